Context: an optimization exercise on an open-source flow, tuned for small area, a short achievable clock period and few clock cycles per item. The choices shown serve that exercise and are no tape-out recipe. In this exercise RTL edits were held to simulation tests only and were not proved equivalent to the original. The runs stand in the order in which they began. Some may have run side by side, so a run need not build on the results above it, and the first need not be the original design. The series may have gaps, and a smaller design here may also do less where the tests do not look. Power figures rest on the tool's default switching activity, not on a simulated workload.

$ cat design/flow/run.sh
#!/bin/bash
# synth_recipe.tcl (not shown) runs the flow's synth.tcl, then flattens the netlist and writes it again
# the make line also repeats each setting of config.mk as NAME=value (left out here)
make -C /OpenROAD-flow-scripts/flow DESIGN_CONFIG=/design/flow/config.mk WORK_HOME=/design/flow/orfs CLKGATE_MAP_FILE= SYNTH_SCRIPT=/design/flow/synth_recipe.tcl finish
$ cat design/flow/config.mk
export PLATFORM = sky130hd
export DESIGN_NAME = lru_value_tracker
export DESIGN_NICKNAME = lru_value_tracker
export VERILOG_FILES = /design/flow/design.v
export SDC_FILE = /design/flow/constraint.sdc
export NUM_CORES = 4
export LEC_CHECK = 0
export CAP_MARGIN = 20
export CORE_MARGIN = 2
export CORE_UTILIZATION = 40
export SLEW_MARGIN = 20
$ cat design/flow/constraint.sdc
create_clock -name core_clock -period 4.4 [get_ports {i_clk}]
set_input_delay 0.8800 -clock core_clock [delete_from_list [all_inputs] [get_ports {i_clk}]]
set_output_delay 0.8800 -clock core_clock [all_outputs]
set_load 0.01 [all_outputs]
$ cat design/flow/design.v
package lvt_pkg;
    localparam int CAP_W   = 5;
    localparam int FIELD_W = 32;
    localparam logic [CAP_W-1:0] CAP_RESET = 5'd16;
    typedef enum logic [1:0] {
        ST_IDLE,
        ST_SEARCH,
        ST_APPLY
    } t_state;
    typedef struct packed {
        logic load_key;
        logic search;
        logic apply;
    } t_cmd;
    typedef struct packed {
        logic hit;
        logic error;
    } t_stat;
endpackage
module lvt_ctrl #(
    parameter int RES_W = 40
) (
    input  logic             i_clk,
    input  logic             i_rst_n,
    input  logic             i_push,
    input  logic [RES_W-1:0] i_res,
    input  logic             i_out_stall,
    output logic             o_hold,
    output logic             o_valid,
    output logic [RES_W-1:0] o_res
);
    logic             r_ov;
    logic             r_sv;
    logic [RES_W-1:0] r_out;
    logic [RES_W-1:0] r_skid;
    logic             pop;
    assign pop = r_ov && !i_out_stall;
    always_ff @(posedge i_clk) begin
        if (!i_rst_n) begin
            r_ov <= 1'b0;
            r_sv <= 1'b0;
        end else begin
            r_ov <= r_sv || i_push || (r_ov && !pop);
            r_sv <= r_ov && !pop && (r_sv || i_push);
        end
    end
    always_ff @(posedge i_clk) begin
        if (!r_sv) r_skid <= i_res;
        if (!r_ov || !i_out_stall) r_out <= r_sv ? r_skid : i_res;
    end
    assign o_hold  = r_sv;
    assign o_valid = r_ov;
    assign o_res   = r_out;
endmodule
module lvt_datapath #(
    parameter int DEPTH      = 16,
    parameter int VALUE_BITS = 32
) (
    input  logic                          i_clk,
    input  logic                          i_rst_n,
    input  logic                          i_cfg_we,
    input  logic [lvt_pkg::CAP_W-1:0]     i_cfg_wdata,
    input  logic                          i_hold,
    input  logic                          i_valid,
    input  logic [lvt_pkg::FIELD_W-1:0]   i_key_value,
    output logic                          o_push,
    output logic                          o_status,
    output logic                          o_hit,
    output logic                          o_evicted_valid,
    output logic [lvt_pkg::FIELD_W-1:0]   o_evicted_value,
    output logic [lvt_pkg::CAP_W-1:0]     o_occupancy
);
    localparam int CNT_W = $clog2(DEPTH + 1);
    logic [VALUE_BITS-1:0] r_list [DEPTH];
    logic [CNT_W-1:0]      r_cnt;
    logic [lvt_pkg::CAP_W-1:0] r_cap;
    logic                  r_va;
    logic [VALUE_BITS-1:0] r_ka;
    logic                  r_vb;
    logic [VALUE_BITS-1:0] r_kb;
    logic [DEPTH-1:0]      r_mb;
    logic                  go;
    logic [DEPTH:0]        lv;
    logic                  cap0;
    logic                  full;
    logic                  found;
    logic                  is_evict;
    logic                  is_insert;
    logic [DEPTH-1:0]      sfx;
    logic [DEPTH-1:0]      missv;
    logic [DEPTH-1:0]      en;
    logic [DEPTH-1:0]      mv;
    logic [DEPTH-1:0]      ma;
    logic                  eqb;
    logic [VALUE_BITS-1:0] last;
    assign go = r_vb && !i_hold;
    always_comb begin
        for (int i = 0; i <= DEPTH; i++) lv[i] = (r_cnt > CNT_W'(i));
        cap0      = (r_cap == '0);
        full      = (r_cnt >= CNT_W'(DEPTH)) || ({1'b0, r_cnt} >= {1'b0, r_cap});
        found     = |r_mb;
        is_evict  = !found && !cap0 && full;
        is_insert = !found && !cap0 && !full;
        for (int i = 0; i < DEPTH; i++) begin
            sfx[i]   = |(r_mb >> i);
            missv[i] = !cap0 && (full ? lv[i] : ((i == 0) ? 1'b1 : lv[(i == 0) ? 0 : i - 1]));
            en[i]    = go && (sfx[i] || (!found && missv[i]));
        end
    end
    always_comb begin
        for (int i = 0; i < DEPTH; i++) mv[i] = (r_list[i] == r_ka) && lv[i];
        eqb = (r_ka == r_kb);
        for (int i = 0; i < DEPTH; i++)
            ma[i] = en[i] ? ((i == 0) ? eqb : mv[(i == 0) ? 0 : i - 1]) : mv[i];
    end
    always_comb begin
        last = '0;
        for (int i = 0; i < DEPTH; i++)
            if (lv[i] && !lv[i + 1]) last = last | r_list[i];
    end
    always_ff @(posedge i_clk) begin
        if (!i_rst_n) begin
            r_cnt <= '0;
            r_cap <= lvt_pkg::CAP_RESET;
            r_va  <= 1'b0;
            r_vb  <= 1'b0;
        end else begin
            if (i_cfg_we) r_cap <= i_cfg_wdata;
            if (go && is_insert) r_cnt <= r_cnt + CNT_W'(1);
            if (!i_hold) begin
                r_va <= i_valid;
                r_vb <= r_va;
            end
        end
    end
    always_ff @(posedge i_clk) begin
        for (int i = 0; i < DEPTH; i++)
            if (en[i]) r_list[i] <= (i == 0) ? r_kb : r_list[(i == 0) ? 0 : i - 1];
        if (!i_hold) begin
            r_ka <= i_key_value;
            r_kb <= r_ka;
            r_mb <= ma;
        end
    end
    assign o_push          = go;
    assign o_status        = !found && cap0;
    assign o_hit           = found;
    assign o_evicted_valid = is_evict;
    assign o_evicted_value = is_evict ? last : '0;
    assign o_occupancy     = lvt_pkg::CAP_W'(r_cnt + CNT_W'(is_insert));
endmodule
module lru_value_tracker #(
    parameter int DEPTH      = 16,
    parameter int VALUE_BITS = 32
) (
    input  logic                               i_clk,
    input  logic                               i_rst_n,
    input  logic                               i_cfg_we,
    input  logic [lvt_pkg::CAP_W-1:0]          i_cfg_wdata,
    input  logic                               i_valid,
    output logic                               o_stall,
    input  logic signed [lvt_pkg::FIELD_W-1:0] i_key_value,
    output logic                               o_valid,
    input  logic                               i_stall,
    output logic                               o_status,
    output logic                               o_hit,
    output logic                               o_evicted_valid,
    output logic signed [lvt_pkg::FIELD_W-1:0] o_evicted_value,
    output logic [lvt_pkg::CAP_W-1:0]          o_occupancy
);
    localparam int RES_W = 3 + lvt_pkg::FIELD_W + lvt_pkg::CAP_W;
    logic             hold;
    logic             push;
    logic             st, hit, evv;
    logic [lvt_pkg::FIELD_W-1:0] evval;
    logic [lvt_pkg::CAP_W-1:0]   occ;
    logic [RES_W-1:0] res;
    lvt_datapath #(
        .DEPTH      (DEPTH),
        .VALUE_BITS (VALUE_BITS)
    ) u_datapath (
        .i_clk           (i_clk),
        .i_rst_n         (i_rst_n),
        .i_cfg_we        (i_cfg_we),
        .i_cfg_wdata     (i_cfg_wdata),
        .i_hold          (hold),
        .i_valid         (i_valid),
        .i_key_value     (i_key_value),
        .o_push          (push),
        .o_status        (st),
        .o_hit           (hit),
        .o_evicted_valid (evv),
        .o_evicted_value (evval),
        .o_occupancy     (occ)
    );
    lvt_ctrl #(
        .RES_W (RES_W)
    ) u_ctrl (
        .i_clk       (i_clk),
        .i_rst_n     (i_rst_n),
        .i_push      (push),
        .i_res       ({st, hit, evv, evval, occ}),
        .i_out_stall (i_stall),
        .o_hold      (hold),
        .o_valid     (o_valid),
        .o_res       (res)
    );
    assign o_stall = hold;
    assign {o_status, o_hit, o_evicted_valid, o_evicted_value, o_occupancy} = res;
endmodule
==> results of run 1 <==
## power by group
part | internal, mW | switching (mW)
sequential | 7.14 | 0.162
combinational | 0.338 | 0.618
clock | 3.91 | 2.79
total | 11.4 | 3.57
## cells by family (layout without fill, tap and decap cells)
logic type      Yosys count  in the layout
compound gates          352            352
simple gates            400            400
other cells               0              1
xor+xnor                551            551
buf+inv                 146            332
fa+ha+maj                11             11
mux                      44             44
flops                   686            686
## cells in the mapped netlist, drive strengths merged (7+ instances only)
library cell	number	area share, %
buf	71	1.2
clkbuf	65	0.79
nand4	130	2.6
xor2	71	2.0
a21boi	23	0.56
a22oi	131	3.2
a2111oi	7	0.20
o21ai	29	0.47
a222oi	49	1.6
and3	11	0.22
nor3	23	0.44
a22o	14	0.40
edfxtp	632	61
nor4	48	1.0
inv	9	0.11
nor2b	8	0.17
dfxtp	54	3.5
nor2	21	0.25
nand2	95	1.1
a211oi	20	0.48
mux2i	40	1.3
ha	11	0.44
a21oi	25	0.40
nand2b	9	0.18
a32oi	26	0.73
xnor2	480	14
nand3	39	0.63
## worst min-delay path: cells and delay by family (launching register included)
kind / cells / cell delay (ps)
simple gates: 2 / 110
flops: 1 / 310
## worst paths after layout
path	from	end	slack (ps)	depth (start not counted)
max	u_datapath.r_ka[29]	u_datapath.r_mb[11]	650	5
min	u_ctrl.r_skid[37]	u_ctrl.r_skid[37]	440	2
min reg2reg	u_ctrl.r_skid[37]	u_ctrl.r_skid[37]	440	2
max reg2reg	u_datapath.r_ka[29]	u_datapath.r_mb[11]	650	5
## flip-flops by register name, summed over array words and instances, names as in the netlist
| register | count |
|---|---|
| u_datapath.r_list | 512 |
| u_ctrl.r_out | 40 |
| u_ctrl.r_skid | 40 |
| u_datapath.r_ka | 32 |
| u_datapath.r_kb | 32 |
| u_datapath.r_mb | 16 |
| u_datapath.r_cap | 5 |
| u_datapath.r_cnt | 5 |
| u_ctrl.r_ov | 1 |
| u_ctrl.r_sv | 1 |
| u_datapath.r_va | 1 |
| u_datapath.r_vb | 1 |
## metal layers
metal  up-vias  GRT usage [%]
met5         -              0
met4        12           20.0
met3       330           9.99
met2      1959           51.9
met1     11300           47.6
li1       8684              -
## area by class of cell
class / count / share of cell area, %
sequential: 686 / 55.2
multi-input combinational: 1358 / 29.2
clock buffer: 98 / 5.65
timing repair buffer: 182 / 4.91
tap: 1040 / 3.58
clock inverter: 42 / 1.38
inverter: 10 / 0.110
antenna: 1 / 0.00688
==> run notes, run 1 <==
# TYPE chip_impl_metric gauge
chip_impl_info{name="status",value="finished clean"} 1
chip_impl_metric{name="ys_warns",unit=""} 3
chip_impl_metric{name="portBuffers",unit=""} 83
chip_impl_metric{name="clkSlewWorstSetupHoldPaths",unit="ps"} 60
chip_impl_metric{name="fraction_of_the_mapped_netlist_area_in_simple_logic_gates",unit="%"} 7.10
chip_impl_metric{name="grt.total_usage",unit="%"} 35.5
chip_impl_metric{name="cp_data_required_time",unit="ps"} 4830
chip_impl_metric{name="placedCellCount",unit=""} 3275
chip_impl_info{name="setup.worst_path.class",value="register to register"} 1
chip_impl_metric{name="overflow",unit=""} 0
chip_impl_metric{name="place.gp.congestion",unit=""} 1.09
chip_impl_metric{name="design.portCount",unit=""} 84
chip_impl_metric{name="synth-edff-count",unit=""} 632
chip_impl_info{name="mostFrequentLayoutCell",value="sky130_fd_sc_hd__edfxtp_1"} 1
chip_impl_metric{name="viasPerCell",unit=""} 6.51
chip_impl_metric{name="avgSynthCellArea",unit="sq um"} 14.2
chip_impl_metric{name="cap_viol_max_count",unit=""} 0
chip_impl_metric{name="die_y",unit="um"} 283
chip_impl_metric{name="cts_made_buffers",unit=""} 77
chip_impl_metric{name="place_ws",unit="ps"} 831
chip_impl_metric{name="h-tree-depth",unit=""} 3
chip_impl_metric{name="worst-path-max-fanout",unit=""} 10
chip_impl_metric{name="setup_viol_count_final",unit=""} 0
chip_impl_metric{name="static-leakage-power",unit="nW"} 11.3
chip_impl_metric{name="seq_area_frac_synth",unit="%"} 64.6
chip_impl_metric{name="remaining_number_of_nets_flagged_by_the_antenna_check_after_routing",unit=""} 0
chip_impl_info{name="synth_comb_area_leader",value="XOR/XNOR gates"} 1
chip_impl_metric{name="power_density",unit="mW/mm^2"} 411
chip_impl_metric{name="layout.nets",unit=""} 2368
chip_impl_metric{name="first_global_vias",unit=""} 20800
chip_impl_metric{name="maxClockFrequency",unit="GHz"} 0.267
chip_impl_metric{name="die-area",unit="sq mm"} 0.0798
chip_impl_info{name="critical_path_cell_by_cell",value="xnor2_1, nand4_1, nor4_1, nand3_1, mux2i_1"} 1
chip_impl_info{name="synth_top_flop_cell",value="sky130_fd_sc_hd__edfxtp_1"} 1
chip_impl_info{name="crit_path_start_kind",value="register"} 1
chip_impl_metric{name="cts_setup_buffers",unit=""} 0
chip_impl_metric{name="critPathBufInv",unit=""} 0
chip_impl_metric{name="max_slew.worst_pin.slew",unit="ps"} 1220
chip_impl_metric{name="firstDrtPassIters",unit=""} 10
chip_impl_metric{name="cts_max_path_buffers",unit=""} 3
chip_impl_metric{name="post_cts_hold_buffer_count",unit=""} 0
chip_impl_metric{name="timing_max_transition_violations_final",unit=""} 0
chip_impl_info{name="clockRootBuffer",value="sky130_fd_sc_hd__clkbuf_16"} 1
chip_impl_info{name="cpLargestDelayFamily",value="simple AND/OR/NAND/NOR gates"} 1
chip_impl_metric{name="fp.coreArea",unit="sq mm"} 0.0771
chip_impl_metric{name="placedInstanceArea",unit="sq mm"} 0.0338
chip_impl_metric{name="setup-tns-final",unit="ps"} 0
chip_impl_metric{name="total_power",unit="mW"} 15.0
chip_impl_metric{name="post_synth_instance_area",unit="sq mm"} 0.0310
chip_impl_metric{name="finalHoldViolCount",unit=""} 0
chip_impl_metric{name="clock-sinks",unit=""} 686
chip_impl_metric{name="flow.area_growth_from_synthesis",unit="%"} 17.2
chip_impl_metric{name="detailroute.wirelength.met2",unit="mm"} 60.5
chip_impl_metric{name="timing.final.ws_setup",unit="ps"} 652
chip_impl_info{name="final_cell_mix",value="632 x sky130_fd_sc_hd__edfxtp_1, 479 x sky130_fd_sc_hd__xnor2_1, 131 x sky130_fd_sc_hd__a22oi_1, 130 x sky130_fd_sc_hd__nand4_1, 94 x sky130_fd_sc_hd__nand2_1"} 1
chip_impl_metric{name="synth_compound_area_share",unit="%"} 8.73
chip_impl_metric{name="synth_cells",unit=""} 2190
chip_impl_metric{name="cts-resized-gates",unit=""} 0
chip_impl_metric{name="fin_worst_hold_slack",unit="ps"} 443
chip_impl_metric{name="synth-seq-cells",unit=""} 686
chip_impl_metric{name="yosys.area_share.adder",unit="%"} 0.444
chip_impl_info{name="cts_tree",value="done"} 1
chip_impl_metric{name="synthXorXnorAreaFrac",unit="%"} 15.6
chip_impl_info{name="critical_path_endpoint_category",value="register"} 1
chip_impl_info{name="rsz_0062_raised_after_global_routing",value="no"} 1
chip_impl_metric{name="yosys.cell_types.count",unit=""} 61
chip_impl_metric{name="drt_iter0_markers",unit=""} 4509
chip_impl_metric{name="sequential_cell_area",unit="sq mm"} 0.0201
chip_impl_metric{name="num_vias",unit=""} 22200
chip_impl_metric{name="wl_met3",unit="mm"} 18.7
chip_impl_metric{name="worst_relative_slew_slack",unit="%"} 18.8
chip_impl_metric{name="place_hpwl",unit="mm"} 103
chip_impl_metric{name="floorplan.rows",unit=""} 102
chip_impl_metric{name="dr_drc_count",unit=""} 0
chip_impl_metric{name="multi_input_area",unit="sq mm"} 0.0106
chip_impl_metric{name="layout.filler_cells",unit=""} 6810
chip_impl_metric{name="syn-num-nets",unit=""} 2243
chip_impl_metric{name="initial_antenna_violation_count",unit=""} 8
chip_impl_metric{name="wl_met1",unit="mm"} 53.4
chip_impl_metric{name="drive_gt1_share",unit="%"} 10.8
chip_impl_metric{name="postLayoutCellArea",unit="sq mm"} 0.0364
chip_impl_metric{name="floorplan.initialDensity",unit="%"} 40.3
chip_impl_metric{name="timing.critical_path.arrival",unit="ps"} 4170
chip_impl_metric{name="grt_pass1_wl",unit="mm"} 189
chip_impl_metric{name="routed_wirelength",unit="mm"} 142
chip_impl_metric{name="final_critical_path_share_of_the_clock_period",unit="%"} 85.2
chip_impl_metric{name="wl_per_cell",unit="um"} 41.6
chip_impl_metric{name="worst_skew_pair.late_latency",unit="ps"} 640
chip_impl_metric{name="async_reset_ff_share",unit="%"} 0
chip_impl_info{name="timing.hold.worst.class",value="register to register"} 1
chip_impl_metric{name="die_width",unit="um"} 283
chip_impl_metric{name="fin_cells",unit=""} 3417
chip_impl_metric{name="grt_start_max_net_pins",unit=""} 61
chip_impl_metric{name="synth.area.mux_share",unit="%"} 1.44
chip_impl_metric{name="critPathMaxStageDelay",unit="ps"} 980
chip_impl_metric{name="power.ir.vdd_worst",unit="V"} 0.000247
chip_impl_metric{name="post_layout_utilization_of_the_core",unit="%"} 47.2
chip_impl_metric{name="period_minus_slack",unit="ps"} 3750
chip_impl_info{name="critPathSlowestCell",value="sky130_fd_sc_hd__xnor2_1"} 1
chip_impl_info{name="highest-signal-layer",value="met5"} 1
chip_impl_metric{name="worst_skew",unit="ps"} 28.2
Testbench counts, summed over its fixed seeds: cycles 16,024, items 16,000.
==> run 2: changes to the inputs <==
--- a/design/flow/design.v
+++ b/design/flow/design.v
@@ -27,4 +27,5 @@
     input  logic             i_out_stall,
     output logic             o_hold,
+    output logic             o_stall,
     output logic             o_valid,
     output logic [RES_W-1:0] o_res
@@ -32,22 +33,34 @@
     logic             r_ov;
     logic             r_sv;
+    logic             r_stall;
     logic [RES_W-1:0] r_out;
     logic [RES_W-1:0] r_skid;
     logic             pop;
-    assign pop = r_ov && !i_out_stall;
+    logic             keep;
+    logic             n_ov;
+    logic             n_sv;
+    logic [RES_W-1:0] in_res;
+    assign pop  = r_ov && !i_out_stall;
+    assign keep = r_ov && i_out_stall;
+    assign n_ov = r_sv || i_push || keep;
+    assign n_sv = keep && (r_sv || i_push);
     always_ff @(posedge i_clk) begin
         if (!i_rst_n) begin
-            r_ov <= 1'b0;
-            r_sv <= 1'b0;
+            r_ov    <= 1'b0;
+            r_sv    <= 1'b0;
+            r_stall <= 1'b0;
         end else begin
-            r_ov <= r_sv || i_push || (r_ov && !pop);
-            r_sv <= r_ov && !pop && (r_sv || i_push);
-        end
-    end
+            r_ov    <= n_ov;
+            r_sv    <= n_sv;
+            r_stall <= n_sv || (n_ov && i_out_stall);
+        end
+    end
+    assign in_res = r_sv ? r_skid : i_res;
     always_ff @(posedge i_clk) begin
         if (!r_sv) r_skid <= i_res;
-        if (!r_ov || !i_out_stall) r_out <= r_sv ? r_skid : i_res;
+        r_out <= ({RES_W{keep}} & r_out) | ({RES_W{!keep}} & in_res);
     end
     assign o_hold  = r_sv;
+    assign o_stall = r_stall;
     assign o_valid = r_ov;
     assign o_res   = r_out;
@@ -72,63 +85,119 @@
 );
     localparam int CNT_W = $clog2(DEPTH + 1);
-    logic [VALUE_BITS-1:0] r_list [DEPTH];
-    logic [CNT_W-1:0]      r_cnt;
+    localparam int LO_W  = VALUE_BITS / 2;
+    logic [VALUE_BITS-1:0]     r_list [DEPTH];
+    logic [CNT_W-1:0]          r_cnt;
     logic [lvt_pkg::CAP_W-1:0] r_cap;
-    logic                  r_va;
-    logic [VALUE_BITS-1:0] r_ka;
+    logic [DEPTH-1:0]      r_lv;
+    logic                  r_full;
+    logic [DEPTH-1:0]      r_missv;
+    logic                  r_v2;
+    logic [VALUE_BITS-1:0] r_k2;
+    logic [DEPTH-1:0]      r_hlo2;
+    logic [DEPTH-1:0]      r_hhi2;
+    logic                  r_eq2;
     logic                  r_vb;
     logic [VALUE_BITS-1:0] r_kb;
-    logic [DEPTH-1:0]      r_mb;
+    logic [DEPTH-1:0]      r_sb;    
     logic                  go;
-    logic [DEPTH:0]        lv;
     logic                  cap0;
-    logic                  full;
-    logic                  found;
     logic                  is_evict;
     logic                  is_insert;
-    logic [DEPTH-1:0]      sfx;
-    logic [DEPTH-1:0]      missv;
+    logic                  found;
     logic [DEPTH-1:0]      en;
-    logic [DEPTH-1:0]      mv;
-    logic [DEPTH-1:0]      ma;
-    logic                  eqb;
+    logic [DEPTH-1:0]      hlo;
+    logic [DEPTH-1:0]      hhi;
+    logic [DEPTH-1:0]      hlo1;
+    logic [DEPTH-1:0]      hhi1;
+    logic                  eqb_lo;
+    logic                  eqb_hi;
+    logic                  eq12;
+    logic [DEPTH-1:0]      m2;
+    logic [DEPTH-1:0]      s2;
+    logic [DEPTH-1:0]      s2s;
     logic [VALUE_BITS-1:0] last;
     assign go = r_vb && !i_hold;
     always_comb begin
-        for (int i = 0; i <= DEPTH; i++) lv[i] = (r_cnt > CNT_W'(i));
+        found     = r_sb[0];
         cap0      = (r_cap == '0);
-        full      = (r_cnt >= CNT_W'(DEPTH)) || ({1'b0, r_cnt} >= {1'b0, r_cap});
-        found     = |r_mb;
-        is_evict  = !found && !cap0 && full;
-        is_insert = !found && !cap0 && !full;
-        for (int i = 0; i < DEPTH; i++) begin
-            sfx[i]   = |(r_mb >> i);
-            missv[i] = !cap0 && (full ? lv[i] : ((i == 0) ? 1'b1 : lv[(i == 0) ? 0 : i - 1]));
-            en[i]    = go && (sfx[i] || (!found && missv[i]));
-        end
-    end
-    always_comb begin
-        for (int i = 0; i < DEPTH; i++) mv[i] = (r_list[i] == r_ka) && lv[i];
-        eqb = (r_ka == r_kb);
-        for (int i = 0; i < DEPTH; i++)
-            ma[i] = en[i] ? ((i == 0) ? eqb : mv[(i == 0) ? 0 : i - 1]) : mv[i];
+        is_evict  = !found && !cap0 && r_full;
+        is_insert = !found && !cap0 && !r_full;
+        for (int i = 0; i < DEPTH; i++)
+            en[i] = go && (r_sb[i] || (!found && r_missv[i]));
+    end
+    logic [DEPTH-1:0] capsel;
+    logic [DEPTH-1:0] lv_ins;
+    logic             full_ins;
+    logic             full_same;
+    logic [DEPTH-1:0] missv_ins;
+    logic [DEPTH-1:0] missv_same;
+    logic             ins_now;
+    always_comb begin
+        for (int i = 0; i < DEPTH; i++)
+            capsel[i] = (i == DEPTH - 1) ? (r_cap >= lvt_pkg::CAP_W'(DEPTH)) : (r_cap == lvt_pkg::CAP_W'(i + 1));
+        lv_ins    = {r_lv[DEPTH-2:0], 1'b1};
+        full_ins  = |(lv_ins & capsel);
+        full_same = |(r_lv & capsel);
+        for (int i = 0; i < DEPTH; i++) begin
+            missv_ins[i]  = !cap0 && (full_ins ? lv_ins[i] : ((i == 0) ? 1'b1 : lv_ins[(i == 0) ? 0 : i - 1]));
+            missv_same[i] = !cap0 && (full_same ? r_lv[i] : ((i == 0) ? 1'b1 : r_lv[(i == 0) ? 0 : i - 1]));
+        end
+        ins_now = go && is_insert;
+    end
+    always_comb begin
+        for (int i = 0; i < DEPTH; i++) begin
+            hlo[i] = (r_list[i][LO_W-1:0] == i_key_value[LO_W-1:0]);
+            hhi[i] = (r_list[i][VALUE_BITS-1:LO_W] == i_key_value[VALUE_BITS-1:LO_W]);
+        end
+        eqb_lo = (r_kb[LO_W-1:0] == i_key_value[LO_W-1:0]);
+        eqb_hi = (r_kb[VALUE_BITS-1:LO_W] == i_key_value[VALUE_BITS-1:LO_W]);
+        eq12   = (r_k2 == i_key_value);
+        for (int i = 0; i < DEPTH; i++) begin
+            hlo1[i] = en[i] ? ((i == 0) ? eqb_lo : hlo[(i == 0) ? 0 : i - 1]) : hlo[i];
+            hhi1[i] = en[i] ? ((i == 0) ? eqb_hi : hhi[(i == 0) ? 0 : i - 1]) : hhi[i];
+        end
+    end
+    logic [DEPTH-1:0] lastsel;
+    logic             last2;
+    logic             drop2;
+    always_comb begin
+        m2 = r_hlo2 & r_hhi2 & r_lv;
+        for (int i = 0; i < DEPTH; i++) begin
+            s2[i]      = |(m2 >> i);
+            lastsel[i] = r_lv[i] && ((i == DEPTH - 1) || !r_lv[(i == DEPTH - 1) ? i : i + 1]);
+        end
+        last2 = |(m2 & lastsel);
+        drop2 = found ? r_eq2 : (is_evict && last2);
+        for (int i = 0; i < DEPTH; i++)
+            s2s[i] = en[i] ? (((i == 0) && r_eq2) || (s2[(i == 0) ? 0 : i - 1] && !drop2)) : s2[i];
     end
     always_comb begin
         last = '0;
         for (int i = 0; i < DEPTH; i++)
-            if (lv[i] && !lv[i + 1]) last = last | r_list[i];
+            if (lastsel[i]) last = last | r_list[i];
     end
     always_ff @(posedge i_clk) begin
         if (!i_rst_n) begin
-            r_cnt <= '0;
-            r_cap <= lvt_pkg::CAP_RESET;
-            r_va  <= 1'b0;
-            r_vb  <= 1'b0;
+            r_cnt   <= '0;
+            r_cap   <= lvt_pkg::CAP_RESET;
+            r_lv    <= '0;
+            r_full  <= 1'b0;
+            r_missv <= DEPTH'(1);
+            r_v2    <= 1'b0;
+            r_vb    <= 1'b0;
         end else begin
             if (i_cfg_we) r_cap <= i_cfg_wdata;
-            if (go && is_insert) r_cnt <= r_cnt + CNT_W'(1);
+            if (ins_now) begin
+                r_cnt   <= r_cnt + CNT_W'(1);
+                r_lv    <= lv_ins;
+                r_full  <= full_ins;
+                r_missv <= missv_ins;
+            end else begin
+                r_full  <= full_same;
+                r_missv <= missv_same;
+            end
             if (!i_hold) begin
-                r_va <= i_valid;
-                r_vb <= r_va;
+                r_v2 <= i_valid;
+                r_vb <= r_v2;
             end
         end
@@ -138,7 +207,10 @@
             if (en[i]) r_list[i] <= (i == 0) ? r_kb : r_list[(i == 0) ? 0 : i - 1];
         if (!i_hold) begin
-            r_ka <= i_key_value;
-            r_kb <= r_ka;
-            r_mb <= ma;
+            r_k2   <= i_key_value;
+            r_hlo2 <= hlo1;
+            r_hhi2 <= hhi1;
+            r_eq2  <= eq12;
+            r_kb   <= r_k2;
+            r_sb   <= s2s;
         end
     end
@@ -185,5 +257,5 @@
         .i_cfg_wdata     (i_cfg_wdata),
         .i_hold          (hold),
-        .i_valid         (i_valid),
+        .i_valid         (i_valid && !o_stall),
         .i_key_value     (i_key_value),
         .o_push          (push),
@@ -203,8 +275,8 @@
         .i_out_stall (i_stall),
         .o_hold      (hold),
+        .o_stall     (o_stall),
         .o_valid     (o_valid),
         .o_res       (res)
     );
-    assign o_stall = hold;
     assign {o_status, o_hit, o_evicted_valid, o_evicted_value, o_occupancy} = res;
 endmodule
--- a/design/flow/config.mk
+++ b/design/flow/config.mk
@@ -9,3 +9,6 @@
 export CORE_MARGIN = 2
 export CORE_UTILIZATION = 40
+export CTS_CLUSTER_DIAMETER = 100
+export CTS_CLUSTER_SIZE = 20
+export SETUP_SLACK_MARGIN = 2.2
 export SLEW_MARGIN = 20
==> run 2 against run 1 <==
  * Still clean
  * Sequential power increased by 7.1%
  * Die area increased by 10%
  * Area after synthesis increased by 10%
  * Utilization increased by 0.71 points
  * Routed wire length decreased by 12%
  * Clock-buffer cell count decreased by 40
  * First-iteration DRC count decreased by 32%
  * Clock power decreased by 36%
  * Critical path depth increased by 1
  * Largest power group unchanged
  * Highest routed layer unchanged
==> run notes, run 2 <==
# TYPE chip_impl_metric gauge
chip_impl_info{name="status",value="finished clean"} 1
chip_impl_metric{name="grt.total_usage",unit="%"} 28.1
chip_impl_metric{name="ys_warns",unit=""} 3
chip_impl_metric{name="worst_skew",unit="ps"} 22.7
chip_impl_metric{name="layout.nets",unit=""} 2738
chip_impl_metric{name="period_minus_slack",unit="ps"} 2240
chip_impl_info{name="synth_area_leaders",value="sky130_fd_sc_hd__edfxtp_1 58%, sky130_fd_sc_hd__xor2_1 13%, sky130_fd_sc_hd__dfxtp_1 5.2%"} 1
chip_impl_metric{name="async_reset_ff_share",unit="%"} 0
chip_impl_metric{name="synth-edff-count",unit=""} 665
chip_impl_metric{name="place.gp.congestion",unit=""} 0.990
chip_impl_metric{name="yosys.cell_types.count",unit=""} 69
chip_impl_metric{name="portBuffers",unit=""} 83
chip_impl_info{name="clockRootBuffer",value="sky130_fd_sc_hd__clkbuf_16"} 1
chip_impl_info{name="mostFrequentLayoutCell",value="sky130_fd_sc_hd__edfxtp_1"} 1
chip_impl_info{name="largest-register",value="u_datapath.r_list"} 1
chip_impl_info{name="synth.cells.most_frequent",value="665 x sky130_fd_sc_hd__edfxtp_1, 514 x sky130_fd_sc_hd__xor2_1, 220 x sky130_fd_sc_hd__a22oi_1"} 1
chip_impl_metric{name="wl_per_cell",unit="um"} 32.6
chip_impl_metric{name="clkSlewWorstSetupHoldPaths",unit="ps"} 90
chip_impl_metric{name="globalRouteMet3Util",unit="%"} 6.63
chip_impl_metric{name="placedInstanceArea",unit="sq mm"} 0.0369
chip_impl_metric{name="maxClockFrequency",unit="GHz"} 0.447
chip_impl_metric{name="setup-tns-final",unit="ps"} 0
chip_impl_info{name="crit_path_start_kind",value="register"} 1
chip_impl_metric{name="worst_skew_pair.late_latency",unit="ps"} 630
chip_impl_metric{name="die_width",unit="um"} 296
chip_impl_metric{name="drt_iter0_markers",unit=""} 3044
chip_impl_metric{name="syn-num-nets",unit=""} 2544
chip_impl_metric{name="overflow",unit=""} 0
chip_impl_info{name="critical_path_endpoint_category",value="register"} 1
chip_impl_metric{name="remaining_number_of_nets_flagged_by_the_antenna_check_after_routing",unit=""} 0
chip_impl_metric{name="timing_max_transition_violations_final",unit=""} 0
chip_impl_info{name="synth_top_flop_cell",value="sky130_fd_sc_hd__edfxtp_1"} 1
chip_impl_metric{name="post_synth_instance_area",unit="sq mm"} 0.0342
chip_impl_info{name="setup.worst_path.class",value="register to register"} 1
chip_impl_info{name="final_cell_mix",value="665 x sky130_fd_sc_hd__edfxtp_1, 514 x sky130_fd_sc_hd__xor2_1, 202 x sky130_fd_sc_hd__a22oi_1, 177 x sky130_fd_sc_hd__buf_4, 99 x sky130_fd_sc_hd__nor4_1"} 1
chip_impl_metric{name="worst_relative_slew_slack",unit="%"} 35.5
chip_impl_metric{name="clock-sinks",unit=""} 753
chip_impl_info{name="endpoint",value="u_datapath.r_sb[0]"} 1
chip_impl_info{name="synthDominantAreaCellType",value="sky130_fd_sc_hd__edfxtp_1"} 1
chip_impl_metric{name="grt_pass1_wl",unit="mm"} 173
chip_impl_info{name="timing.rr.start",value="u_datapath.r_hhi2[5]"} 1
chip_impl_metric{name="flow.area_growth_from_synthesis",unit="%"} 19.0
chip_impl_metric{name="die_y",unit="um"} 296
chip_impl_metric{name="global_route.usage.met2",unit="%"} 41.9
chip_impl_metric{name="finalHoldViolCount",unit=""} 0
chip_impl_metric{name="num_vias",unit=""} 23500
chip_impl_metric{name="worst-path-max-fanout",unit=""} 3
chip_impl_metric{name="fin_cells",unit=""} 3854
chip_impl_metric{name="global_route.usage.met1",unit="%"} 40.7
chip_impl_info{name="critPathLaunch",value="u_datapath.r_hhi2[5]"} 1
chip_impl_metric{name="timing.critical_path.arrival",unit="ps"} 2620
chip_impl_metric{name="largest_register_ffs",unit=""} 512
chip_impl_info{name="r2r-end",value="u_datapath.r_sb[0]"} 1
chip_impl_metric{name="dr_drc_count",unit=""} 0
chip_impl_metric{name="seq_area_frac_synth",unit="%"} 63.5
chip_impl_metric{name="setup_viol_count_final",unit=""} 0
chip_impl_metric{name="postLayoutCellArea",unit="sq mm"} 0.0407
chip_impl_metric{name="design.portCount",unit=""} 84
chip_impl_metric{name="static-leakage-power",unit="nW"} 13.8
chip_impl_metric{name="floorplan.initialDensity",unit="%"} 40.2
chip_impl_metric{name="worst_r2r_path_depth",unit=""} 6
chip_impl_metric{name="max_slew.worst_pin.slew",unit="ps"} 967
chip_impl_metric{name="h-tree-depth",unit=""} 2
chip_impl_metric{name="post_layout_utilization_of_the_core",unit="%"} 47.9
chip_impl_metric{name="die-area",unit="sq mm"} 0.0879
chip_impl_metric{name="drive_gt1_share",unit="%"} 20.4
chip_impl_metric{name="power_density",unit="mW/mm^2"} 319
chip_impl_metric{name="antenna_diode_count",unit=""} 0
chip_impl_metric{name="synth_cells",unit=""} 2499
chip_impl_metric{name="place_hpwl",unit="mm"} 89.3
chip_impl_metric{name="final_critical_path_share_of_the_clock_period",unit="%"} 50.9
chip_impl_info{name="timing.hold.worst.class",value="register to register"} 1
chip_impl_metric{name="total_power",unit="mW"} 13.0
chip_impl_metric{name="grt_start_max_net_pins",unit=""} 84
chip_impl_metric{name="viasPerCell",unit=""} 6.11
chip_impl_metric{name="cap_viol_max_count",unit=""} 0
chip_impl_metric{name="cp_data_required_time",unit="ps"} 4780
chip_impl_metric{name="cts_made_buffers",unit=""} 43
chip_impl_metric{name="initial_antenna_violation_count",unit=""} 2
chip_impl_metric{name="avgSynthCellArea",unit="sq um"} 13.7
chip_impl_metric{name="cts_max_path_buffers",unit=""} 3
chip_impl_info{name="cts_tree",value="done"} 1
chip_impl_metric{name="routed_wirelength",unit="mm"} 126
chip_impl_metric{name="setup.reg_to_reg.worst_slack",unit="ps"} 2160
chip_impl_metric{name="first_global_vias",unit=""} 22700
chip_impl_metric{name="placedCellCount",unit=""} 3670
chip_impl_info{name="largestRegisters",value="u_datapath.r_list x512, u_ctrl.r_skid x40"} 1
chip_impl_metric{name="post_cts_hold_buffer_count",unit=""} 0
chip_impl_metric{name="firstDrtPassIters",unit=""} 5
chip_impl_metric{name="power.ir.vdd_worst",unit="V"} 0.000238
chip_impl_metric{name="floorplan.rows",unit=""} 107
chip_impl_info{name="rsz_0062_raised_after_global_routing",value="yes"} 1
chip_impl_info{name="grt.busiest_layer",value="met2"} 1
chip_impl_metric{name="synth_top_cell_area_share",unit="%"} 58.4
chip_impl_info{name="post-synth-top-count-cell",value="sky130_fd_sc_hd__edfxtp_1"} 1
chip_impl_metric{name="fp.coreArea",unit="sq mm"} 0.0850
chip_impl_metric{name="synth-seq-cells",unit=""} 753
==> run 2: worst max-delay path: stages (launching register included) <==
cell and delay (ps):
sky130_fd_sc_hd__edfxtp_1 540, sky130_fd_sc_hd__and3_4 250, sky130_fd_sc_hd__a31o_2 250, sky130_fd_sc_hd__or3b_2 530, sky130_fd_sc_hd__nor3_4 170, sky130_fd_sc_hd__a22oi_2 70
sky130_fd_sc_hd__a21o_1 190
==> run 2: kinds of logic after synthesis <==
kind of cell    count (synthesis)  synth area share (%)
compound gates                429                  9.13
xor+xnor                      583                  14.9
fa+ha+maj                       3                 0.110
buf+inv                       186                  2.27
flops                         753                  63.5
mux                            69                  2.21
simple gates                  476                  7.80
==> run 2: per-stage QoR <==
stage                     hold WS, ps  setup WS (ps)
after global placement            448            926
after floorplan                   427           1050
after global routing              476           2100
after detailed placement          454            886
after CTS                         460           2180
final                             454           2160
==> run 2: how the worst min path moves through the flow <==
stage	start	depth (start not counted)	slack, ps	to
floorplan	u_ctrl.r_skid[11]	2	430	u_ctrl.r_skid[11]
global placement	u_ctrl.r_skid[22]	2	450	u_ctrl.r_skid[22]
detailed placement	u_ctrl.r_skid[21]	2	450	u_ctrl.r_skid[21]
CTS	u_ctrl.r_skid[10]	2	460	u_ctrl.r_skid[10]
global route	u_ctrl.r_skid[10]	2	480	u_ctrl.r_skid[10]
finish	u_ctrl.r_skid[11]	2	450	u_ctrl.r_skid[11]
==> run 2: layout make-up <==
type / instances / area (sq um)
fill: 7516 / 44300
sequential: 753 / 21800
multi-input combinational: 1565 / 13100
timing repair buffer: 323 / 3160
tap: 1144 / 1430
clock buffer: 58 / 1150
clock inverter: 4 / 50.0
inverter: 7 / 33.8
==> run 2: routing by layer <==
metal  share of wire [%]  vias to the layer above  routed length, um
li1                    -                     9874                  -
met1                  42                    12000              53100
met2                  43                     1460              54400
met3                  11                      198              14000
met4                 3.2                        2               3990
met5              0.0088                        -                 11
==> run 2: timing repair <==
item,CTS,global route
resized for setup,334,139
pin swaps,37,52
setup buffers,77,36
gates cloned,8,1
hold endpoints to repair,0,0
setup endpoints to repair,772,168
==> run 2: report_power, final <==
| part | leakage [nW] | internal [mW] | total [mW] | switching (mW) |
|---|---|---|---|---|
| combinational | 6.14 | 0.321 | 0.861 | 0.540 |
| sequential | 7.10 | 7.76 | 7.83 | 0.0750 |
| clock | 0.583 | 1.87 | 4.28 | 2.40 |
| total | 13.8 | 9.95 | 13.0 | 3.02 |
Testbench counts for the RTL of run 2, summed over its fixed seeds: cycles 16,024, items 16,000.
==> run 3: changes to the inputs <==
--- a/design/flow/design.v
+++ b/design/flow/design.v
@@ -91,5 +91,4 @@
     logic [DEPTH-1:0]      r_lv;
     logic                  r_full;
-    logic [DEPTH-1:0]      r_missv;
     logic                  r_v2;
     logic [VALUE_BITS-1:0] r_k2;
@@ -105,4 +104,5 @@
     logic                  is_insert;
     logic                  found;
+    logic [DEPTH-1:0]      missv;
     logic [DEPTH-1:0]      en;
     logic [DEPTH-1:0]      hlo;
@@ -124,5 +124,7 @@
         is_insert = !found && !cap0 && !r_full;
         for (int i = 0; i < DEPTH; i++)
-            en[i] = go && (r_sb[i] || (!found && r_missv[i]));
+            missv[i] = !cap0 && (r_full ? r_lv[i] : ((i == 0) ? 1'b1 : r_lv[(i == 0) ? 0 : i - 1]));
+        for (int i = 0; i < DEPTH; i++)
+            en[i] = go && (r_sb[i] || (!found && missv[i]));
     end
     logic [DEPTH-1:0] capsel;
@@ -130,6 +132,4 @@
     logic             full_ins;
     logic             full_same;
-    logic [DEPTH-1:0] missv_ins;
-    logic [DEPTH-1:0] missv_same;
     logic             ins_now;
     always_comb begin
@@ -139,8 +139,4 @@
         full_ins  = |(lv_ins & capsel);
         full_same = |(r_lv & capsel);
-        for (int i = 0; i < DEPTH; i++) begin
-            missv_ins[i]  = !cap0 && (full_ins ? lv_ins[i] : ((i == 0) ? 1'b1 : lv_ins[(i == 0) ? 0 : i - 1]));
-            missv_same[i] = !cap0 && (full_same ? r_lv[i] : ((i == 0) ? 1'b1 : r_lv[(i == 0) ? 0 : i - 1]));
-        end
         ins_now = go && is_insert;
     end
@@ -183,5 +179,4 @@
             r_lv    <= '0;
             r_full  <= 1'b0;
-            r_missv <= DEPTH'(1);
             r_v2    <= 1'b0;
             r_vb    <= 1'b0;
@@ -192,8 +187,6 @@
                 r_lv    <= lv_ins;
                 r_full  <= full_ins;
-                r_missv <= missv_ins;
             end else begin
                 r_full  <= full_same;
-                r_missv <= missv_same;
             end
             if (!i_hold) begin
==> run 3 against run 2 <==
  * Sequential share of layout area is 1.2 points higher
  * Synthesized cell count down 2.3%
  * Sequential cell count is 16 lower
  * Still clean on timing, DRC and antenna
  * Area after synthesis shrank 1.4%
  * Cell count decreased by 3.6%
  * Final area shrank 3.5%
  * Worst setup slack worse by 48 ps
  * Non-clock buffer count is 38 lower
  * Routed wire length decreased by 8.8%
==> run notes, run 3 <==
# TYPE chip_impl_metric gauge
chip_impl_metric{name="worst-path-max-fanout",unit=""} 3
chip_impl_info{name="synth_comb_area_leader",value="XOR/XNOR gates"} 1
chip_impl_metric{name="grt.total_usage",unit="%"} 25.6
chip_impl_metric{name="finalHoldViolCount",unit=""} 0
chip_impl_info{name="synthDominantAreaCellType",value="sky130_fd_sc_hd__edfxtp_1"} 1
chip_impl_metric{name="synth_compound_area_share",unit="%"} 8.92
chip_impl_metric{name="h-tree-depth",unit=""} 2
chip_impl_metric{name="placedCellCount",unit=""} 3543
chip_impl_metric{name="max_slew.worst_pin.slew",unit="ps"} 1010
chip_impl_metric{name="avgSynthCellArea",unit="sq um"} 13.8
chip_impl_metric{name="critPathBufInv",unit=""} 1
chip_impl_metric{name="fp.coreArea",unit="sq mm"} 0.0836
chip_impl_metric{name="period_minus_slack",unit="ps"} 2290
chip_impl_metric{name="cts_made_buffers",unit=""} 42
chip_impl_metric{name="worst_r2r_path_depth",unit=""} 6
chip_impl_info{name="synth_top_flop_cell",value="sky130_fd_sc_hd__edfxtp_1"} 1
chip_impl_metric{name="cap_viol_max_count",unit=""} 0
chip_impl_metric{name="worst_relative_slew_slack",unit="%"} 32.3
chip_impl_metric{name="design.portCount",unit=""} 84
chip_impl_metric{name="floorplan.rows",unit=""} 106
chip_impl_metric{name="critPathMaxStageDelay",unit="ps"} 500
chip_impl_info{name="rsz_0062_raised_after_global_routing",value="yes"} 1
chip_impl_info{name="synth_area_leaders",value="sky130_fd_sc_hd__edfxtp_1 59%, sky130_fd_sc_hd__xor2_1 14%, sky130_fd_sc_hd__a22oi_1 5.2%"} 1
chip_impl_metric{name="antenna_diode_count",unit=""} 0
chip_impl_metric{name="grt_start_max_net_pins",unit=""} 80
chip_impl_metric{name="timing.critical_path.depth",unit=""} 6
chip_impl_metric{name="async_reset_ff_share",unit="%"} 0
chip_impl_metric{name="postLayoutCellArea",unit="sq mm"} 0.0393
chip_impl_metric{name="ys_warns",unit=""} 3
chip_impl_info{name="clockRootBuffer",value="sky130_fd_sc_hd__clkbuf_16"} 1
chip_impl_metric{name="num_vias",unit=""} 22900
chip_impl_metric{name="synth-edff-count",unit=""} 665
chip_impl_metric{name="place_hpwl",unit="mm"} 81.8
chip_impl_info{name="mostFrequentLayoutCell",value="sky130_fd_sc_hd__edfxtp_1"} 1
chip_impl_metric{name="die_width",unit="um"} 294
chip_impl_metric{name="worst_skew_pair.late_latency",unit="ps"} 620
chip_impl_metric{name="grt_pass1_wl",unit="mm"} 159
chip_impl_metric{name="first_global_vias",unit=""} 21900
chip_impl_metric{name="routed_wirelength",unit="mm"} 114
chip_impl_metric{name="worst_skew",unit="ps"} 34.0
chip_impl_metric{name="largest_register_ffs",unit=""} 512
chip_impl_metric{name="place_ws",unit="ps"} 990
chip_impl_metric{name="timing.final.ws_setup",unit="ps"} 2110
chip_impl_info{name="largest-register",value="u_datapath.r_list"} 1
chip_impl_metric{name="flow.area_growth_from_synthesis",unit="%"} 16.4
chip_impl_metric{name="clkSlewWorstSetupHoldPaths",unit="ps"} 90
chip_impl_info{name="timing.hold.worst.class",value="register to register"} 1
chip_impl_info{name="setup.worst_path.class",value="register to register"} 1
chip_impl_metric{name="final_critical_path_share_of_the_clock_period",unit="%"} 52.0
chip_impl_info{name="critical_path_cell_by_cell",value="nand4b_1, nand4_1, nor4_4, o21ai_4, buf_4, a32oi_4"} 1
chip_impl_metric{name="place.gp.congestion",unit=""} 0.976
chip_impl_metric{name="cp_data_required_time",unit="ps"} 4800
chip_impl_metric{name="power.ir.vdd_worst",unit="V"} 0.000221
chip_impl_metric{name="fin_cells",unit=""} 3716
chip_impl_metric{name="overflow",unit=""} 0
chip_impl_metric{name="layout.nets",unit=""} 2648
chip_impl_metric{name="setup_viol_count_final",unit=""} 0
chip_impl_metric{name="die_y",unit="um"} 294
chip_impl_metric{name="syn-num-nets",unit=""} 2486
chip_impl_metric{name="post_cts_hold_buffer_count",unit=""} 0
chip_impl_metric{name="viasPerCell",unit=""} 6.16
chip_impl_metric{name="yosys.area_share.adder",unit="%"} 0.111
chip_impl_metric{name="post_layout_utilization_of_the_core",unit="%"} 47.0
chip_impl_metric{name="cts_max_path_buffers",unit=""} 3
chip_impl_metric{name="floorplan.initialDensity",unit="%"} 40.4
chip_impl_info{name="status",value="finished clean"} 1
chip_impl_metric{name="synth-seq-cells",unit=""} 737
chip_impl_info{name="synth.cells.most_frequent",value="665 x sky130_fd_sc_hd__edfxtp_1, 547 x sky130_fd_sc_hd__xor2_1, 235 x sky130_fd_sc_hd__a22oi_1"} 1
chip_impl_metric{name="fraction_of_the_mapped_netlist_area_in_simple_logic_gates",unit="%"} 8.13
chip_impl_info{name="cpLargestDelayFamily",value="simple AND/OR/NAND/NOR gates"} 1
chip_impl_info{name="final_cell_mix",value="665 x sky130_fd_sc_hd__edfxtp_1, 546 x sky130_fd_sc_hd__xor2_1, 213 x sky130_fd_sc_hd__a22oi_1, 143 x sky130_fd_sc_hd__buf_4, 141 x sky130_fd_sc_hd__nand2_1"} 1
chip_impl_metric{name="synthXorXnorAreaFrac",unit="%"} 15.1
chip_impl_metric{name="initial_antenna_violation_count",unit=""} 6
chip_impl_info{name="critPathSlowestCell",value="sky130_fd_sc_hd__edfxtp_1"} 1
chip_impl_metric{name="static-leakage-power",unit="nW"} 13.3
chip_impl_metric{name="firstDrtPassIters",unit=""} 9
chip_impl_metric{name="worst_hold_path.num_cells",unit=""} 2
chip_impl_metric{name="total_power",unit="mW"} 12.6
chip_impl_metric{name="portBuffers",unit=""} 83
chip_impl_metric{name="timing_max_transition_violations_final",unit=""} 0
chip_impl_metric{name="wl_per_cell",unit="um"} 30.8
chip_impl_metric{name="drive_gt1_share",unit="%"} 16.2
chip_impl_info{name="cts_tree",value="done"} 1
chip_impl_metric{name="synth_cells",unit=""} 2441
chip_impl_metric{name="dr_drc_count",unit=""} 0
chip_impl_info{name="critical_path_endpoint_category",value="register"} 1
chip_impl_metric{name="post_synth_instance_area",unit="sq mm"} 0.0337
chip_impl_info{name="post-synth-top-count-cell",value="sky130_fd_sc_hd__edfxtp_1"} 1
chip_impl_metric{name="yosys.cell_types.count",unit=""} 66
chip_impl_metric{name="clock-sinks",unit=""} 737
chip_impl_metric{name="setup-tns-final",unit="ps"} 0
chip_impl_metric{name="placedInstanceArea",unit="sq mm"} 0.0362
chip_impl_metric{name="setup.reg_to_reg.worst_slack",unit="ps"} 2110
chip_impl_metric{name="timing.critical_path.arrival",unit="ps"} 2690
chip_impl_metric{name="synth.area.mux_share",unit="%"} 1.70
chip_impl_metric{name="fin_worst_hold_slack",unit="ps"} 450
chip_impl_metric{name="die-area",unit="sq mm"} 0.0866
chip_impl_info{name="largestRegisters",value="u_datapath.r_list x512, u_ctrl.r_skid x40"} 1
chip_impl_metric{name="seq_area_frac_synth",unit="%"} 63.5
chip_impl_metric{name="synth_top_cell_area_share",unit="%"} 59.2
chip_impl_metric{name="remaining_number_of_nets_flagged_by_the_antenna_check_after_routing",unit=""} 0
chip_impl_metric{name="maxClockFrequency",unit="GHz"} 0.437
chip_impl_metric{name="power_density",unit="mW/mm^2"} 321
chip_impl_info{name="crit_path_start_kind",value="register"} 1
chip_impl_metric{name="drt_iter0_markers",unit=""} 3384
## run 3: path summary, 6_finish.rpt
path,startpoint,end
worst max register to register,u_datapath.r_hlo2[10],u_datapath.r_sb[1]
worst min register to register,u_ctrl.r_skid[22],u_ctrl.r_skid[22]
worst max-delay path,u_datapath.r_hlo2[10],u_datapath.r_sb[1]
worst min-delay path,u_ctrl.r_skid[22],u_ctrl.r_skid[22]
## run 3: worst min-delay path, stage by stage (launching register included)
cell and delay [ps]:
sky130_fd_sc_hd__dfxtp_1 310, sky130_fd_sc_hd__nand2_1 50, sky130_fd_sc_hd__nand2_1 60
## run 3: report_power, final
| group | total [mW] | switching, mW | internal, mW | leakage (nW) |
|---|---|---|---|---|
| Clock | 4.17 | 2.31 | 1.86 | 0.576 |
| Combinational | 0.778 | 0.482 | 0.295 | 5.81 |
| Sequential | 7.65 | 0.0609 | 7.59 | 6.97 |
## run 3: metal layers
metal	part of all wire, %	track usage, %	wire (um)
met1	40	36.1	46300
met4	3.4	7.18	3840
met3	12	6.98	13900
met2	44	38.7	50400
met5	0.080	0.510	92
## run 3: cells by family (layout without fill, tap and decap cells)
family / after synthesis / in the layout
flops: 737 / 737
compound gates: 400 / 400
buf+inv: 175 / 367
simple gates: 486 / 489
mux: 57 / 57
fa+ha+maj: 3 / 3
xor+xnor: 583 / 583
## run 3: timing repair
item | 4_1_cts | 5_1_grt
gates cloned | 3 | 3
gates resized for setup | 249 | 116
endpoints found under the setup margin | 756 | 248
setup buffers | 64 | 26
pin swaps | 18 | 21
## run 3: cell type report
type                       count  area [sq um]
clock buffer                  75          1200
clock inverter                 2          13.8
fill                        7333         44300
inverter                       5          30.0
multi-input combinational   1532         12300
sequential                   737         21500
tap                         1080          1350
timing repair buffer         285          2890
Testbench counts for the RTL of run 3, summed over its fixed seeds: cycles 16,024, items 16,000.
==> run 4: changes to the inputs <==
--- a/design/flow/design.v
+++ b/design/flow/design.v
@@ -85,5 +85,4 @@
 );
     localparam int CNT_W = $clog2(DEPTH + 1);
-    localparam int LO_W  = VALUE_BITS / 2;
     logic [VALUE_BITS-1:0]     r_list [DEPTH];
     logic [CNT_W-1:0]          r_cnt;
@@ -93,6 +92,5 @@
     logic                  r_v2;
     logic [VALUE_BITS-1:0] r_k2;
-    logic [DEPTH-1:0]      r_hlo2;
-    logic [DEPTH-1:0]      r_hhi2;
+    logic [DEPTH-1:0]      r_m2;
     logic                  r_eq2;
     logic                  r_vb;
@@ -106,10 +104,7 @@
     logic [DEPTH-1:0]      missv;
     logic [DEPTH-1:0]      en;
-    logic [DEPTH-1:0]      hlo;
-    logic [DEPTH-1:0]      hhi;
-    logic [DEPTH-1:0]      hlo1;
-    logic [DEPTH-1:0]      hhi1;
-    logic                  eqb_lo;
-    logic                  eqb_hi;
+    logic [DEPTH-1:0]      mk;
+    logic [DEPTH-1:0]      mk1;
+    logic                  eqb;
     logic                  eq12;
     logic [DEPTH-1:0]      m2;
@@ -142,15 +137,10 @@
     end
     always_comb begin
-        for (int i = 0; i < DEPTH; i++) begin
-            hlo[i] = (r_list[i][LO_W-1:0] == i_key_value[LO_W-1:0]);
-            hhi[i] = (r_list[i][VALUE_BITS-1:LO_W] == i_key_value[VALUE_BITS-1:LO_W]);
-        end
-        eqb_lo = (r_kb[LO_W-1:0] == i_key_value[LO_W-1:0]);
-        eqb_hi = (r_kb[VALUE_BITS-1:LO_W] == i_key_value[VALUE_BITS-1:LO_W]);
-        eq12   = (r_k2 == i_key_value);
-        for (int i = 0; i < DEPTH; i++) begin
-            hlo1[i] = en[i] ? ((i == 0) ? eqb_lo : hlo[(i == 0) ? 0 : i - 1]) : hlo[i];
-            hhi1[i] = en[i] ? ((i == 0) ? eqb_hi : hhi[(i == 0) ? 0 : i - 1]) : hhi[i];
-        end
+        for (int i = 0; i < DEPTH; i++)
+            mk[i] = (r_list[i] == i_key_value[VALUE_BITS-1:0]);
+        eqb  = (r_kb == i_key_value[VALUE_BITS-1:0]);
+        eq12 = (r_k2 == i_key_value[VALUE_BITS-1:0]);
+        for (int i = 0; i < DEPTH; i++)
+            mk1[i] = en[i] ? ((i == 0) ? eqb : mk[(i == 0) ? 0 : i - 1]) : mk[i];
     end
     logic [DEPTH-1:0] lastsel;
@@ -158,5 +148,5 @@
     logic             drop2;
     always_comb begin
-        m2 = r_hlo2 & r_hhi2 & r_lv;
+        m2 = r_m2 & r_lv;
         for (int i = 0; i < DEPTH; i++) begin
             s2[i]      = |(m2 >> i);
@@ -201,6 +191,5 @@
         if (!i_hold) begin
             r_k2   <= i_key_value;
-            r_hlo2 <= hlo1;
-            r_hhi2 <= hhi1;
+            r_m2   <= mk1;
             r_eq2  <= eq12;
             r_kb   <= r_k2;
==> design/flow/flow/run.sh (new file) <==
#!/bin/bash
set -euo pipefail
cd "$(dirname "$0")/.."
bash standard.sh "BUFFER_PORTS_ARGS=-buffer_cell sky130_fd_sc_hd__buf_4" finish > run_standard.log 2>&1
==> design/flow/standard.sh (new file) <==
#!/bin/bash
# synth_recipe.tcl (not shown) runs the flow's synth.tcl, then flattens the netlist and writes it again
# the make line also repeats each setting of config.mk as NAME=value (left out here)
make -C /OpenROAD-flow-scripts/flow DESIGN_CONFIG=/design/flow/config.mk WORK_HOME=/design/flow/orfs CLKGATE_MAP_FILE= SYNTH_SCRIPT=/design/flow/synth_recipe.tcl "${@:-finish}"
removed: design/flow/run.sh
==> run 4 against run 3 <==
  * Still clean
  * Sequential cell count down 16
  * First-iteration DRC count up 20%
  * Fmax down 1.0%
  * Clock power up 2%
  * Global-route usage up 7.0 points
  * Sequential power down 2%
  * Clock-buffer cell count down 10
  * Clock skew down 6.6 ps
  * Synthesized cell count down 0.74%
  * Via count up 2.8%
  * Register-to-register slack worse by 20 ps
  * Worst setup slack worse by 24 ps
  * Largest power group unchanged
  * Highest routed layer unchanged
==> run notes, run 4 <==
# TYPE chip_impl_metric gauge
chip_impl_info{name="status",value="finished clean"} 1
chip_impl_metric{name="die_y",unit="um"} 291
chip_impl_info{name="critical_path_endpoint_category",value="register"} 1
chip_impl_metric{name="power_switching",unit="mW"} 3.03
chip_impl_metric{name="worst-path-max-fanout",unit=""} 2
chip_impl_metric{name="design.portCount",unit=""} 84
chip_impl_metric{name="synth-seq-cells",unit=""} 721
chip_impl_info{name="hold_path.startpoint",value="u_ctrl.r_skid[17]"} 1
chip_impl_metric{name="portBuffers",unit=""} 83
chip_impl_info{name="synth.cells.most_frequent",value="649 x sky130_fd_sc_hd__edfxtp_1, 548 x sky130_fd_sc_hd__xnor2_1, 250 x sky130_fd_sc_hd__a22oi_1"} 1
chip_impl_metric{name="cp_data_required_time",unit="ps"} 4720
chip_impl_metric{name="final_critical_path_share_of_the_clock_period",unit="%"} 52.5
chip_impl_info{name="cts_tree",value="done"} 1
chip_impl_metric{name="viasPerCell",unit=""} 6.43
chip_impl_metric{name="h-tree-depth",unit=""} 2
chip_impl_metric{name="dr_drc_count",unit=""} 0
chip_impl_metric{name="floorplan.initialDensity",unit="%"} 40.2
chip_impl_info{name="mostFrequentLayoutCell",value="sky130_fd_sc_hd__edfxtp_1"} 1
chip_impl_metric{name="worst_r2r_path_depth",unit=""} 4
chip_impl_info{name="post-synth-top-count-cell",value="sky130_fd_sc_hd__edfxtp_1"} 1
chip_impl_metric{name="synth_top_cell_area_share",unit="%"} 59.2
chip_impl_metric{name="worst_relative_slew_slack",unit="%"} 51.3
chip_impl_metric{name="timing_max_transition_violations_final",unit=""} 0
chip_impl_metric{name="largest_register_ffs",unit=""} 512
chip_impl_metric{name="worst_skew_pair.late_latency",unit="ps"} 610
chip_impl_info{name="synth_top_flop_cell",value="sky130_fd_sc_hd__edfxtp_1"} 1
chip_impl_metric{name="fin_worst_hold_slack",unit="ps"} 451
chip_impl_info{name="min_to",value="u_ctrl.r_skid[17]"} 1
chip_impl_metric{name="clock-sinks",unit=""} 721
chip_impl_metric{name="avgSynthCellArea",unit="sq um"} 13.6
chip_impl_metric{name="drive_gt1_share",unit="%"} 19.9
chip_impl_metric{name="p_int",unit="mW"} 9.67
chip_impl_metric{name="maxClockFrequency",unit="GHz"} 0.433
chip_impl_metric{name="drt_iter0_markers",unit=""} 4062
chip_impl_metric{name="fp.coreArea",unit="sq mm"} 0.0818
chip_impl_metric{name="fin_cells",unit=""} 3655
chip_impl_metric{name="clkSlewWorstSetupHoldPaths",unit="ps"} 80
chip_impl_metric{name="floorplan.rows",unit=""} 105
chip_impl_metric{name="period_minus_slack",unit="ps"} 2310
chip_impl_info{name="synth_area_leaders",value="sky130_fd_sc_hd__edfxtp_1 59%, sky130_fd_sc_hd__xnor2_1 15%, sky130_fd_sc_hd__a22oi_1 5.7%"} 1
chip_impl_metric{name="remaining_number_of_nets_flagged_by_the_antenna_check_after_routing",unit=""} 0
chip_impl_metric{name="place_hpwl",unit="mm"} 101
chip_impl_info{name="setup.worst_path.class",value="register to register"} 1
chip_impl_metric{name="power.ir.vdd_worst",unit="V"} 0.000267
chip_impl_metric{name="timing.critical_path.arrival",unit="ps"} 2630
chip_impl_info{name="timing.rr.start",value="u_datapath.r_list[15][28]"} 1
chip_impl_metric{name="setup_viol_count_final",unit=""} 0
chip_impl_info{name="largestRegisters",value="u_datapath.r_list x512, u_ctrl.r_skid x40"} 1
chip_impl_metric{name="synth-edff-count",unit=""} 649
chip_impl_metric{name="placedCellCount",unit=""} 3462
chip_impl_metric{name="yosys.cell_types.count",unit=""} 62
chip_impl_metric{name="max_slew.worst_pin.slew",unit="ps"} 726
chip_impl_metric{name="finalHoldViolCount",unit=""} 0
chip_impl_metric{name="setup-tns-final",unit="ps"} 0
chip_impl_metric{name="synth_cells",unit=""} 2423
chip_impl_info{name="synthDominantAreaCellType",value="sky130_fd_sc_hd__edfxtp_1"} 1
chip_impl_metric{name="timing.final.ws_setup",unit="ps"} 2090
chip_impl_metric{name="grt_start_max_net_pins",unit=""} 74
chip_impl_metric{name="power_density",unit="mW/mm^2"} 330
chip_impl_info{name="rsz_0062_raised_after_global_routing",value="yes"} 1
chip_impl_metric{name="grt_pass1_wl",unit="mm"} 189
chip_impl_metric{name="initial_antenna_violation_count",unit=""} 11
chip_impl_metric{name="post_synth_instance_area",unit="sq mm"} 0.0329
chip_impl_info{name="clockRootBuffer",value="sky130_fd_sc_hd__clkbuf_16"} 1
chip_impl_metric{name="pwr-share-comb",unit="%"} 7.6
chip_impl_metric{name="place.gp.congestion",unit=""} 1.12
chip_impl_metric{name="grt.total_usage",unit="%"} 32.6
chip_impl_metric{name="setup.reg_to_reg.worst_slack",unit="ps"} 2090
chip_impl_metric{name="layout.nets",unit=""} 2605
chip_impl_metric{name="static-leakage-power",unit="nW"} 11.9
chip_impl_metric{name="seq_power_share",unit="%"} 59.0
chip_impl_metric{name="routed_wirelength",unit="mm"} 143
chip_impl_metric{name="place_ws",unit="ps"} 965
chip_impl_metric{name="first_global_vias",unit=""} 22400
chip_impl_metric{name="total_power",unit="mW"} 12.7
chip_impl_metric{name="die_width",unit="um"} 291
chip_impl_metric{name="flow.area_growth_from_synthesis",unit="%"} 16.9
chip_impl_metric{name="async_reset_ff_share",unit="%"} 0
chip_impl_info{name="crit_path_start_kind",value="register"} 1
chip_impl_metric{name="firstDrtPassIters",unit=""} 8
chip_impl_metric{name="syn-num-nets",unit=""} 2468
chip_impl_metric{name="cts_made_buffers",unit=""} 42
chip_impl_metric{name="share_clk_of_total_power",unit="%"} 33.4
chip_impl_metric{name="overflow",unit=""} 0
chip_impl_metric{name="wl_per_cell",unit="um"} 39.2
chip_impl_metric{name="seq_area_frac_synth",unit="%"} 63.6
chip_impl_metric{name="netSwitchingFraction",unit="%"} 23.8
chip_impl_metric{name="num_vias",unit=""} 23500
chip_impl_metric{name="cap_viol_max_count",unit=""} 0
chip_impl_info{name="timing.hold.worst.class",value="register to register"} 1
chip_impl_metric{name="cts_max_path_buffers",unit=""} 3
chip_impl_info{name="largest-register",value="u_datapath.r_list"} 1
chip_impl_metric{name="worst_hold_path.num_cells",unit=""} 2
chip_impl_metric{name="ys_warns",unit=""} 3
chip_impl_metric{name="worst_skew",unit="ps"} 27.4
chip_impl_metric{name="die-area",unit="sq mm"} 0.0846
chip_impl_info{name="final_cell_mix",value="649 x sky130_fd_sc_hd__edfxtp_1, 535 x sky130_fd_sc_hd__xnor2_1, 201 x sky130_fd_sc_hd__buf_4, 197 x sky130_fd_sc_hd__a22oi_1, 191 x sky130_fd_sc_hd__nand4_1"} 1
==> run 4: cell families after synthesis <==
family | share of synthesized area, %
compound gates | 9.30
xor+xnor | 15.5
fa+ha+maj | 0.114
buf+inv | 2.30
flops | 63.6
mux | 1.20
simple gates | 7.99
==> run 4: layout make-up <==
cell class                 count  area, sq um
fill                        7150        43400
sequential                   721        21000
multi-input combinational   1530        12400
timing repair buffer         257         2450
tap                         1070         1340
clock buffer                  65         1200
inverter                       8         46.3
clock inverter                 3         23.8
antenna                        1         2.50
==> run 4: worst max path at each step <==
| stage | from | endpoint | slack [ps] | cells after the start |
|---|---|---|---|---|
| 6_report | u_datapath.r_list[15][28] | register | 2090 | 4 |
| 5_1_grt | u_datapath.r_m2[8] | u_datapath.r_sb[0] | 2090 | 6 |
| 4_1_cts | u_datapath.r_sb[0] | register | 2140 | 7 |
| 3_5_place_dp | i_key_value[11] | u_datapath.r_m2[8] | 960 | 7 |
| 3_3_place_gp | i_key_value[11] | u_datapath.r_m2[7] | 970 | 7 |
| 2_1_floorplan | u_datapath.r_vb | u_datapath.r_sb[1] | 2040 | 5 |
==> run 4: what timing repair did <==
| item | in CTS | in global routing |
|---|---|---|
| endpoints found under the setup margin | 694 | 202 |
| pin swaps | 36 | 40 |
| cloned | 9 | 7 |
| hold buffers | 0 | 0 |
| resized for setup | 206 | 110 |
| setup buffers | 65 | 43 |
==> run 4: power groups by stage <==
| stage | combinational [mW] | sequential (mW) | clock, mW |
|---|---|---|---|
| final | 0.969 | 7.49 | 4.24 |
| after global placement | 0.825 | 7.66 | 0 |
| after floorplan | 0.496 | 7.63 | 0 |
| after detailed placement | 0.823 | 7.66 | 0 |
| after CTS | 0.913 | 7.49 | 4.29 |
| after global routing | 0.990 | 7.50 | 4.49 |
==> run 4: metal layers <==
metal / GRT usage (%) / vias to the layer above / part of all wire [%]
li1: - / 9475 / -
met4: 17.5 / 10 / 6.9
met3: 9.22 / 346 / 12
met5: 0 / - / 0.049
met1: 43.9 / 11900 / 38
met2: 47.9 / 1771 / 42
==> run 4: stage by stage <==
step / util (%) / cell area, sq um
floorplan: - / 33100
CTS: 45.8 / 37500
finish: 47.0 / 38500
detailed placement: 42.4 / 34700
global placement: 42.4 / 34700
global route: 47.0 / 38500
==> run 4: critical path, stage by stage (launching register included) <==
cell	delay [ps]
sky130_fd_sc_hd__edfxtp_1	550
sky130_fd_sc_hd__a22oi_2	410
sky130_fd_sc_hd__nand4_1	480
sky130_fd_sc_hd__nor4_4	470
sky130_fd_sc_hd__o31ai_2	120
Testbench counts for the RTL of run 4, summed over its fixed seeds: cycles 16,024, items 16,000.
==> run 5: changes to the inputs <==
--- a/design/flow/design.v
+++ b/design/flow/design.v
@@ -26,43 +26,22 @@
     input  logic [RES_W-1:0] i_res,
     input  logic             i_out_stall,
-    output logic             o_hold,
-    output logic             o_stall,
+    output logic             o_freeze,
     output logic             o_valid,
     output logic [RES_W-1:0] o_res
 );
     logic             r_ov;
-    logic             r_sv;
-    logic             r_stall;
     logic [RES_W-1:0] r_out;
-    logic [RES_W-1:0] r_skid;
-    logic             pop;
-    logic             keep;
-    logic             n_ov;
-    logic             n_sv;
-    logic [RES_W-1:0] in_res;
-    assign pop  = r_ov && !i_out_stall;
-    assign keep = r_ov && i_out_stall;
-    assign n_ov = r_sv || i_push || keep;
-    assign n_sv = keep && (r_sv || i_push);
-    always_ff @(posedge i_clk) begin
-        if (!i_rst_n) begin
-            r_ov    <= 1'b0;
-            r_sv    <= 1'b0;
-            r_stall <= 1'b0;
-        end else begin
-            r_ov    <= n_ov;
-            r_sv    <= n_sv;
-            r_stall <= n_sv || (n_ov && i_out_stall);
-        end
-    end
-    assign in_res = r_sv ? r_skid : i_res;
-    always_ff @(posedge i_clk) begin
-        if (!r_sv) r_skid <= i_res;
-        r_out <= ({RES_W{keep}} & r_out) | ({RES_W{!keep}} & in_res);
-    end
-    assign o_hold  = r_sv;
-    assign o_stall = r_stall;
-    assign o_valid = r_ov;
-    assign o_res   = r_out;
+    logic             freeze;
+    assign freeze = r_ov && i_out_stall;
+    always_ff @(posedge i_clk) begin
+        if (!i_rst_n) r_ov <= 1'b0;
+        else          r_ov <= freeze || i_push;
+    end
+    always_ff @(posedge i_clk) begin
+        if (!freeze) r_out <= i_res;
+    end
+    assign o_freeze = freeze;
+    assign o_valid  = r_ov;
+    assign o_res    = r_out;
 endmodule
 module lvt_datapath #(
@@ -85,4 +64,5 @@
 );
     localparam int CNT_W = $clog2(DEPTH + 1);
+    localparam int LO_W  = VALUE_BITS / 2;
     logic [VALUE_BITS-1:0]     r_list [DEPTH];
     logic [CNT_W-1:0]          r_cnt;
@@ -92,5 +72,6 @@
     logic                  r_v2;
     logic [VALUE_BITS-1:0] r_k2;
-    logic [DEPTH-1:0]      r_m2;
+    logic [DEPTH-1:0]      r_hlo2;
+    logic [DEPTH-1:0]      r_hhi2;
     logic                  r_eq2;
     logic                  r_vb;
@@ -104,7 +85,10 @@
     logic [DEPTH-1:0]      missv;
     logic [DEPTH-1:0]      en;
-    logic [DEPTH-1:0]      mk;
-    logic [DEPTH-1:0]      mk1;
-    logic                  eqb;
+    logic [DEPTH-1:0]      hlo;
+    logic [DEPTH-1:0]      hhi;
+    logic [DEPTH-1:0]      hlo1;
+    logic [DEPTH-1:0]      hhi1;
+    logic                  eqb_lo;
+    logic                  eqb_hi;
     logic                  eq12;
     logic [DEPTH-1:0]      m2;
@@ -137,10 +121,15 @@
     end
     always_comb begin
-        for (int i = 0; i < DEPTH; i++)
-            mk[i] = (r_list[i] == i_key_value[VALUE_BITS-1:0]);
-        eqb  = (r_kb == i_key_value[VALUE_BITS-1:0]);
-        eq12 = (r_k2 == i_key_value[VALUE_BITS-1:0]);
-        for (int i = 0; i < DEPTH; i++)
-            mk1[i] = en[i] ? ((i == 0) ? eqb : mk[(i == 0) ? 0 : i - 1]) : mk[i];
+        for (int i = 0; i < DEPTH; i++) begin
+            hlo[i] = (r_list[i][LO_W-1:0] == i_key_value[LO_W-1:0]);
+            hhi[i] = (r_list[i][VALUE_BITS-1:LO_W] == i_key_value[VALUE_BITS-1:LO_W]);
+        end
+        eqb_lo = (r_kb[LO_W-1:0] == i_key_value[LO_W-1:0]);
+        eqb_hi = (r_kb[VALUE_BITS-1:LO_W] == i_key_value[VALUE_BITS-1:LO_W]);
+        eq12   = (r_k2 == i_key_value);
+        for (int i = 0; i < DEPTH; i++) begin
+            hlo1[i] = en[i] ? ((i == 0) ? eqb_lo : hlo[(i == 0) ? 0 : i - 1]) : hlo[i];
+            hhi1[i] = en[i] ? ((i == 0) ? eqb_hi : hhi[(i == 0) ? 0 : i - 1]) : hhi[i];
+        end
     end
     logic [DEPTH-1:0] lastsel;
@@ -148,5 +137,5 @@
     logic             drop2;
     always_comb begin
-        m2 = r_m2 & r_lv;
+        m2 = r_hlo2 & r_hhi2 & r_lv;
         for (int i = 0; i < DEPTH; i++) begin
             s2[i]      = |(m2 >> i);
@@ -191,5 +180,6 @@
         if (!i_hold) begin
             r_k2   <= i_key_value;
-            r_m2   <= mk1;
+            r_hlo2 <= hlo1;
+            r_hhi2 <= hhi1;
             r_eq2  <= eq12;
             r_kb   <= r_k2;
@@ -239,5 +229,5 @@
         .i_cfg_wdata     (i_cfg_wdata),
         .i_hold          (hold),
-        .i_valid         (i_valid && !o_stall),
+        .i_valid         (i_valid),
         .i_key_value     (i_key_value),
         .o_push          (push),
@@ -256,9 +246,9 @@
         .i_res       ({st, hit, evv, evval, occ}),
         .i_out_stall (i_stall),
-        .o_hold      (hold),
-        .o_stall     (o_stall),
+        .o_freeze    (hold),
         .o_valid     (o_valid),
         .o_res       (res)
     );
+    assign o_stall = hold;
     assign {o_status, o_hit, o_evicted_valid, o_evicted_value, o_occupancy} = res;
 endmodule
==> run 5 against run 4 <==
  * Worst setup slack improved by 50 ps
  * Critical path depth grew 1
  * Sequential share of layout area grew 1.2 points
  * Worst hold slack better by 20 ps
  * Sequential power down 2%
  * Die area fell by 1.5%
  * Critical path type is now input pin to register
  * Still clean
  * Area after synthesis down 1.5%
  * Largest power group unchanged
  * Fmax rose by 2.2%
  * Synthesized cell count decreased by 5.7%
  * Clock skew grew 14 ps
  * Utilization is 1.0 points lower
  * Via count fell by 3.1%
==> run notes, run 5 <==
# TYPE chip_impl_metric gauge
chip_impl_info{name="status",value="finished clean"} 1
chip_impl_metric{name="worst_relative_slew_slack",unit="%"} 37.8
chip_impl_metric{name="avgSynthCellArea",unit="sq um"} 14.2
chip_impl_info{name="post-synth-top-count-cell",value="sky130_fd_sc_hd__edfxtp_1"} 1
chip_impl_info{name="synthDominantAreaCellType",value="sky130_fd_sc_hd__edfxtp_1"} 1
chip_impl_metric{name="h-tree-depth",unit=""} 2
chip_impl_metric{name="share_clk_of_total_power",unit="%"} 33.7
chip_impl_info{name="critPathSlowestCell",value="sky130_fd_sc_hd__nor4_1"} 1
chip_impl_metric{name="synth-seq-cells",unit=""} 695
chip_impl_info{name="clockRootBuffer",value="sky130_fd_sc_hd__clkbuf_16"} 1
chip_impl_metric{name="power_density",unit="mW/mm^2"} 330
chip_impl_metric{name="max_slew.worst_pin.slew",unit="ps"} 933
chip_impl_metric{name="yosys.cell_types.count",unit=""} 58
chip_impl_metric{name="static-leakage-power",unit="nW"} 12.4
chip_impl_metric{name="remaining_number_of_nets_flagged_by_the_antenna_check_after_routing",unit=""} 0
chip_impl_metric{name="floorplan.initialDensity",unit="%"} 40.3
chip_impl_metric{name="initial_antenna_violation_count",unit=""} 6
chip_impl_metric{name="overflow",unit=""} 0
chip_impl_metric{name="fp.coreArea",unit="sq mm"} 0.0804
chip_impl_metric{name="setup_viol_count_final",unit=""} 0
chip_impl_info{name="critical_path_endpoint_category",value="register"} 1
chip_impl_metric{name="clock-sinks",unit=""} 695
chip_impl_metric{name="period_minus_slack",unit="ps"} 2260
chip_impl_info{name="rsz_0062_raised_after_global_routing",value="no"} 1
chip_impl_metric{name="timing_max_transition_violations_final",unit=""} 0
chip_impl_info{name="setup.worst_path.class",value="input pin to register"} 1
chip_impl_metric{name="synth-edff-count",unit=""} 665
chip_impl_metric{name="routed_wirelength",unit="mm"} 121
chip_impl_metric{name="pwr-share-comb",unit="%"} 6.0
chip_impl_metric{name="post_synth_instance_area",unit="sq mm"} 0.0324
chip_impl_metric{name="num_vias",unit=""} 22800
chip_impl_metric{name="cap_viol_max_count",unit=""} 0
chip_impl_metric{name="worst_skew_pair.late_latency",unit="ps"} 640
chip_impl_metric{name="p_int",unit="mW"} 9.31
chip_impl_metric{name="drive_gt1_share",unit="%"} 16.3
chip_impl_metric{name="worst_r2r_path_depth",unit=""} 8
chip_impl_metric{name="clkSlewWorstSetupHoldPaths",unit="ps"} 90
chip_impl_metric{name="critPathBufInv",unit=""} 1
chip_impl_metric{name="power_switching",unit="mW"} 2.88
chip_impl_info{name="synth.cells.most_frequent",value="665 x sky130_fd_sc_hd__edfxtp_1, 530 x sky130_fd_sc_hd__xor2_1, 134 x sky130_fd_sc_hd__nor4_1"} 1
chip_impl_metric{name="worst_hold_path.num_cells",unit=""} 0
chip_impl_metric{name="seq_power_share",unit="%"} 60.3
chip_impl_metric{name="grt_start_max_net_pins",unit=""} 139
chip_impl_metric{name="die_y",unit="um"} 289
chip_impl_metric{name="timing.critical_path.depth",unit=""} 5
chip_impl_info{name="cpLargestDelayFamily",value="simple AND/OR/NAND/NOR gates"} 1
chip_impl_metric{name="dr_drc_count",unit=""} 0
chip_impl_metric{name="place_hpwl",unit="mm"} 80.8
chip_impl_metric{name="wl_per_cell",unit="um"} 34.6
chip_impl_metric{name="flow.area_growth_from_synthesis",unit="%"} 14.0
chip_impl_info{name="crit_path_start_kind",value="input pin"} 1
chip_impl_metric{name="power.ir.vdd_worst",unit="V"} 0.000293
chip_impl_metric{name="layout.filler_cells",unit=""} 7111
chip_impl_metric{name="firstDrtPassIters",unit=""} 6
chip_impl_metric{name="timing.critical_path.arrival",unit="ps"} 2710
chip_impl_metric{name="cts_max_path_buffers",unit=""} 3
chip_impl_info{name="mostFrequentLayoutCell",value="sky130_fd_sc_hd__edfxtp_1"} 1
chip_impl_metric{name="die-area",unit="sq mm"} 0.0834
chip_impl_metric{name="seq_area_frac_synth",unit="%"} 63.4
chip_impl_metric{name="critPathMaxStageDelay",unit="ps"} 580
chip_impl_metric{name="finalHoldViolCount",unit=""} 0
chip_impl_info{name="synth_top_flop_cell",value="sky130_fd_sc_hd__edfxtp_1"} 1
chip_impl_metric{name="grt_pass1_wl",unit="mm"} 167
chip_impl_metric{name="viasPerCell",unit=""} 6.51
chip_impl_metric{name="largest_register_ffs",unit=""} 512
chip_impl_metric{name="syn-num-nets",unit=""} 2330
chip_impl_info{name="critical_path_cell_by_cell",value="buf_4, xor2_1, nor4_1, nand4_1, mux2i_1"} 1
chip_impl_metric{name="worst-path-max-fanout",unit=""} 19
chip_impl_metric{name="synth_top_cell_area_share",unit="%"} 61.6
chip_impl_info{name="final_cell_mix",value="665 x sky130_fd_sc_hd__edfxtp_1, 530 x sky130_fd_sc_hd__xor2_1, 200 x sky130_fd_sc_hd__buf_4, 122 x sky130_fd_sc_hd__nor4_1, 89 x sky130_fd_sc_hd__a22oi_1"} 1
chip_impl_metric{name="worst_skew",unit="ps"} 41.0
chip_impl_metric{name="drt_iter0_markers",unit=""} 4405
chip_impl_info{name="largest-register",value="u_datapath.r_list"} 1
chip_impl_metric{name="place.gp.congestion",unit=""} 1.01
chip_impl_metric{name="setup-tns-final",unit="ps"} 0
chip_impl_metric{name="design.portCount",unit=""} 84
chip_impl_info{name="cts_tree",value="done"} 1
chip_impl_metric{name="first_global_vias",unit=""} 21400
chip_impl_metric{name="layout.nets",unit=""} 2468
chip_impl_metric{name="cp_data_required_time",unit="ps"} 4850
chip_impl_metric{name="maxClockFrequency",unit="GHz"} 0.442
chip_impl_metric{name="cts_made_buffers",unit=""} 42
chip_impl_metric{name="netSwitchingFraction",unit="%"} 23.6
chip_impl_info{name="largestRegisters",value="u_datapath.r_list x512, u_ctrl.r_out x40"} 1
chip_impl_metric{name="async_reset_ff_share",unit="%"} 0
chip_impl_metric{name="portBuffers",unit=""} 83
chip_impl_metric{name="final_critical_path_share_of_the_clock_period",unit="%"} 51.4
chip_impl_metric{name="floorplan.rows",unit=""} 104
chip_impl_metric{name="post_layout_utilization_of_the_core",unit="%"} 46.0
chip_impl_metric{name="synth_cells",unit=""} 2285
chip_impl_info{name="synth_area_leaders",value="sky130_fd_sc_hd__edfxtp_1 62%, sky130_fd_sc_hd__xor2_1 14%, sky130_fd_sc_hd__nor4_1 2.6%"} 1
chip_impl_metric{name="grt.total_usage",unit="%"} 28.4
chip_impl_info{name="timing.hold.worst.class",value="register to register"} 1
chip_impl_metric{name="die_width",unit="um"} 289
chip_impl_metric{name="ys_warns",unit=""} 3
==> run 5: changes by cell type after synthesis, moves of 31 or more <==
cell,delta
sky130_fd_sc_hd__buf_2,+59
sky130_fd_sc_hd__and3_1,+31
sky130_fd_sc_hd__a221oi_1,+74
sky130_fd_sc_hd__a22oi_1,-160
sky130_fd_sc_hd__xnor2_1,-495
sky130_fd_sc_hd__dfxtp_1,-42
sky130_fd_sc_hd__xor2_1,+495
sky130_fd_sc_hd__clkbuf_1,-90
sky130_fd_sc_hd__nor4_1,+89
sky130_fd_sc_hd__a22o_1,+74
sky130_fd_sc_hd__nand4_1,-130
sky130_fd_sc_hd__nand2_1,-86
==> run 5: worst reg2reg max path, delay by kind of cell (launching register included) <==
kind | cells | cell delay [ps]
buffers and inverters | 3 | 480
AND/OR/NAND/NOR | 4 | 760
AO/OA/AOI/OAI | 1 | 470
flip-flops | 1 | 310
==> run 5: what timing repair did <==
item                       4_1_cts  5_1_grt
setup endpoints to repair      596      520
gates cloned                    21        0
hold buffers                     0        0
setup buffers                  108        1
resized for setup               64       26
pin swaps                        5        3
==> run 5: logic make-up (layout without fill, tap and decap cells) <==
family	Yosys count	in the layout	synth area share [%]
xor+xnor	583	583	15.7
simple gates	396	401	7.12
compound gates	377	378	9.23
mux	54	54	1.67
buf+inv	177	321	2.67
other cells	0	3	0
fa+ha+maj	3	3	0.116
flops	695	695	63.4
==> run 5: final cells by class <==
| class | instances | area (sq um) | share of cell area (%) |
|---|---|---|---|
| inverters | 20 | 131 | 0.355 |
| well taps | 1060 | 1330 | 3.59 |
| clock inverters | 7 | 87.6 | 0.237 |
| diodes | 3 | 7.51 | 0.0203 |
| repair inverters | 15 | 113 | 0.305 |
| multi-input cells | 1419 | 11500 | 31.1 |
| clock buffers | 49 | 1100 | 2.97 |
| flip-flops and latches | 695 | 20600 | 55.8 |
| repair buffers | 230 | 2080 | 5.64 |
==> run 5: final timing paths <==
path | startpoint | endpoint | slack, ps
min reg2reg | u_datapath.r_k2[20] | u_datapath.r_kb[20] | 470
min | u_datapath.r_k2[20] | u_datapath.r_kb[20] | 470
max reg2reg | u_datapath.r_lv[4] | u_ctrl.r_out[33] | 2140
max | i_key_value[12] | u_datapath.r_hlo2[13] | 2140
==> run 5: stage by stage <==
| step | instances | area, sq um | power [mW] | setup slack, ps | hold WS, ps |
|---|---|---|---|---|---|
| after floorplan | 2285 | 32600 | 7.91 | 1430 | 441 |
| after global placement | 3309 | 34200 | 8.18 | 1300 | 452 |
| after detailed placement | 3309 | 34200 | 8.18 | 1230 | 454 |
| after CTS | 3494 | 36800 | 12.2 | 2210 | 473 |
| after global routing | 3495 | 37000 | 12.5 | 2170 | 481 |
| final | 3498 | 37000 | 12.2 | 2140 | 471 |
==> run 5: power groups by stage <==
stage	sequential, mW	combinational (mW)	clock, mW
2_1_floorplan	7.46	0.450	0
3_3_place_gp	7.50	0.675	0
3_5_place_dp	7.50	0.679	0
4_1_cts	7.35	0.711	4.15
5_1_grt	7.36	0.767	4.34
6_report	7.35	0.728	4.11
==> run 5: metal layers <==
layer	track usage [%]	up-vias	wire, um
met5	0	-	27
met4	10.2	4	5150
met3	8.91	325	16700
met2	42.3	1894	51900
met1	39.2	11500	47100
li1	-	9031	-
Testbench counts for the RTL of run 5, summed over its fixed seeds: cycles 16,024, items 16,000.
==> run 6: changes to the inputs <==
--- a/design/flow/design.v
+++ b/design/flow/design.v
@@ -68,5 +68,7 @@
     logic [CNT_W-1:0]          r_cnt;
     logic [lvt_pkg::CAP_W-1:0] r_cap;
+    logic                      r_cap0;    
     logic [DEPTH-1:0]      r_lv;
+    logic [DEPTH-1:0]      r_ls;
     logic                  r_full;
     logic                  r_v2;
@@ -99,5 +101,5 @@
     always_comb begin
         found     = r_sb[0];
-        cap0      = (r_cap == '0);
+        cap0      = r_cap0;
         is_evict  = !found && !cap0 && r_full;
         is_insert = !found && !cap0 && !r_full;
@@ -133,14 +135,11 @@
         end
     end
-    logic [DEPTH-1:0] lastsel;
     logic             last2;
     logic             drop2;
     always_comb begin
         m2 = r_hlo2 & r_hhi2 & r_lv;
-        for (int i = 0; i < DEPTH; i++) begin
-            s2[i]      = |(m2 >> i);
-            lastsel[i] = r_lv[i] && ((i == DEPTH - 1) || !r_lv[(i == DEPTH - 1) ? i : i + 1]);
-        end
-        last2 = |(m2 & lastsel);
+        for (int i = 0; i < DEPTH; i++)
+            s2[i] = |(m2 >> i);
+        last2 = |(m2 & r_ls);
         drop2 = found ? r_eq2 : (is_evict && last2);
         for (int i = 0; i < DEPTH; i++)
@@ -150,5 +149,5 @@
         last = '0;
         for (int i = 0; i < DEPTH; i++)
-            if (lastsel[i]) last = last | r_list[i];
+            if (r_ls[i]) last = last | r_list[i];
     end
     always_ff @(posedge i_clk) begin
@@ -156,13 +155,19 @@
             r_cnt   <= '0;
             r_cap   <= lvt_pkg::CAP_RESET;
+            r_cap0  <= 1'b0;
             r_lv    <= '0;
+            r_ls    <= '0;
             r_full  <= 1'b0;
             r_v2    <= 1'b0;
             r_vb    <= 1'b0;
         end else begin
-            if (i_cfg_we) r_cap <= i_cfg_wdata;
+            if (i_cfg_we) begin
+                r_cap  <= i_cfg_wdata;
+                r_cap0 <= (i_cfg_wdata == '0);
+            end
             if (ins_now) begin
                 r_cnt   <= r_cnt + CNT_W'(1);
                 r_lv    <= lv_ins;
+                r_ls    <= {r_ls[DEPTH-2:0], r_ls == '0};
                 r_full  <= full_ins;
             end else begin
@@ -229,5 +234,5 @@
         .i_cfg_wdata     (i_cfg_wdata),
         .i_hold          (hold),
-        .i_valid         (i_valid),
+        .i_valid         (i_valid && !i_stall),
         .i_key_value     (i_key_value),
         .o_push          (push),
@@ -250,5 +255,5 @@
         .o_res       (res)
     );
-    assign o_stall = hold;
+    assign o_stall = i_stall;
     assign {o_status, o_hit, o_evicted_valid, o_evicted_value, o_occupancy} = res;
 endmodule
==> run 6 against run 5 <==
  * Cell count down 1.5%
  * Worst setup slack worse by 9.1 ps
  * Sequential share of layout area up 1.4 points
  * Largest power group unchanged
  * Highest routed layer unchanged
  * Clock-buffer cell count up 7
  * Global-route usage down 0.96 points
  * Fmax down 0.40%
==> run notes, run 6 <==
# TYPE chip_impl_metric gauge
chip_impl_info{name="status",value="finished clean"} 1
chip_impl_info{name="synth_top_flop_cell",value="sky130_fd_sc_hd__edfxtp_1"} 1
chip_impl_metric{name="finalHoldViolCount",unit=""} 0
chip_impl_metric{name="routed_wirelength",unit="mm"} 119
chip_impl_metric{name="floorplan.rows",unit=""} 104
chip_impl_metric{name="final_critical_path_share_of_the_clock_period",unit="%"} 51.6
chip_impl_metric{name="h-tree-depth",unit=""} 2
chip_impl_metric{name="power.ir.vdd_worst",unit="V"} 0.000285
chip_impl_metric{name="synth-seq-cells",unit=""} 712
chip_impl_metric{name="first_global_vias",unit=""} 21200
chip_impl_metric{name="largest_register_ffs",unit=""} 512
chip_impl_info{name="synth.cells.most_frequent",value="665 x sky130_fd_sc_hd__edfxtp_1, 545 x sky130_fd_sc_hd__xor2_1, 143 x sky130_fd_sc_hd__nor4_1"} 1
chip_impl_info{name="critical_path_endpoint_category",value="register"} 1
chip_impl_metric{name="postLayoutCellArea",unit="sq mm"} 0.0367
chip_impl_metric{name="timing.critical_path.arrival",unit="ps"} 2710
chip_impl_metric{name="design.portCount",unit=""} 84
chip_impl_metric{name="drive_gt1_share",unit="%"} 13.5
chip_impl_metric{name="place.gp.congestion",unit=""} 0.994
chip_impl_metric{name="synth_top_cell_area_share",unit="%"} 60.9
chip_impl_metric{name="initial_antenna_violation_count",unit=""} 9
chip_impl_metric{name="grt.total_usage",unit="%"} 27.5
chip_impl_metric{name="cap_viol_max_count",unit=""} 0
chip_impl_metric{name="post_layout_utilization_of_the_core",unit="%"} 45.4
chip_impl_metric{name="avgSynthCellArea",unit="sq um"} 14.2
chip_impl_metric{name="flow.area_growth_from_synthesis",unit="%"} 11.9
chip_impl_info{name="mostFrequentLayoutCell",value="sky130_fd_sc_hd__edfxtp_1"} 1
chip_impl_metric{name="max_slew.worst_pin.slew",unit="ps"} 1020
chip_impl_info{name="synthDominantAreaCellType",value="sky130_fd_sc_hd__edfxtp_1"} 1
chip_impl_metric{name="firstDrtPassIters",unit=""} 6
chip_impl_metric{name="clkSlewWorstSetupHoldPaths",unit="ps"} 90
chip_impl_metric{name="ys_warns",unit=""} 3
chip_impl_metric{name="die_y",unit="um"} 290
chip_impl_metric{name="placedCellCount",unit=""} 3322
chip_impl_info{name="cts_tree",value="done"} 1
chip_impl_metric{name="critPathMaxStageDelay",unit="ps"} 550
chip_impl_metric{name="post_synth_instance_area",unit="sq mm"} 0.0328
chip_impl_info{name="largestRegisters",value="u_datapath.r_list x512, u_ctrl.r_out x40"} 1
chip_impl_info{name="synth_area_leaders",value="sky130_fd_sc_hd__edfxtp_1 61%, sky130_fd_sc_hd__xor2_1 15%, sky130_fd_sc_hd__dfxtp_1 2.9%"} 1
chip_impl_info{name="critical_path_cell_by_cell",value="buf_4, inv_1, a21oi_2, o21a_4, a2111oi_4, a31oi_1"} 1
chip_impl_metric{name="cts_max_path_buffers",unit=""} 3
chip_impl_metric{name="worst_skew",unit="ps"} 59.7
chip_impl_metric{name="cp_data_required_time",unit="ps"} 4850
chip_impl_metric{name="static-leakage-power",unit="nW"} 12.0
chip_impl_metric{name="worst_relative_slew_slack",unit="%"} 32.2
chip_impl_metric{name="timing_max_transition_violations_final",unit=""} 0
chip_impl_metric{name="total_power",unit="mW"} 12.2
chip_impl_metric{name="grt_pass1_wl",unit="mm"} 164
chip_impl_metric{name="maxClockFrequency",unit="GHz"} 0.441
chip_impl_metric{name="yosys.cell_types.count",unit=""} 57
chip_impl_metric{name="fin_cells",unit=""} 3444
chip_impl_metric{name="worst_skew_pair.late_latency",unit="ps"} 640
chip_impl_metric{name="placedInstanceArea",unit="sq mm"} 0.0345
chip_impl_info{name="rsz_0062_raised_after_global_routing",value="yes"} 1
chip_impl_metric{name="grt_start_max_net_pins",unit=""} 155
chip_impl_info{name="critPathSlowestCell",value="sky130_fd_sc_hd__a21oi_2"} 1
chip_impl_metric{name="worst-path-max-fanout",unit=""} 19
chip_impl_metric{name="seq_area_frac_synth",unit="%"} 63.8
chip_impl_metric{name="place_hpwl",unit="mm"} 84.4
chip_impl_metric{name="viasPerCell",unit=""} 6.38
chip_impl_metric{name="setup_viol_count_final",unit=""} 0
chip_impl_info{name="timing.hold.worst.class",value="register to register"} 1
chip_impl_info{name="setup.worst_path.class",value="register to register"} 1
chip_impl_info{name="largest-register",value="u_datapath.r_list"} 1
chip_impl_metric{name="async_reset_ff_share",unit="%"} 0
chip_impl_metric{name="synth-edff-count",unit=""} 665
chip_impl_metric{name="remaining_number_of_nets_flagged_by_the_antenna_check_after_routing",unit=""} 0
chip_impl_info{name="crit_path_start_kind",value="register"} 1
chip_impl_metric{name="cts_made_buffers",unit=""} 43
chip_impl_metric{name="drt_iter0_markers",unit=""} 3112
chip_impl_metric{name="portBuffers",unit=""} 83
chip_impl_metric{name="period_minus_slack",unit="ps"} 2270
chip_impl_info{name="post-synth-top-count-cell",value="sky130_fd_sc_hd__edfxtp_1"} 1
chip_impl_metric{name="synth_cells",unit=""} 2304
chip_impl_metric{name="fp.coreArea",unit="sq mm"} 0.0808
chip_impl_metric{name="power_density",unit="mW/mm^2"} 334
chip_impl_metric{name="layout.nets",unit=""} 2411
chip_impl_info{name="clockRootBuffer",value="sky130_fd_sc_hd__clkbuf_16"} 1
chip_impl_metric{name="die_width",unit="um"} 290
chip_impl_metric{name="num_vias",unit=""} 22000
chip_impl_metric{name="wl_per_cell",unit="um"} 34.7
chip_impl_metric{name="clock-sinks",unit=""} 712
chip_impl_metric{name="die-area",unit="sq mm"} 0.0842
chip_impl_metric{name="overflow",unit=""} 0
chip_impl_info{name="final_cell_mix",value="665 x sky130_fd_sc_hd__edfxtp_1, 545 x sky130_fd_sc_hd__xor2_1, 149 x sky130_fd_sc_hd__buf_4, 141 x sky130_fd_sc_hd__nor4_1, 96 x sky130_fd_sc_hd__a22o_1"} 1
chip_impl_metric{name="floorplan.initialDensity",unit="%"} 40.5
chip_impl_metric{name="dr_drc_count",unit=""} 0
chip_impl_metric{name="setup-tns-final",unit="ps"} 0
chip_impl_metric{name="syn-num-nets",unit=""} 2349
chip_impl_metric{name="post_cts_hold_buffer_count",unit=""} 0
[run 6: changes by cell type after synthesis, moves of 16 or more]
cell                       change
sky130_fd_sc_hd__a21boi_0     +17
sky130_fd_sc_hd__a21oi_1      +16
sky130_fd_sc_hd__a221oi_1     +23
sky130_fd_sc_hd__a22oi_1      -24
sky130_fd_sc_hd__buf_2        -27
sky130_fd_sc_hd__clkbuf_1     +38
sky130_fd_sc_hd__dfxtp_1      +17
sky130_fd_sc_hd__nand2_1      +23
sky130_fd_sc_hd__nand4b_1     -16
sky130_fd_sc_hd__nor2_1       -19
[run 6: per-stage QoR]
stage | hold WS [ps] | setup slack, ps
floorplan | 444 | 1450
global placement | 450 | 1380
detailed placement | 455 | 1350
CTS | 473 | 2110
global route | 481 | 2120
finish | 473 | 2130
[run 6: cells by family (layout without fill, tap and decap cells)]
kind of cell / after synthesis / count (layout) / share of synthesized area (%)
other: 0 / 1 / 0
AOI/OAI and AO/OA: 392 / 393 / 9.69
adders and majority gates: 3 / 3 / 0.115
buffers and inverters: 168 / 235 / 2.29
xor gates and xnor gates: 583 / 583 / 15.6
and+or+nand+nor: 405 / 416 / 7.25
DFF: 712 / 712 / 63.8
muxes: 41 / 41 / 1.26
[run 6: final timing paths]
kind	slack, ps	to	depth (start not counted)	from
worst max-delay path	2130	u_datapath.r_sb[0]	6	u_datapath.r_lv[0]
worst min-delay path	470	u_datapath.r_kb[11]	0	u_datapath.r_k2[11]
worst max register to register	2130	u_datapath.r_sb[0]	6	u_datapath.r_lv[0]
worst min register to register	470	u_datapath.r_kb[11]	0	u_datapath.r_k2[11]
[run 6: cell type report]
cell class	count	area, sq um
antenna	1	2.50
clock buffer	56	1150
clock inverter	6	86.3
fill	7103	44100
inverter	8	60.1
multi-input combinational	1436	11700
sequential	712	21000
tap	1060	1330
timing repair buffer	164	1410
timing repair inverter	1	7.51
[run 6: per-layer routing]
metal | share of wire (%) | GRT usage [%] | vias to the layer above
met1 | 42 | 39.9 | 11300
met3 | 14 | 8.90 | 157
met4 | 2.3 | 6.81 | 2
li1 | - | - | 9002
met2 | 42 | 39.7 | 1522
met5 | 0.011 | 0 | -
[run 6: power breakdown]
group	leakage, nW	switching, mW	internal, mW
Clock	0.598	2.33	1.87
Combinational	4.65	0.414	0.207
Sequential	6.76	0.0631	7.36
Total	12.0	2.80	9.44
[run 6: timing repair]
item / CTS / global route
endpoints found under the setup margin: 581 / 177
pin swaps: 23 / 10
gates resized for setup: 51 / 29
setup buffers: 39 / 7
gates cloned: 12 / 1
[run 6: critical path: cells and delay by family (launching register included)]
kind,cells,cell delay (ps)
flip-flops,1,310
buffers and inverters,2,340
AO/OA/AOI/OAI,4,1410
Testbench counts for the RTL of run 6, summed over its fixed seeds: cycles 16,024, items 16,000.
==> run 7: changes to the inputs <==
--- a/design/flow/config.mk
+++ b/design/flow/config.mk
@@ -11,4 +11,4 @@
 export CTS_CLUSTER_DIAMETER = 100
 export CTS_CLUSTER_SIZE = 20
-export SETUP_SLACK_MARGIN = 2.2
+export SETUP_SLACK_MARGIN = 2.3
 export SLEW_MARGIN = 20
==> run 7 against run 6 <==
  * Sequential power barely moved
  * Clock power decreased by 2%
  * Still clean
  * Utilization grew 0.89 points
  * Final area increased by 2.0%
  * Worst setup slack worse by 87 ps
  * Clock-buffer cell count shrank 6
  * Sequential share of layout area decreased by 1.1 points
==> run notes, run 7 <==
# TYPE chip_impl_metric gauge
chip_impl_metric{name="floorplan.rows",unit=""} 104
chip_impl_metric{name="wl_met1",unit="mm"} 50.5
chip_impl_info{name="cpLargestDelayFamily",value="simple AND/OR/NAND/NOR gates"} 1
chip_impl_metric{name="clock-sinks",unit=""} 712
chip_impl_info{name="cts_tree",value="done"} 1
chip_impl_metric{name="worst_hold_path.num_cells",unit=""} 0
chip_impl_metric{name="layout.filler_cells",unit=""} 7014
chip_impl_metric{name="wl_per_cell",unit="um"} 36.3
chip_impl_info{name="synth_top_flop_cell",value="sky130_fd_sc_hd__edfxtp_1"} 1
chip_impl_info{name="rsz_0062_raised_after_global_routing",value="yes"} 1
chip_impl_metric{name="synth_top_cell_area_share",unit="%"} 60.9
chip_impl_info{name="synthDominantAreaCellType",value="sky130_fd_sc_hd__edfxtp_1"} 1
chip_impl_info{name="synth.cells.most_frequent",value="665 x sky130_fd_sc_hd__edfxtp_1, 545 x sky130_fd_sc_hd__xor2_1, 143 x sky130_fd_sc_hd__nor4_1"} 1
chip_impl_metric{name="remaining_number_of_nets_flagged_by_the_antenna_check_after_routing",unit=""} 0
chip_impl_metric{name="setup.reg_to_reg.worst_slack",unit="ps"} 2040
chip_impl_metric{name="firstDrtPassIters",unit=""} 6
chip_impl_metric{name="static-leakage-power",unit="nW"} 12.2
chip_impl_metric{name="design.portCount",unit=""} 84
chip_impl_metric{name="num_vias",unit=""} 22600
chip_impl_info{name="largestRegisters",value="u_datapath.r_list x512, u_ctrl.r_out x40"} 1
chip_impl_metric{name="floorplan.initialDensity",unit="%"} 40.5
chip_impl_metric{name="cap_viol_max_count",unit=""} 0
chip_impl_metric{name="critPathMaxStageDelay",unit="ps"} 650
chip_impl_metric{name="ys_warns",unit=""} 3
chip_impl_metric{name="grt_pass1_wl",unit="mm"} 172
chip_impl_metric{name="detailroute.wirelength.met2",unit="mm"} 53.2
chip_impl_info{name="mostFrequentLayoutCell",value="sky130_fd_sc_hd__edfxtp_1"} 1
chip_impl_metric{name="syn-num-nets",unit=""} 2349
chip_impl_metric{name="multi_input_area",unit="sq mm"} 0.0119
chip_impl_metric{name="async_reset_ff_share",unit="%"} 0
chip_impl_metric{name="timing.critical_path.depth",unit=""} 5
chip_impl_metric{name="place_hpwl",unit="mm"} 85.3
chip_impl_metric{name="timing_max_transition_violations_final",unit=""} 0
chip_impl_metric{name="setup-tns-final",unit="ps"} 0
chip_impl_metric{name="post_cts_hold_buffer_count",unit=""} 0
chip_impl_metric{name="grt_start_max_net_pins",unit=""} 137
chip_impl_metric{name="power_density",unit="mW/mm^2"} 326
chip_impl_metric{name="max_slew.worst_pin.slew",unit="ps"} 920
chip_impl_info{name="clockRootBuffer",value="sky130_fd_sc_hd__clkbuf_16"} 1
chip_impl_metric{name="synth-edff-count",unit=""} 665
chip_impl_metric{name="synth-seq-cells",unit=""} 712
chip_impl_info{name="synth_area_leaders",value="sky130_fd_sc_hd__edfxtp_1 61%, sky130_fd_sc_hd__xor2_1 15%, sky130_fd_sc_hd__dfxtp_1 2.9%"} 1
chip_impl_metric{name="largest_register_ffs",unit=""} 512
chip_impl_metric{name="seq_area_frac_synth",unit="%"} 63.8
chip_impl_metric{name="sequential_cell_area",unit="sq mm"} 0.0210
chip_impl_metric{name="wl_met3",unit="mm"} 17.7
chip_impl_metric{name="placedInstanceArea",unit="sq mm"} 0.0344
chip_impl_metric{name="yosys.cell_types.count",unit=""} 57
chip_impl_metric{name="layout.nets",unit=""} 2442
chip_impl_info{name="status",value="finished clean"} 1
chip_impl_metric{name="cts_made_buffers",unit=""} 43
chip_impl_metric{name="cp_data_required_time",unit="ps"} 4720
chip_impl_metric{name="flow.area_growth_from_synthesis",unit="%"} 14.1
chip_impl_info{name="timing.hold.worst.class",value="register to register"} 1
chip_impl_info{name="critPathSlowestCell",value="sky130_fd_sc_hd__a2111oi_4"} 1
chip_impl_metric{name="first_global_vias",unit=""} 21700
chip_impl_metric{name="critPathBufInv",unit=""} 0
chip_impl_metric{name="fp.coreArea",unit="sq mm"} 0.0808
chip_impl_metric{name="worst_relative_slew_slack",unit="%"} 38.7
chip_impl_metric{name="final_critical_path_share_of_the_clock_period",unit="%"} 53.6
chip_impl_metric{name="worst-path-max-fanout",unit=""} 3
chip_impl_metric{name="finalHoldViolCount",unit=""} 0
chip_impl_metric{name="dr_drc_count",unit=""} 0
chip_impl_metric{name="worst_skew_pair.late_latency",unit="ps"} 620
chip_impl_metric{name="worst_skew",unit="ps"} 27.8
chip_impl_metric{name="worst_r2r_path_depth",unit=""} 5
chip_impl_metric{name="postLayoutCellArea",unit="sq mm"} 0.0374
chip_impl_info{name="post-synth-top-count-cell",value="sky130_fd_sc_hd__edfxtp_1"} 1
chip_impl_metric{name="synth_cells",unit=""} 2304
chip_impl_metric{name="timing.critical_path.arrival",unit="ps"} 2670
chip_impl_metric{name="maxClockFrequency",unit="GHz"} 0.424
chip_impl_metric{name="overflow",unit=""} 0
chip_impl_metric{name="power.ir.vdd_worst",unit="V"} 0.000406
chip_impl_metric{name="h-tree-depth",unit=""} 2
chip_impl_info{name="crit_path_start_kind",value="register"} 1
chip_impl_metric{name="clkSlewWorstSetupHoldPaths",unit="ps"} 90
chip_impl_info{name="largest-register",value="u_datapath.r_list"} 1
chip_impl_info{name="setup.worst_path.class",value="register to register"} 1
chip_impl_metric{name="die_y",unit="um"} 290
chip_impl_info{name="critical_path_cell_by_cell",value="and3_4, nor4_4, nand4_4, a2111oi_4, a31oi_1"} 1
chip_impl_metric{name="place.gp.congestion",unit=""} 1.02
chip_impl_metric{name="avgSynthCellArea",unit="sq um"} 14.2
chip_impl_metric{name="die-area",unit="sq mm"} 0.0842
chip_impl_metric{name="portBuffers",unit=""} 83
chip_impl_metric{name="setup_viol_count_final",unit=""} 0
chip_impl_metric{name="initial_antenna_violation_count",unit=""} 6
chip_impl_metric{name="die_width",unit="um"} 290
chip_impl_info{name="critical_path_endpoint_category",value="register"} 1
chip_impl_metric{name="period_minus_slack",unit="ps"} 2360
chip_impl_metric{name="cts_max_path_buffers",unit=""} 3
chip_impl_metric{name="viasPerCell",unit=""} 6.52
chip_impl_metric{name="drt_iter0_markers",unit=""} 3519
chip_impl_info{name="highest-signal-layer",value="met5"} 1
chip_impl_metric{name="post_synth_instance_area",unit="sq mm"} 0.0328
chip_impl_info{name="final_cell_mix",value="665 x sky130_fd_sc_hd__edfxtp_1, 545 x sky130_fd_sc_hd__xor2_1, 141 x sky130_fd_sc_hd__nor4_1, 141 x sky130_fd_sc_hd__buf_4, 96 x sky130_fd_sc_hd__a22o_1"} 1
chip_impl_metric{name="drive_gt1_share",unit="%"} 15.7
chip_impl_metric{name="routed_wirelength",unit="mm"} 126
chip_impl_metric{name="grt.total_usage",unit="%"} 28.9
-- run 7: where the power goes --
part / leakage, nW / switching (mW) / internal, mW / total, mW
clock network: 0.576 / 2.30 / 1.82 / 4.12
registers: 6.76 / 0.0658 / 7.36 / 7.43
logic: 4.89 / 0.428 / 0.221 / 0.649
-- run 7: cell type report --
cell class | count | area share [%]
clock inverters | 7 | 0.191
repair inverters | 2 | 0.0636
well taps | 1060 | 3.55
inverters | 8 | 0.134
multi-input cells | 1439 | 31.8
clock buffers | 50 | 2.98
flip-flops and latches | 712 | 56.1
diodes | 3 | 0.0201
repair buffers | 191 | 5.13
-- run 7: worst paths after layout --
kind / startpoint / end
worst max-delay path: u_datapath.r_hhi2[7] / u_datapath.r_sb[0]
worst min-delay path: u_datapath.r_kb[12] / u_datapath.r_list[0][12]
worst max register to register: u_datapath.r_hhi2[7] / u_datapath.r_sb[0]
worst min register to register: u_datapath.r_kb[12] / u_datapath.r_list[0][12]
-- run 7: logic make-up after synthesis --
kind of cell	count (synthesis)	share of synthesized area, %
compound gates	392	9.69
xor+xnor	583	15.6
fa+ha+maj	3	0.115
buf+inv	168	2.29
flops	712	63.8
mux	41	1.26
simple gates	405	7.25
-- run 7: stage by stage --
stage,utilization [%],worst slack (ps),power [mW],hold slack (ps),instances
finish,46.3,2040,12.2,468,3472
global route,46.2,2090,12.5,482,3469
CTS,45.6,2270,12.2,474,3443
detailed placement,42.5,1310,8.19,455,3313
global placement,42.5,1410,8.18,452,3313
floorplan,-,1450,7.96,444,2304
-- run 7: timing repair --
item,in CTS,in global routing
hold endpoints to repair,0,0
gates cloned,17,1
setup endpoints to repair,594,312
resized for setup,96,49
pin swaps,28,14
setup buffers,56,25
-- run 7: worst reg2reg max path: stages (launching register included) --
cell                        delay [ps]
sky130_fd_sc_hd__edfxtp_1          450
sky130_fd_sc_hd__and3_4            220
sky130_fd_sc_hd__nor4_4            390
sky130_fd_sc_hd__nand4_4           240
sky130_fd_sc_hd__a2111oi_4         660
sky130_fd_sc_hd__a31oi_1           110
-- run 7: metal layers --
metal  vias to the layer above  track usage (%)
met1                     11500             40.9
li1                       9068                -
met2                      1766             41.9
met3                       254             9.69
met4                        14             8.82
met5                         -                0
==> run 8: changes to the inputs <==
--- a/design/flow/config.mk
+++ b/design/flow/config.mk
@@ -11,4 +11,4 @@
 export CTS_CLUSTER_DIAMETER = 100
 export CTS_CLUSTER_SIZE = 20
-export SETUP_SLACK_MARGIN = 2.3
+export SETUP_SLACK_MARGIN = 2.1
 export SLEW_MARGIN = 20
==> run 8 against run 7 <==
  * Routed wire length is 5.3% lower
  * Utilization fell by 0.98 points
  * Critical path type unchanged
  * Clock skew increased by 14 ps
  * First-iteration DRC count down 0.51%
  * Via count decreased by 2.8%
  * Clock power increased by 2%
  * Area after synthesis is the same
  * Sequential share of layout area rose by 1.2 points
  * Critical endpoint is now u_ctrl.r_out[13]
  * Power up 0.25%
  * Critical path depth unchanged
  * Combinational power is 6.2% lower
  * Cell count is 0.95% lower
==> run notes, run 8 <==
# TYPE chip_impl_metric gauge
chip_impl_info{name="status",value="finished clean"} 1
chip_impl_metric{name="detailroute.wirelength.met2",unit="mm"} 51.0
chip_impl_metric{name="ys_warns",unit=""} 3
chip_impl_info{name="r2r-end",value="u_ctrl.r_out[13]"} 1
chip_impl_metric{name="firstDrtPassIters",unit=""} 7
chip_impl_metric{name="total_power",unit="mW"} 12.2
chip_impl_metric{name="floorplan.initialDensity",unit="%"} 40.5
chip_impl_metric{name="drive_gt1_share",unit="%"} 12.7
chip_impl_metric{name="setup_viol_count_final",unit=""} 0
chip_impl_metric{name="critPathBufInv",unit=""} 1
chip_impl_metric{name="wl_met1",unit="mm"} 48.8
chip_impl_info{name="final_cell_mix",value="665 x sky130_fd_sc_hd__edfxtp_1, 545 x sky130_fd_sc_hd__xor2_1, 142 x sky130_fd_sc_hd__nor4_1, 142 x sky130_fd_sc_hd__buf_4"} 1
chip_impl_metric{name="postLayoutCellArea",unit="sq mm"} 0.0366
chip_impl_metric{name="synth-seq-cells",unit=""} 712
chip_impl_metric{name="cap_viol_max_count",unit=""} 0
chip_impl_metric{name="cp_data_required_time",unit="ps"} 4740
chip_impl_metric{name="fp.coreArea",unit="sq mm"} 0.0808
chip_impl_metric{name="grt.total_usage",unit="%"} 27.5
chip_impl_metric{name="post_synth_instance_area",unit="sq mm"} 0.0328
chip_impl_metric{name="first_global_vias",unit=""} 21300
chip_impl_info{name="setup.worst_path.class",value="register to register"} 1
chip_impl_metric{name="floorplan.rows",unit=""} 104
chip_impl_info{name="critPathSlowestCell",value="sky130_fd_sc_hd__a221oi_1"} 1
chip_impl_metric{name="setup-tns-final",unit="ps"} 0
chip_impl_metric{name="synth-edff-count",unit=""} 665
chip_impl_metric{name="post_layout_utilization_of_the_core",unit="%"} 45.3
chip_impl_metric{name="synth_cells",unit=""} 2304
chip_impl_metric{name="die-area",unit="sq mm"} 0.0842
chip_impl_metric{name="initial_antenna_violation_count",unit=""} 8
chip_impl_metric{name="sequential_cell_area",unit="sq mm"} 0.0210
chip_impl_metric{name="num_vias",unit=""} 22000
chip_impl_metric{name="cts_made_buffers",unit=""} 43
chip_impl_metric{name="die_y",unit="um"} 290
chip_impl_metric{name="worst_r2r_path_depth",unit=""} 5
chip_impl_metric{name="seq_area_frac_synth",unit="%"} 63.8
chip_impl_info{name="mostFrequentLayoutCell",value="sky130_fd_sc_hd__edfxtp_1"} 1
chip_impl_metric{name="power.ir.vdd_worst",unit="V"} 0.000263
chip_impl_metric{name="viasPerCell",unit=""} 6.40
chip_impl_info{name="cpLargestDelayFamily",value="compound AO/OA/AOI/OAI gates"} 1
chip_impl_metric{name="syn-num-nets",unit=""} 2349
chip_impl_metric{name="placedCellCount",unit=""} 3321
chip_impl_info{name="synthDominantAreaCellType",value="sky130_fd_sc_hd__edfxtp_1"} 1
chip_impl_metric{name="die_width",unit="um"} 290
chip_impl_metric{name="avgSynthCellArea",unit="sq um"} 14.2
chip_impl_metric{name="dr_drc_count",unit=""} 0
chip_impl_metric{name="yosys.cell_types.count",unit=""} 57
chip_impl_metric{name="async_reset_ff_share",unit="%"} 0
chip_impl_metric{name="routed_wirelength",unit="mm"} 119
chip_impl_metric{name="portBuffers",unit=""} 83
chip_impl_metric{name="overflow",unit=""} 0
chip_impl_metric{name="maxClockFrequency",unit="GHz"} 0.426
chip_impl_metric{name="power_density",unit="mW/mm^2"} 334
chip_impl_info{name="critical_path_cell_by_cell",value="buf_4, a22o_1, a221oi_1, and3_1, a31oi_1"} 1
chip_impl_metric{name="drt_iter0_markers",unit=""} 3501
chip_impl_metric{name="remaining_number_of_nets_flagged_by_the_antenna_check_after_routing",unit=""} 0
chip_impl_metric{name="worst-path-max-fanout",unit=""} 35
chip_impl_info{name="crit_path_start_kind",value="register"} 1
chip_impl_metric{name="largest_register_ffs",unit=""} 512
chip_impl_metric{name="place.gp.congestion",unit=""} 0.978
chip_impl_metric{name="clock-sinks",unit=""} 712
chip_impl_metric{name="design.portCount",unit=""} 84
chip_impl_metric{name="timing_max_transition_violations_final",unit=""} 0
chip_impl_info{name="post-synth-top-count-cell",value="sky130_fd_sc_hd__edfxtp_1"} 1
chip_impl_metric{name="static-leakage-power",unit="nW"} 12.0
chip_impl_info{name="timing.hold.worst.class",value="register to register"} 1
chip_impl_metric{name="placedInstanceArea",unit="sq mm"} 0.0344
chip_impl_metric{name="worst_relative_slew_slack",unit="%"} 30.8
chip_impl_metric{name="synth_top_cell_area_share",unit="%"} 60.9
chip_impl_info{name="largestRegisters",value="u_datapath.r_list x512, u_ctrl.r_out x40"} 1
chip_impl_metric{name="grt_pass1_wl",unit="mm"} 165
chip_impl_metric{name="grt_start_max_net_pins",unit=""} 155
chip_impl_info{name="timing.rr.start",value="u_datapath.r_ls[2]"} 1
chip_impl_info{name="clockRootBuffer",value="sky130_fd_sc_hd__clkbuf_16"} 1
chip_impl_metric{name="worst_skew_pair.late_latency",unit="ps"} 630
chip_impl_metric{name="worst_hold_path.num_cells",unit=""} 0
chip_impl_metric{name="finalHoldViolCount",unit=""} 0
chip_impl_metric{name="wl_met3",unit="mm"} 16.3
chip_impl_info{name="min_to",value="u_datapath.r_list[0][31]"} 1
chip_impl_metric{name="worst_skew",unit="ps"} 41.4
chip_impl_metric{name="fin_cells",unit=""} 3439
chip_impl_info{name="critical_path_endpoint_category",value="register"} 1
chip_impl_metric{name="cts_max_path_buffers",unit=""} 3
chip_impl_metric{name="place_hpwl",unit="mm"} 84.4
chip_impl_info{name="hold_path.startpoint",value="u_datapath.r_kb[31]"} 1
chip_impl_metric{name="multi_input_area",unit="sq mm"} 0.0116
chip_impl_metric{name="clkSlewWorstSetupHoldPaths",unit="ps"} 80
chip_impl_info{name="synth.cells.most_frequent",value="665 x sky130_fd_sc_hd__edfxtp_1, 545 x sky130_fd_sc_hd__xor2_1, 143 x sky130_fd_sc_hd__nor4_1"} 1
chip_impl_metric{name="critPathMaxStageDelay",unit="ps"} 600
chip_impl_metric{name="h-tree-depth",unit=""} 2
chip_impl_metric{name="final_critical_path_share_of_the_clock_period",unit="%"} 53.3
chip_impl_metric{name="setup.reg_to_reg.worst_slack",unit="ps"} 2050
chip_impl_info{name="synth_top_flop_cell",value="sky130_fd_sc_hd__edfxtp_1"} 1
chip_impl_metric{name="timing.critical_path.arrival",unit="ps"} 2680
chip_impl_info{name="highest-signal-layer",value="met5"} 1
chip_impl_metric{name="layout.filler_cells",unit=""} 7056
chip_impl_metric{name="period_minus_slack",unit="ps"} 2350
chip_impl_metric{name="fin_worst_hold_slack",unit="ps"} 465
chip_impl_info{name="cts_tree",value="done"} 1
chip_impl_metric{name="max_slew.worst_pin.slew",unit="ps"} 1040
chip_impl_info{name="synth_area_leaders",value="sky130_fd_sc_hd__edfxtp_1 61%, sky130_fd_sc_hd__xor2_1 15%, sky130_fd_sc_hd__dfxtp_1 2.9%"} 1
chip_impl_metric{name="layout.nets",unit=""} 2408
chip_impl_metric{name="timing.final.ws_setup",unit="ps"} 2050
chip_impl_metric{name="place_ws",unit="ps"} 1350
chip_impl_metric{name="wl_per_cell",unit="um"} 34.7
chip_impl_info{name="largest-register",value="u_datapath.r_list"} 1
chip_impl_metric{name="flow.area_growth_from_synthesis",unit="%"} 11.7
chip_impl_info{name="rsz_0062_raised_after_global_routing",value="yes"} 1
## run 8: cell count changes in the layout (fill, tap and decap cells not counted), moves of 3 or more
cell,before,now
sky130_fd_sc_hd__buf_12,32,16
sky130_fd_sc_hd__buf_6,16,1
sky130_fd_sc_hd__dfxtp_1,15,29
sky130_fd_sc_hd__dfxtp_2,23,11
sky130_fd_sc_hd__a221oi_1,88,96
sky130_fd_sc_hd__and3_1,38,45
sky130_fd_sc_hd__a221oi_4,16,10
sky130_fd_sc_hd__a31oi_1,26,31
sky130_fd_sc_hd__a31oi_2,8,3
sky130_fd_sc_hd__and3_2,4,0
sky130_fd_sc_hd__and3_4,5,2
## run 8: worst register-to-register path, delay by kind of cell (launching register included)
kind | cells | cell delay (ps)
flip-flops | 1 | 380
buffers and inverters | 1 | 320
AND/OR/NAND/NOR | 1 | 290
AO/OA/AOI/OAI | 3 | 1100
## run 8: worst max path at each step
stage	startpoint	end	slack [ps]	cells after the start
after floorplan	i_stall	u_datapath.r_sb[12]	1450	5
after global placement	i_stall	u_datapath.r_cnt[3]	1410	6
after detailed placement	i_stall	u_datapath.r_ls[11]	1350	6
after CTS	u_datapath.r_sb[0]	u_datapath.r_sb[13]	1960	8
after global routing	u_datapath.r_sb[0]	u_datapath.r_sb[8]	2080	8
final	u_datapath.r_ls[2]	u_ctrl.r_out[13]	2050	5
## run 8: kinds of logic (layout without fill, tap and decap cells)
kind of cell	Yosys count	count (layout)	synth area share, %
AO/OA/AOI/OAI	392	392	9.69
XOR/XNOR	583	583	15.6
adder cells (fa/ha/maj)	3	3	0.115
buffers and inverters	168	226	2.29
flip-flops	712	712	63.8
multiplexers	41	41	1.26
other	0	4	0
AND/OR/NAND/NOR	405	418	7.25
## run 8: per-layer routing
layer,vias to the layer above,GRT usage (%)
met3,174,9.13
met5,-,0
li1,9002,-
met2,1590,40.3
met4,4,6.80
met1,11200,39.3
## run 8: final cells by class
type                       instances  share of cell area, %
timing repair buffer             160                   3.90
clock buffer                      51                   3.17
timing repair inverter             1                 0.0205
multi-input combinational       1437                   31.7
antenna                            4                 0.0274
clock inverter                     6                  0.168
inverter                           8                  0.127
sequential                       712                   57.3
tap                             1060                   3.63
## run 8: repair_timing
item | in CTS | in global routing
gates resized for setup | 41 | 13
pin swaps | 18 | 4
hold buffers | 0 | 0
endpoints found under the setup margin | 610 | 361
gates cloned | 13 | 1
hold endpoints to repair | 0 | 0
setup buffers | 36 | 7
## run 8: where the power goes
part | switching (mW) | internal, mW
combinational | 0.403 | 0.206
sequential | 0.0670 | 7.37
clock | 2.31 | 1.88
total | 2.78 | 9.46
==> run 9: changes to the inputs <==
--- a/design/flow/config.mk
+++ b/design/flow/config.mk
@@ -8,7 +8,7 @@
 export CAP_MARGIN = 20
 export CORE_MARGIN = 2
-export CORE_UTILIZATION = 40
+export CORE_UTILIZATION = 50
 export CTS_CLUSTER_DIAMETER = 100
 export CTS_CLUSTER_SIZE = 20
-export SETUP_SLACK_MARGIN = 2.1
+export SETUP_SLACK_MARGIN = 2.2
 export SLEW_MARGIN = 20
==> run 9 against run 8 <==
  * Still clean
  * First-iteration DRC count rose by 7.5%
  * Sequential share of layout area rose by 0.61 points
  * Final area shrank 1.0%
  * Fmax grew 3.0%
  * Clock skew down 14 ps
  * Utilization grew 11 points
  * Global-route usage up 5.5 points
  * Combinational power down 1%
  * Area after synthesis is the same
  * Die area decreased by 20%
==> run notes, run 9 <==
# TYPE chip_impl_metric gauge
chip_impl_info{name="status",value="finished clean"} 1
chip_impl_info{name="cts_tree",value="done"} 1
chip_impl_metric{name="fin_cells",unit=""} 3228
chip_impl_metric{name="post_layout_utilization_of_the_core",unit="%"} 56.1
chip_impl_metric{name="die-area",unit="sq mm"} 0.0676
chip_impl_metric{name="num_vias",unit=""} 21700
chip_impl_metric{name="die_y",unit="um"} 260
chip_impl_metric{name="yosys.cell_types.count",unit=""} 57
chip_impl_metric{name="max_slew.worst_pin.slew",unit="ps"} 987
chip_impl_info{name="synth.cells.most_frequent",value="665 x sky130_fd_sc_hd__edfxtp_1, 545 x sky130_fd_sc_hd__xor2_1, 143 x sky130_fd_sc_hd__nor4_1"} 1
chip_impl_metric{name="wl_met3",unit="mm"} 17.9
chip_impl_metric{name="fraction_of_the_mapped_netlist_area_in_simple_logic_gates",unit="%"} 7.25
chip_impl_metric{name="remaining_number_of_nets_flagged_by_the_antenna_check_after_routing",unit=""} 0
chip_impl_metric{name="maxClockFrequency",unit="GHz"} 0.439
chip_impl_metric{name="viasPerCell",unit=""} 6.72
chip_impl_metric{name="place_ws",unit="ps"} 1400
chip_impl_info{name="post-synth-top-count-cell",value="sky130_fd_sc_hd__edfxtp_1"} 1
chip_impl_metric{name="syn-num-nets",unit=""} 2349
chip_impl_metric{name="avgSynthCellArea",unit="sq um"} 14.2
chip_impl_metric{name="place.gp.congestion",unit=""} 0.978
chip_impl_metric{name="overflow",unit=""} 0
chip_impl_metric{name="synth_cells",unit=""} 2304
chip_impl_metric{name="power.ir.vdd_worst",unit="V"} 0.000423
chip_impl_info{name="mostFrequentLayoutCell",value="sky130_fd_sc_hd__edfxtp_1"} 1
chip_impl_info{name="final_cell_mix",value="665 x sky130_fd_sc_hd__edfxtp_1, 545 x sky130_fd_sc_hd__xor2_1, 142 x sky130_fd_sc_hd__nor4_1, 132 x sky130_fd_sc_hd__buf_4, 96 x sky130_fd_sc_hd__a22o_1"} 1
chip_impl_info{name="synth_top_flop_cell",value="sky130_fd_sc_hd__edfxtp_1"} 1
chip_impl_metric{name="critPathMaxStageDelay",unit="ps"} 600
chip_impl_metric{name="grt.total_usage",unit="%"} 33.0
chip_impl_metric{name="initial_antenna_violation_count",unit=""} 7
chip_impl_metric{name="setup-tns-final",unit="ps"} 0
chip_impl_metric{name="cts_made_buffers",unit=""} 41
chip_impl_metric{name="floorplan.rows",unit=""} 93
chip_impl_metric{name="clock-sinks",unit=""} 712
chip_impl_metric{name="routed_wirelength",unit="mm"} 113
chip_impl_info{name="rsz_0062_raised_after_global_routing",value="yes"} 1
chip_impl_info{name="timing.rr.start",value="u_datapath.r_lv[15]"} 1
chip_impl_metric{name="sequential_cell_area",unit="sq mm"} 0.0210
chip_impl_metric{name="flow.area_growth_from_synthesis",unit="%"} 10.5
chip_impl_info{name="timing.hold.worst.class",value="register to register"} 1
chip_impl_metric{name="firstDrtPassIters",unit=""} 6
chip_impl_metric{name="floorplan.initialDensity",unit="%"} 50.7
chip_impl_metric{name="async_reset_ff_share",unit="%"} 0
chip_impl_metric{name="h-tree-depth",unit=""} 2
chip_impl_info{name="critPathSlowestCell",value="sky130_fd_sc_hd__a2111oi_4"} 1
chip_impl_info{name="clockRootBuffer",value="sky130_fd_sc_hd__clkbuf_16"} 1
chip_impl_metric{name="cts_max_path_buffers",unit=""} 3
chip_impl_metric{name="layout.nets",unit=""} 2399
chip_impl_metric{name="cp_data_required_time",unit="ps"} 4740
chip_impl_metric{name="synthXorXnorAreaFrac",unit="%"} 15.6
chip_impl_metric{name="detailroute.wirelength.met2",unit="mm"} 47.0
chip_impl_metric{name="worst_r2r_path_depth",unit=""} 5
chip_impl_metric{name="wl_met1",unit="mm"} 45.6
chip_impl_metric{name="seq_area_frac_synth",unit="%"} 63.8
chip_impl_metric{name="drive_gt1_share",unit="%"} 12.9
chip_impl_info{name="largestRegisters",value="u_datapath.r_list x512, u_ctrl.r_out x40"} 1
chip_impl_metric{name="grt_pass1_wl",unit="mm"} 156
chip_impl_info{name="setup.worst_path.class",value="register to register"} 1
chip_impl_metric{name="finalHoldViolCount",unit=""} 0
chip_impl_metric{name="layout.filler_cells",unit=""} 5236
chip_impl_metric{name="static-leakage-power",unit="nW"} 11.9
chip_impl_metric{name="clkSlewWorstSetupHoldPaths",unit="ps"} 80
chip_impl_metric{name="synth-seq-cells",unit=""} 712
chip_impl_metric{name="period_minus_slack",unit="ps"} 2280
chip_impl_metric{name="dr_drc_count",unit=""} 0
chip_impl_info{name="crit_path_start_kind",value="register"} 1
chip_impl_info{name="critical_path_endpoint_category",value="register"} 1
chip_impl_metric{name="drt_iter0_markers",unit=""} 3764
chip_impl_metric{name="die_width",unit="um"} 260
chip_impl_info{name="critical_path_cell_by_cell",value="and3_1, nor4_4, nand4_4, a2111oi_4, a31oi_1"} 1
chip_impl_info{name="highest-signal-layer",value="met5"} 1
chip_impl_metric{name="worst-path-max-fanout",unit=""} 6
chip_impl_metric{name="worst_skew_pair.late_latency",unit="ps"} 630
chip_impl_metric{name="synth-edff-count",unit=""} 665
chip_impl_metric{name="portBuffers",unit=""} 83
chip_impl_metric{name="synth_top_cell_area_share",unit="%"} 60.9
chip_impl_metric{name="first_global_vias",unit=""} 20900
chip_impl_metric{name="worst_relative_slew_slack",unit="%"} 34.2
chip_impl_metric{name="timing.final.ws_setup",unit="ps"} 2120
chip_impl_info{name="synthDominantAreaCellType",value="sky130_fd_sc_hd__edfxtp_1"} 1
chip_impl_metric{name="design.portCount",unit=""} 84
chip_impl_metric{name="placedCellCount",unit=""} 3109
chip_impl_info{name="largest-register",value="u_datapath.r_list"} 1
chip_impl_metric{name="place_hpwl",unit="mm"} 81.3
chip_impl_metric{name="timing_max_transition_violations_final",unit=""} 0
chip_impl_metric{name="power_density",unit="mW/mm^2"} 334
chip_impl_metric{name="synth_compound_area_share",unit="%"} 9.69
chip_impl_metric{name="setup_viol_count_final",unit=""} 0
chip_impl_metric{name="total_power",unit="mW"} 12.1
chip_impl_metric{name="worst_skew",unit="ps"} 27.2
chip_impl_metric{name="ys_warns",unit=""} 3
chip_impl_metric{name="fp.coreArea",unit="sq mm"} 0.0646
chip_impl_metric{name="grt_start_max_net_pins",unit=""} 155
chip_impl_metric{name="worst_hold_path.num_cells",unit=""} 0
chip_impl_metric{name="largest_register_ffs",unit=""} 512
chip_impl_info{name="synth_comb_area_leader",value="XOR/XNOR gates"} 1
chip_impl_metric{name="synth.area.mux_share",unit="%"} 1.26
chip_impl_metric{name="final_critical_path_share_of_the_clock_period",unit="%"} 51.8
chip_impl_metric{name="yosys.area_share.adder",unit="%"} 0.115
chip_impl_metric{name="cap_viol_max_count",unit=""} 0
chip_impl_metric{name="wl_per_cell",unit="um"} 34.9
chip_impl_metric{name="post_synth_instance_area",unit="sq mm"} 0.0328
chip_impl_info{name="hold_path.startpoint",value="u_datapath.r_kb[9]"} 1
chip_impl_metric{name="timing.critical_path.arrival",unit="ps"} 2610
chip_impl_metric{name="multi_input_area",unit="sq mm"} 0.0116
chip_impl_info{name="critPathLaunch",value="u_datapath.r_lv[15]"} 1
chip_impl_info{name="synth_area_leaders",value="sky130_fd_sc_hd__edfxtp_1 61%, sky130_fd_sc_hd__xor2_1 15%, sky130_fd_sc_hd__dfxtp_1 2.9%"} 1
## run 9: cell counts after synthesis
Identical to the previous run, type by type.
## run 9: worst paths after layout
check | endpoint | slack [ps]
worst max register to register | u_datapath.r_sb[0] | 2120
worst min-delay path | u_datapath.r_list[0][9] | 470
worst min register to register | u_datapath.r_list[0][9] | 470
worst max-delay path | u_datapath.r_sb[0] | 2120
## run 9: area by class of cell
type / count / area share, %
diodes: 2 / 0.0138
clock buffers: 58 / 3.19
clock inverters: 2 / 0.0380
inverters: 8 / 0.107
multi-input cells: 1437 / 32.0
flip-flops and latches: 712 / 57.9
well taps: 855 / 2.95
repair buffers: 153 / 3.83
repair inverters: 1 / 0.0207
## run 9: cell families after synthesis
group                    after synthesis
multiplexers                          41
flip-flops                           712
XOR/XNOR                             583
AND/OR/NAND/NOR                      405
AO/OA/AOI/OAI                        392
buffers and inverters                168
adder cells (fa/ha/maj)                3
## run 9: through the flow
step	instance area, sq um	hold WS, ps
after floorplan	32900	444
after global placement	34100	452
after detailed placement	34100	456
after CTS	36000	473
after global routing	36200	473
final	36200	473
## run 9: routing by layer
| layer | GRT usage [%] | vias up |
|---|---|---|
| met5 | 0 | - |
| met4 | 6.10 | 8 |
| met3 | 13.0 | 130 |
| met2 | 46.4 | 1489 |
| met1 | 48.5 | 11100 |
| li1 | - | 8978 |
## run 9: worst max-delay path, delay by kind of cell, from the launching register on
| family | cells | cell delay, ps |
|---|---|---|
| AOI/OAI and AO/OA | 2 | 680 |
| DFF | 1 | 460 |
| and+or+nand+nor | 3 | 860 |
## run 9: power breakdown
| part | leakage, nW | switching [mW] | total (mW) | internal [mW] |
|---|---|---|---|---|
| clock network | 0.567 | 2.25 | 4.08 | 1.83 |
| logic | 4.60 | 0.398 | 0.602 | 0.203 |
| registers | 6.76 | 0.0643 | 7.43 | 7.37 |
| total | 11.9 | 2.71 | 12.1 | 9.40 |
## run 9: timing repair
item                       CTS  global route
gates cloned                14             0
resized for setup           40            27
hold buffers                 0             0
pin swaps                   22             6
setup buffers               37             6
setup endpoints to repair  585           222
==> run 10: changes to the inputs <==
--- a/design/flow/config.mk
+++ b/design/flow/config.mk
@@ -11,4 +11,5 @@
 export CTS_CLUSTER_DIAMETER = 100
 export CTS_CLUSTER_SIZE = 20
+export PLACE_DENSITY = 0.75
 export SETUP_SLACK_MARGIN = 2.2
 export SLEW_MARGIN = 20
==> run 10 against run 9 <==
  * Clock skew fell by 3.3 ps
  * Via count is 4.3% higher
  * First-iteration DRC count grew 9.4%
  * Still clean on timing, DRC and antenna
  * Register-to-register slack got worse by 50 ps
  * Final area increased by 1.3%
  * Sequential cell count stayed put
  * Utilization grew 0.74 points
  * Worst hold slack got worse by 3.6 ps
  * Non-clock buffer count rose by 28
  * Fmax decreased by 2.1%
  * Worst setup slack worse by 48 ps
==> run notes, run 10 <==
# TYPE chip_impl_metric gauge
chip_impl_metric{name="synth_cells",unit=""} 2304
chip_impl_metric{name="clock-sinks",unit=""} 712
chip_impl_metric{name="static-leakage-power",unit="nW"} 12.1
chip_impl_metric{name="overflow",unit=""} 0
chip_impl_info{name="largest-register",value="u_datapath.r_list"} 1
chip_impl_metric{name="async_reset_ff_share",unit="%"} 0
chip_impl_info{name="crit_path_start_kind",value="register"} 1
chip_impl_metric{name="grt_pass1_wl",unit="mm"} 158
chip_impl_metric{name="routed_wirelength",unit="mm"} 114
chip_impl_info{name="min_to",value="u_datapath.r_kb[14]"} 1
chip_impl_metric{name="grt_start_max_net_pins",unit=""} 155
chip_impl_metric{name="h-tree-depth",unit=""} 2
chip_impl_metric{name="worst_relative_slew_slack",unit="%"} 30.3
chip_impl_metric{name="setup.reg_to_reg.worst_slack",unit="ps"} 2080
chip_impl_info{name="clockRootBuffer",value="sky130_fd_sc_hd__clkbuf_16"} 1
chip_impl_metric{name="clkSlewWorstSetupHoldPaths",unit="ps"} 90
chip_impl_metric{name="drt_iter0_markers",unit=""} 4116
chip_impl_metric{name="multi_input_area",unit="sq mm"} 0.0117
chip_impl_metric{name="floorplan.initialDensity",unit="%"} 50.7
chip_impl_metric{name="period_minus_slack",unit="ps"} 2320
chip_impl_metric{name="avgSynthCellArea",unit="sq um"} 14.2
chip_impl_info{name="status",value="finished clean"} 1
chip_impl_info{name="post-synth-top-count-cell",value="sky130_fd_sc_hd__edfxtp_1"} 1
chip_impl_metric{name="maxClockFrequency",unit="GHz"} 0.430
chip_impl_metric{name="worst_r2r_path_depth",unit=""} 5
chip_impl_metric{name="max_slew.worst_pin.slew",unit="ps"} 1040
chip_impl_metric{name="initial_antenna_violation_count",unit=""} 4
chip_impl_metric{name="synth-edff-count",unit=""} 665
chip_impl_metric{name="viasPerCell",unit=""} 6.95
chip_impl_metric{name="num_vias",unit=""} 22600
chip_impl_metric{name="floorplan.rows",unit=""} 93
chip_impl_info{name="critical_path_endpoint_category",value="register"} 1
chip_impl_metric{name="place.gp.congestion",unit=""} 1.00
chip_impl_info{name="synth.cells.most_frequent",value="665 x sky130_fd_sc_hd__edfxtp_1, 545 x sky130_fd_sc_hd__xor2_1, 143 x sky130_fd_sc_hd__nor4_1"} 1
chip_impl_metric{name="cap_viol_max_count",unit=""} 0
chip_impl_metric{name="ys_warns",unit=""} 3
chip_impl_metric{name="die-area",unit="sq mm"} 0.0676
chip_impl_info{name="synthDominantAreaCellType",value="sky130_fd_sc_hd__edfxtp_1"} 1
chip_impl_metric{name="worst_skew_pair.late_latency",unit="ps"} 600
chip_impl_metric{name="setup-tns-final",unit="ps"} 0
chip_impl_metric{name="first_global_vias",unit=""} 21500
chip_impl_info{name="synth_top_flop_cell",value="sky130_fd_sc_hd__edfxtp_1"} 1
chip_impl_info{name="setup.worst_path.class",value="register to register"} 1
chip_impl_metric{name="die_width",unit="um"} 260
chip_impl_metric{name="syn-num-nets",unit=""} 2349
chip_impl_info{name="timing.hold.worst.class",value="register to register"} 1
chip_impl_metric{name="sequential_cell_area",unit="sq mm"} 0.0210
chip_impl_metric{name="seq_area_frac_synth",unit="%"} 63.8
chip_impl_metric{name="fp.coreArea",unit="sq mm"} 0.0646
chip_impl_info{name="final_cell_mix",value="665 x sky130_fd_sc_hd__edfxtp_1, 545 x sky130_fd_sc_hd__xor2_1, 140 x sky130_fd_sc_hd__nor4_1, 138 x sky130_fd_sc_hd__buf_4, 96 x sky130_fd_sc_hd__a22o_1"} 1
chip_impl_metric{name="power.ir.vdd_worst",unit="V"} 0.000444
chip_impl_metric{name="cts_max_path_buffers",unit=""} 3
chip_impl_metric{name="dr_drc_count",unit=""} 0
chip_impl_metric{name="grt.total_usage",unit="%"} 33.0
chip_impl_metric{name="post_synth_instance_area",unit="sq mm"} 0.0328
chip_impl_metric{name="layout.nets",unit=""} 2428
chip_impl_metric{name="finalHoldViolCount",unit=""} 0
chip_impl_metric{name="power_density",unit="mW/mm^2"} 326
chip_impl_metric{name="flow.area_growth_from_synthesis",unit="%"} 12.0
chip_impl_metric{name="layout.filler_cells",unit=""} 5072
chip_impl_info{name="hold_path.startpoint",value="u_datapath.r_k2[14]"} 1
chip_impl_metric{name="largest_register_ffs",unit=""} 512
chip_impl_info{name="cts_tree",value="done"} 1
chip_impl_metric{name="die_y",unit="um"} 260
chip_impl_metric{name="remaining_number_of_nets_flagged_by_the_antenna_check_after_routing",unit=""} 0
chip_impl_metric{name="yosys.cell_types.count",unit=""} 57
chip_impl_metric{name="worst_skew",unit="ps"} 23.8
chip_impl_metric{name="firstDrtPassIters",unit=""} 9
chip_impl_metric{name="synth_top_cell_area_share",unit="%"} 60.9
chip_impl_metric{name="cts_made_buffers",unit=""} 41
chip_impl_metric{name="worst_hold_path.num_cells",unit=""} 0
chip_impl_metric{name="final_critical_path_share_of_the_clock_period",unit="%"} 52.8
chip_impl_metric{name="cp_data_required_time",unit="ps"} 4720
chip_impl_metric{name="timing_max_transition_violations_final",unit=""} 0
chip_impl_info{name="r2r-end",value="u_datapath.r_sb[0]"} 1
chip_impl_metric{name="total_power",unit="mW"} 12.0
chip_impl_info{name="largestRegisters",value="u_datapath.r_list x512, u_ctrl.r_out x40"} 1
chip_impl_metric{name="timing.critical_path.arrival",unit="ps"} 2650
chip_impl_info{name="synth_area_leaders",value="sky130_fd_sc_hd__edfxtp_1 61%, sky130_fd_sc_hd__xor2_1 15%, sky130_fd_sc_hd__dfxtp_1 2.9%"} 1
chip_impl_info{name="mostFrequentLayoutCell",value="sky130_fd_sc_hd__edfxtp_1"} 1
chip_impl_metric{name="setup_viol_count_final",unit=""} 0
chip_impl_metric{name="drive_gt1_share",unit="%"} 14.1
chip_impl_info{name="timing.rr.start",value="u_datapath.r_lv[15]"} 1
chip_impl_metric{name="portBuffers",unit=""} 83
chip_impl_info{name="rsz_0062_raised_after_global_routing",value="yes"} 1
chip_impl_metric{name="design.portCount",unit=""} 84
chip_impl_metric{name="synth-seq-cells",unit=""} 712
chip_impl_metric{name="wl_per_cell",unit="um"} 34.9
chip_impl_metric{name="worst-path-max-fanout",unit=""} 5
chip_impl_metric{name="place_hpwl",unit="mm"} 78.4
-- run 10: logic make-up after synthesis --
group / share of synthesized area [%]
AOI/OAI and AO/OA: 9.69
xor gates and xnor gates: 15.6
adders and majority gates: 0.115
buffers and inverters: 2.29
DFF: 63.8
muxes: 1.26
and+or+nand+nor: 7.25
-- run 10: critical path: stages (launching register included) --
cell,delay [ps]
sky130_fd_sc_hd__dfxtp_1,500
sky130_fd_sc_hd__and3_2,350
sky130_fd_sc_hd__nor4_4,250
sky130_fd_sc_hd__nand4_4,200
sky130_fd_sc_hd__a2111oi_4,630
sky130_fd_sc_hd__a31oi_1,120
-- run 10: cell type report --
| type | count | share of cell area (%) |
|---|---|---|
| antenna | 2 | 0.0136 |
| timing repair buffer | 181 | 4.93 |
| clock buffer | 57 | 2.96 |
| tap | 855 | 2.92 |
| inverter | 8 | 0.126 |
| sequential | 712 | 57.1 |
| clock inverter | 1 | 0.0239 |
| multi-input combinational | 1438 | 31.9 |
| timing repair inverter | 1 | 0.0205 |
-- run 10: layer usage --
layer	part of all wire (%)	wire [um]	global-route usage, %	vias to the layer above
met5	0.076	86	0.641	-
met4	3.4	3900	9.67	6
met3	17	18900	12.6	269
met2	42	47400	46.7	1972
met1	38	43300	47.2	11300
li1	-	-	-	9036
-- run 10: report_power, final --
part,switching [mW],internal (mW),leakage [nW]
Sequential,0.0687,7.37,6.76
Clock,2.19,1.73,0.529
Combinational,0.403,0.214,4.80
-- run 10: how the worst max path moves through the flow --
stage                              startpoint                   endpoint  slack [ps]  cells after the start
after floorplan                       i_stall        u_datapath.r_sb[12]        1450                      5
after global placement        i_key_value[11]      u_datapath.r_hlo2[14]        1380                      5
after detailed placement   u_datapath.r_sb[0]        u_datapath.r_sb[15]        1360                      7
after CTS                  u_datapath.r_sb[0]  u_datapath.r_list[10][17]        2090                     10
after global routing      u_datapath.r_lv[15]         u_datapath.r_sb[0]        2040                      5
final                     u_datapath.r_lv[15]         u_datapath.r_sb[0]        2080                      5
-- run 10: metrics by stage --
stage | area, sq um | std cells | setup slack, ps | utilization, % | hold slack [ps]
floorplan | 32900 | 2304 | 1450 | - | 444
global placement | 34100 | 3106 | 1380 | 52.8 | 451
detailed placement | 34100 | 3106 | 1360 | 52.8 | 455
CTS | 36400 | 3243 | 2090 | 56.3 | 473
global route | 36700 | 3253 | 2040 | 56.8 | 479
finish | 36700 | 3255 | 2080 | 56.8 | 470
-- run 10: repair_timing --
item                                    CTS  global route
hold buffers                              0             0
pin swaps                                29            10
resized for setup                        61            40
setup buffers                            64             8
gates cloned                             15             2
endpoints found under the setup margin  564           210
==> run 11: changes to the inputs <==
--- a/design/flow/design.v
+++ b/design/flow/design.v
@@ -80,4 +80,5 @@
     logic [VALUE_BITS-1:0] r_kb;
     logic [DEPTH-1:0]      r_sb;    
+    logic                  r_nf;    
     logic                  go;
     logic                  cap0;
@@ -102,10 +103,10 @@
         found     = r_sb[0];
         cap0      = r_cap0;
-        is_evict  = !found && !cap0 && r_full;
-        is_insert = !found && !cap0 && !r_full;
+        is_evict  = r_nf && !cap0 && r_full;
+        is_insert = r_nf && !cap0 && !r_full;
         for (int i = 0; i < DEPTH; i++)
             missv[i] = !cap0 && (r_full ? r_lv[i] : ((i == 0) ? 1'b1 : r_lv[(i == 0) ? 0 : i - 1]));
         for (int i = 0; i < DEPTH; i++)
-            en[i] = go && (r_sb[i] || (!found && missv[i]));
+            en[i] = go && (r_sb[i] || (r_nf && missv[i]));
     end
     logic [DEPTH-1:0] capsel;
@@ -142,5 +143,5 @@
             s2[i] = |(m2 >> i);
         last2 = |(m2 & r_ls);
-        drop2 = found ? r_eq2 : (is_evict && last2);
+        drop2 = r_nf ? (is_evict && last2) : r_eq2;
         for (int i = 0; i < DEPTH; i++)
             s2s[i] = en[i] ? (((i == 0) && r_eq2) || (s2[(i == 0) ? 0 : i - 1] && !drop2)) : s2[i];
@@ -190,8 +191,9 @@
             r_kb   <= r_k2;
             r_sb   <= s2s;
+            r_nf   <= !s2s[0];
         end
     end
     assign o_push          = go;
-    assign o_status        = !found && cap0;
+    assign o_status        = r_nf && cap0;
     assign o_hit           = found;
     assign o_evicted_valid = is_evict;
--- a/design/flow/config.mk
+++ b/design/flow/config.mk
@@ -11,5 +11,4 @@
 export CTS_CLUSTER_DIAMETER = 100
 export CTS_CLUSTER_SIZE = 20
-export PLACE_DENSITY = 0.75
 export SETUP_SLACK_MARGIN = 2.2
 export SLEW_MARGIN = 20
==> run 11 against run 10 <==
  * Still clean on timing, DRC and antenna
  * Power increased by 0.67%
  * Combinational power increased by 1%
  * Synthesized cell count rose by 0.22%
  * Utilization fell by 0.30 points
  * Die area shrank 0.15%
  * Cell count decreased by 0.40%
  * Non-clock buffer count fell by 6
  * Critical path depth increased by 3
  * Sequential cell count is 1 higher
  * Critical path type unchanged
  * Largest cell class unchanged
==> run notes, run 11 <==
# TYPE chip_impl_metric gauge
chip_impl_info{name="status",value="finished clean"} 1
chip_impl_metric{name="finalHoldViolCount",unit=""} 0
chip_impl_metric{name="p_int",unit="mW"} 9.29
chip_impl_metric{name="power_switching",unit="mW"} 2.76
chip_impl_metric{name="fraction_of_the_mapped_netlist_area_in_simple_logic_gates",unit="%"} 7.10
chip_impl_info{name="synth_top_flop_cell",value="sky130_fd_sc_hd__edfxtp_1"} 1
chip_impl_metric{name="synth_compound_area_share",unit="%"} 9.60
chip_impl_info{name="synth_area_leaders",value="sky130_fd_sc_hd__edfxtp_1 61%, sky130_fd_sc_hd__xor2_1 15%, sky130_fd_sc_hd__a221oi_1 3.0%"} 1
chip_impl_metric{name="floorplan.rows",unit=""} 93
chip_impl_metric{name="final_critical_path_share_of_the_clock_period",unit="%"} 51.6
chip_impl_metric{name="syn-num-nets",unit=""} 2354
chip_impl_metric{name="timing_max_transition_violations_final",unit=""} 0
chip_impl_metric{name="num_vias",unit=""} 22600
chip_impl_metric{name="netSwitchingFraction",unit="%"} 22.9
chip_impl_metric{name="synth-seq-cells",unit=""} 713
chip_impl_info{name="setup.worst_path.class",value="register to register"} 1
chip_impl_metric{name="period_minus_slack",unit="ps"} 2270
chip_impl_metric{name="overflow",unit=""} 0
chip_impl_info{name="synth_comb_area_leader",value="XOR/XNOR gates"} 1
chip_impl_info{name="crit_path_start_kind",value="register"} 1
chip_impl_metric{name="die_y",unit="um"} 260
chip_impl_info{name="rsz_0062_raised_after_global_routing",value="yes"} 1
chip_impl_metric{name="ys_warns",unit=""} 3
chip_impl_metric{name="routed_wirelength",unit="mm"} 121
chip_impl_info{name="largest-register",value="u_datapath.r_list"} 1
chip_impl_info{name="largestRegisters",value="u_datapath.r_list x512, u_ctrl.r_out x40"} 1
chip_impl_metric{name="yosys.cell_types.count",unit=""} 56
chip_impl_metric{name="place_hpwl",unit="mm"} 83.1
chip_impl_metric{name="pwr-share-comb",unit="%"} 5.2
chip_impl_metric{name="synth.area.mux_share",unit="%"} 1.33
chip_impl_metric{name="power_density",unit="mW/mm^2"} 330
chip_impl_metric{name="floorplan.initialDensity",unit="%"} 50.7
chip_impl_metric{name="synth-edff-count",unit=""} 666
chip_impl_metric{name="grt_pass1_wl",unit="mm"} 167
chip_impl_metric{name="first_global_vias",unit=""} 21100
chip_impl_metric{name="cap_viol_max_count",unit=""} 0
chip_impl_metric{name="cts_max_path_buffers",unit=""} 3
chip_impl_metric{name="worst_relative_slew_slack",unit="%"} 30.4
chip_impl_metric{name="avgSynthCellArea",unit="sq um"} 14.2
chip_impl_metric{name="worst_skew",unit="ps"} 32.9
chip_impl_info{name="timing.hold.worst.class",value="register to register"} 1
chip_impl_metric{name="post_synth_instance_area",unit="sq mm"} 0.0327
chip_impl_metric{name="synth_top_cell_area_share",unit="%"} 61.1
chip_impl_metric{name="drt_iter0_markers",unit=""} 3717
chip_impl_metric{name="grt_start_max_net_pins",unit=""} 75
chip_impl_metric{name="flow.area_growth_from_synthesis",unit="%"} 11.6
chip_impl_metric{name="fin_cells",unit=""} 3242
chip_impl_metric{name="drive_gt1_share",unit="%"} 13.9
chip_impl_metric{name="share_clk_of_total_power",unit="%"} 33.0
chip_impl_metric{name="cp_data_required_time",unit="ps"} 4870
chip_impl_metric{name="initial_antenna_violation_count",unit=""} 5
chip_impl_metric{name="clkSlewWorstSetupHoldPaths",unit="ps"} 90
chip_impl_metric{name="max_slew.worst_pin.slew",unit="ps"} 1040
chip_impl_metric{name="wl_per_cell",unit="um"} 37.3
chip_impl_metric{name="seq_power_share",unit="%"} 61.8
chip_impl_metric{name="layout.filler_cells",unit=""} 5247
chip_impl_info{name="synth.cells.most_frequent",value="666 x sky130_fd_sc_hd__edfxtp_1, 545 x sky130_fd_sc_hd__xor2_1, 144 x sky130_fd_sc_hd__nor4_1"} 1
chip_impl_metric{name="maxClockFrequency",unit="GHz"} 0.440
chip_impl_metric{name="die_width",unit="um"} 260
chip_impl_metric{name="viasPerCell",unit=""} 6.96
chip_impl_metric{name="seq_area_frac_synth",unit="%"} 64.0
chip_impl_metric{name="synthXorXnorAreaFrac",unit="%"} 15.6
chip_impl_metric{name="place.gp.congestion",unit=""} 0.974
chip_impl_metric{name="post_cts_hold_buffer_count",unit=""} 0
chip_impl_metric{name="remaining_number_of_nets_flagged_by_the_antenna_check_after_routing",unit=""} 0
chip_impl_metric{name="dr_drc_count",unit=""} 0
chip_impl_metric{name="clock-sinks",unit=""} 713
chip_impl_info{name="cts_tree",value="done"} 1
chip_impl_metric{name="async_reset_ff_share",unit="%"} 0
chip_impl_info{name="synthDominantAreaCellType",value="sky130_fd_sc_hd__edfxtp_1"} 1
chip_impl_metric{name="firstDrtPassIters",unit=""} 6
chip_impl_metric{name="worst_skew_pair.late_latency",unit="ps"} 620
chip_impl_metric{name="synth_cells",unit=""} 2309
chip_impl_metric{name="worst-path-max-fanout",unit=""} 10
chip_impl_metric{name="total_power",unit="mW"} 12.1
chip_impl_metric{name="timing.critical_path.arrival",unit="ps"} 2740
chip_impl_metric{name="yosys.area_share.adder",unit="%"} 0.115
chip_impl_metric{name="h-tree-depth",unit=""} 2
chip_impl_info{name="clockRootBuffer",value="sky130_fd_sc_hd__clkbuf_16"} 1
chip_impl_metric{name="design.portCount",unit=""} 84
chip_impl_metric{name="setup-tns-final",unit="ps"} 0
chip_impl_metric{name="static-leakage-power",unit="nW"} 12.0
chip_impl_metric{name="largest_register_ffs",unit=""} 512
chip_impl_metric{name="die-area",unit="sq mm"} 0.0675
chip_impl_metric{name="setup_viol_count_final",unit=""} 0
chip_impl_metric{name="layout.nets",unit=""} 2422
chip_impl_metric{name="placedCellCount",unit=""} 3129
chip_impl_info{name="mostFrequentLayoutCell",value="sky130_fd_sc_hd__edfxtp_1"} 1
chip_impl_info{name="post-synth-top-count-cell",value="sky130_fd_sc_hd__edfxtp_1"} 1
chip_impl_metric{name="cts_made_buffers",unit=""} 41
chip_impl_metric{name="power.ir.vdd_worst",unit="V"} 0.000348
chip_impl_metric{name="portBuffers",unit=""} 83
chip_impl_info{name="final_cell_mix",value="666 x sky130_fd_sc_hd__edfxtp_1, 545 x sky130_fd_sc_hd__xor2_1, 153 x sky130_fd_sc_hd__buf_4, 135 x sky130_fd_sc_hd__nor4_1, 97 x sky130_fd_sc_hd__a22o_1"} 1
chip_impl_info{name="critical_path_endpoint_category",value="register"} 1
chip_impl_metric{name="fp.coreArea",unit="sq mm"} 0.0646
chip_impl_metric{name="grt.total_usage",unit="%"} 35.3
[run 11: changes by cell type after synthesis, sizes merged, moves of 4 or more]
cell,change
o21ai,-4
nand3,+4
buf,-34
clkbuf,+37
nor2b,-6
[run 11: power by group through the flow]
stage | Combinational [mW] | Sequential [mW] | Clock (mW)
floorplan | 0.392 | 7.57 | 0
global placement | 0.586 | 7.60 | 0
detailed placement | 0.589 | 7.60 | 0
CTS | 0.609 | 7.44 | 4.01
global route | 0.657 | 7.45 | 4.22
finish | 0.625 | 7.45 | 3.98
[run 11: layout make-up]
class | count | area [sq um] | share of cell area (%)
diodes | 1 | 2.50 | 0.00686
well taps | 855 | 1070 | 2.93
inverters | 7 | 33.8 | 0.0926
repair buffers | 175 | 1550 | 4.25
multi-input cells | 1439 | 11700 | 32.2
clock inverters | 4 | 50.0 | 0.137
clock buffers | 48 | 1050 | 2.88
flip-flops and latches | 713 | 21000 | 57.5
[run 11: metal layers]
metal / routed length, um / part of all wire [%] / GRT usage, % / vias up
met5: 12 / 0.0099 / 0 / -
met4: 4490 / 3.7 / 10.6 / 2
met3: 16300 / 13 / 9.62 / 262
met2: 51600 / 43 / 51.3 / 1821
met1: 48500 / 40 / 51.6 / 11400
li1: - / - / - / 9051
[run 11: critical path, cell delays in order (launching register included)]
cell                       delay (ps)
sky130_fd_sc_hd__edfxtp_1         410
sky130_fd_sc_hd__nor3b_4          260
sky130_fd_sc_hd__buf_12           210
sky130_fd_sc_hd__buf_12           130
sky130_fd_sc_hd__buf_4            150
sky130_fd_sc_hd__nand2_1          110
sky130_fd_sc_hd__or3_1            420
sky130_fd_sc_hd__o41ai_2          360
sky130_fd_sc_hd__a21oi_1           90
[run 11: logic make-up after synthesis]
| kind of cell | after synthesis |
|---|---|
| AOI/OAI and AO/OA | 394 |
| muxes | 43 |
| DFF | 713 |
| and+or+nand+nor | 403 |
| buffers and inverters | 170 |
| adders and majority gates | 3 |
| xor gates and xnor gates | 583 |
[run 11: timing repair]
action | 4_1_cts | 5_1_grt
gates cloned | 13 | 1
resized for setup | 44 | 44
setup buffers | 28 | 18
setup endpoints to repair | 576 | 391
pin swaps | 17 | 9
[run 11: metrics by stage]
stage,util (%),cell area [sq um],setup WS [ps],hold WS (ps)
floorplan,-,32900,1390,427
global placement,53.0,34300,1240,450
detailed placement,53.1,34300,1390,455
CTS,55.8,36000,2010,472
global route,56.5,36500,2070,482
finish,56.5,36500,2130,470
[run 11: path summary, 6_finish.rpt]
check        depth (start not counted)                       to          startpoint  slack (ps)
max reg2reg                          8        u_datapath.r_full     u_datapath.r_nf        2130
max                                  8        u_datapath.r_full     u_datapath.r_nf        2130
min                                  0  u_datapath.r_list[0][3]  u_datapath.r_kb[3]         470
min reg2reg                          0  u_datapath.r_list[0][3]  u_datapath.r_kb[3]         470
Testbench counts for the RTL of run 11, summed over its fixed seeds: cycles 16,024, items 16,000.
==> run 12: changes to the inputs <==
--- a/design/flow/design.v
+++ b/design/flow/design.v
@@ -64,5 +64,4 @@
 );
     localparam int CNT_W = $clog2(DEPTH + 1);
-    localparam int LO_W  = VALUE_BITS / 2;
     logic [VALUE_BITS-1:0]     r_list [DEPTH];
     logic [CNT_W-1:0]          r_cnt;
@@ -74,6 +73,5 @@
     logic                  r_v2;
     logic [VALUE_BITS-1:0] r_k2;
-    logic [DEPTH-1:0]      r_hlo2;
-    logic [DEPTH-1:0]      r_hhi2;
+    logic [DEPTH-1:0]      r_m2;
     logic                  r_eq2;
     logic                  r_vb;
@@ -88,10 +86,7 @@
     logic [DEPTH-1:0]      missv;
     logic [DEPTH-1:0]      en;
-    logic [DEPTH-1:0]      hlo;
-    logic [DEPTH-1:0]      hhi;
-    logic [DEPTH-1:0]      hlo1;
-    logic [DEPTH-1:0]      hhi1;
-    logic                  eqb_lo;
-    logic                  eqb_hi;
+    logic [DEPTH-1:0]      mk;
+    logic [DEPTH-1:0]      mk1;
+    logic                  eqb;
     logic                  eq12;
     logic [DEPTH-1:0]      m2;
@@ -124,20 +119,15 @@
     end
     always_comb begin
-        for (int i = 0; i < DEPTH; i++) begin
-            hlo[i] = (r_list[i][LO_W-1:0] == i_key_value[LO_W-1:0]);
-            hhi[i] = (r_list[i][VALUE_BITS-1:LO_W] == i_key_value[VALUE_BITS-1:LO_W]);
-        end
-        eqb_lo = (r_kb[LO_W-1:0] == i_key_value[LO_W-1:0]);
-        eqb_hi = (r_kb[VALUE_BITS-1:LO_W] == i_key_value[VALUE_BITS-1:LO_W]);
-        eq12   = (r_k2 == i_key_value);
-        for (int i = 0; i < DEPTH; i++) begin
-            hlo1[i] = en[i] ? ((i == 0) ? eqb_lo : hlo[(i == 0) ? 0 : i - 1]) : hlo[i];
-            hhi1[i] = en[i] ? ((i == 0) ? eqb_hi : hhi[(i == 0) ? 0 : i - 1]) : hhi[i];
-        end
+        for (int i = 0; i < DEPTH; i++)
+            mk[i] = (r_list[i] == i_key_value[VALUE_BITS-1:0]);
+        eqb  = (r_kb == i_key_value[VALUE_BITS-1:0]);
+        eq12 = (r_k2 == i_key_value[VALUE_BITS-1:0]);
+        for (int i = 0; i < DEPTH; i++)
+            mk1[i] = en[i] ? ((i == 0) ? eqb : mk[(i == 0) ? 0 : i - 1]) : mk[i];
     end
     logic             last2;
     logic             drop2;
     always_comb begin
-        m2 = r_hlo2 & r_hhi2 & r_lv;
+        m2 = r_m2 & r_lv;
         for (int i = 0; i < DEPTH; i++)
             s2[i] = |(m2 >> i);
@@ -186,6 +176,5 @@
         if (!i_hold) begin
             r_k2   <= i_key_value;
-            r_hlo2 <= hlo1;
-            r_hhi2 <= hhi1;
+            r_m2   <= mk1;
             r_eq2  <= eq12;
             r_kb   <= r_k2;
==> run 12 against run 11 <==
  * Utilization decreased by 0.58 points
  * Clock-buffer cell count increased by 1
  * Global-route usage increased by 5.3 points
  * Critical path type is now input pin to register
  * Largest power group unchanged
  * Cell count decreased by 0.80%
  * Sequential cell count decreased by 16
  * Highest routed layer unchanged
==> run notes, run 12 <==
# TYPE chip_impl_metric gauge
chip_impl_info{name="status",value="finished clean"} 1
chip_impl_metric{name="postLayoutCellArea",unit="sq mm"} 0.0359
chip_impl_metric{name="clock-sinks",unit=""} 697
chip_impl_metric{name="drive_gt1_share",unit="%"} 13.6
chip_impl_metric{name="synth_top_cell_area_share",unit="%"} 60.6
chip_impl_metric{name="remaining_number_of_nets_flagged_by_the_antenna_check_after_routing",unit=""} 0
chip_impl_metric{name="maxClockFrequency",unit="GHz"} 0.424
chip_impl_info{name="mostFrequentLayoutCell",value="sky130_fd_sc_hd__edfxtp_1"} 1
chip_impl_metric{name="grt_start_max_net_pins",unit=""} 89
chip_impl_metric{name="wl_per_cell",unit="um"} 42.6
chip_impl_metric{name="seq_area_frac_synth",unit="%"} 63.5
chip_impl_info{name="cts_tree",value="done"} 1
chip_impl_metric{name="clkSlewWorstSetupHoldPaths",unit="ps"} 90
chip_impl_metric{name="worst_skew_pair.late_latency",unit="ps"} 630
chip_impl_metric{name="place.gp.congestion",unit=""} 1.06
chip_impl_metric{name="layout.nets",unit=""} 2395
chip_impl_metric{name="dr_drc_count",unit=""} 0
chip_impl_metric{name="floorplan.rows",unit=""} 93
chip_impl_info{name="final_cell_mix",value="650 x sky130_fd_sc_hd__edfxtp_1, 527 x sky130_fd_sc_hd__xnor2_1, 146 x sky130_fd_sc_hd__nand4_1, 141 x sky130_fd_sc_hd__buf_4, 102 x sky130_fd_sc_hd__nand2_1"} 1
chip_impl_info{name="setup.worst_path.class",value="input pin to register"} 1
chip_impl_metric{name="yosys.cell_types.count",unit=""} 55
chip_impl_metric{name="max_slew.worst_pin.slew",unit="ps"} 893
chip_impl_info{name="clockRootBuffer",value="sky130_fd_sc_hd__clkbuf_16"} 1
chip_impl_info{name="synth.cells.most_frequent",value="650 x sky130_fd_sc_hd__edfxtp_1, 550 x sky130_fd_sc_hd__xnor2_1, 146 x sky130_fd_sc_hd__nand4_1"} 1
chip_impl_metric{name="routed_wirelength",unit="mm"} 137
chip_impl_metric{name="syn-num-nets",unit=""} 2347
chip_impl_metric{name="fin_worst_hold_slack",unit="ps"} 470
chip_impl_metric{name="post_synth_instance_area",unit="sq mm"} 0.0322
chip_impl_info{name="synth_top_flop_cell",value="sky130_fd_sc_hd__edfxtp_1"} 1
chip_impl_metric{name="cp_data_required_time",unit="ps"} 4830
chip_impl_metric{name="die-area",unit="sq mm"} 0.0665
chip_impl_metric{name="synth_cells",unit=""} 2302
chip_impl_metric{name="first_global_vias",unit=""} 21400
chip_impl_metric{name="static-leakage-power",unit="nW"} 10.6
chip_impl_metric{name="h-tree-depth",unit=""} 2
chip_impl_metric{name="worst_skew",unit="ps"} 30.5
chip_impl_metric{name="setup-tns-final",unit="ps"} 0
chip_impl_metric{name="timing_max_transition_violations_final",unit=""} 0
chip_impl_metric{name="timing.critical_path.arrival",unit="ps"} 2790
chip_impl_metric{name="placedCellCount",unit=""} 3113
chip_impl_metric{name="largest_register_ffs",unit=""} 512
chip_impl_info{name="largestRegisters",value="u_datapath.r_list x512, u_ctrl.r_out x40"} 1
chip_impl_info{name="largest-register",value="u_datapath.r_list"} 1
chip_impl_info{name="synthDominantAreaCellType",value="sky130_fd_sc_hd__edfxtp_1"} 1
chip_impl_metric{name="viasPerCell",unit=""} 7.22
chip_impl_metric{name="async_reset_ff_share",unit="%"} 0
chip_impl_metric{name="layout.filler_cells",unit=""} 5292
chip_impl_metric{name="setup.reg_to_reg.worst_slack",unit="ps"} 2090
chip_impl_metric{name="cts_max_path_buffers",unit=""} 3
chip_impl_info{name="post-synth-top-count-cell",value="sky130_fd_sc_hd__edfxtp_1"} 1
chip_impl_metric{name="overflow",unit=""} 0
chip_impl_metric{name="initial_antenna_violation_count",unit=""} 6
chip_impl_metric{name="cts_made_buffers",unit=""} 40
chip_impl_metric{name="design.portCount",unit=""} 84
chip_impl_metric{name="grt.total_usage",unit="%"} 40.5
chip_impl_info{name="crit_path_start_kind",value="input pin"} 1
chip_impl_info{name="synth_area_leaders",value="sky130_fd_sc_hd__edfxtp_1 61%, sky130_fd_sc_hd__xnor2_1 15%, sky130_fd_sc_hd__dfxtp_1 2.9%"} 1
chip_impl_metric{name="synth-seq-cells",unit=""} 697
chip_impl_metric{name="drt_iter0_markers",unit=""} 4353
chip_impl_metric{name="flow.area_growth_from_synthesis",unit="%"} 11.4
chip_impl_metric{name="firstDrtPassIters",unit=""} 6
chip_impl_metric{name="fin_cells",unit=""} 3216
chip_impl_metric{name="synth-edff-count",unit=""} 650
chip_impl_metric{name="ys_warns",unit=""} 3
chip_impl_metric{name="placedInstanceArea",unit="sq mm"} 0.0336
chip_impl_metric{name="grt_pass1_wl",unit="mm"} 184
chip_impl_metric{name="avgSynthCellArea",unit="sq um"} 14.0
chip_impl_info{name="critical_path_endpoint_category",value="register"} 1
chip_impl_metric{name="fp.coreArea",unit="sq mm"} 0.0641
chip_impl_metric{name="final_critical_path_share_of_the_clock_period",unit="%"} 53.6
chip_impl_metric{name="place_hpwl",unit="mm"} 92.5
chip_impl_metric{name="num_vias",unit=""} 23200
chip_impl_metric{name="period_minus_slack",unit="ps"} 2360
chip_impl_info{name="rsz_0062_raised_after_global_routing",value="yes"} 1
chip_impl_metric{name="die_y",unit="um"} 258
chip_impl_metric{name="floorplan.initialDensity",unit="%"} 50.2
chip_impl_metric{name="finalHoldViolCount",unit=""} 0
chip_impl_metric{name="post_layout_utilization_of_the_core",unit="%"} 55.9
chip_impl_metric{name="power_density",unit="mW/mm^2"} 337
chip_impl_metric{name="worst_relative_slew_slack",unit="%"} 40.0
chip_impl_info{name="timing.hold.worst.class",value="register to register"} 1
chip_impl_metric{name="cap_viol_max_count",unit=""} 0
chip_impl_metric{name="setup_viol_count_final",unit=""} 0
chip_impl_metric{name="die_width",unit="um"} 258
chip_impl_metric{name="power.ir.vdd_worst",unit="V"} 0.000262
chip_impl_metric{name="portBuffers",unit=""} 83
chip_impl_metric{name="worst-path-max-fanout",unit=""} 19
[run 12: changes by cell type after synthesis, moves of 15 or more]
cell | before | now
sky130_fd_sc_hd__buf_2 | 43 | 68
sky130_fd_sc_hd__clkbuf_1 | 107 | 81
sky130_fd_sc_hd__edfxtp_1 | 666 | 650
sky130_fd_sc_hd__nand2_1 | 79 | 104
sky130_fd_sc_hd__nand3_1 | 13 | 28
sky130_fd_sc_hd__nand4_1 | 61 | 146
sky130_fd_sc_hd__nor4_1 | 144 | 48
sky130_fd_sc_hd__xnor2_1 | 38 | 550
sky130_fd_sc_hd__xor2_1 | 545 | 33
[run 12: metal layers]
| layer | track usage [%] | vias up | wire length (um) |
|---|---|---|---|
| met2 | 60.1 | 2151 | 58800 |
| met5 | 0 | - | 36 |
| met4 | 21.8 | 6 | 9970 |
| met3 | 11.4 | 419 | 19200 |
| li1 | - | 8926 | - |
| met1 | 54.3 | 11700 | 49100 |
[run 12: timing repair]
action                     in CTS  in global routing
setup endpoints to repair     514                449
hold buffers                    0                  0
resized for setup              55                 47
pin swaps                      14                  8
setup buffers                  33                 10
gates cloned                    5                  2
[run 12: kinds of logic after synthesis]
| kind of cell | Yosys count | synth area share (%) |
|---|---|---|
| AO/OA/AOI/OAI | 398 | 9.80 |
| XOR/XNOR | 583 | 15.9 |
| buffers and inverters | 176 | 2.61 |
| multiplexers | 28 | 0.874 |
| adder cells (fa/ha/maj) | 3 | 0.117 |
| AND/OR/NAND/NOR | 417 | 7.21 |
| flip-flops | 697 | 63.5 |
[run 12: through the flow]
stage | power, mW | setup slack, ps
floorplan | 7.87 | 1860
global placement | 8.22 | 1190
detailed placement | 8.21 | 1150
CTS | 12.0 | 2200
global route | 12.3 | 2180
finish | 12.1 | 2040
[run 12: path summary, 6_finish.rpt]
check             cells after the start                  to                      from
hold / removal                        0    u_ctrl.r_out[38]        u_datapath.r_sb[0]
hold reg to reg                       0    u_ctrl.r_out[38]        u_datapath.r_sb[0]
setup reg to reg                      5  u_datapath.r_m2[4]  u_datapath.r_list[4][13]
setup / recovery                      6  u_datapath.r_m2[4]           i_key_value[13]
[run 12: area by class of cell]
type	count	area [sq um]	area share, %
tap	855	1070	2.98
inverter	5	36.3	0.101
clock inverter	2	20.0	0.0558
sequential	697	20500	57.1
clock buffer	49	1080	3.00
timing repair buffer	172	1600	4.46
multi-input combinational	1434	11600	32.2
antenna	2	5.00	0.0140
[run 12: power by group]
| group | total, mW | switching, mW | internal [mW] |
|---|---|---|---|
| clock | 3.97 | 2.24 | 1.73 |
| combinational | 0.841 | 0.563 | 0.278 |
| sequential | 7.28 | 0.0673 | 7.21 |
| total | 12.1 | 2.87 | 9.22 |
[run 12: worst max-delay path: stages]
cell	delay (ps)
sky130_fd_sc_hd__buf_4	220
sky130_fd_sc_hd__xnor2_1	740
sky130_fd_sc_hd__nand4_1	210
sky130_fd_sc_hd__nor4_2	360
sky130_fd_sc_hd__nand2_1	150
sky130_fd_sc_hd__mux2i_1	210
Testbench counts for the RTL of run 12, summed over its fixed seeds: cycles 16,024, items 16,000.
==> run 13: changes to the inputs <==
--- a/design/flow/config.mk
+++ b/design/flow/config.mk
@@ -10,5 +10,5 @@
 export CORE_UTILIZATION = 50
 export CTS_CLUSTER_DIAMETER = 100
-export CTS_CLUSTER_SIZE = 20
+export CTS_CLUSTER_SIZE = 25
 export SETUP_SLACK_MARGIN = 2.2
 export SLEW_MARGIN = 20
==> run 13 against run 12 <==
  * Synthesized cell count did not move
  * First-iteration DRC count fell by 0.46%
  * Critical path depth did not move
  * Sequential share of layout area rose by 0.19 points
  * Sequential power barely moved
  * Worst hold slack got worse by 15 ps
  * Sequential cell count did not move
  * Combinational power fell by 0.5%
  * Power rose by 0.11%
  * Utilization fell by 0.19 points
  * Largest cell class unchanged
==> run notes, run 13 <==
# TYPE chip_impl_metric gauge
chip_impl_info{name="status",value="finished clean"} 1
chip_impl_metric{name="pwr-share-comb",unit="%"} 6.9
chip_impl_info{name="setup.worst_path.class",value="input pin to register"} 1
chip_impl_metric{name="seq_power_share",unit="%"} 60.1
chip_impl_metric{name="seq_area_frac_synth",unit="%"} 63.5
chip_impl_metric{name="power_switching",unit="mW"} 2.88
chip_impl_metric{name="place.gp.congestion",unit=""} 1.06
chip_impl_metric{name="fp.coreArea",unit="sq mm"} 0.0641
chip_impl_metric{name="firstDrtPassIters",unit=""} 6
chip_impl_metric{name="worst_hold_path.num_cells",unit=""} 0
chip_impl_metric{name="flow.area_growth_from_synthesis",unit="%"} 11.0
chip_impl_metric{name="post_layout_utilization_of_the_core",unit="%"} 55.7
chip_impl_metric{name="timing.final.ws_setup",unit="ps"} 2040
chip_impl_metric{name="power_density",unit="mW/mm^2"} 339
chip_impl_metric{name="place_ws",unit="ps"} 1150
chip_impl_metric{name="initial_antenna_violation_count",unit=""} 7
chip_impl_info{name="synth.cells.most_frequent",value="650 x sky130_fd_sc_hd__edfxtp_1, 550 x sky130_fd_sc_hd__xnor2_1, 146 x sky130_fd_sc_hd__nand4_1"} 1
chip_impl_metric{name="synth-seq-cells",unit=""} 697
chip_impl_metric{name="power.ir.vdd_worst",unit="V"} 0.000270
chip_impl_metric{name="static-leakage-power",unit="nW"} 10.6
chip_impl_info{name="rsz_0062_raised_after_global_routing",value="yes"} 1
chip_impl_metric{name="clkSlewWorstSetupHoldPaths",unit="ps"} 100
chip_impl_metric{name="worst_skew",unit="ps"} 27.4
chip_impl_metric{name="share_clk_of_total_power",unit="%"} 33.0
chip_impl_info{name="post-synth-top-count-cell",value="sky130_fd_sc_hd__edfxtp_1"} 1
chip_impl_info{name="synth_top_flop_cell",value="sky130_fd_sc_hd__edfxtp_1"} 1
chip_impl_metric{name="grt_start_max_net_pins",unit=""} 89
chip_impl_metric{name="netSwitchingFraction",unit="%"} 23.8
chip_impl_metric{name="cts_made_buffers",unit=""} 35
chip_impl_metric{name="die_y",unit="um"} 258
chip_impl_metric{name="placedCellCount",unit=""} 3113
chip_impl_metric{name="cts_max_path_buffers",unit=""} 3
chip_impl_metric{name="setup-tns-final",unit="ps"} 0
chip_impl_metric{name="drive_gt1_share",unit="%"} 13.1
chip_impl_info{name="synth_area_leaders",value="sky130_fd_sc_hd__edfxtp_1 61%, sky130_fd_sc_hd__xnor2_1 15%, sky130_fd_sc_hd__dfxtp_1 2.9%"} 1
chip_impl_metric{name="place_hpwl",unit="mm"} 92.5
chip_impl_metric{name="num_vias",unit=""} 23300
chip_impl_metric{name="floorplan.initialDensity",unit="%"} 50.2
chip_impl_metric{name="die_width",unit="um"} 258
chip_impl_metric{name="post_synth_instance_area",unit="sq mm"} 0.0322
chip_impl_metric{name="worst-path-max-fanout",unit=""} 19
chip_impl_metric{name="timing.critical_path.arrival",unit="ps"} 2810
chip_impl_info{name="clockRootBuffer",value="sky130_fd_sc_hd__clkbuf_16"} 1
chip_impl_info{name="largest-register",value="u_datapath.r_list"} 1
chip_impl_metric{name="timing_max_transition_violations_final",unit=""} 0
chip_impl_metric{name="die-area",unit="sq mm"} 0.0665
chip_impl_metric{name="synth-edff-count",unit=""} 650
chip_impl_info{name="synthDominantAreaCellType",value="sky130_fd_sc_hd__edfxtp_1"} 1
chip_impl_info{name="timing.rr.start",value="u_datapath.r_list[9][26]"} 1
chip_impl_metric{name="final_critical_path_share_of_the_clock_period",unit="%"} 53.6
chip_impl_metric{name="drt_iter0_markers",unit=""} 4333
chip_impl_metric{name="h-tree-depth",unit=""} 2
chip_impl_info{name="critPathLaunch",value="i_key_value[26]"} 1
chip_impl_metric{name="synth_top_cell_area_share",unit="%"} 60.6
chip_impl_metric{name="first_global_vias",unit=""} 21500
chip_impl_metric{name="setup_viol_count_final",unit=""} 0
chip_impl_metric{name="portBuffers",unit=""} 83
chip_impl_info{name="largestRegisters",value="u_datapath.r_list x512, u_ctrl.r_out x40"} 1
chip_impl_metric{name="grt_pass1_wl",unit="mm"} 184
chip_impl_metric{name="worst_r2r_path_depth",unit=""} 5
chip_impl_metric{name="wl_per_cell",unit="um"} 42.7
chip_impl_metric{name="avgSynthCellArea",unit="sq um"} 14.0
chip_impl_info{name="timing.hold.worst.class",value="register to register"} 1
chip_impl_metric{name="routed_wirelength",unit="mm"} 137
chip_impl_info{name="final_cell_mix",value="650 x sky130_fd_sc_hd__edfxtp_1, 534 x sky130_fd_sc_hd__xnor2_1, 146 x sky130_fd_sc_hd__nand4_1, 140 x sky130_fd_sc_hd__buf_4"} 1
chip_impl_metric{name="layout.nets",unit=""} 2390
chip_impl_metric{name="p_int",unit="mW"} 9.23
chip_impl_info{name="mostFrequentLayoutCell",value="sky130_fd_sc_hd__edfxtp_1"} 1
chip_impl_metric{name="viasPerCell",unit=""} 7.24
chip_impl_metric{name="worst_skew_pair.late_latency",unit="ps"} 610
chip_impl_info{name="endpoint",value="u_datapath.r_m2[9]"} 1
chip_impl_metric{name="cp_data_required_time",unit="ps"} 4850
chip_impl_metric{name="overflow",unit=""} 0
chip_impl_metric{name="max_slew.worst_pin.slew",unit="ps"} 821
chip_impl_metric{name="period_minus_slack",unit="ps"} 2360
chip_impl_metric{name="syn-num-nets",unit=""} 2347
chip_impl_info{name="crit_path_start_kind",value="input pin"} 1
chip_impl_metric{name="setup.reg_to_reg.worst_slack",unit="ps"} 2080
chip_impl_metric{name="ys_warns",unit=""} 3
chip_impl_metric{name="remaining_number_of_nets_flagged_by_the_antenna_check_after_routing",unit=""} 0
chip_impl_metric{name="design.portCount",unit=""} 84
chip_impl_metric{name="total_power",unit="mW"} 12.1
chip_impl_metric{name="floorplan.rows",unit=""} 93
chip_impl_metric{name="grt.total_usage",unit="%"} 40.5
chip_impl_metric{name="fin_worst_hold_slack",unit="ps"} 455
chip_impl_metric{name="clock-sinks",unit=""} 697
chip_impl_metric{name="async_reset_ff_share",unit="%"} 0
chip_impl_metric{name="postLayoutCellArea",unit="sq mm"} 0.0357
chip_impl_metric{name="fin_cells",unit=""} 3213
chip_impl_metric{name="cap_viol_max_count",unit=""} 0
chip_impl_metric{name="largest_register_ffs",unit=""} 512
chip_impl_metric{name="maxClockFrequency",unit="GHz"} 0.424
chip_impl_info{name="critical_path_endpoint_category",value="register"} 1
chip_impl_metric{name="post_cts_hold_buffer_count",unit=""} 0
chip_impl_metric{name="yosys.cell_types.count",unit=""} 55
chip_impl_metric{name="synth_cells",unit=""} 2302
chip_impl_metric{name="worst_relative_slew_slack",unit="%"} 45.3
chip_impl_metric{name="dr_drc_count",unit=""} 0
chip_impl_metric{name="placedInstanceArea",unit="sq mm"} 0.0336
chip_impl_info{name="cts_tree",value="done"} 1
chip_impl_info{name="r2r-end",value="u_datapath.r_m2[9]"} 1
chip_impl_metric{name="finalHoldViolCount",unit=""} 0
[run 13: cells by family after synthesis]
kind of cell | share of synthesized area, %
DFF | 63.5
xor gates and xnor gates | 15.9
and+or+nand+nor | 7.21
AOI/OAI and AO/OA | 9.80
buffers and inverters | 2.61
muxes | 0.874
adders and majority gates | 0.117
[run 13: power groups by stage]
stage          registers, mW  logic [mW]  clock network, mW
3_5_place_dp            7.43       0.781                  0
6_report                7.28       0.837               3.99
5_1_grt                 7.29       0.845               4.19
3_3_place_gp            7.43       0.789                  0
2_1_floorplan           7.40       0.471                  0
4_1_cts                 7.28       0.803               3.99
[run 13: repair_timing]
action,CTS,global route
gates resized for setup,55,29
setup endpoints to repair,515,237
setup buffers,33,9
gates cloned,6,2
pin swaps,15,6
[run 13: worst min-delay path by stage]
| stage | slack [ps] | end | start |
|---|---|---|---|
| floorplan | 430 | u_ctrl.r_out[38] | u_datapath.r_sb[0] |
| global placement | 450 | u_ctrl.r_out[38] | u_datapath.r_sb[0] |
| detailed placement | 440 | u_ctrl.r_out[38] | u_datapath.r_sb[0] |
| CTS | 460 | u_datapath.r_list[0][10] | u_datapath.r_kb[10] |
| global route | 460 | u_datapath.r_list[0][10] | u_datapath.r_kb[10] |
| finish | 450 | u_datapath.r_list[0][10] | u_datapath.r_kb[10] |
[run 13: routing by layer]
| layer | global-route usage (%) | wire length (um) | vias up |
|---|---|---|---|
| li1 | - | - | 8900 |
| met1 | 54.7 | 49100 | 11800 |
| met2 | 59.5 | 58600 | 2157 |
| met3 | 11.1 | 19400 | 439 |
| met4 | 22.7 | 10000 | 6 |
| met5 | 0 | 31 | - |
[run 13: area by class of cell]
| type | instances | area [sq um] |
|---|---|---|
| Clock inverter | 8 | 141 |
| Tap cell | 855 | 1070 |
| Antenna cell | 1 | 2.50 |
| Multi-Input combinational cell | 1434 | 11400 |
| Sequential cell | 697 | 20500 |
| Fill cell | 5296 | 28400 |
| Clock buffer | 41 | 941 |
| Inverter | 5 | 31.3 |
| Timing Repair Buffer | 172 | 1610 |
[run 13: critical path, cell delays in order]
cell and delay, ps:
sky130_fd_sc_hd__buf_4 240, sky130_fd_sc_hd__xnor2_1 590, sky130_fd_sc_hd__nand4_1 380, sky130_fd_sc_hd__nor4_1 440
sky130_fd_sc_hd__nand2_1 130, sky130_fd_sc_hd__mux2i_1 150
==> run 14: changes to the inputs <==
==> design/flow/flow/run.sh (replaced) <==
#!/bin/bash
set -euo pipefail
cd "$(dirname "$0")/.."
bash standard.sh "BUFFER_PORTS_ARGS=-buffer_cell sky130_fd_sc_hd__buf_8" finish > run_standard.log 2>&1
--- a/design/flow/config.mk
+++ b/design/flow/config.mk
@@ -10,5 +10,5 @@
 export CORE_UTILIZATION = 50
 export CTS_CLUSTER_DIAMETER = 100
-export CTS_CLUSTER_SIZE = 25
+export CTS_CLUSTER_SIZE = 20
 export SETUP_SLACK_MARGIN = 2.2
 export SLEW_MARGIN = 20
==> run 14 against run 13 <==
  * Clock-buffer cell count grew 16
  * Clock power is 1% higher
  * Final area grew 1.1%
  * Routed wire length decreased by 1.8%
  * Critical path type is now register to register
  * Still clean
  * Critical endpoint is now u_datapath.r_m2[10]
  * Sequential power hardly changed
  * Combinational power up 2.9%
  * Worst setup slack improved by 59 ps
  * Highest routed layer unchanged
  * Synthesized cell count unchanged
  * Non-clock buffer count decreased by 8
  * Critical path depth down 1
  * Fmax grew 2.6%
  * Cell count hardly changed
==> run notes, run 14 <==
# TYPE chip_impl_metric gauge
chip_impl_info{name="largest-register",value="u_datapath.r_list"} 1
chip_impl_metric{name="wl_met1",unit="mm"} 47.2
chip_impl_metric{name="cts_made_buffers",unit=""} 40
chip_impl_info{name="synthDominantAreaCellType",value="sky130_fd_sc_hd__edfxtp_1"} 1
chip_impl_metric{name="static-leakage-power",unit="nW"} 10.7
chip_impl_metric{name="timing.final.ws_setup",unit="ps"} 2100
chip_impl_info{name="highest-signal-layer",value="met5"} 1
chip_impl_metric{name="die_y",unit="um"} 258
chip_impl_metric{name="die-area",unit="sq mm"} 0.0665
chip_impl_info{name="min_to",value="u_ctrl.r_out[38]"} 1
chip_impl_metric{name="h-tree-depth",unit=""} 2
chip_impl_info{name="mostFrequentLayoutCell",value="sky130_fd_sc_hd__edfxtp_1"} 1
chip_impl_metric{name="cp_data_required_time",unit="ps"} 4850
chip_impl_metric{name="dr_drc_count",unit=""} 0
chip_impl_metric{name="synth_top_cell_area_share",unit="%"} 60.6
chip_impl_info{name="crit_path_start_kind",value="register"} 1
chip_impl_info{name="rsz_0062_raised_after_global_routing",value="yes"} 1
chip_impl_info{name="setup.worst_path.class",value="register to register"} 1
chip_impl_metric{name="period_minus_slack",unit="ps"} 2300
chip_impl_metric{name="critPathMaxStageDelay",unit="ps"} 470
chip_impl_metric{name="setup-tns-final",unit="ps"} 0
chip_impl_metric{name="power_density",unit="mW/mm^2"} 337
chip_impl_metric{name="place.gp.congestion",unit=""} 1.09
chip_impl_info{name="largestRegisters",value="u_datapath.r_list x512, u_ctrl.r_out x40"} 1
chip_impl_metric{name="postLayoutCellArea",unit="sq mm"} 0.0361
chip_impl_metric{name="flow.area_growth_from_synthesis",unit="%"} 12.2
chip_impl_metric{name="die_width",unit="um"} 258
chip_impl_metric{name="viasPerCell",unit=""} 7.17
chip_impl_metric{name="drive_gt1_share",unit="%"} 12.0
chip_impl_metric{name="firstDrtPassIters",unit=""} 7
chip_impl_metric{name="avgSynthCellArea",unit="sq um"} 14.0
chip_impl_metric{name="grt_pass1_wl",unit="mm"} 182
chip_impl_metric{name="fin_worst_hold_slack",unit="ps"} 454
chip_impl_metric{name="total_power",unit="mW"} 12.2
chip_impl_info{name="synth.cells.most_frequent",value="650 x sky130_fd_sc_hd__edfxtp_1, 550 x sky130_fd_sc_hd__xnor2_1, 146 x sky130_fd_sc_hd__nand4_1"} 1
chip_impl_info{name="hold_path.startpoint",value="u_datapath.r_sb[0]"} 1
chip_impl_metric{name="worst_relative_slew_slack",unit="%"} 41.3
chip_impl_metric{name="worst-path-max-fanout",unit=""} 3
chip_impl_metric{name="setup.reg_to_reg.worst_slack",unit="ps"} 2100
chip_impl_metric{name="worst_hold_path.num_cells",unit=""} 0
chip_impl_metric{name="timing.critical_path.arrival",unit="ps"} 2740
chip_impl_info{name="final_cell_mix",value="650 x sky130_fd_sc_hd__edfxtp_1, 534 x sky130_fd_sc_hd__xnor2_1, 146 x sky130_fd_sc_hd__nand4_1, 104 x sky130_fd_sc_hd__a221oi_1, 101 x sky130_fd_sc_hd__nand2_1"} 1
chip_impl_metric{name="synth-edff-count",unit=""} 650
chip_impl_metric{name="finalHoldViolCount",unit=""} 0
chip_impl_metric{name="fp.coreArea",unit="sq mm"} 0.0641
chip_impl_metric{name="portBuffers",unit=""} 83
chip_impl_metric{name="routed_wirelength",unit="mm"} 135
chip_impl_info{name="timing.hold.worst.class",value="register to register"} 1
chip_impl_info{name="cpLargestDelayFamily",value="simple AND/OR/NAND/NOR gates"} 1
chip_impl_metric{name="wl_met3",unit="mm"} 19.7
chip_impl_metric{name="synth-seq-cells",unit=""} 697
chip_impl_metric{name="place_ws",unit="ps"} 1320
chip_impl_metric{name="max_slew.worst_pin.slew",unit="ps"} 880
chip_impl_metric{name="power.ir.vdd_worst",unit="V"} 0.000260
chip_impl_metric{name="drt_iter0_markers",unit=""} 4213
chip_impl_info{name="synth_area_leaders",value="sky130_fd_sc_hd__edfxtp_1 61%, sky130_fd_sc_hd__xnor2_1 15%, sky130_fd_sc_hd__dfxtp_1 2.9%"} 1
chip_impl_info{name="cts_tree",value="done"} 1
chip_impl_metric{name="worst_skew",unit="ps"} 54.0
chip_impl_metric{name="overflow",unit=""} 0
chip_impl_info{name="post-synth-top-count-cell",value="sky130_fd_sc_hd__edfxtp_1"} 1
chip_impl_metric{name="design.portCount",unit=""} 84
chip_impl_metric{name="placedInstanceArea",unit="sq mm"} 0.0342
chip_impl_metric{name="num_vias",unit=""} 23000
chip_impl_metric{name="grt.total_usage",unit="%"} 40.0
chip_impl_info{name="timing.rr.start",value="u_datapath.r_list[10][8]"} 1
chip_impl_metric{name="wl_per_cell",unit="um"} 42.0
chip_impl_metric{name="clkSlewWorstSetupHoldPaths",unit="ps"} 100
chip_impl_metric{name="syn-num-nets",unit=""} 2347
chip_impl_metric{name="post_cts_hold_buffer_count",unit=""} 0
chip_impl_metric{name="setup_viol_count_final",unit=""} 0
chip_impl_metric{name="grt_start_max_net_pins",unit=""} 140
chip_impl_info{name="status",value="finished clean"} 1
chip_impl_metric{name="first_global_vias",unit=""} 21600
chip_impl_info{name="synth_top_flop_cell",value="sky130_fd_sc_hd__edfxtp_1"} 1
chip_impl_metric{name="initial_antenna_violation_count",unit=""} 8
chip_impl_metric{name="detailroute.wirelength.met2",unit="mm"} 57.0
chip_impl_metric{name="critPathBufInv",unit=""} 0
chip_impl_info{name="critical_path_endpoint_category",value="register"} 1
chip_impl_metric{name="layout.nets",unit=""} 2384
chip_impl_metric{name="floorplan.initialDensity",unit="%"} 50.2
chip_impl_metric{name="place_hpwl",unit="mm"} 94.1
chip_impl_info{name="critPathSlowestCell",value="sky130_fd_sc_hd__xnor2_1"} 1
chip_impl_metric{name="timing_max_transition_violations_final",unit=""} 0
chip_impl_metric{name="floorplan.rows",unit=""} 93
chip_impl_metric{name="largest_register_ffs",unit=""} 512
chip_impl_metric{name="yosys.cell_types.count",unit=""} 55
chip_impl_metric{name="clock-sinks",unit=""} 697
chip_impl_metric{name="post_synth_instance_area",unit="sq mm"} 0.0322
chip_impl_metric{name="worst_r2r_path_depth",unit=""} 5
chip_impl_metric{name="maxClockFrequency",unit="GHz"} 0.435
chip_impl_info{name="r2r-end",value="u_datapath.r_m2[10]"} 1
chip_impl_metric{name="final_critical_path_share_of_the_clock_period",unit="%"} 52.2
chip_impl_metric{name="seq_area_frac_synth",unit="%"} 63.5
chip_impl_metric{name="synth_cells",unit=""} 2302
chip_impl_metric{name="worst_skew_pair.late_latency",unit="ps"} 650
chip_impl_metric{name="cap_viol_max_count",unit=""} 0
chip_impl_metric{name="async_reset_ff_share",unit="%"} 0
chip_impl_info{name="clockRootBuffer",value="sky130_fd_sc_hd__clkbuf_16"} 1
chip_impl_info{name="critical_path_cell_by_cell",value="xnor2_1, nand4_1, nor4_4, nand2_1, mux2i_1"} 1
chip_impl_metric{name="ys_warns",unit=""} 3
chip_impl_metric{name="remaining_number_of_nets_flagged_by_the_antenna_check_after_routing",unit=""} 0
chip_impl_metric{name="cts_max_path_buffers",unit=""} 3
## run 14: worst max path at each step
stage | from | to | slack, ps | cells after the start
finish | u_datapath.r_list[10][8] | u_datapath.r_m2[10] | 2100 | 5
floorplan | i_stall | u_datapath.r_m2[14] | 1860 | 3
detailed placement | i_key_value[13] | u_datapath.r_m2[10] | 1320 | 6
global placement | i_stall | u_datapath.r_m2[15] | 1320 | 5
CTS | u_datapath.r_m2[1] | u_datapath.r_sb[7] | 2200 | 6
global route | u_datapath.r_list[1][12] | u_datapath.r_m2[2] | 2090 | 5
## run 14: where the power goes
group / leakage [nW] / internal, mW / switching, mW
Clock: 0.548 / 1.77 / 2.26
Sequential: 6.57 / 7.21 / 0.0754
Combinational: 3.60 / 0.313 / 0.548
Total: 10.7 / 9.30 / 2.88
## run 14: what timing repair did
item                       CTS  global route
setup endpoints to repair  501           119
setup buffers               32             4
cloned                       1             1
pin swaps                   17             4
resized for setup           38            33
## run 14: stage by stage
stage,cells,utilization (%)
2_1_floorplan,2302,-
3_3_place_gp,3114,53.4
3_5_place_dp,3114,53.4
4_1_cts,3205,56.0
5_1_grt,3210,56.4
6_report,3211,56.4
## run 14: cell families after synthesis
kind of cell	count (synthesis)	synth area share [%]
flops	697	63.5
xor+xnor	583	15.9
simple gates	417	7.21
compound gates	398	9.80
buf+inv	176	2.61
mux	28	0.874
fa+ha+maj	3	0.117
## run 14: final cells by class
type / count / area [sq um]
fill: 5196 / 28000
clock inverter: 1 / 16.3
timing repair buffer: 164 / 2060
clock buffer: 57 / 1120
antenna: 1 / 2.50
sequential: 697 / 20500
inverter: 5 / 28.8
multi-input combinational: 1431 / 11300
tap: 855 / 1070
## run 14: per-layer routing
layer,up-vias,GRT usage [%]
met3,498,12.6
li1,8895,-
met2,2210,58.8
met1,11400,52.3
met5,-,0
met4,8,23.5
==> run 15: changes to the inputs <==
--- a/design/flow/design.v
+++ b/design/flow/design.v
@@ -64,4 +64,5 @@
 );
     localparam int CNT_W = $clog2(DEPTH + 1);
+    localparam int LO_W  = VALUE_BITS / 2;
     logic [VALUE_BITS-1:0]     r_list [DEPTH];
     logic [CNT_W-1:0]          r_cnt;
@@ -73,5 +74,6 @@
     logic                  r_v2;
     logic [VALUE_BITS-1:0] r_k2;
-    logic [DEPTH-1:0]      r_m2;
+    logic [DEPTH-1:0]      r_hlo2;
+    logic [DEPTH-1:0]      r_hhi2;
     logic                  r_eq2;
     logic                  r_vb;
@@ -86,7 +88,10 @@
     logic [DEPTH-1:0]      missv;
     logic [DEPTH-1:0]      en;
-    logic [DEPTH-1:0]      mk;
-    logic [DEPTH-1:0]      mk1;
-    logic                  eqb;
+    logic [DEPTH-1:0]      hlo;
+    logic [DEPTH-1:0]      hhi;
+    logic [DEPTH-1:0]      hlo1;
+    logic [DEPTH-1:0]      hhi1;
+    logic                  eqb_lo;
+    logic                  eqb_hi;
     logic                  eq12;
     logic [DEPTH-1:0]      m2;
@@ -119,15 +124,20 @@
     end
     always_comb begin
-        for (int i = 0; i < DEPTH; i++)
-            mk[i] = (r_list[i] == i_key_value[VALUE_BITS-1:0]);
-        eqb  = (r_kb == i_key_value[VALUE_BITS-1:0]);
-        eq12 = (r_k2 == i_key_value[VALUE_BITS-1:0]);
-        for (int i = 0; i < DEPTH; i++)
-            mk1[i] = en[i] ? ((i == 0) ? eqb : mk[(i == 0) ? 0 : i - 1]) : mk[i];
+        for (int i = 0; i < DEPTH; i++) begin
+            hlo[i] = (r_list[i][LO_W-1:0] == i_key_value[LO_W-1:0]);
+            hhi[i] = (r_list[i][VALUE_BITS-1:LO_W] == i_key_value[VALUE_BITS-1:LO_W]);
+        end
+        eqb_lo = (r_kb[LO_W-1:0] == i_key_value[LO_W-1:0]);
+        eqb_hi = (r_kb[VALUE_BITS-1:LO_W] == i_key_value[VALUE_BITS-1:LO_W]);
+        eq12   = (r_k2 == i_key_value);
+        for (int i = 0; i < DEPTH; i++) begin
+            hlo1[i] = en[i] ? ((i == 0) ? eqb_lo : hlo[(i == 0) ? 0 : i - 1]) : hlo[i];
+            hhi1[i] = en[i] ? ((i == 0) ? eqb_hi : hhi[(i == 0) ? 0 : i - 1]) : hhi[i];
+        end
     end
     logic             last2;
     logic             drop2;
     always_comb begin
-        m2 = r_m2 & r_lv;
+        m2 = r_hlo2 & r_hhi2 & r_lv;
         for (int i = 0; i < DEPTH; i++)
             s2[i] = |(m2 >> i);
@@ -176,5 +186,6 @@
         if (!i_hold) begin
             r_k2   <= i_key_value;
-            r_m2   <= mk1;
+            r_hlo2 <= hlo1;
+            r_hhi2 <= hhi1;
             r_eq2  <= eq12;
             r_kb   <= r_k2;
==> run 15 against run 14 <==
  * Final area increased by 1.3%
  * Highest routed layer unchanged
  * Critical endpoint is now u_datapath.r_sb[12]
  * Utilization increased by 0.31 points
  * Clock skew decreased by 28 ps
  * Clock-buffer cell count unchanged
  * Non-clock buffer count decreased by 12
  * Global-route usage decreased by 5.5 points
  * Sequential cell count increased by 16
  * Critical path depth unchanged
  * Still clean on timing, DRC and antenna
  * Combinational power decreased by 26%
  * First-iteration DRC count decreased by 7.9%
==> run notes, run 15 <==
# TYPE chip_impl_metric gauge
chip_impl_metric{name="floorplan.rows",unit=""} 93
chip_impl_metric{name="period_minus_slack",unit="ps"} 2280
chip_impl_metric{name="post_cts_hold_buffer_count",unit=""} 0
chip_impl_metric{name="wl_met1",unit="mm"} 47.2
chip_impl_metric{name="overflow",unit=""} 0
chip_impl_metric{name="worst_skew_pair.late_latency",unit="ps"} 610
chip_impl_metric{name="worst_skew",unit="ps"} 26.5
chip_impl_metric{name="num_vias",unit=""} 22500
chip_impl_metric{name="placedCellCount",unit=""} 3115
chip_impl_metric{name="place.gp.congestion",unit=""} 1.02
chip_impl_metric{name="drive_gt1_share",unit="%"} 12.3
chip_impl_metric{name="grt.total_usage",unit="%"} 34.5
chip_impl_metric{name="cts_max_path_buffers",unit=""} 3
chip_impl_metric{name="wl_per_cell",unit="um"} 36.8
chip_impl_metric{name="grt_pass1_wl",unit="mm"} 163
chip_impl_metric{name="die-area",unit="sq mm"} 0.0675
chip_impl_metric{name="firstDrtPassIters",unit=""} 6
chip_impl_metric{name="finalHoldViolCount",unit=""} 0
chip_impl_metric{name="max_slew.worst_pin.slew",unit="ps"} 1080
chip_impl_metric{name="syn-num-nets",unit=""} 2354
chip_impl_metric{name="power.ir.vdd_worst",unit="V"} 0.000265
chip_impl_metric{name="power_density",unit="mW/mm^2"} 328
chip_impl_metric{name="fin_cells",unit=""} 3227
chip_impl_metric{name="async_reset_ff_share",unit="%"} 0
chip_impl_metric{name="layout.nets",unit=""} 2398
chip_impl_metric{name="synth_top_cell_area_share",unit="%"} 61.1
chip_impl_info{name="largestRegisters",value="u_datapath.r_list x512, u_ctrl.r_out x40"} 1
chip_impl_metric{name="post_synth_instance_area",unit="sq mm"} 0.0327
chip_impl_metric{name="setup_viol_count_final",unit=""} 0
chip_impl_info{name="timing.hold.worst.class",value="register to register"} 1
chip_impl_metric{name="first_global_vias",unit=""} 21000
chip_impl_metric{name="clock-sinks",unit=""} 713
chip_impl_metric{name="cp_data_required_time",unit="ps"} 4840
chip_impl_metric{name="fp.coreArea",unit="sq mm"} 0.0646
chip_impl_metric{name="post_layout_utilization_of_the_core",unit="%"} 56.7
chip_impl_metric{name="wl_met3",unit="mm"} 19.8
chip_impl_metric{name="routed_wirelength",unit="mm"} 119
chip_impl_info{name="rsz_0062_raised_after_global_routing",value="yes"} 1
chip_impl_metric{name="synth-edff-count",unit=""} 666
chip_impl_metric{name="maxClockFrequency",unit="GHz"} 0.438
chip_impl_info{name="synth.cells.most_frequent",value="666 x sky130_fd_sc_hd__edfxtp_1, 545 x sky130_fd_sc_hd__xor2_1, 144 x sky130_fd_sc_hd__nor4_1"} 1
chip_impl_metric{name="flow.area_growth_from_synthesis",unit="%"} 11.9
chip_impl_metric{name="h-tree-depth",unit=""} 2
chip_impl_metric{name="cts_made_buffers",unit=""} 41
chip_impl_info{name="cts_tree",value="done"} 1
chip_impl_metric{name="die_width",unit="um"} 260
chip_impl_info{name="setup.worst_path.class",value="register to register"} 1
chip_impl_info{name="highest-signal-layer",value="met5"} 1
chip_impl_metric{name="place_hpwl",unit="mm"} 83.5
chip_impl_metric{name="ys_warns",unit=""} 3
chip_impl_metric{name="setup-tns-final",unit="ps"} 0
chip_impl_metric{name="detailroute.wirelength.met2",unit="mm"} 48.3
chip_impl_info{name="synth_area_leaders",value="sky130_fd_sc_hd__edfxtp_1 61%, sky130_fd_sc_hd__xor2_1 15%, sky130_fd_sc_hd__a221oi_1 3.0%"} 1
chip_impl_metric{name="die_y",unit="um"} 260
chip_impl_metric{name="seq_area_frac_synth",unit="%"} 64.0
chip_impl_metric{name="avgSynthCellArea",unit="sq um"} 14.2
chip_impl_metric{name="initial_antenna_violation_count",unit=""} 2
chip_impl_info{name="mostFrequentLayoutCell",value="sky130_fd_sc_hd__edfxtp_1"} 1
chip_impl_metric{name="yosys.cell_types.count",unit=""} 56
chip_impl_metric{name="grt_start_max_net_pins",unit=""} 146
chip_impl_info{name="synthDominantAreaCellType",value="sky130_fd_sc_hd__edfxtp_1"} 1
chip_impl_info{name="critical_path_endpoint_category",value="register"} 1
chip_impl_metric{name="worst_relative_slew_slack",unit="%"} 27.9
chip_impl_metric{name="place_ws",unit="ps"} 1520
chip_impl_info{name="final_cell_mix",value="666 x sky130_fd_sc_hd__edfxtp_1, 545 x sky130_fd_sc_hd__xor2_1, 144 x sky130_fd_sc_hd__nor4_1, 98 x sky130_fd_sc_hd__a221oi_1, 97 x sky130_fd_sc_hd__a22o_1"} 1
chip_impl_info{name="clockRootBuffer",value="sky130_fd_sc_hd__clkbuf_16"} 1
chip_impl_metric{name="cap_viol_max_count",unit=""} 0
chip_impl_info{name="status",value="finished clean"} 1
chip_impl_info{name="post-synth-top-count-cell",value="sky130_fd_sc_hd__edfxtp_1"} 1
chip_impl_metric{name="dr_drc_count",unit=""} 0
chip_impl_metric{name="remaining_number_of_nets_flagged_by_the_antenna_check_after_routing",unit=""} 0
chip_impl_metric{name="timing_max_transition_violations_final",unit=""} 0
chip_impl_metric{name="floorplan.initialDensity",unit="%"} 50.7
chip_impl_info{name="largest-register",value="u_datapath.r_list"} 1
chip_impl_metric{name="design.portCount",unit=""} 84
chip_impl_metric{name="drt_iter0_markers",unit=""} 3881
chip_impl_metric{name="synth-seq-cells",unit=""} 713
chip_impl_metric{name="layout.filler_cells",unit=""} 5237
chip_impl_metric{name="timing.critical_path.arrival",unit="ps"} 2720
chip_impl_metric{name="static-leakage-power",unit="nW"} 12.0
chip_impl_metric{name="portBuffers",unit=""} 83
chip_impl_metric{name="viasPerCell",unit=""} 6.96
chip_impl_metric{name="synth_cells",unit=""} 2309
chip_impl_metric{name="clkSlewWorstSetupHoldPaths",unit="ps"} 90
chip_impl_metric{name="timing.final.ws_setup",unit="ps"} 2120
chip_impl_metric{name="largest_register_ffs",unit=""} 512
chip_impl_metric{name="final_critical_path_share_of_the_clock_period",unit="%"} 51.8
chip_impl_metric{name="worst-path-max-fanout",unit=""} 20
chip_impl_info{name="crit_path_start_kind",value="register"} 1
chip_impl_info{name="synth_top_flop_cell",value="sky130_fd_sc_hd__edfxtp_1"} 1
[run 15: cell count changes in the layout (fill, tap and decap cells not counted), moves of 8 or more]
| cell | delta |
|---|---|
| sky130_fd_sc_hd__and3_1 | +10 |
| sky130_fd_sc_hd__dfxtp_1 | -8 |
| sky130_fd_sc_hd__mux2i_1 | +13 |
| sky130_fd_sc_hd__edfxtp_1 | +16 |
| sky130_fd_sc_hd__xnor2_2 | -14 |
| sky130_fd_sc_hd__nor2_4 | +8 |
| sky130_fd_sc_hd__xnor2_1 | -496 |
| sky130_fd_sc_hd__nand3_1 | -16 |
| sky130_fd_sc_hd__nand2_1 | -25 |
| sky130_fd_sc_hd__a21oi_1 | +8 |
| sky130_fd_sc_hd__nand4_1 | -85 |
| sky130_fd_sc_hd__xor2_1 | +512 |
| sky130_fd_sc_hd__nor4_1 | +103 |
[run 15: logic make-up after synthesis]
group,Yosys count,synth area share [%]
flip-flops,713,64.0
XOR/XNOR,583,15.6
AND/OR/NAND/NOR,403,7.10
AO/OA/AOI/OAI,394,9.60
buffers and inverters,170,2.24
multiplexers,43,1.33
adder cells (fa/ha/maj),3,0.115
[run 15: report_power, final]
group | total [mW] | leakage, nW | switching, mW | internal (mW)
Clock | 3.94 | 0.529 | 2.21 | 1.73
Combinational | 0.639 | 4.73 | 0.400 | 0.239
Sequential | 7.45 | 6.77 | 0.0726 | 7.37
[run 15: per-layer routing]
layer / GRT usage [%] / vias up
met2: 47.2 / 1814
met4: 7.95 / 4
li1: - / 9005
met1: 50.8 / 11400
met5: 0.926 / -
met3: 14.2 / 213
[run 15: timing repair]
action	CTS	global route
cloned	8	4
pin swaps	16	11
setup endpoints to repair	601	178
hold endpoints to repair	0	0
setup buffers	14	24
gates resized for setup	36	29
[run 15: critical path, stage by stage, from the launching register on]
cell and delay, ps:
sky130_fd_sc_hd__dfxtp_4 470, sky130_fd_sc_hd__nand4_1 250, sky130_fd_sc_hd__o2111ai_1 240, sky130_fd_sc_hd__or4_4 590, sky130_fd_sc_hd__a22o_4 340, sky130_fd_sc_hd__a22oi_1 220
[run 15: layout make-up]
type / instances / area, sq um / share of cell area (%)
Tap cell: 855 / 1070 / 2.92
Multi-Input combinational cell: 1438 / 11500 / 31.5
Clock inverter: 1 / 8.76 / 0.0239
Clock buffer: 57 / 1090 / 2.97
Timing Repair Buffer: 152 / 1880 / 5.13
Inverter: 7 / 31.3 / 0.0855
Sequential cell: 713 / 21000 / 57.4
Antenna cell: 4 / 10.0 / 0.0273
[run 15: final timing paths]
kind                                          start                        to  slack, ps  cells past startpoint
worst max-delay path             u_datapath.r_ls[8]       u_datapath.r_sb[12]       2120                      5
worst min-delay path            u_datapath.r_kb[28]  u_datapath.r_list[0][28]        470                      0
worst max register to register   u_datapath.r_ls[8]       u_datapath.r_sb[12]       2120                      5
worst min register to register  u_datapath.r_kb[28]  u_datapath.r_list[0][28]        470                      0
[run 15: metrics by stage]
step | hold slack (ps) | power, mW | area, sq um
after global routing | 484 | 12.3 | 36600
after detailed placement | 456 | 8.22 | 34800
after CTS | 471 | 12.0 | 36200
final | 466 | 12.0 | 36600
after global placement | 453 | 8.21 | 34800
after floorplan | 427 | 7.96 | 32900
Testbench counts for the RTL of run 15, summed over its fixed seeds: cycles 16,024, items 16,000.

-- port drivers added, routing unchanged --
In the flow no input, the clock included, has a driving cell. The finished layouts below were timed again as built, in two steps. Step 1 sets driving cells, clkbuf_16 on the clock port and buf_2 on the other inputs (assumed; they add their load-dependent delay and slew). Step 2 also shifts input and output timing later by t, the mid clock arrival at the registers, as if the neighbouring blocks saw the same clock. Slacks: ideal ports / drivers / drivers and shift; pairs: ideal ports / drivers.
run	t (ns)	setup slack, ns	worst setup path after step 2	slew at the worst register clock pin (ns)
run 1	0.704	0.652 / 0.652 / 0.652	register to register	0.07 / 0.07
run 2	0.684	2.162 / 2.162 / 1.541	input to register	0.10 / 0.10
run 3	0.669	2.114 / 2.114 / 1.542	input to register	0.10 / 0.10
run 4	0.669	2.090 / 2.090 / 1.535	input to register	0.10 / 0.10
run 5	0.679	2.140 / 2.142 / 1.502	input to register	0.11 / 0.11
run 6	0.671	2.131 / 2.131 / 1.596	input to register	0.09 / 0.09
run 7	0.661	2.044 / 2.044 / 1.644	input to register	0.09 / 0.09
run 8	0.671	2.055 / 2.055 / 1.415	input to register	0.10 / 0.10
run 9	0.680	2.123 / 2.123 / 1.709	input to register	0.10 / 0.10
run 10	0.650	2.075 / 2.075 / 1.499	input to register	0.09 / 0.09
run 11	0.670	2.128 / 2.128 / 1.512	input to register	0.10 / 0.10
run 12	0.679	2.043 / 2.085 / 1.406	input to register	0.10 / 0.10
run 13	0.661	2.043 / 2.076 / 1.421	input to register	0.12 / 0.12
run 14	0.696	2.103 / 2.103 / 1.477	input to register	0.10 / 0.10
run 15	0.655	2.119 / 2.119 / 1.702	input to register	0.10 / 0.10
After both steps setup and hold are still met in every run listed. The setup slack of run 8, which loses most, moves by 0.000 ns with the drivers and by -0.640 ns with both steps.
